This design comes from an exercise in tuning for small area on the open sky130 flow, not from production work.
At most, simulation tests tie the RTL to the original design; equivalence was not proved.
Runs are listed by start time; runs that overlapped did not see each other's results, and the first one shown may already differ from the original design.
Some runs may be left out. An edit can pass the tests and still lose a function that they never use.
No functional check of the RTL was part of runs 4 to 8.
No activity file was given, so power comes from the tool's default toggle rates. No driver is modelled on the clock port, so clocking that relies on it looks cheaper here than on a real chip.

$ cat design.v
`default_nettype none
package spk_out_pkg;
    localparam int FLIT_W      = 59;
    localparam int TYPE_W      = 3;
    localparam int ROUTE_W     = 21;
    localparam int TYPE_MSB    = 58;
    localparam int ROUTE_MSB   = 55;
    localparam int ROUTE_LSB   = 35;
    localparam int NEURON_ID_W = 24;
    localparam int CONT_BIT = 0;
    localparam int DST_ADDR_W = 4;
    localparam int DST_DEPTH  = 16;
    localparam int FIFO_ADDR_W = 4;
    localparam int FIFO_DEPTH  = 16;
    localparam int FIFO_AFULL  = 15;
    localparam int CREDIT_W   = 4;
    localparam int CREDIT_MAX = 15;
    typedef logic [FLIT_W-1:0]      flit_t;
    typedef logic [TYPE_W-1:0]      flit_type_t;
    typedef logic [ROUTE_W-1:0]     route_t;
    typedef logic [NEURON_ID_W-1:0] neuron_id_t;
    typedef logic [DST_ADDR_W-1:0]  dst_addr_t;
    typedef logic [FIFO_ADDR_W-1:0] fifo_addr_t;
    typedef logic [CREDIT_W-1:0]    credit_t;
    localparam flit_type_t SPIKE    = 3'b000;
    localparam flit_type_t DATA     = 3'b001;
    localparam flit_type_t DATA_END = 3'b010;
    localparam flit_type_t WRITE    = 3'b110;
    localparam flit_type_t READ     = 3'b111;
    typedef enum logic [1:0] {
        S_IDLE,
        S_WAIT,
        S_SEND
    } send_state_t;
endpackage
`default_nettype wire
`timescale 1ns/1ns
`default_nettype none
import spk_out_pkg::*;
module dst_ram (
    input  wire                   clk,
    input  wire                   wr_en,
    input  spk_out_pkg::dst_addr_t wr_addr,
    input  spk_out_pkg::route_t    wr_data,
    input  wire                   rd_en,
    input  spk_out_pkg::dst_addr_t rd_addr,
    output spk_out_pkg::route_t    rd_data
);
    spk_out_pkg::route_t mem [0:DST_DEPTH-1];
    always_ff @(posedge clk) begin
        if (wr_en) begin
            mem[wr_addr] <= wr_data;
        end
    end
    always_ff @(posedge clk) begin
        if (rd_en) begin
            rd_data <= mem[rd_addr];
        end
    end
endmodule
`default_nettype wire
`timescale 1ns/1ns
`default_nettype none
import spk_out_pkg::*;
module data_fifo (
    input  wire                 clk,
    input  wire                 rst_n,
    input  wire                 wr_en,
    input  wire                 rd_en,
    input  spk_out_pkg::flit_t  din,
    output spk_out_pkg::flit_t  dout,
    output logic                almost_full,
    output logic                empty
);
    spk_out_pkg::flit_t                  mem [0:FIFO_DEPTH-1];
    spk_out_pkg::fifo_addr_t             wr_ptr;
    spk_out_pkg::fifo_addr_t             rd_ptr;
    logic [FIFO_ADDR_W:0]   count;
    logic                   full;
    logic                   do_wr;
    logic                   do_rd;
    assign full        = (count == FIFO_DEPTH);
    assign empty       = (count == '0);
    assign almost_full = (count >= FIFO_AFULL);
    assign do_wr = wr_en && !full;
    assign do_rd = rd_en && !empty;
    always_ff @(posedge clk) begin
        if (do_wr) begin
            mem[wr_ptr] <= din;
        end
    end
    always_ff @(posedge clk) begin
        if (do_rd) begin
            dout <= mem[rd_ptr];
        end
    end
    always_ff @(posedge clk or negedge rst_n) begin
        if (!rst_n) begin
            wr_ptr <= '0;
            rd_ptr <= '0;
            count  <= '0;
        end else begin
            if (do_wr) begin
                wr_ptr <= wr_ptr + 1'b1;
            end
            if (do_rd) begin
                rd_ptr <= rd_ptr + 1'b1;
            end
            if (do_wr && !do_rd) begin
                count <= count + 1'b1;
            end else if (do_rd && !do_wr) begin
                count <= count - 1'b1;
            end
        end
    end
endmodule
`default_nettype wire
`timescale 1ns/1ns
`default_nettype none
import spk_out_pkg::*;
module spike_ingress (
    input  wire                     clk,
    input  wire                     rst_n,
    input  wire                     soma_fire,
    input  spk_out_pkg::neuron_id_t neuron_id,
    input  wire                     config_we,
    input  spk_out_pkg::flit_t      config_flit,
    output logic                    config_full,
    input  wire                     pop,
    output spk_out_pkg::flit_t      pop_data,
    output logic                    empty
);
    logic  push;
    spk_out_pkg::flit_t push_data;
    spk_out_pkg::flit_t spike_flit;
    always_comb begin
        spike_flit                        = '0;
        spike_flit[TYPE_MSB:ROUTE_MSB+1]  = SPIKE;
        spike_flit[NEURON_ID_W-1:0]       = neuron_id;
    end
    assign push      = soma_fire || config_we;
    assign push_data = soma_fire ? spike_flit : config_flit;
    data_fifo i_data_fifo (
        .clk         (clk),
        .rst_n       (rst_n),
        .wr_en       (push),
        .rd_en       (pop),
        .din         (push_data),
        .dout        (pop_data),
        .almost_full (config_full),
        .empty       (empty)
    );
endmodule
`default_nettype wire
`timescale 1ns/1ns
`default_nettype none
import spk_out_pkg::*;
module flit_sender (
    input  wire                     clk,
    input  wire                     rst_n,
    output logic                    pop,
    input  spk_out_pkg::flit_t      pop_data,
    input  wire                     empty,
    input  wire                     credit_in,
    output logic                    flit_out_wr,
    output spk_out_pkg::flit_t      flit_out,
    input  wire                     dst_we,
    input  spk_out_pkg::dst_addr_t  dst_waddr,
    input  spk_out_pkg::route_t     dst_wdata,
    input  wire                     dst_re,
    input  spk_out_pkg::dst_addr_t  dst_raddr,
    output spk_out_pkg::route_t     dst_rdata
);
    spk_out_pkg::send_state_t state;
    spk_out_pkg::send_state_t state_nxt;
    spk_out_pkg::credit_t     credit;
    spk_out_pkg::dst_addr_t   dst_addr;
    spk_out_pkg::dst_addr_t   tbl_raddr;
    logic        tbl_re;
    logic        more_dst;
    logic        can_send;
    spk_out_pkg::flit_type_t  out_type;
    spk_out_pkg::flit_type_t  in_type;
    assign out_type = flit_out[TYPE_MSB:ROUTE_MSB+1];
    assign in_type  = pop_data[TYPE_MSB:ROUTE_MSB+1];
    assign more_dst = (out_type != READ) && flit_out[ROUTE_LSB+CONT_BIT];
    assign can_send = (credit != '0);
    assign flit_out_wr = (state == S_SEND);
    always_comb begin
        state_nxt = state;
        pop       = 1'b0;
        tbl_re    = 1'b0;
        tbl_raddr = '0;
        case (state)
            S_IDLE: begin
                if (!empty) begin
                    pop       = 1'b1;
                    tbl_re    = 1'b1;
                    state_nxt = S_WAIT;
                end
            end
            S_WAIT: begin
                if (can_send) begin
                    state_nxt = S_SEND;
                end
            end
            S_SEND: begin
                if (more_dst) begin
                    tbl_re    = 1'b1;
                    tbl_raddr = dst_addr + 1'b1;
                    state_nxt = S_WAIT;
                end else if (!empty) begin
                    pop       = 1'b1;
                    tbl_re    = 1'b1;
                    state_nxt = S_WAIT;
                end else begin
                    state_nxt = S_IDLE;
                end
            end
            default: begin
                state_nxt = S_IDLE;
            end
        endcase
    end
    always_ff @(posedge clk or negedge rst_n) begin
        if (!rst_n) begin
            state    <= S_IDLE;
            dst_addr <= '0;
        end else begin
            state <= state_nxt;
            if (tbl_re || flit_out_wr) begin
                dst_addr <= tbl_raddr;
            end
        end
    end
    always_ff @(posedge clk or negedge rst_n) begin
        if (!rst_n) begin
            flit_out <= '0;
        end else if ((state == S_WAIT) && can_send) begin
            if (in_type == READ) begin
                flit_out <= pop_data;
            end else begin
                flit_out <= {in_type, dst_rdata, pop_data[ROUTE_LSB-1:0]};
            end
        end
    end
    always_ff @(posedge clk or negedge rst_n) begin
        if (!rst_n) begin
            credit <= spk_out_pkg::credit_t'(CREDIT_MAX);
        end else begin
            case ({credit_in, flit_out_wr})
                2'b10:   credit <= credit + 1'b1;
                2'b01:   credit <= credit - 1'b1;
                default: credit <= credit;
            endcase
        end
    end
    dst_ram i_dst_ram (
        .clk     (clk),
        .wr_en   (dst_we),
        .wr_addr (dst_waddr),
        .wr_data (dst_wdata),
        .rd_en   (tbl_re || dst_re),
        .rd_addr (tbl_re ? tbl_raddr : dst_raddr),
        .rd_data (dst_rdata)
    );
endmodule
`default_nettype wire
`timescale 1ns/1ns
`default_nettype none
import spk_out_pkg::*;
module spk_out (
    input  wire                     clk,
    input  wire                     rst_n,
    input  wire                     soma_fire,
    input  spk_out_pkg::neuron_id_t neuron_id,
    input  wire                     config_we,
    input  spk_out_pkg::flit_t      config_flit,
    output logic                    config_full,
    input  wire                     credit_in,
    output logic                    flit_out_wr,
    output spk_out_pkg::flit_t      flit_out,
    input  wire                     dst_we,
    input  spk_out_pkg::dst_addr_t  dst_waddr,
    input  spk_out_pkg::route_t     dst_wdata,
    input  wire                     dst_re,
    input  spk_out_pkg::dst_addr_t  dst_raddr,
    output spk_out_pkg::route_t     dst_rdata
);
    logic  pop;
    spk_out_pkg::flit_t pop_data;
    logic  empty;
    spike_ingress i_spike_ingress (
        .clk         (clk),
        .rst_n       (rst_n),
        .soma_fire   (soma_fire),
        .neuron_id   (neuron_id),
        .config_we   (config_we),
        .config_flit (config_flit),
        .config_full (config_full),
        .pop         (pop),
        .pop_data    (pop_data),
        .empty       (empty)
    );
    flit_sender i_flit_sender (
        .clk         (clk),
        .rst_n       (rst_n),
        .pop         (pop),
        .pop_data    (pop_data),
        .empty       (empty),
        .credit_in   (credit_in),
        .flit_out_wr (flit_out_wr),
        .flit_out    (flit_out),
        .dst_we      (dst_we),
        .dst_waddr   (dst_waddr),
        .dst_wdata   (dst_wdata),
        .dst_re      (dst_re),
        .dst_raddr   (dst_raddr),
        .dst_rdata   (dst_rdata)
    );
endmodule
`default_nettype wire
$ cat run.sh
#!/bin/bash
# synth_recipe.tcl (not shown) runs the flow's synth.tcl, then flattens the netlist and writes it again
# the make line also repeats each setting of config.mk as NAME=value (left out here)
make -C /OpenROAD-flow-scripts/flow DESIGN_CONFIG=/design/flow/config.mk WORK_HOME=/design/flow/orfs CLKGATE_MAP_FILE= SYNTH_SCRIPT=/design/flow/synth_recipe.tcl finish
$ cat config.mk
export PLATFORM = sky130hd
export DESIGN_NAME = spk_out
export DESIGN_NICKNAME = spk_out
export VERILOG_FILES = /design/flow/design.v
export SDC_FILE = /design/flow/constraint.sdc
export NUM_CORES = 4
export LEC_CHECK = 0
export CAP_MARGIN = 20
export CORE_MARGIN = 2
export CORE_UTILIZATION = 40
export SLEW_MARGIN = 20
$ cat constraint.sdc
create_clock -name core_clock -period 5.0 [get_ports {clk}]
set_input_delay 1.0000 -clock core_clock [delete_from_list [all_inputs] [get_ports {clk}]]
set_output_delay 1.0000 -clock core_clock [all_outputs]
set_load 0.01 [all_outputs]
==> qor.log, run 1 <==
INFO  floorplanning  io_pins=201
INFO  detailed_routing drc=0
INFO  yosys          postSynth.topFlopCell=edfxtp_1
INFO  layout         final_cell_mix=edfxtp_1 (1360), mux4_2 (301), clkdlybuf4s50_1 (198), nand2_1 (174), clkbuf_16 (154)
INFO  floorplanning  start_util=40.4%
INFO  grt            grt_pass1_vias=28100
INFO  layout         design.final.nets=3020
INFO  detailed_routing drtPass1Iterations=7
INFO  yosys          ys_ff_latch=1442
INFO  outcome        status=timing/DRC/antenna clean
INFO  grt            globalRoute.totalOverflow=0
INFO  detailed_routing drtIter0Drc=2839
INFO  detailed_routing vias=27200
INFO  layout         layout.core_utilization=47.3%
INFO  power_and_ir_drop fin_total_pwr=38.0mW
INFO  timing         slew_headroom=24.5%
INFO  detailed_routing totalWireLength=136000um
INFO  timing         unrepaired_setup_endpoints_after_global_routing=no
INFO  grt            grt_start_max_net_pins=79
INFO  yosys          synth_cells=2605
INFO  timing         skew=0.0302ns
INFO  yosys          synth_enable_flop_cells=1360
INFO  job            cap_violations=0
INFO  floorplanning  core-area=138000squm
INFO  power_and_ir_drop power_density=583nW/um^2
INFO  clock_tree     cts_max_path_buffers=3
INFO  placement      buffer_ports.inserted=200
INFO  clock_tree     cts_root_buffer_type=clkbuf_16
INFO  clock_tree     numClockSinks=1442
INFO  critical_path  critical_path.cell_chain=nand3b_4 > or3_1 > o21ai_4 > buf_12 > mux2_2 > a222oi_1 > nand4_1
INFO  floorplanning  die_height=377um
INFO  critical_path  worstPathBufferInverterCount=1
INFO  yosys          ys_warnings=4
INFO  critical_path  worst_ep_required_time=5.50ns
INFO  detailed_routing route.detailed.wl_per_inst=28.2um
INFO  detailed_routing antenna_left=0
INFO  critical_path  worst-path-max-fanout=78
INFO  layout         syn_to_final_growth=17.2%
INFO  clock_tree     cts_resized=0
INFO  critical_path  endpoint_kind=flop
INFO  grt            first_pass_grt_wire_length=196000um
INFO  yosys          synthArstFlopShare=5.69%
INFO  floorplanning  std_cell_rows=136
INFO  critical_path  cp.arrival=3.96ns
INFO  clock_tree     cts_max_level=4
INFO  layout         most_common_cell_after_layout_fill_and_taps_aside=edfxtp_1
INFO  critical_path  cp_delay_by_family_top=simple AND/OR/NAND/NOR gates
INFO  grt            grt_use_total=19.2%
INFO  yosys          avgSynthCellArea=21.3squm
INFO  power_and_ir_drop vdd_drop_max=0.636mV
INFO  critical_path  rrSetupSlack=1.53ns
INFO  timing         totalNegativeSetupSlack=0ns
INFO  timing         final_hold_viol_count=0
INFO  timing         final_period_minus_worst_setup_slack=3.47ns
INFO  floorplanning  fp.dieW=377um
INFO  placement      gp_congestion=0.802
INFO  yosys          seq_area_frac_synth=77.2%
INFO  placement      dp_hpwl=73500um
INFO  clock_tree     cts.hold.buffers_added=0
INFO  clock_tree     tritoncts=done
INFO  critical_path  critPathKind=reg2reg
INFO  timing         setup_violations=0
INFO  yosys          post_synth_instance_area=55600squm
INFO  critical_path  cpPeakStageDelay=0.76ns
INFO  clock_tree     cts_setup_buffers=0
INFO  timing         finalMaxSlewViolations=0
INFO  timing         hold_slack=0.327ns
INFO  layout         layout-drive-gt1-share=24.3%
INFO  critical_path  cp_slowest_cell=dfrtp_1
INFO  clock_tree     cts_buffers=150
INFO  hold_path      min_path_type=in2async
INFO  timing         max_slew.worst_pin.slew=1.13ns
INFO  timing         final.period_utilization=69.3%
INFO  grt            antenna_found_initial=10
INFO  floorplanning  floorplan.die_area=142000squm
INFO  detailed_routing drt_via_density=5.66
INFO  critical_path  critical_path.startpoint_type=flop
INFO  timing         maxClockFrequency=288MHz
INFO  yosys          number_of_different_library_cells_in_the_post_synthesis_netlist=74
INFO  power_and_ir_drop leakage=21.2nW
INFO  clock_tree     clock_network_latency_to_the_later_pin_of_the_worst_skew_pair=0.77ns
INFO  clock_tree     clk_pin_slew_worst_paths=0.06ns
## state kept, by name (all words and copies together), names as in the netlist
| name | count |
|---|---|
| i_spike_ingress.i_data_fifo.mem | 944 |
| i_flit_sender.i_dst_ram.mem | 336 |
| i_flit_sender.flit_out | 59 |
| i_spike_ingress.i_data_fifo.dout | 59 |
| i_flit_sender.i_dst_ram.rd_data | 21 |
| i_spike_ingress.i_data_fifo.count | 5 |
| i_flit_sender.credit | 4 |
| i_flit_sender.dst_addr | 4 |
| i_spike_ingress.i_data_fifo.rd_ptr | 4 |
| i_spike_ingress.i_data_fifo.wr_ptr | 4 |
| i_flit_sender.state | 2 |
## cells in the mapped netlist, types with 5 or more instances
cell / number / share of area, %
a31oi_1: 7 / 0.079
mux4_2: 301 / 12
nor2b_1: 35 / 0.39
ha_1: 14 / 0.32
a221oi_1: 5 / 0.079
edfxtp_1: 1360 / 73
mux2_2: 85 / 1.7
o221ai_1: 16 / 0.25
buf_2: 36 / 0.32
and2_1: 7 / 0.079
o21ai_0: 28 / 0.25
nand3b_1: 5 / 0.068
nand3_1: 11 / 0.099
clkbuf_1: 67 / 0.45
o32a_1: 7 / 0.13
nor3_1: 13 / 0.12
a311oi_1: 5 / 0.079
a211o_1: 8 / 0.13
buf_4: 13 / 0.18
a21oi_1: 9 / 0.081
dfrtp_1: 78 / 3.5
nand4_1: 20 / 0.23
a222oi_1: 8 / 0.14
buf_6: 7 / 0.14
o211ai_1: 16 / 0.22
a32oi_1: 6 / 0.095
o22ai_1: 17 / 0.19
a22oi_1: 12 / 0.16
inv_1: 17 / 0.11
xor2_1: 5 / 0.079
buf_1: 12 / 0.081
mux2i_1: 103 / 1.9
nor2_1: 30 / 0.20
xnor2_1: 11 / 0.17
nand2_1: 174 / 1.2
## path summary, 6_finish.rpt
path | startpoint | end | depth (start not counted)
min | rst_n | i_flit_sender.flit_out[0] | 1
max in group asynchronous | rst_n | i_flit_sender.flit_out[36] | 2
min in group core_clock | i_spike_ingress.i_data_fifo.dout[4] | i_flit_sender.flit_out[4] | 2
min reg2reg | i_spike_ingress.i_data_fifo.dout[4] | i_flit_sender.flit_out[4] | 2
max reg2reg | i_flit_sender.flit_out[35] | i_flit_sender.i_dst_ram.rd_data[3] | 7
max | i_flit_sender.flit_out[35] | i_flit_sender.i_dst_ram.rd_data[3] | 7
## worst register-to-register path, stage by stage (launching register included)
cell and delay (ns):
dfrtp_1 0.76, nand3b_4 0.20, or3_1 0.64, o21ai_4 0.21
buf_12 0.38, mux2_2 0.51, a222oi_1 0.37, nand4_1 0.14
## layout make-up
cell class | instances | area (sq um)
multi-input combinational | 1009 | 12200
sequential | 1442 | 42900
antenna | 2 | 5.00
timing repair buffer | 265 | 2690
clock inverter | 67 | 880
inverter | 17 | 63.8
clock buffer | 209 | 4140
fill | 11100 | 72500
tap | 1794 | 2240
## metal layers
layer	track usage, %	share of wire (%)	vias up
li1	-	-	11400
met1	25.9	41	14600
met2	32.1	50	1029
met3	3.34	6.6	214
met4	5.48	2.1	6
met5	0	0.027	-
## cell families after synthesis
family	share of synthesized area (%)
flip-flops	77.2
multiplexers	15.8
AND/OR/NAND/NOR	2.75
AO/OA/AOI/OAI	2.35
buffers and inverters	1.33
XOR/XNOR	0.252
adder cells (fa/ha/maj)	0.387
## report_power, final
part | internal (mW) | total [mW] | switching [mW]
combinational | 4.68 | 10.0 | 5.35
sequential | 15.5 | 16.7 | 1.19
clock | 6.66 | 11.3 | 4.59
## per-stage QoR
step           setup WS (ns)  instances  area, sq um
2_1_floorplan          0.138       2605        55600
3_3_place_gp            1.10       4527        60100
3_5_place_dp            1.02       4527        60100
4_1_cts                 1.50       4803        65200
5_1_grt                 1.38       4804        65200
6_report                1.53       4805        65200
==> inputs of run 2 (changes only) <==
==> design.v (replaced) <==
`default_nettype none
package spk_out_pkg;
    localparam int FLIT_W      = 59;
    localparam int TYPE_W      = 3;
    localparam int ROUTE_W     = 21;
    localparam int TYPE_MSB    = 58;
    localparam int ROUTE_MSB   = 55;
    localparam int ROUTE_LSB   = 35;
    localparam int NEURON_ID_W = 24;
    localparam int CONT_BIT = 0;
    localparam int DST_ADDR_W = 4;
    localparam int DST_DEPTH  = 16;
    localparam int FIFO_ADDR_W = 4;
    localparam int FIFO_DEPTH  = 16;
    localparam int FIFO_AFULL  = 15;
    localparam int CREDIT_W   = 4;
    localparam int CREDIT_MAX = 15;
    typedef logic [FLIT_W-1:0]      flit_t;
    typedef logic [TYPE_W-1:0]      flit_type_t;
    typedef logic [ROUTE_W-1:0]     route_t;
    typedef logic [NEURON_ID_W-1:0] neuron_id_t;
    typedef logic [DST_ADDR_W-1:0]  dst_addr_t;
    typedef logic [FIFO_ADDR_W-1:0] fifo_addr_t;
    typedef logic [CREDIT_W-1:0]    credit_t;
    localparam flit_type_t SPIKE    = 3'b000;
    localparam flit_type_t DATA     = 3'b001;
    localparam flit_type_t DATA_END = 3'b010;
    localparam flit_type_t WRITE    = 3'b110;
    localparam flit_type_t READ     = 3'b111;
    typedef enum logic [1:0] {
        S_IDLE,
        S_WAIT,
        S_SEND
    } send_state_t;
endpackage
`default_nettype wire
`timescale 1ns/1ns
`default_nettype none
module spk_out (
    input  wire         clk,
    input  wire         rst_n,
    input  wire         soma_fire,
    input  wire [23:0]  neuron_id,
    input  wire         config_we,
    input  wire [58:0]  config_flit,
    output logic        config_full,
    input  wire         credit_in,
    output logic        flit_out_wr,
    output logic [58:0] flit_out,
    input  wire         dst_we,
    input  wire [3:0]   dst_waddr,
    input  wire [20:0]  dst_wdata,
    input  wire         dst_re,
    input  wire [3:0]   dst_raddr,
    output logic [20:0] dst_rdata
);
    localparam int N = 15;    
    localparam int W = 57;    
    logic [20:0] tbl [0:15];
    logic [3:0]  taddr;       
    always_ff @(posedge clk) begin
        if (dst_we) tbl[dst_waddr] <= dst_wdata;
    end
    assign dst_rdata = tbl[taddr];
    logic [W-1:0] q   [0:N-1];
    logic [N-1:0] v;
    logic [N:0]   rdy;        
    logic         push;
    logic         pop;
    logic [W-1:0] din;
    logic         cfg_read;
    assign push     = soma_fire || config_we;
    assign cfg_read = (config_flit[58:56] == 3'b111);
    always_comb begin
        din[56]    = !soma_fire && cfg_read;
        din[55:38] = config_flit[55:38];
        din[37:35] = soma_fire ? 3'b000 :
                     (cfg_read ? config_flit[37:35] : config_flit[58:56]);
        din[34:24] = soma_fire ? 11'b0 : config_flit[34:24];
        din[23:0]  = soma_fire ? neuron_id : config_flit[23:0];
    end
    always_comb begin
        rdy[N] = pop;
        for (int i = N - 1; i >= 0; i--) rdy[i] = !v[i] || rdy[i+1];
    end
    always_ff @(posedge clk) begin
        if (rdy[0]) q[0] <= din;
        for (int i = 1; i < N; i++) begin
            if (rdy[i]) q[i] <= q[i-1];
        end
    end
    always_ff @(posedge clk or negedge rst_n) begin
        if (!rst_n) begin
            v <= '0;
        end else begin
            if (rdy[0]) v[0] <= push;
            for (int i = 1; i < N; i++) begin
                if (rdy[i]) v[i] <= v[i-1];
            end
        end
    end
    assign config_full = &v;
    logic [W-1:0] head;
    logic [3:0]   credit;
    logic         head_read;
    logic [20:0]  route;
    assign head      = q[N-1];
    assign head_read = head[56];
    assign route     = dst_rdata;
    assign flit_out_wr = v[N-1] && (credit != 4'd0);
    assign flit_out    = {head_read ? 3'b111 : head[37:35],
                          head_read ? head[55:35] : route,
                          head[34:0]};
    assign pop         = flit_out_wr && (head_read || !route[0]);
    always_ff @(posedge clk or negedge rst_n) begin
        if (!rst_n) begin
            taddr <= 4'd0;
        end else if (dst_re) begin
            taddr <= dst_raddr;
        end else if (pop || !v[N-1]) begin
            taddr <= 4'd0;
        end else if (flit_out_wr) begin
            taddr <= taddr + 4'd1;
        end
    end
    always_ff @(posedge clk or negedge rst_n) begin
        if (!rst_n) begin
            credit <= 4'd15;
        end else if (credit_in && !flit_out_wr) begin
            credit <= credit + 4'd1;
        end else if (!credit_in && flit_out_wr) begin
            credit <= credit - 4'd1;
        end
    end
endmodule
`default_nettype wire
==> run 2 against run 1 <==
Compared with the run above: still clean on timing, DRC and antenna; utilization increased by 0.34 points; critical path depth fell by 2; total power shrank 17%; fmax down 25%; register-to-register slack got worse by 0.10 ns; non-clock buffer count shrank 25; count of clock-buffer cells in the layout shrank 56; sequential share of layout area rose by 10 points; die area is 27% lower; routed wire length shrank 53%; final cell count decreased by 31%; sequential cell count is 228 lower; critical endpoint is now flit_out[55].
==> qor.log, run 2 <==
INFO  timing         final_hold_viol_count=0 [unchanged]
INFO  yosys          synth_enable_flop_cells=1191 [-12%]
INFO  timing         skew=0.0474ns [+0.0172 ns]
INFO  detailed_routing route.detailed.wl_per_inst=19.1um [-32%]
INFO  critical_path  critPathKind=reg2out
INFO  timing         slew_headroom=39.5% [+15 points]
INFO  placement      dp_hpwl=37600um [-49%]
INFO  timing         totalNegativeSetupSlack=0ns [unchanged]
INFO  critical_path  worstPathBufferInverterCount=2 [+1]
INFO  yosys          synth_area_leader_cell=edfxtp_1
INFO  yosys          synthMuxAreaShare=7.23% [-8.5 points]
INFO  grt            first_pass_grt_wire_length=97300um [-50%]
INFO  timing         setup_violations=0 [unchanged]
INFO  clock_tree     tritoncts=done
INFO  critical_path  r2r.worst_path.cells=8 [+1]
INFO  yosys          cell_with_the_most_instances_after_synthesis=edfxtp_1
INFO  clock_tree     numClockSinks=1214 [-16%]
INFO  critical_path  critical_path.cell_chain=buf_12 > mux4_1 > mux4_2 > mux2_4 > clkdlybuf4s50_1
INFO  timing         finalMaxSlewViolations=0 [unchanged]
INFO  yosys          ys_ff_latch=1214 [-16%]
INFO  clock_tree     clock_network_latency_to_the_later_pin_of_the_worst_skew_pair=0.68ns [-0.09 ns]
INFO  yosys          yosys.area_share.xor_xnor=0.129% [-0.12 points]
INFO  floorplanning  floorplan.die_area=104000squm [-27%]
INFO  yosys          ys_warnings=2 [-2]
INFO  layout         multi_input_area=3850squm [-69%]
INFO  layout         top_register=q
INFO  yosys          synth-compound-area-share=0.554% [-1.8 points]
INFO  layout         largest_register_ffs=855 [-9.4%]
INFO  power_and_ir_drop vdd_drop_max=0.865mV [+36%]
INFO  critical_path  r2r-start=taddr[0]
INFO  grt            grt_pass1_vias=15900 [-43%]
INFO  grt            globalRoute.totalOverflow=0 [unchanged]
INFO  detailed_routing vias=15200 [-44%]
INFO  clock_tree     cts.hold.buffers_added=0 [unchanged]
INFO  clock_tree     clk_pin_slew_worst_paths=0.06ns [about the same]
INFO  yosys          synthArstFlopShare=1.89% [-3.8 points]
INFO  yosys          synth_cells=1578 [-39%]
INFO  critical_path  cpPeakStageDelay=0.62ns [-0.14 ns]
INFO  floorplanning  std_cell_rows=116 [-15%]
INFO  clock_tree     cts_buffers=114 [-24%]
INFO  yosys          post_synth_main_area_contributors=edfxtp_1 (88%), mux4_2 (5.5%), dfrtp_1 (1.2%)
INFO  critical_path  worst-path-max-fanout=55 [-29%]
INFO  layout         design.final.nets=1985 [-34%]
INFO  yosys          yosys.area_share.adder=0.172% [-0.21 points]
INFO  grt            antenna_found_initial=5 [-5]
INFO  clock_tree     cts_setup_buffers=0 [unchanged]
INFO  critical_path  rrSetupSlack=1.43ns [-0.10 ns]
INFO  yosys          avgSynthCellArea=25.7squm [+21%]
INFO  placement      buffer_ports.inserted=200 [unchanged]
INFO  hold_path      min_path_type=reg2reg
INFO  detailed_routing totalWireLength=63200um [-53%]
INFO  layout         fillers=8094 [-27%]
INFO  hold_path      endpoint_with_the_worst_hold_slack=q[5][53]
INFO  yosys          number_of_different_library_cells_in_the_post_synthesis_netlist=46 [-38%]
INFO  timing         max_slew.worst_pin.slew=0.907ns [-0.226 ns]
INFO  layout         syn_to_final_growth=17.9%
INFO  timing         final.period_utilization=92.4% [+23 points]
INFO  floorplanning  core-area=100000squm [-27%]
INFO  yosys          synth_simple_gate_area_share=1.23% [-1.5 points]
INFO  clock_tree     cts_resized=0 [unchanged]
INFO  hold_path      hold_depth=0
INFO  yosys          netlist.area_leader.share=88.0% [+15 points]
INFO  layout         layout-drive-gt1-share=19.0% [-5.2 points]
INFO  placement      gp_congestion=0.728 [-9.2%]
INFO  layout         final_cell_mix=edfxtp_1 (1191), clkdlybuf4s50_1 (199), clkbuf_16 (115), mux4_2 (99), buf_4 (38)
INFO  detailed_routing drtIter0Drc=1168 [-59%]
INFO  critical_path  worst_ep_required_time=4.00ns [-1.50 ns]
INFO  timing         post-route-worst-setup-slack=0.379ns [-1.15 ns]
INFO  critical_path  crit_reg_reg_endpoint=q[1][19]
INFO  yosys          post_synth_instance_area=40600squm [-27%]
INFO  timing         final_period_minus_worst_setup_slack=4.62ns [+1.15 ns]
INFO  critical_path  cp_delay_by_family_top=multiplexers
INFO  yosys          seq_area_frac_synth=89.5% [+12 points]
INFO  layout         most_common_cell_after_layout_fill_and_taps_aside=edfxtp_1
INFO  detailed_routing drc=0 [unchanged]
INFO  timing         maxClockFrequency=216MHz [-25%]
INFO  critical_path  cp.arrival=3.62ns [-0.34 ns]
INFO  floorplanning  fp.dieW=323um [-14%]
INFO  critical_path  cp_slowest_cell=dfrtp_4
INFO  layout         area.sequential=36400squm [-15%]
INFO  floorplanning  start_util=40.5% [+0.072 points]
INFO  grt            grt_use_total=12.4% [-6.8 points]
INFO  detailed_routing drtPass1Iterations=5 [-2]
INFO  yosys          dominant_combinational_cell_family_by_area_after_synthesis=multiplexers
INFO  yosys          postSynth.topFlopCell=edfxtp_1
INFO  floorplanning  die_height=323um [-14%]
INFO  power_and_ir_drop leakage=16.0nW [-24%]
INFO  clock_tree     cts_max_path_buffers=3 [unchanged]
INFO  timing         unrepaired_setup_endpoints_after_global_routing=no
INFO  detailed_routing antenna_left=0 [unchanged]
INFO  hold_path      hp-start=q[4][53]
INFO  floorplanning  io_pins=201 [unchanged]
INFO  job            cap_violations=0 [unchanged]
INFO  detailed_routing drt_via_density=4.59 [-19%]
INFO  layout         reg_top3=q (855), tbl (336), v (15)
INFO  clock_tree     cts_max_level=3 [-1]
INFO  outcome        status=timing/DRC/antenna clean
INFO  critical_path  endpoint_kind=output pin
INFO  power_and_ir_drop power_density=659nW/um^2 [+13%]
INFO  clock_tree     cts_root_buffer_type=clkbuf_16
INFO  placement      dpl_worst_slack=0.986ns [-0.0383 ns]
INFO  critical_path  critical_path.startpoint_type=flop
INFO  grt            grt_start_max_net_pins=88 [+11%]
INFO  yosys          synth_commonest_cells=edfxtp_1 (1191), mux4_2 (99), buf_4 (35)
## run 2: worst max path at each step
stage,start,end,slack [ns],cells past startpoint
floorplan,taddr[0],q[10][0],0.78,7
global placement,taddr[0],flit_out[35],0.96,7
detailed placement,taddr[0],flit_out[55],0.99,5
CTS,taddr[0],flit_out[55],0.29,5
global route,taddr[0],flit_out[35],0.18,7
finish,taddr[0],flit_out[55],0.38,5
## run 2: kinds of logic (layout without fill, tap and decap cells)
| kind of cell | after synthesis | count (layout) |
|---|---|---|
| AND/OR/NAND/NOR | 95 | 95 |
| adder cells (fa/ha/maj) | 5 | 5 |
| buffers and inverters | 78 | 453 |
| multiplexers | 153 | 153 |
| flip-flops | 1214 | 1214 |
| AO/OA/AOI/OAI | 27 | 27 |
| other | 0 | 2 |
| XOR/XNOR | 6 | 6 |
## run 2: worst reg2reg max path: stages, from the launching register on
cell and delay (ns):
dfrtp_4 0.62, buf_12 0.39, mux4_2 0.59, nor2_1 0.14
or4_1 0.15, o211ai_2 0.26, buf_4 0.33, nand4_1 0.13
buf_4 0.54
## run 2: final cells by class
class | instances | area share [%]
multi-input cells | 286 | 8.03
clock inverters | 55 | 1.29
diodes | 2 | 0.0105
well taps | 1357 | 3.55
inverters | 5 | 0.0392
flip-flops and latches | 1214 | 75.9
repair buffers | 240 | 4.85
clock buffers | 153 | 6.33
## run 2: report_power, final
group | switching (mW) | internal, mW | total [mW] | leakage, nW
Clock | 3.44 | 4.82 | 8.26 | 1.75
Combinational | 3.18 | 1.61 | 4.79 | 2.22
Sequential | 1.13 | 17.4 | 18.5 | 12.0
## run 2: metrics by stage
step,hold slack (ns),power [mW],std cells,area [sq um],util [%]
2_1_floorplan,0.400,21.6,1578,40600,-
3_3_place_gp,0.401,23.5,3102,44200,44.0
3_5_place_dp,0.405,23.7,3102,44200,44.0
4_1_cts,0.388,32.1,3310,47900,47.7
5_1_grt,0.408,33.2,3312,47900,47.7
6_report,0.388,31.6,3312,47900,47.7
## run 2: per-layer routing
layer	share of wire, %	vias up	GRT usage, %
li1	-	7027	-
met1	42	7586	16.5
met2	49	451	20.2
met3	5.8	123	2.35
met4	3.0	0	4.97
met5	0	-	0
==> inputs of run 3 (changes only) <==
--- a/config.mk
+++ b/config.mk
@@ -7,5 +7,7 @@
 export LEC_CHECK = 0
 export CAP_MARGIN = 20
 export CORE_MARGIN = 2
-export CORE_UTILIZATION = 40
+export CORE_UTILIZATION = 60
+export CTS_BUF_LIST = sky130_fd_sc_hd__clkbuf_8
+export CTS_CLUSTER_SIZE = 30
 export SLEW_MARGIN = 20
==> run 3 against run 2 <==
Compared with the run above: still clean; non-clock buffer count grew 2; register-to-register slack gained 0.15 ns; sequential power is essentially flat; clock skew shrank 0.019 ns; setup slack lost 0.072 ns; die area shrank 33%; final area shrank 1.9%; sequential share of layout area grew 1.5 points; first-iteration DRC count grew 4.6%; clock power shrank 15%; sequential cell count is the same; synthesized area is the same; critical path type unchanged; highest routed layer unchanged.
==> qor.log, run 3 <==
INFO  power_and_ir_drop power_density=650nW/um^2 [-1.4%]
INFO  timing         totalNegativeSetupSlack=0ns [unchanged]
INFO  yosys          netlist.area_leader.share=88.0% [unchanged]
INFO  detailed_routing drc=0 [unchanged]
INFO  grt            grt_start_max_net_pins=88 [unchanged]
INFO  grt            globalRoute.totalOverflow=0 [unchanged]
INFO  timing         hold_slack=0.201ns [-0.187 ns]
INFO  grt            antenna_found_initial=2 [-3]
INFO  floorplanning  start_util=60.5% [+20 points]
INFO  clock_tree     cts_max_level=4 [+1]
INFO  critical_path  worstPathBufferInverterCount=2 [unchanged]
INFO  layout         layout-drive-gt1-share=21.1% [+2.0 points]
INFO  detailed_routing drtPass1Iterations=5 [unchanged]
INFO  placement      buffer_ports.inserted=200 [unchanged]
INFO  yosys          avgSynthCellArea=25.7squm [unchanged]
INFO  layout         most_common_cell_after_layout_fill_and_taps_aside=edfxtp_1
INFO  yosys          postSynth.topFlopCell=edfxtp_1
INFO  layout         fillers=4010 [-50%]
INFO  outcome        status=timing/DRC/antenna clean
INFO  layout         syn_to_final_growth=15.6%
INFO  layout         largest_register_ffs=855 [unchanged]
INFO  power_and_ir_drop leakage=16.2nW [+1.1%]
INFO  timing         final_period_minus_worst_setup_slack=4.69ns [+0.0718 ns]
INFO  layout         fin_cells=2953 [-11%]
INFO  critical_path  endpoint_kind=output pin
INFO  layout         multi_input_area=3900squm [+1.4%]
INFO  clock_tree     cts.hold.buffers_added=0 [unchanged]
INFO  placement      dp_hpwl=34600um [-8.1%]
INFO  yosys          ys_warnings=2 [unchanged]
INFO  clock_tree     cts_resized=0 [unchanged]
INFO  detailed_routing totalWireLength=61900um [-2.1%]
INFO  clock_tree     clk_pin_slew_worst_paths=0.06ns [about the same]
INFO  layout         final_cell_mix=edfxtp_1 (1191), clkdlybuf4s50_1 (198), clkbuf_8 (188), mux4_2 (99), inv_1 (73)
INFO  layout         final_non_filler_cell_area=47000squm [-1.9%]
INFO  yosys          synth_area_leader_cell=edfxtp_1
INFO  yosys          post_synth_main_area_contributors=edfxtp_1 (88%), mux4_2 (5.5%), dfrtp_1 (1.2%)
INFO  critical_path  critical_path.startpoint_type=flop
INFO  critical_path  worst_ep_required_time=4.00ns [about the same]
INFO  timing         unrepaired_setup_endpoints_after_global_routing=no
INFO  timing         max_slew.worst_pin.slew=0.990ns [+0.0836 ns]
INFO  critical_path  critical_path.cell_chain=buf_12 > mux4_2 > mux4_2 > mux2_4 > clkdlybuf4s50_1
INFO  detailed_routing drt_via_density=5.30 [+15%]
INFO  power_and_ir_drop vdd_drop_max=1.11mV [+28%]
INFO  placement      place.detailed.instances=2620 [-16%]
INFO  yosys          synth_commonest_cells=edfxtp_1 (1191), mux4_2 (99), buf_4 (35)
INFO  grt            first_pass_grt_wire_length=94900um [-2.5%]
INFO  timing         setup_violations=0 [unchanged]
INFO  detailed_routing antenna_left=0 [unchanged]
INFO  placement      dpl_worst_slack=1.10ns [+0.112 ns]
INFO  placement      placed_cell_area=43700squm [-1.2%]
INFO  grt            grt_use_total=18.5% [+6.1 points]
INFO  detailed_routing route.detailed.wl_per_inst=21.0um [+9.8%]
INFO  critical_path  cp_slowest_cell=dfrtp_4
INFO  critical_path  cp_delay_by_family_top=multiplexers
INFO  hold_path      min_path_type=in2async
INFO  timing         final_hold_viol_count=0 [unchanged]
INFO  yosys          cell_with_the_most_instances_after_synthesis=edfxtp_1
INFO  yosys          seq_area_frac_synth=89.5% [unchanged]
INFO  layout         design.final.nets=2055 [+3.5%]
INFO  yosys          number_of_different_library_cells_in_the_post_synthesis_netlist=46 [unchanged]
INFO  floorplanning  io_pins=201 [unchanged]
INFO  yosys          post_synth_instance_area=40600squm [unchanged]
INFO  timing         slew_headroom=33.7% [-5.8 points]
INFO  timing         finalMaxSlewViolations=0 [unchanged]
INFO  job            cap_violations=0 [unchanged]
INFO  floorplanning  core-area=67200squm [-33%]
INFO  floorplanning  fp.dieW=264um [-18%]
INFO  layout         top_register=q
INFO  placement      gp_congestion=0.761 [+4.6%]
INFO  yosys          synthArstFlopShare=1.89% [unchanged]
INFO  floorplanning  die_height=264um [-18%]
INFO  timing         post-route-worst-setup-slack=0.308ns [-0.0718 ns]
INFO  yosys          ys_ff_latch=1214 [unchanged]
INFO  timing         maxClockFrequency=213MHz [-1.5%]
INFO  clock_tree     cts_buffers=182 [+60%]
INFO  layout         reg_top3=q (855), tbl (336), v (15)
INFO  clock_tree     numClockSinks=1214 [unchanged]
INFO  clock_tree     tritoncts=done
INFO  critical_path  critPathKind=reg2out
INFO  yosys          synth_cells=1578 [unchanged]
INFO  clock_tree     cts_root_buffer_type=clkbuf_8
INFO  critical_path  cp_common_cell=mux4_2
INFO  timing         skew=0.0280ns [-0.0193 ns]
INFO  floorplanning  std_cell_rows=95 [-18%]
INFO  yosys          synth_enable_flop_cells=1191 [unchanged]
INFO  critical_path  worst-path-max-fanout=33 [-40%]
INFO  critical_path  cp.arrival=3.69ns [+0.07 ns]
INFO  clock_tree     cts_setup_buffers=0 [unchanged]
INFO  timing         final.period_utilization=93.8% [+1.4 points]
INFO  clock_tree     clock_network_latency_to_the_later_pin_of_the_worst_skew_pair=0.79ns [+0.11 ns]
INFO  detailed_routing drtIter0Drc=1222 [+4.6%]
INFO  floorplanning  floorplan.die_area=69800squm [-33%]
INFO  clock_tree     cts_max_path_buffers=3 [unchanged]
INFO  grt            grt_pass1_vias=16200 [+1.7%]
INFO  layout         area.sequential=36400squm [unchanged]
INFO  critical_path  cpPeakStageDelay=0.65ns [+0.03 ns]
INFO  detailed_routing vias=15600 [+3.0%]
[run 3: cell count changes in the layout (fill, tap and decap cells not counted), moves of 3 or more]
cell        change
clkbuf_8      +187
clkbuf_16     -115
inv_1          +68
clkbuf_1       -37
clkinv_1       +29
bufinv_16      -10
nand3_2         -6
nand3_4         +6
clkinvlp_4      -4
clkinv_2        +3
inv_8           +3
[run 3: area by class of cell]
cell class | count | area share, %
Antenna cell | 2 | 0.0107
Clock buffer | 188 | 5.51
Clock inverter | 143 | 1.40
Inverter | 5 | 0.0400
Multi-Input combinational cell | 286 | 8.31
Sequential cell | 1214 | 77.4
Tap cell | 873 | 2.33
Timing Repair Buffer | 242 | 4.99
[run 3: power breakdown]
group          switching (mW)  internal (mW)
combinational            3.40           1.63
clock                    3.45           3.55
sequential               1.09           17.4
[run 3: final timing paths]
path	from	endpoint	slack [ns]	cells past startpoint
worst max-delay path	taddr[0]	flit_out[39]	0.31	5
max in group asynchronous	rst_n	taddr[0]	4.37	1
min in group core_clock	q[13][56]	q[14][56]	0.40	0
worst min register to register	q[13][56]	q[14][56]	0.40	0
worst min-delay path	rst_n	taddr[1]	0.20	1
worst max register to register	taddr[0]	q[10][25]	1.58	8
[run 3: kinds of logic (layout without fill, tap and decap cells)]
kind of cell / Yosys count / in the layout / share of synthesized area [%]
AOI/OAI and AO/OA: 27 / 27 / 0.554
buffers and inverters: 78 / 578 / 1.23
other: 0 / 2 / 0
adders and majority gates: 5 / 5 / 0.172
and+or+nand+nor: 95 / 95 / 1.23
xor gates and xnor gates: 6 / 6 / 0.129
muxes: 153 / 153 / 7.23
DFF: 1214 / 1214 / 89.5
[run 3: metrics by stage]
step | power (mW) | util (%)
2_1_floorplan | 21.6 | -
3_3_place_gp | 23.7 | 65.1
3_5_place_dp | 23.9 | 65.1
6_report | 30.5 | 69.9
4_1_cts | 31.0 | 69.9
5_1_grt | 32.1 | 69.9
[run 3: metal layers]
layer	up-vias	track usage, %	part of all wire (%)
li1	7212	-	-
met1	7845	26.7	45
met2	477	28.0	47
met3	103	4.74	5.8
met5	-	0	0
met4	0	6.88	2.1
==> inputs of run 4 (changes only) <==
--- a/design.v
+++ b/design.v
@@ -61,7 +61,17 @@
     always_ff @(posedge clk) begin
         if (dst_we) tbl[dst_waddr] <= dst_wdata;
     end
-    assign dst_rdata = tbl[taddr];
+    logic [15:0] tsel;
+    logic        rsel;
+    logic [20:0] rd_or;
+    always_comb begin
+        rd_or = rsel ? q[N-1][55:35] : 21'b0;
+        for (int i = 0; i < 16; i++) begin
+            tsel[i] = (taddr == 4'(i)) && !rsel;
+            rd_or   = rd_or | (tsel[i] ? tbl[i] : 21'b0);
+        end
+    end
+    assign dst_rdata = rd_or;
     logic [W-1:0] q   [0:N-1];
     logic [N-1:0] v;
     logic [N:0]   rdy;        
@@ -107,9 +117,10 @@
     assign head      = q[N-1];
     assign head_read = head[56];
     assign route     = dst_rdata;
+    assign rsel      = v[N-1] && head_read;
     assign flit_out_wr = v[N-1] && (credit != 4'd0);
     assign flit_out    = {head_read ? 3'b111 : head[37:35],
-                          head_read ? head[55:35] : route,
+                          route,
                           head[34:0]};
     assign pop         = flit_out_wr && (head_read || !route[0]);
     always_ff @(posedge clk or negedge rst_n) begin
--- a/config.mk
+++ b/config.mk
@@ -9,5 +9,6 @@
 export CORE_MARGIN = 2
 export CORE_UTILIZATION = 60
 export CTS_BUF_LIST = sky130_fd_sc_hd__clkbuf_8
-export CTS_CLUSTER_SIZE = 30
+export CTS_CLUSTER_DIAMETER = 60
+export CTS_CLUSTER_SIZE = 20
 export SLEW_MARGIN = 20
==> run 4 against run 3 <==
Compared with the run above: global-route usage up 0.87 points; worst hold slack better by 0.086 ns; clock skew up 0.0070 ns; synthesized cell count up 11%; still clean; synthesized area down 0.94%; total power down 7.9%; sequential cell count unchanged; fmax down 0.77%; sequential share of layout area up 3.8 points; largest power group unchanged; critical path depth up 3.
==> qor.log, run 4 <==
INFO  outcome        status=timing/DRC/antenna clean
INFO  yosys          postSynth.topFlopCell=edfxtp_1
INFO  yosys          netlist.area_leader.share=88.9% [+0.83 points]
INFO  critical_path  worst-path-max-fanout=11 [-67%]
INFO  timing         finalMaxSlewViolations=0 [unchanged]
INFO  yosys          seq_area_frac_synth=90.3% [+0.85 points]
INFO  timing         final_hold_viol_count=0 [unchanged]
INFO  layout         fin_cells=2877 [-2.6%]
INFO  grt            antenna_found_initial=3 [+1]
INFO  yosys          post_synth_instance_area=40200squm [-0.94%]
INFO  power_and_ir_drop fin_total_pwr=28.1mW [-7.9%]
INFO  grt            use_met1=27.6% [+0.88 points]
INFO  timing         final.period_utilization=94.6% [+0.73 points]
INFO  layout         fillers=4190 [+4.5%]
INFO  critical_path  cp_slowest_cell=and3_1
INFO  grt            grt_util_met3=3.55% [-1.2 points]
INFO  placement      dp_hpwl=39400um [+14%]
INFO  floorplanning  io_pins=201 [unchanged]
INFO  detailed_routing vias=16500 [+5.3%]
INFO  detailed_routing antenna_left=0 [unchanged]
INFO  layout         reg_top3=q (855), tbl (336), v (15)
INFO  detailed_routing totalWireLength=66500um [+7.5%]
INFO  layout         layout.core_utilization=67.7% [-2.2 points]
INFO  clock_tree     cts.hold.buffers_added=0 [unchanged]
INFO  placement      dpl_worst_slack=0.803ns [-0.294 ns]
INFO  floorplanning  die_height=263um [-0.46%]
INFO  floorplanning  fp.dieW=263um [-0.46%]
INFO  yosys          cell_with_the_most_instances_after_synthesis=edfxtp_1
INFO  grt            grt-busiest-layer=met2
INFO  clock_tree     cts_max_path_buffers=3 [unchanged]
INFO  critical_path  cp.arrival=3.73ns [+0.04 ns]
INFO  detailed_routing route.detailed.wl_per_inst=23.1um [+10%]
INFO  power_and_ir_drop leakage=15.2nW [-6.3%]
INFO  grt            grt_pass1_vias=16700 [+3.1%]
INFO  timing         final_period_minus_worst_setup_slack=4.73ns [+0.0366 ns]
INFO  job            cap_violations=0 [unchanged]
INFO  critical_path  rrSetupSlack=1.47ns [-0.11 ns]
INFO  grt            grt_use_total=19.4% [+0.87 points]
INFO  yosys          ys_ff_latch=1214 [unchanged]
INFO  timing         max_slew.worst_pin.slew=1.13ns [+0.139 ns]
INFO  clock_tree     cts_buffers=75 [-59%]
INFO  critical_path  worst_ep_required_time=4.00ns [about the same]
INFO  yosys          synth_enable_flop_cells=1191 [unchanged]
INFO  clock_tree     tritoncts=done
INFO  critical_path  worst_setup_path_startpoint=taddr[0]
INFO  critical_path  cp_delay_by_family_top=simple AND/OR/NAND/NOR gates
INFO  detailed_routing drtIter0Drc=1583 [+30%]
INFO  grt            grt_start_max_net_pins=58 [-34%]
INFO  critical_path  critical_path.cell_chain=inv_1 > ha_1 > and3_1 > buf_4 > a22oi_1 > and4_1 > nand4_1 > clkdlybuf4s50_1
INFO  layout         most_common_cell_after_layout_fill_and_taps_aside=edfxtp_1
INFO  critical_path  cpPeakStageDelay=0.75ns [+0.10 ns]
INFO  clock_tree     cts_resized=0 [unchanged]
INFO  critical_path  critical_path.startpoint_type=flop
INFO  timing         maxClockFrequency=211MHz [-0.77%]
INFO  power_and_ir_drop power_density=628nW/um^2 [-3.4%]
INFO  critical_path  endpoint_kind=output pin
INFO  clock_tree     cts_max_level=3 [-1]
INFO  timing         slew_headroom=24.3% [-9.4 points]
INFO  yosys          synth_area_leader_cell=edfxtp_1
INFO  clock_tree     clock_network_latency_to_the_later_pin_of_the_worst_skew_pair=0.70ns [-0.09 ns]
INFO  hold_path      min_path_type=in2async
INFO  timing         post-route-worst-setup-slack=0.271ns [-0.0366 ns]
INFO  clock_tree     cts_setup_buffers=0 [unchanged]
INFO  layout         design.final.nets=2116 [+3.0%]
INFO  layout         top_register=q
INFO  detailed_routing drt_via_density=5.72 [+8.1%]
INFO  critical_path  critPathKind=reg2out
INFO  grt            globalRoute.totalOverflow=0 [unchanged]
INFO  yosys          post_synth_main_area_contributors=edfxtp_1 (89%), a22oi_1 (1.9%), dfrtp_1 (1.2%)
INFO  layout         final_cell_mix=edfxtp_1 (1191), clkdlybuf4s50_1 (198), a22oi_1 (103), clkbuf_8 (77), buf_4 (52)
INFO  timing         setup_violations=0 [unchanged]
INFO  yosys          synthArstFlopShare=1.89% [unchanged]
INFO  clock_tree     numClockSinks=1214 [unchanged]
INFO  floorplanning  std_cell_rows=94 [-1.1%]
INFO  floorplanning  core-area=66100squm [-1.6%]
INFO  layout         largest_register_ffs=855 [unchanged]
INFO  yosys          synth_cells=1753 [+11%]
INFO  placement      buffer_ports.inserted=200 [unchanged]
INFO  placement      gp_congestion=0.851 [+12%]
INFO  critical_path  worstPathBufferInverterCount=3 [+1]
INFO  layout         syn_to_final_growth=11.2%
INFO  timing         totalNegativeSetupSlack=0ns [unchanged]
INFO  detailed_routing drtPass1Iterations=7 [+2]
INFO  floorplanning  floorplan.die_area=69200squm [-0.92%]
INFO  yosys          synth_commonest_cells=edfxtp_1 (1191), a22oi_1 (103), buf_4 (61)
INFO  yosys          number_of_different_library_cells_in_the_post_synthesis_netlist=60 [+30%]
INFO  detailed_routing drc=0 [unchanged]
INFO  yosys          avgSynthCellArea=23.0squm [-11%]
INFO  clock_tree     clk_pin_slew_worst_paths=0.11ns [+0.05 ns]
INFO  layout         layout-drive-gt1-share=11.8% [-9.2 points]
INFO  timing         skew=0.0350ns [+0.00697 ns]
INFO  grt            first_pass_grt_wire_length=100000um [+5.4%]
INFO  placement      place.detailed.instances=2776 [+6.0%]
INFO  yosys          ys_warnings=2 [unchanged]
INFO  floorplanning  start_util=60.9% [+0.39 points]
INFO  timing         unrepaired_setup_endpoints_after_global_routing=no
INFO  grt            grt.met2_usage=31.1% [+3.1 points]
INFO  power_and_ir_drop vdd_drop_max=0.460mV [-58%]
INFO  clock_tree     cts_root_buffer_type=clkbuf_8
INFO  critical_path  r2r-start=q[14][56]
## run 4: cell types whose count changed after synthesis, sizes merged, moves of 9 or more
| cell | change |
|---|---|
| buf | +33 |
| mux2 | -13 |
| a22o | +11 |
| mux2i | +10 |
| and4 | +9 |
| a221oi | +17 |
| a222oi | +12 |
| nand4 | +20 |
| and3 | +9 |
| a22oi | +103 |
| mux4 | -101 |
## run 4: cell families (layout without fill, tap and decap cells)
| family | after synthesis | after routing | share of synthesized area [%] |
|---|---|---|---|
| fa+ha+maj | 8 | 8 | 0.267 |
| buf+inv | 113 | 371 | 1.73 |
| xor+xnor | 5 | 5 | 0.109 |
| simple gates | 169 | 169 | 2.44 |
| compound gates | 195 | 195 | 3.83 |
| flops | 1214 | 1214 | 90.3 |
| mux | 49 | 49 | 1.34 |
| other cells | 0 | 2 | 0 |
## run 4: worst paths after layout
| check | endpoint | cells after the start |
|---|---|---|
| max | flit_out[41] | 8 |
| min reg2reg | q[1][17] | 0 |
| max reg2reg | q[8][0] | 6 |
| min in group core_clock | q[1][17] | 0 |
| max in group asynchronous | credit[3] | 1 |
| min | v[7] | 1 |
## run 4: routing by layer
metal  up-vias  part of all wire (%)
li1       7462                     -
met1      8247                    42
met2       623                    48
met3       126                   7.3
met4         4                   2.4
met5         -                 0.041
## run 4: final cells by class
class                      instances  area [sq um]  area share [%]
sequential                      1214         36300            81.2
inverter                           7          26.3          0.0587
clock buffer                      77          1060            2.37
clock inverter                    22           310           0.693
antenna                            2          5.00          0.0112
tap                              864          1080            2.41
multi-input combinational        426          3300            7.38
timing repair buffer             265          2640            5.90
## run 4: report_power, final
group	leakage [nW]	switching, mW	total (mW)	internal [mW]
registers	12.3	1.08	18.0	16.9
logic	2.21	3.65	5.59	1.94
clock network	0.708	2.79	4.55	1.77
total	15.2	7.51	28.1	20.6
## run 4: through the flow
| stage | hold WS [ns] | area, sq um |
|---|---|---|
| 2_1_floorplan | 0.400 | 40200 |
| 3_3_place_gp | 0.400 | 43400 |
| 3_5_place_dp | 0.405 | 43400 |
| 4_1_cts | 0.408 | 44800 |
| 5_1_grt | 0.275 | 44800 |
| 6_report | 0.287 | 44800 |
==> inputs of run 5 (changes only) <==
--- a/config.mk
+++ b/config.mk
@@ -8,7 +8,7 @@
 export CAP_MARGIN = 20
 export CORE_MARGIN = 2
 export CORE_UTILIZATION = 60
-export CTS_BUF_LIST = sky130_fd_sc_hd__clkbuf_8
-export CTS_CLUSTER_DIAMETER = 60
-export CTS_CLUSTER_SIZE = 20
+export CTS_BUF_LIST = sky130_fd_sc_hd__clkbuf_16
+export CTS_CLUSTER_DIAMETER = 80
+export CTS_CLUSTER_SIZE = 30
 export SLEW_MARGIN = 20
==> run 5 against run 4 <==
Compared with the run above: total power grew 0.42%; final cell count shrank 1.2%; largest power group unchanged; still clean on timing, DRC and antenna; combinational power about the same.
==> qor.log, run 5 <==
INFO  clock_tree     clock_network_latency_to_the_later_pin_of_the_worst_skew_pair=0.63ns [-0.07 ns]
INFO  timing         unrepaired_setup_endpoints_after_global_routing=no
INFO  detailed_routing vias=16300 [-1.1%]
INFO  yosys          yosys.area_share.xor_xnor=0.109% [unchanged]
INFO  clock_tree     tritoncts=done
INFO  clock_tree     clk_pin_slew_worst_paths=0.10ns [about the same]
INFO  floorplanning  die_height=263um [unchanged]
INFO  layout         layout.core_utilization=67.8% [about the same]
INFO  yosys          synth_simple_gate_area_share=2.44% [unchanged]
INFO  floorplanning  io_pins=201 [unchanged]
INFO  placement      dpl_worst_slack=0.803ns [unchanged]
INFO  yosys          post_synth_instance_area=40200squm [unchanged]
INFO  yosys          postSynth.topFlopCell=edfxtp_1
INFO  critical_path  cpPeakStageDelay=0.61ns [-0.14 ns]
INFO  timing         max_slew.worst_pin.slew=1.14ns [+0.0131 ns]
INFO  clock_tree     cts_max_path_buffers=3 [unchanged]
INFO  detailed_routing drtIter0Drc=1745 [+10%]
INFO  layout         design.final.nets=2089 [-1.3%]
INFO  layout         most_common_cell_after_layout_fill_and_taps_aside=edfxtp_1
INFO  layout         syn_to_final_growth=11.3% [about the same]
INFO  layout         fillers=4198 [+0.19%]
INFO  yosys          number_of_different_library_cells_in_the_post_synthesis_netlist=60 [unchanged]
INFO  grt            antenna_found_initial=2 [-1]
INFO  yosys          cell_with_the_most_instances_after_synthesis=edfxtp_1
INFO  timing         slew_headroom=23.4% [-0.88 points]
INFO  critical_path  critPathKind=reg2out
INFO  hold_path      min_path_type=in2async
INFO  power_and_ir_drop vdd_drop_max=0.469mV [+2.0%]
INFO  detailed_routing drt_via_density=5.73 [+0.13%]
INFO  detailed_routing drtPass1Iterations=6 [-1]
INFO  yosys          synthArstFlopShare=1.89% [unchanged]
INFO  layout         insertedDiodeCount=0 [-2]
INFO  timing         final_period_minus_worst_setup_slack=4.85ns [+0.117 ns]
INFO  yosys          seq_area_frac_synth=90.3% [unchanged]
INFO  outcome        status=timing/DRC/antenna clean
INFO  critical_path  worst-path-max-fanout=12 [+1]
INFO  layout         multi_input_area=3300squm [unchanged]
INFO  floorplanning  start_util=60.9% [unchanged]
INFO  grt            first_pass_grt_wire_length=99300um [-0.74%]
INFO  critical_path  endpoint_kind=output pin
INFO  timing         post-route-worst-setup-slack=0.154ns [-0.117 ns]
INFO  floorplanning  floorplan.die_area=69200squm [unchanged]
INFO  yosys          post_synth_main_area_contributors=edfxtp_1 (89%), a22oi_1 (1.9%), dfrtp_1 (1.2%)
INFO  power_and_ir_drop leakage=15.2nW [about the same]
INFO  grt            globalRoute.totalOverflow=0 [unchanged]
INFO  floorplanning  core-area=66100squm [unchanged]
INFO  clock_tree     cts_setup_buffers=0 [unchanged]
INFO  timing         skew=0.0201ns [-0.0150 ns]
INFO  layout         reg_top3=q (855), tbl (336), v (15)
INFO  power_and_ir_drop power_density=630nW/um^2 [+0.36%]
INFO  placement      dp_hpwl=39400um [unchanged]
INFO  detailed_routing route.detailed.wl_per_inst=23.2um [+0.27%]
INFO  detailed_routing drc=0 [unchanged]
INFO  floorplanning  std_cell_rows=94 [unchanged]
INFO  yosys          synth_enable_flop_cells=1191 [unchanged]
INFO  placement      gp_congestion=0.851 [unchanged]
INFO  placement      placed_cell_area=43400squm [unchanged]
INFO  timing         totalNegativeSetupSlack=0ns [unchanged]
INFO  power_and_ir_drop fin_total_pwr=28.2mW [+0.42%]
INFO  yosys          avgSynthCellArea=23.0squm [unchanged]
INFO  timing         setup_violations=0 [unchanged]
INFO  layout         final_cell_mix=edfxtp_1 (1191), clkdlybuf4s50_1 (198), a22oi_1 (103), buf_4 (52), clkbuf_16 (49)
INFO  job            cap_violations=0 [unchanged]
INFO  layout         largest_register_ffs=855 [unchanged]
INFO  detailed_routing antenna_left=0 [unchanged]
INFO  critical_path  cp_slowest_cell=a21boi_0
INFO  layout         layout-drive-gt1-share=10.2% [-1.6 points]
INFO  critical_path  critical_path.startpoint_type=flop
INFO  timing         maxClockFrequency=206MHz [-2.4%]
INFO  layout         top_register=q
INFO  grt            grt_pass1_vias=16400 [-1.5%]
INFO  layout         area.sequential=36300squm [unchanged]
INFO  yosys          yosys.area_share.adder=0.267% [unchanged]
INFO  timing         final_hold_viol_count=0 [unchanged]
INFO  critical_path  worst_ep_required_time=4.00ns [about the same]
INFO  yosys          netlist.area_leader.share=88.9% [unchanged]
INFO  yosys          dominant_combinational_cell_family_by_area_after_synthesis=compound AO/OA/AOI/OAI gates
INFO  yosys          synthMuxAreaShare=1.34% [unchanged]
INFO  yosys          ys_warnings=2 [unchanged]
INFO  placement      buffer_ports.inserted=200 [unchanged]
INFO  detailed_routing totalWireLength=65900um [-0.95%]
INFO  yosys          ys_ff_latch=1214 [unchanged]
INFO  yosys          synth_cells=1753 [unchanged]
INFO  floorplanning  fp.dieW=263um [unchanged]
INFO  clock_tree     cts_buffers=48 [-36%]
INFO  critical_path  cp_delay_by_family_top=buffers and inverters
INFO  layout         final_non_filler_cell_area=44800squm [about the same]
INFO  critical_path  critical_path.cell_chain=inv_1 > ha_1 > a21boi_0 > and2_1 > buf_4 > a22oi_1 > and4_1 > nand4_1 > clkdlybuf4s50_1
INFO  clock_tree     cts_root_buffer_type=clkbuf_16
INFO  grt            grt_start_max_net_pins=58 [unchanged]
INFO  timing         finalMaxSlewViolations=0 [unchanged]
INFO  clock_tree     cts_max_level=2 [-1]
INFO  critical_path  worstPathBufferInverterCount=3 [unchanged]
INFO  yosys          synth_commonest_cells=edfxtp_1 (1191), a22oi_1 (103), buf_4 (61)
INFO  clock_tree     numClockSinks=1214 [unchanged]
INFO  grt            grt_use_total=19.2% [-0.22 points]
INFO  yosys          synth_area_leader_cell=edfxtp_1
INFO  critical_path  cp.arrival=3.85ns [+0.12 ns]
INFO  timing         final.period_utilization=96.9% [+2.3 points]
INFO  yosys          synth-compound-area-share=3.83% [unchanged]
run 5: cell type report:
class / instances / share of cell area [%]
clock inverter: 17 / 0.394
clock buffer: 49 / 2.74
inverter: 7 / 0.0586
sequential: 1214 / 81.1
timing repair buffer: 265 / 5.90
tap: 864 / 2.41
multi-input combinational: 426 / 7.38
run 5: worst paths after layout:
path / startpoint / endpoint / slack [ns] / cells past startpoint
worst max-delay path: taddr[1] / flit_out[42] / 0.15 / 9
worst min-delay path: rst_n / v[9] / 0.35 / 1
worst max register to register: q[14][56] / q[8][10] / 1.45 / 6
worst min register to register: q[0][10] / q[1][10] / 0.42 / 0
max in group asynchronous: rst_n / credit[3] / 4.28 / 1
min in group core_clock: q[0][10] / q[1][10] / 0.42 / 0
run 5: report_power, final:
group	total, mW	switching, mW	internal, mW	leakage [nW]
Sequential	18.0	1.07	16.9	12.3
Clock	4.68	2.76	1.92	0.699
Combinational	5.58	3.64	1.94	2.21
Total	28.2	7.47	20.8	15.2
run 5: layer usage:
layer  wire length (um)  track usage, %
met5                 30               0
met4               1320            5.34
met3               4700            3.32
met2              32100            30.9
met1              27800            27.6
run 5: cells by family after synthesis:
kind of cell | count (synthesis)
and+or+nand+nor | 169
AOI/OAI and AO/OA | 195
adders and majority gates | 8
buffers and inverters | 113
muxes | 49
xor gates and xnor gates | 5
DFF | 1214
run 5: what timing repair did:
action / CTS / global route
endpoints found under the setup margin: 0 / 6
gates resized for setup: 0 / 1
hold buffers: 0 / 0
run 5: worst register-to-register path: cells and delay by family, from the launching register on:
kind	cells	cell delay (ns)
AND/OR/NAND/NOR	3	1.45
AO/OA/AOI/OAI	2	0.88
flip-flops	1	0.56
buffers and inverters	1	0.36
run 5: stage by stage:
step                cells  hold WS, ns
floorplan            1753        0.400
global placement     2776        0.400
detailed placement   2776        0.405
CTS                  2842        0.417
global route         2842        0.349
finish               2842        0.348
==> inputs of run 6 (changes only) <==
==> flow/run.sh (new file) <==
#!/bin/bash
# Standard ORFS layout with two changes: ports are buffered with the
# smallest buffer (buf_1), and clock tree synthesis uses large sink clusters
# of clkbuf_16 leaf buffers without dummy loads.
set -euo pipefail
export BUFFER_PORTS_ARGS="-buffer_cell sky130_fd_sc_hd__buf_1"
export CTS_ARGS="-sink_clustering_enable -repair_clock_nets -dont_use_dummy_load -buf_list sky130_fd_sc_hd__clkbuf_16 -sink_clustering_size 30 -sink_clustering_max_diameter 80"
bash standard.sh > make_finish.log 2>&1
==> standard.sh (new file) <==
#!/bin/bash
# synth_recipe.tcl (not shown) runs the flow's synth.tcl, then flattens the netlist and writes it again
# the make line also repeats each setting of config.mk as NAME=value (left out here)
make -C /OpenROAD-flow-scripts/flow DESIGN_CONFIG=/design/flow/config.mk WORK_HOME=/design/flow/orfs CLKGATE_MAP_FILE= SYNTH_SCRIPT=/design/flow/synth_recipe.tcl "${@:-finish}"
--- a/config.mk
+++ b/config.mk
@@ -8,7 +8,4 @@
 export CAP_MARGIN = 20
 export CORE_MARGIN = 2
 export CORE_UTILIZATION = 60
-export CTS_BUF_LIST = sky130_fd_sc_hd__clkbuf_16
-export CTS_CLUSTER_DIAMETER = 80
-export CTS_CLUSTER_SIZE = 30
 export SLEW_MARGIN = 20
removed: run.sh
==> run 6 against run 5 <==
Compared with the run above: synthesized area stayed put; register-to-register slack better by 0.02 ns; final area is 3.4% lower; synthesized cell count stayed put; highest routed layer unchanged; final cell count is 0.53% lower; still clean; clock skew is 0.033 ns higher; largest cell class unchanged; setup slack better by 0.50 ns; non-clock buffer count is 3 higher; clock power is 7.3% lower; routed wire length is 1.3% lower.
==> qor.log, run 6 <==
INFO  outcome        status=timing/DRC/antenna clean
INFO  timing         skew=0.0531ns [+0.0330 ns]
INFO  layout         most_common_cell_after_layout_fill_and_taps_aside=edfxtp_1
INFO  floorplanning  start_util=60.9% [unchanged]
INFO  timing         maxClockFrequency=230MHz [+11%]
INFO  yosys          synth_enable_flop_cells=1191 [unchanged]
INFO  floorplanning  fp.dieW=263um [unchanged]
INFO  layout         largest_register_ffs=855 [unchanged]
INFO  yosys          netlist.area_leader.share=88.9% [unchanged]
INFO  placement      dp_hpwl=40200um [+1.9%]
INFO  floorplanning  floorplan.die_area=69200squm [unchanged]
INFO  timing         totalNegativeSetupSlack=0ns [unchanged]
INFO  yosys          cell_with_the_most_instances_after_synthesis=edfxtp_1
INFO  detailed_routing drc=0 [unchanged]
INFO  floorplanning  std_cell_rows=94 [unchanged]
INFO  yosys          number_of_different_library_cells_in_the_post_synthesis_netlist=60 [unchanged]
INFO  clock_tree     numClockSinks=1214 [unchanged]
INFO  critical_path  endpoint_kind=output pin
INFO  yosys          synthArstFlopShare=1.89% [unchanged]
INFO  yosys          synth_commonest_cells=edfxtp_1 (1191), a22oi_1 (103), buf_4 (61)
INFO  layout         layout-drive-gt1-share=9.79% [-0.43 points]
INFO  detailed_routing totalWireLength=65000um [-1.3%]
INFO  clock_tree     cts_resized=0 [unchanged]
INFO  yosys          postSynth.topFlopCell=edfxtp_1
INFO  timing         hold_slack=0.350ns [+0.00234 ns]
INFO  grt            grt_pass1_vias=16300 [-0.81%]
INFO  critical_path  worst-path-max-fanout=12 [unchanged]
INFO  clock_tree     cts_setup_buffers=0 [unchanged]
INFO  yosys          synth_cells=1753 [unchanged]
INFO  timing         final_period_minus_worst_setup_slack=4.35ns [-0.499 ns]
INFO  layout         reg_top3=q (855), tbl (336), v (15)
INFO  clock_tree     clk_pin_slew_worst_paths=0.10ns [about the same]
INFO  detailed_routing drt_via_density=5.75 [+0.36%]
INFO  yosys          ys_warnings=2 [unchanged]
INFO  clock_tree     cts_buffers=47 [-2.1%]
INFO  floorplanning  core-area=66100squm [unchanged]
INFO  power_and_ir_drop power_density=626nW/um^2 [-0.73%]
INFO  detailed_routing drtPass1Iterations=5 [-1]
INFO  timing         finalMaxSlewViolations=0 [unchanged]
INFO  detailed_routing drtIter0Drc=1714 [-1.8%]
INFO  power_and_ir_drop leakage=14.5nW [-4.5%]
INFO  layout         syn_to_final_growth=7.48%
INFO  power_and_ir_drop vdd_drop_max=0.573mV [+22%]
INFO  placement      gp_congestion=0.849 [-0.21%]
INFO  yosys          post_synth_main_area_contributors=edfxtp_1 (89%), a22oi_1 (1.9%), dfrtp_1 (1.2%)
INFO  grt            antenna_found_initial=3 [+1]
INFO  floorplanning  io_pins=201 [unchanged]
INFO  yosys          avgSynthCellArea=23.0squm [unchanged]
INFO  job            cap_violations=0 [unchanged]
INFO  critical_path  worst_ep_required_time=4.00ns [about the same]
INFO  layout         design.final.nets=2091 [+0.096%]
INFO  layout         final_cell_mix=edfxtp_1 (1191), buf_1 (199), a22oi_1 (103), buf_4 (62), clkbuf_16 (47)
INFO  timing         max_slew.worst_pin.slew=1.10ns [-0.0394 ns]
INFO  timing         unrepaired_setup_endpoints_after_global_routing=no
INFO  yosys          post_synth_instance_area=40200squm [unchanged]
INFO  timing         slew_headroom=26.2% [+2.8 points]
INFO  yosys          ys_ff_latch=1214 [unchanged]
INFO  clock_tree     cts_root_buffer_type=clkbuf_16
INFO  yosys          synth_area_leader_cell=edfxtp_1
INFO  critical_path  cp.arrival=3.35ns [-0.50 ns]
INFO  clock_tree     cts.hold.buffers_added=0 [unchanged]
INFO  timing         final.period_utilization=86.9% [-10 points]
INFO  critical_path  critPathKind=reg2out
INFO  grt            globalRoute.totalOverflow=0 [unchanged]
INFO  hold_path      min_path_type=in2async
INFO  critical_path  critical_path.startpoint_type=flop
INFO  detailed_routing antenna_left=0 [unchanged]
INFO  timing         setup_violations=0 [unchanged]
INFO  grt            grt_use_total=19.1% [-0.054 points]
INFO  placement      placed_cell_area=42100squm [-3.0%]
INFO  detailed_routing vias=16300 [-0.17%]
INFO  clock_tree     cts_max_path_buffers=3 [unchanged]
INFO  timing         final_hold_viol_count=0 [unchanged]
INFO  power_and_ir_drop fin_total_pwr=27.1mW [-4.1%]
INFO  layout         final_non_filler_cell_area=43300squm [-3.4%]
INFO  clock_tree     cts_max_level=2 [unchanged]
INFO  grt            first_pass_grt_wire_length=99700um [+0.39%]
INFO  placement      buffer_ports.inserted=200 [unchanged]
INFO  yosys          seq_area_frac_synth=90.3% [unchanged]
INFO  layout         top_register=q
INFO  clock_tree     clock_network_latency_to_the_later_pin_of_the_worst_skew_pair=0.63ns [about the same]
INFO  grt            grt_start_max_net_pins=58 [unchanged]
INFO  detailed_routing route.detailed.wl_per_inst=23.0um [-0.82%]
INFO  clock_tree     tritoncts=done
INFO  floorplanning  die_height=263um [unchanged]
-- run 6: logic make-up after synthesis --
logic type | after synthesis | synth area share (%)
xor+xnor | 5 | 0.109
flops | 1214 | 90.3
compound gates | 195 | 3.83
simple gates | 169 | 2.44
buf+inv | 113 | 1.73
fa+ha+maj | 8 | 0.267
mux | 49 | 1.34
-- run 6: final timing paths --
path                                from      endpoint  slack, ns  cells after the start
max in group asynchronous          rst_n     credit[3]       4.33                      2
worst min-delay path               rst_n          v[7]       0.35                      2
worst min register to register  q[6][25]      q[7][25]       0.40                      0
worst max register to register     v[14]      q[5][14]       1.47                      7
min in group core_clock         q[6][25]      q[7][25]       0.40                      0
worst max-delay path            taddr[0]  flit_out[54]       0.65                      9
-- run 6: metrics by stage --
step           std cells  util [%]  worst slack [ns]
2_1_floorplan       1753         -             0.704
3_3_place_gp        2779      63.7              1.38
3_5_place_dp        2779      63.7              1.30
4_1_cts             2826      65.4             0.676
5_1_grt             2826      65.4             0.491
6_report            2827      65.5             0.653
-- run 6: power by group --
part	internal [mW]	switching, mW	leakage, nW	total [mW]
combinational	1.17	3.59	1.65	4.75
sequential	16.9	1.05	12.3	18.0
clock	1.70	2.65	0.579	4.34
total	19.8	7.28	14.5	27.1
-- run 6: final cells by class --
class	count	area, sq um
diodes	1	2.50
clock buffers	47	1180
fillers	4362	22800
inverters	7	26.3
multi-input cells	426	3290
flip-flops and latches	1214	36300
well taps	864	1080
repair buffers	268	1340
-- run 6: critical path: stages (launching register included) --
cell and delay (ns):
dfrtp_1 0.44, inv_1 0.10, ha_1 0.22, a21bo_2 0.28, nor3_4 0.79, buf_4 0.33
a22oi_1 0.07, and4_1 0.23, nand4_1 0.13, buf_1 0.17
-- run 6: layer usage --
layer / global-route usage (%) / vias to the layer above / wire length, um
li1: - / 7407 / -
met1: 28.5 / 8131 / 28100
met2: 29.0 / 610 / 30000
met3: 3.97 / 103 / 5220
met4: 5.93 / 4 / 1710
met5: 0 / - / 19
==> inputs of run 7 (changes only) <==
--- a/flow/run.sh
+++ b/flow/run.sh
@@ -4,5 +4,6 @@
 # of clkbuf_16 leaf buffers without dummy loads.
 set -euo pipefail
 export BUFFER_PORTS_ARGS="-buffer_cell sky130_fd_sc_hd__buf_1"
+export REMOVE_ABC_BUFFERS=1
 export CTS_ARGS="-sink_clustering_enable -repair_clock_nets -dont_use_dummy_load -buf_list sky130_fd_sc_hd__clkbuf_16 -sink_clustering_size 30 -sink_clustering_max_diameter 80"
 bash standard.sh > make_finish.log 2>&1
==> run 7 against run 6 <==
Compared with the run above: fmax shrank 3.0%; worst hold slack gained 0.00075 ns; register-to-register slack lost 0.30 ns; sequential power is essentially flat; die area is the same; setup slack lost 0.14 ns; clock skew shrank 0.014 ns; first-iteration DRC count shrank 0.47%.
==> qor.log, run 7 <==
INFO  critical_path  critical_path.cell_chain=inv_1 > ha_1 > a21bo_2 > nor3_4 > buf_4 > a222oi_1 > and4_1 > nand4_1 > buf_1
INFO  placement      dpl_worst_slack=1.18ns [-0.121 ns]
INFO  layout         insertedDiodeCount=0 [-1]
INFO  timing         max_slew.worst_pin.slew=1.10ns [-0.00393 ns]
INFO  grt            grt_use_total=19.3% [+0.23 points]
INFO  yosys          seq_area_frac_synth=90.3% [unchanged]
INFO  yosys          cell_with_the_most_instances_after_synthesis=edfxtp_1
INFO  yosys          ys_ff_latch=1214 [unchanged]
INFO  power_and_ir_drop fin_total_pwr=27.1mW [about the same]
INFO  power_and_ir_drop vdd_drop_max=0.664mV [+16%]
INFO  power_and_ir_drop internal_power=19.7mW [-0.34%]
INFO  clock_tree     cts_max_level=2 [unchanged]
INFO  hold_path      min_path_type=in2async
INFO  critical_path  crit_reg_reg_endpoint=q[3][16]
INFO  timing         finalMaxSlewViolations=0 [unchanged]
INFO  detailed_routing antenna_left=0 [unchanged]
INFO  floorplanning  core-area=66100squm [unchanged]
INFO  detailed_routing vias=16200 [-0.080%]
INFO  timing         maxClockFrequency=223MHz [-3.0%]
INFO  power_and_ir_drop part_of_the_total_power_dissipated_in_combinational_logic=17.3% [-0.3 points]
INFO  critical_path  rrSetupSlack=1.17ns [-0.30 ns]
INFO  grt            grt_pass1_vias=16300 [+0.42%]
INFO  clock_tree     cts_buffers=48 [+2.1%]
INFO  clock_tree     cts_max_path_buffers=3 [unchanged]
INFO  floorplanning  die_height=263um [unchanged]
INFO  clock_tree     numClockSinks=1214 [unchanged]
INFO  placement      gp_congestion=0.871 [+2.5%]
INFO  power_and_ir_drop power_density=627nW/um^2 [+0.19%]
INFO  yosys          netlist.area_leader.share=88.9% [unchanged]
INFO  clock_tree     cts.hold.buffers_added=0 [unchanged]
INFO  power_and_ir_drop swShare=27.2% [+0.25 points]
INFO  timing         skew=0.0389ns [-0.0142 ns]
INFO  detailed_routing totalWireLength=66200um [+1.8%]
INFO  timing         final_period_minus_worst_setup_slack=4.48ns [+0.137 ns]
INFO  layout         syn_to_final_growth=7.27%
INFO  layout         largest_register_ffs=855 [unchanged]
INFO  timing         final_hold_viol_count=0 [unchanged]
INFO  critical_path  cpPeakStageDelay=0.66ns [-0.13 ns]
INFO  detailed_routing drc=0 [unchanged]
INFO  placement      buffer_ports.inserted=200 [unchanged]
INFO  grt            antenna_found_initial=1 [-2]
INFO  critical_path  cp.arrival=3.48ns [+0.13 ns]
INFO  floorplanning  std_cell_rows=94 [unchanged]
INFO  detailed_routing drt_via_density=5.76 [+0.24%]
INFO  outcome        status=timing/DRC/antenna clean
INFO  layout         layout-drive-gt1-share=9.31% [-0.47 points]
INFO  power_and_ir_drop leakage=14.4nW [-0.33%]
INFO  timing         setup_violations=0 [unchanged]
INFO  job            cap_violations=0 [unchanged]
INFO  timing         totalNegativeSetupSlack=0ns [unchanged]
INFO  floorplanning  start_util=60.9% [unchanged]
INFO  yosys          synth_area_leader_cell=edfxtp_1
INFO  layout         final_cell_mix=edfxtp_1 (1191), buf_1 (199), a22oi_1 (103), buf_4 (56), clkbuf_16 (48)
INFO  floorplanning  fp.dieW=263um [unchanged]
INFO  yosys          synth_commonest_cells=edfxtp_1 (1191), a22oi_1 (103), buf_4 (61)
INFO  grt            grt_start_max_net_pins=58 [unchanged]
INFO  grt            globalRoute.totalOverflow=0 [unchanged]
INFO  detailed_routing drtIter0Drc=1706 [-0.47%]
INFO  critical_path  worst-path-max-fanout=12 [unchanged]
INFO  power_and_ir_drop sequentialPowerShare=66.5% [about the same]
INFO  clock_tree     clk_pin_slew_worst_paths=0.10ns [about the same]
INFO  power_and_ir_drop switching_power=7.35mW [+0.91%]
INFO  placement      dp_hpwl=39300um [-2.2%]
INFO  yosys          synth_cells=1753 [unchanged]
INFO  floorplanning  io_pins=201 [unchanged]
INFO  critical_path  r2r-start=taddr[2]
INFO  layout         reg_top3=q (855), tbl (336), v (15)
INFO  critical_path  critical_path.startpoint_type=flop
INFO  yosys          post_synth_instance_area=40200squm [unchanged]
INFO  yosys          ys_warnings=2 [unchanged]
INFO  timing         final.period_utilization=89.7% [+2.7 points]
INFO  layout         top_register=q
INFO  critical_path  cp_delay_by_family_top=simple AND/OR/NAND/NOR gates
INFO  detailed_routing drtPass1Iterations=7 [+2]
INFO  clock_tree     cts_resized=0 [unchanged]
INFO  floorplanning  floorplan.die_area=69200squm [unchanged]
INFO  yosys          post_synth_main_area_contributors=edfxtp_1 (89%), a22oi_1 (1.9%), dfrtp_1 (1.2%)
INFO  critical_path  worst_ep_required_time=4.00ns [about the same]
INFO  critical_path  worstPathBufferInverterCount=3 [unchanged]
INFO  critical_path  endpoint_kind=output pin
INFO  yosys          avgSynthCellArea=23.0squm [unchanged]
INFO  grt            first_pass_grt_wire_length=100000um [+0.73%]
INFO  yosys          postSynth.topFlopCell=edfxtp_1
INFO  timing         slew_headroom=26.7% [+0.47 points]
INFO  critical_path  critPathKind=reg2out
INFO  timing         unrepaired_setup_endpoints_after_global_routing=no
INFO  yosys          synthArstFlopShare=1.89% [unchanged]
INFO  yosys          number_of_different_library_cells_in_the_post_synthesis_netlist=60 [unchanged]
INFO  layout         design.final.nets=2083 [-0.38%]
INFO  clock_tree     clock_network_latency_to_the_later_pin_of_the_worst_skew_pair=0.62ns [about the same]
INFO  timing         post-route-worst-setup-slack=0.517ns [-0.137 ns]
INFO  clock_tree     tritoncts=done
INFO  critical_path  cp_slowest_cell=nor3_4
INFO  layout         layout.core_utilization=65.3% [-0.13 points]
INFO  clock_tree     cts_root_buffer_type=clkbuf_16
INFO  power_and_ir_drop clkPwrFrac=16.2% [+0.2 points]
INFO  critical_path  r2r.worst_path.cells=8 [+1]
INFO  clock_tree     cts_setup_buffers=0 [unchanged]
INFO  yosys          synth_enable_flop_cells=1191 [unchanged]
INFO  layout         most_common_cell_after_layout_fill_and_taps_aside=edfxtp_1
INFO  critical_path  worst_setup_path_startpoint=taddr[0]
INFO  detailed_routing route.detailed.wl_per_inst=23.5um [+2.2%]
==> run 7: cell families (layout without fill, tap and decap cells) <==
kind of cell	after synthesis	count (layout)	synth area share, %
muxes	49	49	1.34
xor gates and xnor gates	5	5	0.109
and+or+nand+nor	169	169	2.44
AOI/OAI and AO/OA	195	195	3.83
DFF	1214	1214	90.3
buffers and inverters	113	314	1.73
adders and majority gates	8	8	0.267
==> run 7: worst max path at each step <==
stage                   end  slack, ns  cells past startpoint
5_1_grt        flit_out[55]       0.36                      9
4_1_cts        flit_out[55]       0.49                      9
2_1_floorplan      q[11][0]      -0.08                      5
3_5_place_dp       q[3][29]       1.18                      8
6_report       flit_out[55]       0.52                      9
3_3_place_gp   flit_out[55]       1.23                      9
==> run 7: stage by stage <==
stage	instances	hold WS [ns]	cell area, sq um
2_1_floorplan	1647	0.400	39600
3_3_place_gp	2770	0.401	42000
3_5_place_dp	2770	0.405	42000
4_1_cts	2818	0.305	43200
5_1_grt	2818	0.335	43200
6_report	2818	0.351	43200
==> run 7: layout make-up <==
type                    count  area [sq um]
clock buffers              48          1200
fillers                  4371         22900
inverters                   7          26.3
multi-input cells         426          3290
flip-flops and latches   1214         36300
well taps                 864          1080
repair buffers            259          1230
==> run 7: per-layer routing <==
| metal | routed length (um) | vias up | part of all wire (%) | GRT usage (%) |
|---|---|---|---|---|
| met5 | 11 | - | 0.017 | 0 |
| met4 | 2100 | 2 | 3.2 | 6.58 |
| met3 | 4590 | 118 | 6.9 | 3.20 |
| met2 | 30500 | 631 | 46 | 29.6 |
| met1 | 29000 | 8109 | 44 | 29.0 |
| li1 | - | 7382 | - | - |
==> run 7: power groups by stage <==
stage          Sequential (mW)  Clock, mW  Combinational [mW]
2_1_floorplan             18.1          0                2.64
3_3_place_gp              18.1          0                4.75
3_5_place_dp              18.3          0                4.85
4_1_cts                   18.0       4.54                4.86
5_1_grt                   18.4       4.86                5.18
6_report                  18.0       4.38                4.69
==> inputs of run 8 (changes only) <==
==> flow/run.sh (replaced) <==
#!/bin/bash
# Standard ORFS layout with two changes: ports are buffered with the
# smallest buffer (buf_1), and clock tree synthesis uses large sink clusters
# of clkbuf_16 leaf buffers without dummy loads.
set -euo pipefail
export BUFFER_PORTS_ARGS="-buffer_cell sky130_fd_sc_hd__buf_1"
export REMOVE_ABC_BUFFERS=1
export CTS_ARGS="-sink_clustering_enable -repair_clock_nets -dont_use_dummy_load -buf_list sky130_fd_sc_hd__clkbuf_8 -sink_clustering_size 20 -sink_clustering_max_diameter 60"
bash standard.sh > make_finish.log 2>&1
==> run 8 against run 7 <==
Compared with the run above: worst hold slack worse by 0.060 ns; clock skew increased by 0.015 ns; utilization is 0.25 points lower; total power shrank 1.4%; routed wire length is 0.60% higher; setup slack got worse by 0.039 ns; sequential share of layout area grew 0.33 points; largest power group unchanged; non-clock buffer count stayed put; first-iteration DRC count is 3.7% higher; combinational power about the same; sequential power hardly changed; synthesized cell count unchanged.
==> qor.log, run 8 <==
INFO  timing         slew_headroom=26.9% [+0.17 points]
INFO  yosys          avgSynthCellArea=23.0squm [unchanged]
INFO  detailed_routing drtPass1Iterations=8 [+1]
INFO  timing         totalNegativeSetupSlack=0ns [unchanged]
INFO  yosys          cell_with_the_most_instances_after_synthesis=edfxtp_1
INFO  grt            grt_start_max_net_pins=58 [unchanged]
INFO  critical_path  cp_delay_by_family_top=simple AND/OR/NAND/NOR gates
INFO  yosys          post_synth_main_area_contributors=edfxtp_1 (89%), a22oi_1 (1.9%), dfrtp_1 (1.2%)
INFO  grt            grt_pass1_vias=16500 [+1.1%]
INFO  detailed_routing antenna_left=0 [unchanged]
INFO  detailed_routing vias=16300 [+0.25%]
INFO  timing         max_slew.worst_pin.slew=1.10ns [-0.00257 ns]
INFO  timing         skew=0.0539ns [+0.0150 ns]
INFO  grt            first_pass_grt_wire_length=101000um [+0.64%]
INFO  yosys          synth_commonest_cells=edfxtp_1 (1191), a22oi_1 (103), buf_4 (61)
INFO  critical_path  critical_path.cell_chain=inv_1 > ha_1 > a21bo_2 > nor3_4 > buf_4 > a222oi_1 > and4_1 > nand4_1 > buf_1
INFO  clock_tree     cts_max_path_buffers=3 [unchanged]
INFO  critical_path  endpoint_kind=output pin
INFO  critical_path  worst_ep_required_time=4.00ns [about the same]
INFO  clock_tree     cts_buffers=75 [+56%]
INFO  placement      placed_cell_area=42000squm [unchanged]
INFO  critical_path  rrSetupSlack=1.10ns [-0.07 ns]
INFO  hold_path      min_path_type=in2async
INFO  power_and_ir_drop part_of_the_total_power_dissipated_in_combinational_logic=17.5% [+0.2 points]
INFO  clock_tree     cts_max_level=3 [+1]
INFO  detailed_routing drc=0 [unchanged]
INFO  power_and_ir_drop leakage=14.4nW [-0.36%]
INFO  layout         top_register=q
INFO  layout         syn_to_final_growth=6.85%
INFO  detailed_routing drt_via_density=5.72 [-0.73%]
INFO  floorplanning  std_cell_rows=94 [unchanged]
INFO  timing         maxClockFrequency=221MHz [-0.86%]
INFO  layout         largest_register_ffs=855 [unchanged]
INFO  placement      gp_congestion=0.871 [unchanged]
INFO  yosys          netlist.area_leader.share=88.9% [unchanged]
INFO  grt            antenna_found_initial=2 [+1]
INFO  layout         final_non_filler_cell_area=43000squm [-0.39%]
INFO  clock_tree     cts_setup_buffers=0 [unchanged]
INFO  yosys          synthArstFlopShare=1.89% [unchanged]
INFO  clock_tree     cts.hold.buffers_added=0 [unchanged]
INFO  power_and_ir_drop sequentialPowerShare=67.4% [+0.9 points]
INFO  critical_path  critPathKind=reg2out
INFO  yosys          synth_cells=1753 [unchanged]
INFO  placement      dp_hpwl=39300um [unchanged]
INFO  yosys          seq_area_frac_synth=90.3% [unchanged]
INFO  layout         design.final.nets=2110 [+1.3%]
INFO  grt            globalRoute.totalOverflow=0 [unchanged]
INFO  critical_path  worstPathBufferInverterCount=3 [unchanged]
INFO  power_and_ir_drop clkPwrFrac=15.1% [-1.1 points]
INFO  power_and_ir_drop vdd_drop_max=0.698mV [+5.2%]
INFO  power_and_ir_drop internal_power=19.3mW [-1.9%]
INFO  critical_path  worst-path-max-fanout=12 [unchanged]
INFO  detailed_routing totalWireLength=66600um [+0.60%]
INFO  critical_path  crit_path_end=flit_out[55]
INFO  power_and_ir_drop power_density=621nW/um^2 [-1.0%]
INFO  layout         fillers=4415 [+1.0%]
INFO  floorplanning  fp.dieW=263um [unchanged]
INFO  timing         final_hold_viol_count=0 [unchanged]
INFO  timing         setup_violations=0 [unchanged]
INFO  clock_tree     clk_pin_slew_worst_paths=0.11ns [about the same]
INFO  grt            grt_use_total=19.5% [+0.22 points]
INFO  clock_tree     cts_resized=0 [unchanged]
INFO  critical_path  r2r-start=taddr[2]
INFO  floorplanning  floorplan.die_area=69200squm [unchanged]
INFO  critical_path  cp.depth=9 [unchanged]
INFO  clock_tree     tritoncts=done
INFO  layout         layout-drive-gt1-share=10.6% [+1.2 points]
INFO  clock_tree     cts_root_buffer_type=clkbuf_8
INFO  outcome        status=timing/DRC/antenna clean
INFO  clock_tree     clock_network_latency_to_the_later_pin_of_the_worst_skew_pair=0.68ns [+0.06 ns]
INFO  critical_path  crit_reg_reg_endpoint=q[3][21]
INFO  job            cap_violations=0 [unchanged]
INFO  yosys          postSynth.topFlopCell=edfxtp_1
INFO  critical_path  critical_path.startpoint_type=flop
INFO  power_and_ir_drop swShare=27.5% [+0.37 points]
INFO  placement      buffer_ports.inserted=200 [unchanged]
INFO  detailed_routing drtIter0Drc=1769 [+3.7%]
INFO  critical_path  cp.arrival=3.52ns [+0.04 ns]
INFO  yosys          ys_ff_latch=1214 [unchanged]
INFO  floorplanning  start_util=60.9% [unchanged]
INFO  clock_tree     numClockSinks=1214 [unchanged]
INFO  floorplanning  io_pins=201 [unchanged]
INFO  power_and_ir_drop switching_power=7.35mW [about the same]
INFO  layout         most_common_cell_after_layout_fill_and_taps_aside=edfxtp_1
INFO  detailed_routing route.detailed.wl_per_inst=23.4um [-0.39%]
INFO  critical_path  cp_slowest_cell=nor3_4
INFO  yosys          number_of_different_library_cells_in_the_post_synthesis_netlist=60 [unchanged]
INFO  timing         final.period_utilization=90.4% [+0.78 points]
INFO  critical_path  worst_setup_path_startpoint=taddr[0]
INFO  yosys          post_synth_instance_area=40200squm [unchanged]
INFO  yosys          ys_warnings=2 [unchanged]
INFO  critical_path  r2r.worst_path.cells=8 [unchanged]
INFO  critical_path  cpPeakStageDelay=0.66ns [about the same]
INFO  floorplanning  die_height=263um [unchanged]
INFO  floorplanning  core-area=66100squm [unchanged]
INFO  yosys          synth_area_leader_cell=edfxtp_1
INFO  timing         final_period_minus_worst_setup_slack=4.52ns [+0.0388 ns]
INFO  layout         reg_top3=q (855), tbl (336), v (15)
INFO  timing         finalMaxSlewViolations=0 [unchanged]
INFO  yosys          synth_enable_flop_cells=1191 [unchanged]
INFO  timing         unrepaired_setup_endpoints_after_global_routing=no
INFO  layout         final_cell_mix=edfxtp_1 (1191), buf_1 (199), a22oi_1 (103), clkbuf_8 (75), buf_4 (56)
-- run 8: cell counts after synthesis --
No cell type changed its count.
-- run 8: per-layer routing --
| metal | share of wire (%) | wire length (um) | track usage [%] | up-vias |
|---|---|---|---|---|
| met4 | 3.5 | 2300 | 7.51 | 2 |
| met2 | 46 | 30500 | 29.5 | 643 |
| met5 | 0.020 | 13 | 0 | - |
| met3 | 7.2 | 4830 | 3.46 | 146 |
| li1 | - | - | - | 7422 |
| met1 | 43 | 29000 | 29.1 | 8070 |
-- run 8: how the worst min path moves through the flow --
stage                end  cells after the start       from
4_1_cts            v[11]                      2      rst_n
3_3_place_gp   q[14][49]                      0  q[13][49]
5_1_grt            v[11]                      2      rst_n
6_report           v[11]                      2      rst_n
2_1_floorplan   q[10][0]                      0    q[9][0]
3_5_place_dp   q[10][11]                      0   q[9][11]
-- run 8: cell families after synthesis --
| group | after synthesis | share of synthesized area, % |
|---|---|---|
| buf+inv | 113 | 1.73 |
| simple gates | 169 | 2.44 |
| flops | 1214 | 90.3 |
| xor+xnor | 5 | 0.109 |
| mux | 49 | 1.34 |
| compound gates | 195 | 3.83 |
| fa+ha+maj | 8 | 0.267 |
-- run 8: cell type report --
cell class                      instances  area, sq um  share of cell area [%]
Inverter                                7         26.3                  0.0611
Multi-Input combinational cell        426         3290                    7.65
Clock buffer                           75         1030                    2.40
Antenna cell                            1         2.50                 0.00582
Sequential cell                      1214        36300                    84.5
Tap cell                              864         1080                    2.51
Timing Repair Buffer                  259         1230                    2.87
-- run 8: power by group through the flow --
stage,Sequential (mW),Clock (mW),Combinational [mW]
2_1_floorplan,18.1,0,2.64
3_3_place_gp,18.1,0,4.75
3_5_place_dp,18.3,0,4.85
4_1_cts,18.0,4.19,4.86
5_1_grt,18.4,4.52,5.18
6_report,18.0,4.02,4.68
-- run 8: worst reg2reg max path: stages (launching register included) --
cell	delay, ns
dfrtp_1	0.71
buf_4	0.55
inv_1	0.15
a2111oi_0	0.35
a2111o_1	0.21
a2bb2oi_2	0.83
buf_4	0.30
nand3_2	0.07
buf_4	0.32
-- run 8: stage by stage --
stage                     cells  hold WS, ns  util (%)  worst slack, ns  power (mW)
after floorplan            1647        0.400         -          -0.0802        20.7
after global routing       2846        0.252      65.1            0.287        28.1
after detailed placement   2770        0.405      63.5             1.18        23.1
final                      2846        0.290      65.1            0.478        26.7
after global placement     2770        0.401      63.5             1.23        22.9
after CTS                  2845        0.222      65.1            0.414        27.1
==> inputs of run 9 (changes only) <==
--- a/design.v
+++ b/design.v
@@ -111,14 +111,14 @@
     end
     assign config_full = &v;
     logic [W-1:0] head;
-    logic [3:0]   credit;
+    logic [3:0]   owed;       
     logic         head_read;
     logic [20:0]  route;
     assign head      = q[N-1];
     assign head_read = head[56];
     assign route     = dst_rdata;
     assign rsel      = v[N-1] && head_read;
-    assign flit_out_wr = v[N-1] && (credit != 4'd0);
+    assign flit_out_wr = v[N-1] && (owed != 4'd15);
     assign flit_out    = {head_read ? 3'b111 : head[37:35],
                           route,
                           head[34:0]};
@@ -136,11 +136,11 @@
     end
     always_ff @(posedge clk or negedge rst_n) begin
         if (!rst_n) begin
-            credit <= 4'd15;
+            owed <= 4'd0;
         end else if (credit_in && !flit_out_wr) begin
-            credit <= credit + 4'd1;
+            owed <= owed - 4'd1;
         end else if (!credit_in && flit_out_wr) begin
-            credit <= credit - 4'd1;
+            owed <= owed + 4'd1;
         end
     end
 endmodule
==> flow/run.sh (replaced) <==
#!/bin/bash
# Standard ORFS layout (standard.sh, unchanged synthesis, floorplan, power
# grid and routing) with three settings changed:
#  - ports are buffered with the smallest buffer, buf_1;
#  - buffers that abc inserted during synthesis are removed at floorplan,
#    so repair_design sizes the fanout buffering itself;
#  - clock tree synthesis uses clkbuf_8 with sink clusters of up to 20
#    flip-flops and no dummy loads.
# make's full output goes to make_finish.log; ORFS writes each step's log
# under orfs/logs.
set -euo pipefail
export BUFFER_PORTS_ARGS="-buffer_cell sky130_fd_sc_hd__buf_1"
export REMOVE_ABC_BUFFERS=1
export CTS_ARGS="-sink_clustering_enable -repair_clock_nets -dont_use_dummy_load -buf_list sky130_fd_sc_hd__clkbuf_8 -sink_clustering_size 20 -sink_clustering_max_diameter 60"
bash standard.sh > make_finish.log 2>&1
==> run 9 against run 8 <==
Compared with the run above: synthesized cell count increased by 1.8%; fmax is 6.0% higher; via count is 1.9% higher; setup slack gained 0.26 ns; sequential share of layout area is 0.21 points lower; critical path type unchanged; synthesized area down 0.49%; largest power group unchanged.
==> qor.log, run 9 <==
INFO  yosys          synth_area_leader_cell=edfxtp_1
INFO  job            cap_violations=0 [unchanged]
INFO  floorplanning  std_cell_rows=94 [unchanged]
INFO  timing         final.period_utilization=85.3% [-5.1 points]
INFO  yosys          synth_commonest_cells=edfxtp_1 (1191), a22oi_1 (155), nand2_1 (63)
INFO  yosys          avgSynthCellArea=22.4squm [-2.3%]
INFO  clock_tree     cts_max_level=3 [unchanged]
INFO  yosys          number_of_different_library_cells_in_the_post_synthesis_netlist=51 [-15%]
INFO  detailed_routing drc=0 [unchanged]
INFO  grt            first_pass_grt_wire_length=100000um [-0.89%]
INFO  critical_path  endpoint_kind=output pin
INFO  yosys          synthArstFlopShare=1.89% [unchanged]
INFO  critical_path  cp_slowest_cell=nor3_1
INFO  timing         totalNegativeSetupSlack=0ns [unchanged]
INFO  layout         fin_cells=2894 [+1.7%]
INFO  timing         max_slew.worst_pin.slew=1.00ns [-0.0957 ns]
INFO  critical_path  worstPathBufferInverterCount=3 [unchanged]
INFO  critical_path  critPathKind=reg2out
INFO  grt            grt_start_max_net_pins=58 [unchanged]
INFO  detailed_routing drt_via_density=5.73 [+0.23%]
INFO  layout         design.final.nets=2156 [+2.2%]
INFO  power_and_ir_drop vdd_drop_max=0.691mV [-1.1%]
INFO  clock_tree     cts_setup_buffers=0 [unchanged]
INFO  critical_path  critical_path.startpoint_type=flop
INFO  critical_path  cp.arrival=3.26ns [-0.26 ns]
INFO  placement      placed_cell_area=42100squm [+0.23%]
INFO  critical_path  cp_common_cell=nand3_1
INFO  floorplanning  floorplan.die_area=68800squm [-0.49%]
INFO  critical_path  worst_ep_required_time=4.00ns [about the same]
INFO  clock_tree     cts_root_buffer_type=clkbuf_8
INFO  clock_tree     cts_resized=0 [unchanged]
INFO  floorplanning  io_pins=201 [unchanged]
INFO  layout         largest_register_ffs=855 [unchanged]
INFO  hold_path      min_path_type=in2async
INFO  detailed_routing drtIter0Drc=1701 [-3.8%]
INFO  timing         final_hold_viol_count=0 [unchanged]
INFO  grt            grt_pass1_vias=16600 [+0.23%]
INFO  critical_path  r2r.worst_path.cells=8 [unchanged]
INFO  floorplanning  start_util=60.7% [-0.19 points]
INFO  yosys          synth_enable_flop_cells=1191 [unchanged]
INFO  layout         final_non_filler_cell_area=43100squm [+0.24%]
INFO  layout         final_cell_mix=edfxtp_1 (1191), buf_1 (199), a22oi_1 (155), clkbuf_8 (75)
INFO  clock_tree     tritoncts=done
INFO  detailed_routing route.detailed.wl_per_inst=22.8um [-2.6%]
INFO  clock_tree     cts_max_path_buffers=3 [unchanged]
INFO  detailed_routing antenna_left=0 [unchanged]
INFO  placement      place.detailed.instances=2816 [+1.7%]
INFO  yosys          synth_cells=1785 [+1.8%]
INFO  clock_tree     clock_network_latency_to_the_later_pin_of_the_worst_skew_pair=0.70ns [+0.02 ns]
INFO  critical_path  cp_delay_by_family_top=simple AND/OR/NAND/NOR gates
INFO  yosys          postSynth.topFlopCell=edfxtp_1
INFO  critical_path  r2r-start=q[14][56]
INFO  timing         final_period_minus_worst_setup_slack=4.26ns [-0.257 ns]
INFO  timing         unrepaired_setup_endpoints_after_global_routing=no
INFO  clock_tree     cts.hold.buffers_added=0 [unchanged]
INFO  timing         finalMaxSlewViolations=0 [unchanged]
INFO  grt            grt_use_total=19.3% [-0.21 points]
INFO  layout         layout-drive-gt1-share=10.3% [-0.24 points]
INFO  timing         setup_violations=0 [unchanged]
INFO  layout         layout.core_utilization=65.3% [+0.27 points]
INFO  power_and_ir_drop leakage=14.6nW [+1.1%]
INFO  clock_tree     numClockSinks=1214 [unchanged]
INFO  yosys          post_synth_main_area_contributors=edfxtp_1 (89%), a22oi_1 (2.9%), dfrtp_1 (1.4%)
INFO  layout         reg_top3=q (855), tbl (336), v (15)
INFO  floorplanning  core-area=66000squm [-0.18%]
INFO  grt            antenna_found_initial=3 [+1]
INFO  timing         post-route-worst-setup-slack=0.735ns [+0.257 ns]
INFO  yosys          seq_area_frac_synth=90.7% [+0.44 points]
INFO  placement      gp_congestion=0.850 [-2.3%]
INFO  placement      buffer_ports.inserted=200 [unchanged]
INFO  critical_path  worst-path-max-fanout=20 [+8]
INFO  critical_path  cp.depth=10 [+1]
INFO  yosys          ys_ff_latch=1214 [unchanged]
INFO  timing         slew_headroom=33.3% [+6.4 points]
INFO  detailed_routing totalWireLength=66000um [-0.92%]
INFO  yosys          post_synth_instance_area=40100squm [-0.49%]
INFO  yosys          ys_warnings=2 [unchanged]
INFO  clock_tree     clk_pin_slew_worst_paths=0.10ns [about the same]
INFO  timing         maxClockFrequency=234MHz [+6.0%]
INFO  placement      dp_hpwl=37900um [-3.3%]
INFO  layout         most_common_cell_after_layout_fill_and_taps_aside=edfxtp_1
INFO  yosys          cell_with_the_most_instances_after_synthesis=edfxtp_1
INFO  placement      dpl_worst_slack=1.09ns [-0.0913 ns]
INFO  critical_path  worst_setup_path_startpoint=taddr[0]
INFO  detailed_routing vias=16600 [+1.9%]
INFO  critical_path  cpPeakStageDelay=0.44ns [-0.22 ns]
INFO  power_and_ir_drop power_density=614nW/um^2 [-1.1%]
INFO  clock_tree     cts_buffers=75 [unchanged]
INFO  floorplanning  die_height=262um [-0.24%]
INFO  layout         top_register=q
INFO  floorplanning  fp.dieW=262um [-0.24%]
INFO  grt            globalRoute.totalOverflow=0 [unchanged]
INFO  critical_path  critical_path.cell_chain=inv_1 > ha_1 > a21bo_1 > nor3_2 > buf_4 > a22oi_1 > nand3_1 > nor3_1 > nand3_1 > buf_1
INFO  layout         syn_to_final_growth=7.64%
INFO  yosys          netlist.area_leader.share=89.3% [+0.44 points]
INFO  outcome        status=timing/DRC/antenna clean
INFO  timing         skew=0.0731ns [+0.0192 ns]
INFO  detailed_routing drtPass1Iterations=6 [-2]
run 9: cell count changes in the layout (fill, tap and decap cells not counted), sizes merged, moves of 16 or more:
cell,delta
a22oi,+52
nand2,+38
nand3,+31
nor2,+17
a221oi,-16
nor3,+16
run 9: stage by stage:
step / power [mW] / hold slack [ns]
2_1_floorplan: 20.3 / 0.400
3_3_place_gp: 22.6 / 0.400
3_5_place_dp: 22.9 / 0.405
4_1_cts: 26.9 / 0.240
5_1_grt: 27.8 / 0.284
6_report: 26.5 / 0.296
run 9: logic make-up (layout without fill, tap and decap cells):
family | count (synthesis) | count (layout) | synth area share (%)
buffers and inverters | 109 | 351 | 1.57
flip-flops | 1214 | 1214 | 90.7
XOR/XNOR | 4 | 4 | 0.0875
adder cells (fa/ha/maj) | 8 | 8 | 0.269
AND/OR/NAND/NOR | 224 | 224 | 2.71
AO/OA/AOI/OAI | 201 | 201 | 3.93
multiplexers | 25 | 25 | 0.700
other | 0 | 3 | 0
run 9: final cells by class:
cell class                      count  area (sq um)
Antenna cell                        3          7.51
Clock buffer                       75          1030
Fill cell                        4345         22900
Inverter                            7          26.3
Multi-Input combinational cell    462          3190
Sequential cell                  1214         36300
Tap cell                          864          1080
Timing Repair Buffer              269          1430
run 9: path summary, 6_finish.rpt:
path,to,slack [ns]
worst max-delay path,flit_out[44],0.74
worst max register to register,q[6][11],1.08
worst min-delay path,v[3],0.30
worst min register to register,q[3][12],0.38
max in group asynchronous,taddr[3],4.44
min in group core_clock,q[3][12],0.38
run 9: power by group:
part / leakage [nW] / switching (mW) / internal (mW)
combinational: 1.74 / 3.38 / 1.20
clock: 0.539 / 2.67 / 1.36
sequential: 12.3 / 1.07 / 16.8
run 9: per-layer routing:
metal	wire [um]	GRT usage, %	vias up
met4	1450	6.03	2
met2	31000	30.2	640
met5	11	0	-
met3	4860	3.37	107
met1	28600	28.5	8351
li1	-	-	7496
==> inputs of run 10 (changes only) <==
--- a/config.mk
+++ b/config.mk
@@ -7,5 +7,5 @@
 export LEC_CHECK = 0
 export CAP_MARGIN = 20
 export CORE_MARGIN = 2
-export CORE_UTILIZATION = 60
+export CORE_UTILIZATION = 70
 export SLEW_MARGIN = 20
==> run 10 against run 9 <==
Compared with the run above: utilization rose by 10 points; via count fell by 2.7%; routed wire length fell by 7.0%; fmax fell by 3.3%; count of clock-buffer cells in the layout fell by 3; non-clock buffer count fell by 17; global-route usage rose by 2.1 points; critical endpoint is now dst_rdata[3]; highest routed layer unchanged.
==> qor.log, run 10 <==
INFO  placement      gp_congestion=0.870 [+2.3%]
INFO  job            cap_violations=0 [unchanged]
INFO  detailed_routing totalWireLength=61400um [-7.0%]
INFO  clock_tree     tritoncts=done
INFO  yosys          synth_commonest_cells=edfxtp_1 (1191), a22oi_1 (155), nand2_1 (63)
INFO  yosys          post_synth_instance_area=40100squm [unchanged]
INFO  timing         setup_violations=0 [unchanged]
INFO  detailed_routing vias=16100 [-2.7%]
INFO  critical_path  endpoint_kind=output pin
INFO  clock_tree     numClockSinks=1214 [unchanged]
INFO  clock_tree     cts_buffers=72 [-4.0%]
INFO  yosys          netlist.area_leader.share=89.3% [unchanged]
INFO  layout         reg_top3=q (855), tbl (336), v (15)
INFO  timing         final_hold_viol_count=0 [unchanged]
INFO  power_and_ir_drop vdd_drop_max=0.645mV [-6.6%]
INFO  timing         max_slew.worst_pin.slew=1.05ns [+0.0510 ns]
INFO  placement      buffer_ports.inserted=200 [unchanged]
INFO  layout         most_common_cell_after_layout_fill_and_taps_aside=edfxtp_1
INFO  critical_path  cpPeakStageDelay=0.78ns [+0.34 ns]
INFO  yosys          seq_area_frac_synth=90.7% [unchanged]
INFO  clock_tree     cts_max_path_buffers=3 [unchanged]
INFO  layout         layout-drive-gt1-share=9.77% [-0.54 points]
INFO  power_and_ir_drop fin_total_pwr=25.9mW [-2.1%]
INFO  yosys          postSynth.topFlopCell=edfxtp_1
INFO  floorplanning  fp.dieW=243um [-7.3%]
INFO  grt            grt_pass1_vias=16000 [-3.7%]
INFO  power_and_ir_drop power_density=606nW/um^2 [-1.2%]
INFO  timing         final_period_minus_worst_setup_slack=4.41ns [+0.147 ns]
INFO  detailed_routing drc=0 [unchanged]
INFO  critical_path  r2r.worst_path.cells=8 [unchanged]
INFO  floorplanning  io_pins=201 [unchanged]
INFO  yosys          avgSynthCellArea=22.4squm [unchanged]
INFO  layout         largest_register_ffs=855 [unchanged]
INFO  timing         slew_headroom=29.6% [-3.7 points]
INFO  layout         final_non_filler_cell_area=42700squm [-0.92%]
INFO  timing         skew=0.0445ns [-0.0286 ns]
INFO  floorplanning  std_cell_rows=87 [-7.4%]
INFO  layout         final_cell_mix=edfxtp_1 (1191), buf_1 (198), a22oi_1 (155), clkbuf_8 (72), nand2_1 (56)
INFO  detailed_routing antenna_left=0 [unchanged]
INFO  critical_path  critical_path.startpoint_type=flop
INFO  detailed_routing route.detailed.wl_per_inst=22.2um [-2.6%]
INFO  timing         final.period_utilization=88.2% [+2.9 points]
INFO  clock_tree     cts_setup_buffers=0 [unchanged]
INFO  timing         maxClockFrequency=227MHz [-3.3%]
INFO  critical_path  critPathKind=reg2out
INFO  grt            globalRoute.totalOverflow=0 [unchanged]
INFO  hold_path      min_path_type=in2async
INFO  floorplanning  die_height=243um [-7.3%]
INFO  outcome        status=timing/DRC/antenna clean
INFO  detailed_routing drtPass1Iterations=5 [-1]
INFO  floorplanning  floorplan.die_area=59100squm [-14%]
INFO  yosys          synthArstFlopShare=1.89% [unchanged]
INFO  detailed_routing drtIter0Drc=1581 [-7.1%]
INFO  yosys          synth_enable_flop_cells=1191 [unchanged]
INFO  critical_path  critical_path.cell_chain=nand2b_1 > nor2_2 > buf_4 > a22oi_1 > nand3_1 > nor3_1 > nand2_1 > buf_1
INFO  critical_path  cp_slowest_cell=dfrtp_1
INFO  clock_tree     clk_pin_slew_worst_paths=0.11ns [about the same]
INFO  yosys          post_synth_main_area_contributors=edfxtp_1 (89%), a22oi_1 (2.9%), dfrtp_1 (1.4%)
INFO  floorplanning  start_util=70.9% [+10 points]
INFO  timing         finalMaxSlewViolations=0 [unchanged]
INFO  yosys          ys_ff_latch=1214 [unchanged]
INFO  grt            antenna_found_initial=4 [+1]
INFO  clock_tree     cts.hold.buffers_added=0 [unchanged]
INFO  critical_path  worst_ep_required_time=4.00ns [about the same]
INFO  yosys          cell_with_the_most_instances_after_synthesis=edfxtp_1
INFO  power_and_ir_drop leakage=14.4nW [-1.0%]
INFO  layout         top_register=q
INFO  floorplanning  core-area=56500squm [-14%]
INFO  timing         unrepaired_setup_endpoints_after_global_routing=no
INFO  yosys          synth_cells=1785 [unchanged]
INFO  grt            grt_use_total=21.4% [+2.1 points]
INFO  yosys          number_of_different_library_cells_in_the_post_synthesis_netlist=51 [unchanged]
INFO  detailed_routing drt_via_density=5.84 [+1.8%]
INFO  grt            first_pass_grt_wire_length=93900um [-6.3%]
INFO  yosys          ys_warnings=2 [unchanged]
INFO  clock_tree     cts_max_level=3 [unchanged]
INFO  grt            grt_start_max_net_pins=58 [unchanged]
INFO  yosys          synth_area_leader_cell=edfxtp_1
INFO  placement      placed_cell_area=41700squm [-0.84%]
INFO  clock_tree     cts_resized=0 [unchanged]
INFO  placement      dp_hpwl=35800um [-5.6%]
INFO  clock_tree     cts_root_buffer_type=clkbuf_8
INFO  layout         design.final.nets=2136 [-0.93%]
INFO  critical_path  cp.arrival=3.41ns [+0.15 ns]
INFO  layout         syn_to_final_growth=6.65%
INFO  clock_tree     clock_network_latency_to_the_later_pin_of_the_worst_skew_pair=0.66ns [-0.04 ns]
INFO  critical_path  worst-path-max-fanout=14 [-30%]
## run 10: worst paths after layout
check / startpoint / endpoint / slack, ns
worst max-delay path: taddr[3] / dst_rdata[3] / 0.59
worst min-delay path: rst_n / owed[1] / 0.30
worst max register to register: v[14] / q[8][30] / 1.35
worst min register to register: q[0][33] / q[1][33] / 0.38
max in group asynchronous: rst_n / taddr[3] / 4.31
min in group core_clock: q[0][33] / q[1][33] / 0.38
## run 10: final cells by class
type / count / area, sq um
antenna: 2 / 5.00
clock buffer: 72 / 991
fill: 3062 / 13800
inverter: 7 / 26.3
multi-input combinational: 462 / 3210
sequential: 1214 / 36300
tap: 756 / 946
timing repair buffer: 252 / 1190
## run 10: cell families after synthesis
family          Yosys count  synth area share [%]
flops                  1214                  90.7
simple gates            224                  2.71
compound gates          201                  3.93
buf+inv                 109                  1.57
mux                      25                 0.700
fa+ha+maj                 8                 0.269
xor+xnor                  4                0.0875
## run 10: power by group
group          switching [mW]  internal, mW  total, mW
clock network            2.57          1.31       3.87
registers                1.03          16.8       17.8
logic                    3.26         0.927       4.19
## run 10: through the flow
step	setup slack, ns	setup TNS (ns)	hold slack (ns)	cells	utilization (%)
after CTS	0.567	0	0.245	2763	75.6
after global routing	0.450	0	0.302	2765	75.6
after detailed placement	1.09	0	0.405	2691	73.8
after floorplan	-0.489	-103.84	0.400	1683	-
after global placement	1.24	0	0.400	2691	73.8
final	0.589	0	0.296	2765	75.6
## run 10: routing by layer
layer	global-route usage, %	share of wire [%]	wire length [um]
met5	0	0.034	21
met4	6.66	2.3	1390
met3	3.98	8.8	5370
met2	33.0	48	29300
met1	32.1	41	25300
## run 10: worst max-delay path: cells and delay by family (launching register included)
family	cells	cell delay, ns
AOI/OAI and AO/OA	1	0.11
buffers and inverters	2	0.49
DFF	1	0.78
and+or+nand+nor	5	1.39
==> inputs of run 11 (changes only) <==
--- a/flow/run.sh
+++ b/flow/run.sh
@@ -11,5 +11,5 @@
 set -euo pipefail
 export BUFFER_PORTS_ARGS="-buffer_cell sky130_fd_sc_hd__buf_1"
 export REMOVE_ABC_BUFFERS=1
-export CTS_ARGS="-sink_clustering_enable -repair_clock_nets -dont_use_dummy_load -buf_list sky130_fd_sc_hd__clkbuf_8 -sink_clustering_size 20 -sink_clustering_max_diameter 60"
+export CTS_ARGS="-sink_clustering_enable -repair_clock_nets -dont_use_dummy_load -buf_list sky130_fd_sc_hd__clkbuf_4 -sink_clustering_size 12 -sink_clustering_max_diameter 40"
 bash standard.sh > make_finish.log 2>&1
--- a/config.mk
+++ b/config.mk
@@ -7,5 +7,5 @@
 export LEC_CHECK = 0
 export CAP_MARGIN = 20
 export CORE_MARGIN = 2
-export CORE_UTILIZATION = 70
+export CORE_UTILIZATION = 60
 export SLEW_MARGIN = 20
==> run 11 against run 10 <==
Compared with the run above: critical path depth unchanged; count of clock-buffer cells in the layout increased by 67; final cell count increased by 7.0%; highest routed layer unchanged; final area increased by 0.98%; die area increased by 16%; fmax decreased by 2.0%; setup slack got worse by 0.088 ns; routed wire length increased by 8.3%; critical endpoint is now flit_out[54]; total power increased by 2.1%; critical path type unchanged; register-to-register slack got worse by 0.30 ns; sequential power about the same; sequential cell count unchanged.
==> qor.log, run 11 <==
INFO  outcome        status=timing/DRC/antenna clean
INFO  floorplanning  fp.dieW=262um [+7.9%]
INFO  power_and_ir_drop sequentialPowerShare=67.5% [-1.4 points]
INFO  critical_path  cp_delay_by_family_top=simple AND/OR/NAND/NOR gates
INFO  critical_path  worst_setup_path_startpoint=taddr[3]
INFO  critical_path  cp_common_cell=nand3_1
INFO  layout         layout-drive-gt1-share=13.0% [+3.3 points]
INFO  floorplanning  core-area=66000squm [+17%]
INFO  yosys          yosys.area_share.xor_xnor=0.0875% [unchanged]
INFO  timing         setup_violations=0 [unchanged]
INFO  detailed_routing drt_via_density=5.71 [-2.2%]
INFO  clock_tree     tritoncts=done
INFO  yosys          number_of_different_library_cells_in_the_post_synthesis_netlist=51 [unchanged]
INFO  detailed_routing antenna_left=0 [unchanged]
INFO  floorplanning  std_cell_rows=94 [+8.0%]
INFO  yosys          dominant_combinational_cell_family_by_area_after_synthesis=compound AO/OA/AOI/OAI gates
INFO  detailed_routing route.detailed.wl_per_inst=22.5um [+1.2%]
INFO  yosys          synthMuxAreaShare=0.700% [unchanged]
INFO  critical_path  worstPathBufferInverterCount=2 [unchanged]
INFO  layout         area.sequential=36300squm [unchanged]
INFO  detailed_routing drtPass1Iterations=5 [unchanged]
INFO  yosys          synth_area_leader_cell=edfxtp_1
INFO  timing         final_period_minus_worst_setup_slack=4.50ns [+0.0882 ns]
INFO  timing         unrepaired_setup_endpoints_after_global_routing=no
INFO  clock_tree     cts_root_buffer_type=clkbuf_4
INFO  yosys          synth_cells=1785 [unchanged]
INFO  yosys          yosys.area_share.adder=0.269% [unchanged]
INFO  power_and_ir_drop swShare=27.1% [+0.66 points]
INFO  job            cap_violations=0 [unchanged]
INFO  floorplanning  io_pins=201 [unchanged]
INFO  yosys          seq_area_frac_synth=90.7% [unchanged]
INFO  layout         largest_register_ffs=855 [unchanged]
INFO  placement      gp_congestion=0.850 [-2.3%]
INFO  yosys          postSynth.topFlopCell=edfxtp_1
INFO  yosys          post_synth_main_area_contributors=edfxtp_1 (89%), a22oi_1 (2.9%), dfrtp_1 (1.4%)
INFO  critical_path  critical_path.cell_chain=nand2b_1 > nor2_1 > buf_4 > a22oi_1 > nand3_1 > nor3_1 > nand3_1 > buf_1
INFO  hold_path      min_path_type=in2reg
INFO  layout         top_register=q
INFO  critical_path  endpoint_kind=output pin
INFO  timing         max_slew.worst_pin.slew=1.01ns [-0.0366 ns]
INFO  power_and_ir_drop switching_power=7.18mW [+4.7%]
INFO  layout         design.final.nets=2221 [+4.0%]
INFO  power_and_ir_drop clkPwrFrac=15.2% [+0.3 points]
INFO  layout         layout.core_utilization=65.4% [-10 points]
INFO  hold_path      endpoint_with_the_worst_hold_slack=q[0][39]
INFO  power_and_ir_drop power_density=613nW/um^2 [+1.1%]
INFO  clock_tree     clock_network_latency_to_the_later_pin_of_the_worst_skew_pair=0.94ns [+0.28 ns]
INFO  yosys          ys_warnings=2 [unchanged]
INFO  critical_path  rrSetupSlack=1.05ns [-0.30 ns]
INFO  floorplanning  start_util=60.7% [-10 points]
INFO  timing         maxClockFrequency=222MHz [-2.0%]
INFO  yosys          synth_commonest_cells=edfxtp_1 (1191), a22oi_1 (155), nand2_1 (63)
INFO  hold_path      hold_depth=1
INFO  grt            grt_use_total=19.7% [-1.7 points]
INFO  detailed_routing vias=16900 [+4.7%]
INFO  clock_tree     numClockSinks=1214 [unchanged]
INFO  detailed_routing drc=0 [unchanged]
INFO  grt            grt_start_max_net_pins=58 [unchanged]
INFO  layout         most_common_cell_after_layout_fill_and_taps_aside=edfxtp_1
INFO  yosys          synth_enable_flop_cells=1191 [unchanged]
INFO  layout         fillers=4398 [+44%]
INFO  yosys          netlist.area_leader.share=89.3% [unchanged]
INFO  power_and_ir_drop internal_power=19.3mW [+1.2%]
INFO  yosys          synthArstFlopShare=1.89% [unchanged]
INFO  clock_tree     cts_buffers=139 [+93%]
INFO  yosys          synth_simple_gate_area_share=2.71% [unchanged]
INFO  critical_path  cpPeakStageDelay=0.77ns [about the same]
INFO  timing         finalMaxSlewViolations=0 [unchanged]
INFO  critical_path  cp_slowest_cell=dfrtp_1
INFO  timing         final_hold_viol_count=0 [unchanged]
INFO  layout         reg_top3=q (855), tbl (336), v (15)
INFO  layout         syn_to_final_growth=7.69%
INFO  timing         hold_slack=0.234ns [-0.0621 ns]
INFO  critical_path  worst_ep_required_time=4.00ns [about the same]
INFO  critical_path  worst-path-max-fanout=20 [+6]
INFO  clock_tree     cts_setup_buffers=0 [unchanged]
INFO  timing         skew=0.0720ns [+0.0275 ns]
INFO  clock_tree     cts_max_path_buffers=3 [unchanged]
INFO  power_and_ir_drop vdd_drop_max=0.632mV [-2.0%]
INFO  placement      dp_hpwl=37900um [+6.0%]
INFO  yosys          ys_ff_latch=1214 [unchanged]
INFO  clock_tree     clk_pin_slew_worst_paths=0.11ns [about the same]
INFO  grt            antenna_found_initial=3 [-1]
INFO  clock_tree     cts_max_level=4 [+1]
INFO  detailed_routing drtIter0Drc=1385 [-12%]
INFO  timing         slew_headroom=32.3% [+2.7 points]
INFO  yosys          post_synth_instance_area=40100squm [unchanged]
INFO  yosys          cell_with_the_most_instances_after_synthesis=edfxtp_1
INFO  layout         multi_input_area=3190squm [-0.70%]
INFO  detailed_routing totalWireLength=66500um [+8.3%]
INFO  placement      buffer_ports.inserted=200 [unchanged]
INFO  floorplanning  floorplan.die_area=68800squm [+16%]
INFO  yosys          synth-compound-area-share=3.93% [unchanged]
INFO  grt            grt_pass1_vias=17100 [+7.0%]
INFO  power_and_ir_drop fin_total_pwr=26.5mW [+2.1%]
INFO  critical_path  crit_reg_reg_endpoint=q[6][1]
INFO  layout         final_cell_mix=edfxtp_1 (1191), buf_1 (199), a22oi_1 (155), clkbuf_4 (139)
INFO  power_and_ir_drop leakage=14.7nW [+1.8%]
INFO  floorplanning  die_height=262um [+7.9%]
INFO  timing         final.period_utilization=90.0% [+1.8 points]
INFO  yosys          avgSynthCellArea=22.4squm [unchanged]
INFO  power_and_ir_drop part_of_the_total_power_dissipated_in_combinational_logic=17.3% [+1.1 points]
INFO  critical_path  critical_path.startpoint_type=flop
INFO  hold_path      hp-start=config_flit[39]
INFO  critical_path  r2r.worst_path.cells=8 [unchanged]
INFO  critical_path  cp.arrival=3.50ns [+0.09 ns]
INFO  critical_path  critPathKind=reg2out
INFO  critical_path  r2r-start=q[14][56]
INFO  grt            first_pass_grt_wire_length=101000um [+8.0%]
INFO  grt            globalRoute.totalOverflow=0 [unchanged]
run 11: cell counts after synthesis:
No cell type changed its count.
run 11: final cells by class:
type,instances,area share [%]
timing repair buffer,270,3.34
sequential,1214,84.3
antenna,3,0.0174
tap,864,2.51
multi-input combinational,462,7.40
inverter,7,0.0609
clock buffer,139,2.42
run 11: power by group through the flow:
stage | sequential, mW | clock, mW | combinational (mW)
2_1_floorplan | 17.9 | 0 | 2.41
3_3_place_gp | 18.0 | 0 | 4.60
3_5_place_dp | 18.2 | 0 | 4.72
4_1_cts | 17.9 | 4.22 | 4.73
5_1_grt | 18.3 | 4.57 | 5.06
6_report | 17.9 | 4.01 | 4.58
run 11: per-stage QoR:
step | instance area, sq um | TNS [ns] | instances | setup WS, ns
after global placement | 42100 | 0 | 2816 | 1.25
after floorplan | 39400 | -103.84 | 1683 | -0.489
after detailed placement | 42100 | 0 | 2816 | 1.09
after CTS | 43100 | 0 | 2956 | 0.347
final | 43100 | 0 | 2959 | 0.500
after global routing | 43100 | 0 | 2958 | 0.211
run 11: how the worst max path moves through the flow:
stage	to	cells past startpoint
floorplan	q[1][0]	8
global placement	q[6][3]	8
detailed placement	q[6][28]	8
CTS	dst_rdata[17]	10
global route	dst_rdata[2]	10
finish	flit_out[54]	8
run 11: what timing repair did:
item | 4_1_cts | 5_1_grt
hold endpoints to repair | 23 | 0
gates resized for setup | 0 | 0
hold buffers | 1 | 0
run 11: cell families (layout without fill, tap and decap cells):
group / count (synthesis) / count (layout)
AO/OA/AOI/OAI: 201 / 201
XOR/XNOR: 4 / 4
adder cells (fa/ha/maj): 8 / 8
buffers and inverters: 109 / 416
flip-flops: 1214 / 1214
multiplexers: 25 / 25
other: 0 / 3
AND/OR/NAND/NOR: 224 / 224
run 11: per-layer routing:
| metal | vias up | GRT usage (%) | part of all wire [%] |
|---|---|---|---|
| met5 | - | 0 | 0.020 |
| met4 | 2 | 7.53 | 2.8 |
| met3 | 152 | 4.39 | 7.2 |
| met2 | 657 | 30.0 | 47 |
| met1 | 8400 | 28.5 | 43 |
| li1 | 7695 | - | - |
==> inputs of run 12 (changes only) <==
--- a/design.v
+++ b/design.v
@@ -90,7 +90,7 @@
         din[23:0]  = soma_fire ? neuron_id : config_flit[23:0];
     end
     always_comb begin
-        rdy[N] = pop;
+        rdy[N] = done;
         for (int i = N - 1; i >= 0; i--) rdy[i] = !v[i] || rdy[i+1];
     end
     always_ff @(posedge clk) begin
@@ -109,7 +109,8 @@
             end
         end
     end
-    assign config_full = &v;
+    logic done;
+    assign config_full = &v && !done;
     logic [W-1:0] head;
     logic [3:0]   owed;       
     logic         head_read;
@@ -118,7 +119,7 @@
     assign head_read = head[56];
     assign route     = dst_rdata;
     assign rsel      = v[N-1] && head_read;
-    assign flit_out_wr = v[N-1] && (owed != 4'd15);
+    assign flit_out_wr = v[N-1] && !done && (owed != 4'd15);
     assign flit_out    = {head_read ? 3'b111 : head[37:35],
                           route,
                           head[34:0]};
@@ -128,10 +129,17 @@
             taddr <= 4'd0;
         end else if (dst_re) begin
             taddr <= dst_raddr;
-        end else if (pop || !v[N-1]) begin
+        end else if (pop || done || !v[N-1]) begin
             taddr <= 4'd0;
         end else if (flit_out_wr) begin
             taddr <= taddr + 4'd1;
+        end
+    end
+    always_ff @(posedge clk or negedge rst_n) begin
+        if (!rst_n) begin
+            done <= 1'b0;
+        end else begin
+            done <= pop;
         end
     end
     always_ff @(posedge clk or negedge rst_n) begin
--- a/flow/run.sh
+++ b/flow/run.sh
@@ -11,5 +11,5 @@
 set -euo pipefail
 export BUFFER_PORTS_ARGS="-buffer_cell sky130_fd_sc_hd__buf_1"
 export REMOVE_ABC_BUFFERS=1
-export CTS_ARGS="-sink_clustering_enable -repair_clock_nets -dont_use_dummy_load -buf_list sky130_fd_sc_hd__clkbuf_4 -sink_clustering_size 12 -sink_clustering_max_diameter 40"
+export CTS_ARGS="-sink_clustering_enable -repair_clock_nets -dont_use_dummy_load -buf_list sky130_fd_sc_hd__clkbuf_8 -sink_clustering_size 20 -sink_clustering_max_diameter 60"
 bash standard.sh > make_finish.log 2>&1
--- a/config.mk
+++ b/config.mk
@@ -7,5 +7,5 @@
 export LEC_CHECK = 0
 export CAP_MARGIN = 20
 export CORE_MARGIN = 2
-export CORE_UTILIZATION = 60
+export CORE_UTILIZATION = 70
 export SLEW_MARGIN = 20
==> run 12 against run 11 <==
Compared with the run above: synthesized area about the same; synthesized cell count fell by 1.1%; fmax grew 2.5%; sequential cell count is 1 higher; critical path depth increased by 2; critical endpoint is now flit_out[48].
==> qor.log, run 12 <==
INFO  outcome        status=timing/DRC/antenna clean
INFO  critical_path  cp.arrival=3.39ns [-0.11 ns]
INFO  timing         unrepaired_setup_endpoints_after_global_routing=no
INFO  grt            grt_pass1_vias=15800 [-7.3%]
INFO  layout         fin_cells=2752 [-7.0%]
INFO  clock_tree     cts_max_level=3 [-1]
INFO  power_and_ir_drop leakage=13.7nW [-6.4%]
INFO  timing         setup_violations=0 [unchanged]
INFO  detailed_routing drt_via_density=5.86 [+2.6%]
INFO  yosys          post_synth_instance_area=40000squm [about the same]
INFO  power_and_ir_drop part_of_the_total_power_dissipated_in_combinational_logic=12.6% [-4.7 points]
INFO  power_and_ir_drop clkPwrFrac=15.7% [+0.5 points]
INFO  layout         top_register=q
INFO  timing         skew=0.0315ns [-0.0404 ns]
INFO  yosys          synth_commonest_cells=edfxtp_1 (1191), a22oi_1 (147), buf_4 (59)
INFO  critical_path  endpoint_kind=output pin
INFO  detailed_routing drc=0 [unchanged]
INFO  timing         finalMaxSlewViolations=0 [unchanged]
INFO  layout         reg_top3=q (855), tbl (336), v (15)
INFO  layout         layout.core_utilization=75.4% [+10 points]
INFO  clock_tree     cts_buffers=71 [-49%]
INFO  placement      place.detailed.instances=2680 [-4.8%]
INFO  clock_tree     cts_max_path_buffers=3 [unchanged]
INFO  yosys          synthArstFlopShare=1.98% [+0.081 points]
INFO  yosys          ys_ff_latch=1215 [+0.082%]
INFO  floorplanning  io_pins=201 [unchanged]
INFO  grt            grt_use_total=21.0% [+1.3 points]
INFO  clock_tree     clk_pin_slew_worst_paths=0.11ns [about the same]
INFO  yosys          synth_simple_gate_area_share=2.65% [-0.058 points]
INFO  yosys          postSynth.topFlopCell=edfxtp_1
INFO  layout         most_common_cell_after_layout_fill_and_taps_aside=edfxtp_1
INFO  yosys          synth_enable_flop_cells=1191 [unchanged]
INFO  grt            globalRoute.totalOverflow=0 [unchanged]
INFO  clock_tree     tritoncts=done
INFO  critical_path  worst_ep_required_time=4.00ns [about the same]
INFO  critical_path  r2r-start=v[14]
INFO  clock_tree     numClockSinks=1215 [+0.082%]
INFO  placement      gp_congestion=0.877 [+3.2%]
INFO  clock_tree     cts_resized=0 [unchanged]
INFO  yosys          seq_area_frac_synth=90.9% [+0.12 points]
INFO  grt            antenna_found_initial=3 [unchanged]
INFO  floorplanning  core-area=56500squm [-14%]
INFO  power_and_ir_drop switching_power=6.03mW [-16%]
INFO  yosys          synthMuxAreaShare=0.700% [about the same]
INFO  detailed_routing drtPass1Iterations=7 [+2]
INFO  layout         syn_to_final_growth=6.37%
INFO  critical_path  worst-path-max-fanout=20 [unchanged]
INFO  critical_path  critical_path.startpoint_type=flop
INFO  clock_tree     cts.hold.buffers_added=0 [-1]
INFO  yosys          yosys.area_share.adder=0.269% [about the same]
INFO  critical_path  crit_reg_reg_endpoint=q[10][14]
INFO  clock_tree     cts_root_buffer_type=clkbuf_8
INFO  placement      buffer_ports.inserted=200 [unchanged]
INFO  floorplanning  floorplan.die_area=59100squm [-14%]
INFO  yosys          dominant_combinational_cell_family_by_area_after_synthesis=compound AO/OA/AOI/OAI gates
INFO  floorplanning  fp.dieW=243um [-7.3%]
INFO  yosys          netlist.area_leader.share=89.4% [about the same]
INFO  timing         slew_headroom=38.4% [+6.1 points]
INFO  yosys          synth_area_leader_cell=edfxtp_1
INFO  power_and_ir_drop swShare=24.6% [-2.6 points]
INFO  yosys          synth_cells=1766 [-1.1%]
INFO  yosys          post_synth_main_area_contributors=edfxtp_1 (89%), a22oi_1 (2.8%), dfrtp_1 (1.5%)
INFO  clock_tree     clock_network_latency_to_the_later_pin_of_the_worst_skew_pair=0.67ns [-0.27 ns]
INFO  power_and_ir_drop internal_power=18.5mW [-3.9%]
INFO  yosys          avgSynthCellArea=22.7squm [+1.0%]
INFO  detailed_routing drtIter0Drc=1533 [+11%]
INFO  yosys          yosys.area_share.xor_xnor=0.131% [+0.044 points]
INFO  detailed_routing totalWireLength=60600um [-8.8%]
INFO  detailed_routing antenna_left=0 [unchanged]
INFO  job            cap_violations=0 [unchanged]
INFO  power_and_ir_drop vdd_drop_max=0.628mV [-0.64%]
INFO  hold_path      min_path_type=in2async
INFO  layout         design.final.nets=2124 [-4.4%]
INFO  layout         fillers=3085 [-30%]
INFO  layout         final_cell_mix=edfxtp_1 (1191), buf_1 (199), a22oi_1 (147), clkbuf_8 (71), buf_4 (57)
INFO  placement      dp_hpwl=35900um [-5.4%]
INFO  layout         largest_register_ffs=855 [unchanged]
INFO  floorplanning  die_height=243um [-7.3%]
INFO  timing         final_period_minus_worst_setup_slack=4.39ns [-0.108 ns]
INFO  floorplanning  start_util=70.8% [+10 points]
INFO  timing         final.period_utilization=87.8% [-2.2 points]
INFO  yosys          cell_with_the_most_instances_after_synthesis=edfxtp_1
INFO  yosys          number_of_different_library_cells_in_the_post_synthesis_netlist=46 [-9.8%]
INFO  timing         max_slew.worst_pin.slew=0.923ns [-0.0915 ns]
INFO  yosys          synth-compound-area-share=3.65% [-0.28 points]
INFO  layout         final_non_filler_cell_area=42600squm [-1.3%]
INFO  timing         final_hold_viol_count=0 [unchanged]
INFO  detailed_routing vias=16100 [-4.5%]
INFO  power_and_ir_drop power_density=576nW/um^2 [-6.0%]
INFO  critical_path  rrSetupSlack=2.17ns [+1.12 ns]
INFO  grt            grt_start_max_net_pins=60 [+3.4%]
INFO  grt            first_pass_grt_wire_length=92600um [-8.6%]
INFO  layout         layout-drive-gt1-share=9.67% [-3.4 points]
INFO  placement      placed_cell_area=41600squm [-1.1%]
INFO  yosys          ys_warnings=2 [unchanged]
INFO  clock_tree     cts_setup_buffers=0 [unchanged]
INFO  timing         maxClockFrequency=228MHz [+2.5%]
INFO  detailed_routing route.detailed.wl_per_inst=22.0um [-1.9%]
INFO  critical_path  critPathKind=reg2out
INFO  critical_path  r2r.worst_path.cells=5 [-3]
INFO  power_and_ir_drop sequentialPowerShare=71.7% [+4.2 points]
INFO  floorplanning  std_cell_rows=87 [-7.4%]
[run 12: final cells by class]
cell class                 instances  area, sq um  share of cell area (%)
clock buffer                      71          977                    2.30
antenna                            1         2.50                 0.00588
timing repair buffer             257         1180                    2.77
sequential                      1215        36400                    85.4
tap                              756          946                    2.22
multi-input combinational        439         3060                    7.18
inverter                          13         48.8                   0.115
[run 12: stage by stage]
step | hold WS [ns] | power [mW] | worst slack, ns | TNS, ns
floorplan | 0.400 | 19.4 | -1.15 | -70.26
global placement | 0.401 | 20.8 | 1.48 | 0
detailed placement | 0.405 | 21.1 | 1.36 | 0
CTS | 0.248 | 24.8 | 0.604 | 0
global route | 0.292 | 25.7 | 0.467 | 0
finish | 0.299 | 24.5 | 0.608 | 0
[run 12: cells by family after synthesis]
family                   Yosys count
AO/OA/AOI/OAI                    189
buffers and inverters            112
adder cells (fa/ha/maj)            8
XOR/XNOR                           6
multiplexers                      25
flip-flops                      1215
AND/OR/NAND/NOR                  211
[run 12: how the worst max path moves through the flow]
| stage | start | to | slack, ns | cells past startpoint |
|---|---|---|---|---|
| finish | taddr[1] | flit_out[48] | 0.61 | 10 |
| global route | taddr[1] | dst_rdata[13] | 0.47 | 10 |
| CTS | taddr[2] | flit_out[45] | 0.60 | 8 |
| detailed placement | taddr[2] | flit_out[45] | 1.36 | 8 |
| global placement | taddr[2] | dst_rdata[12] | 1.48 | 8 |
| floorplan | done | q[6][0] | -1.15 | 5 |
[run 12: power by group through the flow]
stage	sequential (mW)	clock, mW	combinational, mW
2_1_floorplan	17.6	0	1.83
6_report	17.6	3.84	3.10
5_1_grt	18.0	4.31	3.45
3_5_place_dp	17.9	0	3.17
4_1_cts	17.7	3.99	3.18
3_3_place_gp	17.7	0	3.10
[run 12: critical path: stages (launching register included)]
cell and delay [ns]:
dfrtp_1 0.45, inv_1 0.09, ha_1 0.25, a21bo_2 0.29, nor2_1 0.07, buf_4 0.25
a22oi_1 0.23, nand3_1 0.11, nor4_1 0.68, nand2_1 0.15, buf_1 0.16
[run 12: layer usage]
metal / global-route usage, % / vias to the layer above / wire length (um)
met2: 32.8 / 696 / 28600
met5: 0 / - / 26
met4: 6.24 / 4 / 1380
met1: 31.5 / 7935 / 25500
met3: 3.56 / 107 / 5070
li1: - / 7395 / -
==> inputs of run 13 (changes only) <==
--- a/flow/run.sh
+++ b/flow/run.sh
@@ -11,5 +11,5 @@
 set -euo pipefail
 export BUFFER_PORTS_ARGS="-buffer_cell sky130_fd_sc_hd__buf_1"
 export REMOVE_ABC_BUFFERS=1
-export CTS_ARGS="-sink_clustering_enable -repair_clock_nets -dont_use_dummy_load -buf_list sky130_fd_sc_hd__clkbuf_8 -sink_clustering_size 20 -sink_clustering_max_diameter 60"
+export CTS_ARGS="-sink_clustering_enable -repair_clock_nets -dont_use_dummy_load -buf_list sky130_fd_sc_hd__clkbuf_8 -sink_clustering_size 24 -sink_clustering_max_diameter 50"
 bash standard.sh > make_finish.log 2>&1
--- a/config.mk
+++ b/config.mk
@@ -5,7 +5,7 @@
 export SDC_FILE = /design/flow/constraint.sdc
 export NUM_CORES = 4
 export LEC_CHECK = 0
-export CAP_MARGIN = 20
+export CAP_MARGIN = 10
 export CORE_MARGIN = 2
 export CORE_UTILIZATION = 70
-export SLEW_MARGIN = 20
+export SLEW_MARGIN = 10
==> run 13 against run 12 <==
Compared with the run above: still clean; sequential cell count unchanged; setup slack got worse by 0.010 ns; combinational power about the same; register-to-register slack got worse by 0.03 ns; sequential share of layout area decreased by 0.14 points; critical endpoint unchanged.
==> qor.log, run 13 <==
INFO  detailed_routing drt_via_density=5.87 [+0.15%]
INFO  timing         final_period_minus_worst_setup_slack=4.40ns [+0.0105 ns]
INFO  layout         syn_to_final_growth=6.55%
INFO  timing         max_slew.worst_pin.slew=0.932ns [+0.00862 ns]
INFO  floorplanning  std_cell_rows=87 [unchanged]
INFO  power_and_ir_drop power_density=578nW/um^2 [+0.22%]
INFO  floorplanning  io_pins=201 [unchanged]
INFO  yosys          ys_ff_latch=1215 [unchanged]
INFO  hold_path      min_path_type=in2async
INFO  floorplanning  die_height=243um [unchanged]
INFO  critical_path  critPathKind=reg2out
INFO  clock_tree     clk_pin_slew_worst_paths=0.12ns [about the same]
INFO  layout         design.final.nets=2129 [+0.24%]
INFO  yosys          seq_area_frac_synth=90.9% [unchanged]
INFO  critical_path  worst_setup_path_startpoint=taddr[0]
INFO  timing         final.period_utilization=88.0% [+0.21 points]
INFO  clock_tree     cts.hold.buffers_added=0 [unchanged]
INFO  yosys          avgSynthCellArea=22.7squm [unchanged]
INFO  yosys          ys_warnings=2 [unchanged]
INFO  placement      dp_hpwl=35900um [unchanged]
INFO  yosys          number_of_different_library_cells_in_the_post_synthesis_netlist=46 [unchanged]
INFO  timing         final_hold_viol_count=0 [unchanged]
INFO  grt            globalRoute.totalOverflow=0 [unchanged]
INFO  layout         final_cell_mix=edfxtp_1 (1191), buf_1 (199), a22oi_1 (147), clkbuf_8 (76), buf_4 (57)
INFO  yosys          post_synth_instance_area=40000squm [unchanged]
INFO  timing         unrepaired_setup_endpoints_after_global_routing=no
INFO  critical_path  critical_path.startpoint_type=flop
INFO  yosys          synth_enable_flop_cells=1191 [unchanged]
INFO  detailed_routing vias=16200 [+0.33%]
INFO  placement      gp_congestion=0.877 [unchanged]
INFO  detailed_routing drtPass1Iterations=6 [-1]
INFO  placement      buffer_ports.inserted=200 [unchanged]
INFO  clock_tree     cts_buffers=76 [+7.0%]
INFO  layout         most_common_cell_after_layout_fill_and_taps_aside=edfxtp_1
INFO  yosys          post_synth_main_area_contributors=edfxtp_1 (89%), a22oi_1 (2.8%), dfrtp_1 (1.5%)
INFO  clock_tree     cts_max_path_buffers=3 [unchanged]
INFO  critical_path  r2r-start=v[14]
INFO  floorplanning  fp.dieW=243um [unchanged]
INFO  detailed_routing drc=0 [unchanged]
INFO  detailed_routing totalWireLength=60700um [+0.15%]
INFO  grt            first_pass_grt_wire_length=92600um [about the same]
INFO  yosys          cell_with_the_most_instances_after_synthesis=edfxtp_1
INFO  power_and_ir_drop leakage=13.8nW [+0.26%]
INFO  grt            antenna_found_initial=3 [unchanged]
INFO  clock_tree     numClockSinks=1215 [unchanged]
INFO  timing         slew_headroom=37.9% [-0.57 points]
INFO  grt            grt_pass1_vias=15800 [unchanged]
INFO  power_and_ir_drop fin_total_pwr=24.6mW [+0.38%]
INFO  critical_path  worst_ep_required_time=4.00ns [about the same]
INFO  critical_path  rrSetupSlack=2.14ns [-0.03 ns]
INFO  timing         maxClockFrequency=227MHz [-0.24%]
INFO  clock_tree     cts_setup_buffers=0 [unchanged]
INFO  outcome        status=timing/DRC/antenna clean
INFO  clock_tree     cts_root_buffer_type=clkbuf_8
INFO  clock_tree     clock_network_latency_to_the_later_pin_of_the_worst_skew_pair=0.68ns [about the same]
INFO  clock_tree     cts_resized=0 [unchanged]
INFO  grt            grt_start_max_net_pins=60 [unchanged]
INFO  floorplanning  floorplan.die_area=59100squm [unchanged]
INFO  yosys          netlist.area_leader.share=89.4% [unchanged]
INFO  clock_tree     cts_max_level=3 [unchanged]
INFO  detailed_routing drtIter0Drc=1579 [+3.0%]
INFO  timing         skew=0.0604ns [+0.0288 ns]
INFO  floorplanning  core-area=56500squm [unchanged]
INFO  yosys          synth_area_leader_cell=edfxtp_1
INFO  yosys          synth_cells=1766 [unchanged]
INFO  critical_path  r2r.worst_path.cells=5 [unchanged]
INFO  layout         largest_register_ffs=855 [unchanged]
INFO  detailed_routing antenna_left=0 [unchanged]
INFO  timing         setup_violations=0 [unchanged]
INFO  critical_path  worst-path-max-fanout=20 [unchanged]
INFO  layout         reg_top3=q (855), tbl (336), v (15)
INFO  timing         finalMaxSlewViolations=0 [unchanged]
INFO  layout         layout-drive-gt1-share=9.90% [+0.23 points]
INFO  yosys          postSynth.topFlopCell=edfxtp_1
INFO  job            cap_violations=0 [unchanged]
INFO  critical_path  endpoint_kind=output pin
INFO  yosys          synthArstFlopShare=1.98% [unchanged]
INFO  floorplanning  start_util=70.8% [unchanged]
INFO  critical_path  cp.arrival=3.40ns [about the same]
INFO  grt            grt_use_total=21.0% [+0.041 points]
INFO  yosys          synth_commonest_cells=edfxtp_1 (1191), a22oi_1 (147), buf_4 (59)
INFO  layout         layout.core_utilization=75.5% [+0.12 points]
INFO  detailed_routing route.detailed.wl_per_inst=22.0um [about the same]
INFO  layout         top_register=q
INFO  power_and_ir_drop vdd_drop_max=0.626mV [-0.42%]
INFO  clock_tree     tritoncts=done
-- run 13: cell counts after synthesis --
Identical to the previous run, type by type.
-- run 13: report_power, final --
part / internal, mW / leakage, nW / switching (mW)
Sequential: 16.6 / 11.6 / 0.999
Combinational: 0.625 / 1.62 / 2.47
Clock: 1.37 / 0.546 / 2.56
Total: 18.6 / 13.8 / 6.04
-- run 13: layout make-up --
| class | count | area, sq um |
|---|---|---|
| diodes | 1 | 2.50 |
| clock buffers | 76 | 1050 |
| fillers | 3076 | 13800 |
| inverters | 13 | 48.8 |
| multi-input cells | 439 | 3060 |
| flip-flops and latches | 1215 | 36400 |
| well taps | 756 | 946 |
| repair buffers | 257 | 1180 |
-- run 13: path summary, 6_finish.rpt --
kind                           endpoint
setup / recovery           flit_out[48]
hold / removal                     v[0]
hold reg to reg                q[7][32]
max in group asynchronous         v[14]
setup reg to reg              q[10][14]
min in group core_clock        q[7][32]
-- run 13: routing by layer --
layer  GRT usage (%)  vias to the layer above  share of wire, %
met5               0                        -             0.043
met4            6.87                        4               2.7
met3            4.15                      127               9.1
met2            32.7                      723                47
met1            31.0                     7923                41
li1                -                     7413                 -
-- run 13: cell families (layout without fill, tap and decap cells) --
family	count (synthesis)	after routing	synth area share [%]
DFF	1215	1215	90.9
other	0	1	0
adders and majority gates	8	8	0.269
AOI/OAI and AO/OA	189	189	3.65
xor gates and xnor gates	6	6	0.131
and+or+nand+nor	211	211	2.65
buffers and inverters	112	346	1.74
muxes	25	25	0.700
-- run 13: critical path, stage by stage (launching register included) --
cell and delay [ns]:
dfrtp_1 0.46, ha_1 0.28, a21bo_2 0.29, nor2_1 0.07, buf_4 0.25, a22oi_1 0.23, nand3_1 0.11, nor4_1 0.70
nand2_1 0.15, buf_1 0.16
-- run 13: stage by stage --
step	cells	instance area [sq um]	hold slack (ns)	setup TNS (ns)	setup slack [ns]
final	2757	42600	0.277	0	0.598
after global routing	2757	42600	0.257	0	0.489
after CTS	2756	42600	0.207	0	0.598
after detailed placement	2680	41600	0.405	0	1.36
after global placement	2680	41600	0.401	0	1.48
after floorplan	1667	39400	0.400	-70.26	-1.15
==> inputs of run 14 (changes only) <==
--- a/flow/run.sh
+++ b/flow/run.sh
@@ -11,5 +11,5 @@
 set -euo pipefail
 export BUFFER_PORTS_ARGS="-buffer_cell sky130_fd_sc_hd__buf_1"
 export REMOVE_ABC_BUFFERS=1
-export CTS_ARGS="-sink_clustering_enable -repair_clock_nets -dont_use_dummy_load -buf_list sky130_fd_sc_hd__clkbuf_8 -sink_clustering_size 24 -sink_clustering_max_diameter 50"
+export CTS_ARGS="-sink_clustering_enable -repair_clock_nets -dont_use_dummy_load -buf_list sky130_fd_sc_hd__clkbuf_8 -sink_clustering_size 20 -sink_clustering_max_diameter 60"
 bash standard.sh > make_finish.log 2>&1
--- a/config.mk
+++ b/config.mk
@@ -5,7 +5,9 @@
 export SDC_FILE = /design/flow/constraint.sdc
 export NUM_CORES = 4
 export LEC_CHECK = 0
-export CAP_MARGIN = 10
+export CAP_MARGIN = 20
 export CORE_MARGIN = 2
 export CORE_UTILIZATION = 70
-export SLEW_MARGIN = 10
+export GPL_ROUTABILITY_DRIVEN = 0
+export GPL_TIMING_DRIVEN = 0
+export SLEW_MARGIN = 20
==> run 14 against run 13 <==
Compared with the run above: still clean on timing, DRC and antenna; count of clock-buffer cells in the layout fell by 5; clock skew decreased by 0.018 ns; sequential cell count did not move; synthesized area did not move; global-route usage up 0.87 points; combinational power is 14% higher; total power is 1.3% higher; critical endpoint is now flit_out[49].
==> qor.log, run 14 <==
INFO  outcome        status=timing/DRC/antenna clean
INFO  power_and_ir_drop vdd_drop_max=0.727mV [+16%]
INFO  critical_path  cpPeakStageDelay=0.64ns [-0.06 ns]
INFO  detailed_routing vias=16400 [+1.0%]
INFO  detailed_routing totalWireLength=63300um [+4.1%]
INFO  yosys          synthArstFlopShare=1.98% [unchanged]
INFO  yosys          post_synth_instance_area=40000squm [unchanged]
INFO  timing         hold_slack=0.301ns [+0.0234 ns]
INFO  power_and_ir_drop fin_total_pwr=25.0mW [+1.3%]
INFO  critical_path  r2r-start=v[14]
INFO  floorplanning  die_height=243um [unchanged]
INFO  placement      place.detailed.instances=2693 [+0.49%]
INFO  detailed_routing drt_via_density=5.91 [+0.72%]
INFO  yosys          number_of_different_library_cells_in_the_post_synthesis_netlist=46 [unchanged]
INFO  critical_path  crit_reg_reg_endpoint=q[7][7]
INFO  timing         max_slew.worst_pin.slew=0.833ns [-0.0987 ns]
INFO  layout         fin_cells=2766 [+0.33%]
INFO  layout         final_non_filler_cell_area=43600squm [+2.2%]
INFO  clock_tree     cts_max_level=3 [unchanged]
INFO  hold_path      min_path_type=in2async
INFO  grt            grt_pass1_vias=16100 [+1.9%]
INFO  layout         design.final.nets=2137 [+0.38%]
INFO  critical_path  critPathKind=reg2out
INFO  power_and_ir_drop swShare=24.8% [+0.28 points]
INFO  layout         layout-drive-gt1-share=11.4% [+1.5 points]
INFO  clock_tree     cts_max_path_buffers=3 [unchanged]
INFO  yosys          postSynth.topFlopCell=edfxtp_1
INFO  power_and_ir_drop leakage=14.0nW [+2.0%]
INFO  yosys          ys_warnings=2 [unchanged]
INFO  critical_path  worstPathBufferInverterCount=5 [+3]
INFO  placement      buffer_ports.inserted=200 [unchanged]
INFO  layout         syn_to_final_growth=8.92%
INFO  timing         post-route-worst-setup-slack=0.422ns [-0.176 ns]
INFO  grt            grt_use_total=21.9% [+0.87 points]
INFO  timing         unrepaired_setup_endpoints_after_global_routing=no
INFO  placement      placed_cell_area=42600squm [+2.4%]
INFO  timing         setup_violations=0 [unchanged]
INFO  floorplanning  std_cell_rows=87 [unchanged]
INFO  clock_tree     cts_buffers=71 [-6.6%]
INFO  clock_tree     clock_network_latency_to_the_later_pin_of_the_worst_skew_pair=0.68ns [about the same]
INFO  power_and_ir_drop internal_power=18.8mW [+0.90%]
INFO  grt            grt_start_max_net_pins=59 [-1.7%]
INFO  placement      dp_hpwl=39800um [+11%]
INFO  critical_path  worst_ep_required_time=4.00ns [about the same]
INFO  critical_path  cp_common_cell=buf_4
INFO  critical_path  worst-path-max-fanout=7 [-65%]
INFO  power_and_ir_drop part_of_the_total_power_dissipated_in_combinational_logic=14.2% [+1.6 points]
INFO  yosys          netlist.area_leader.share=89.4% [unchanged]
INFO  timing         finalMaxSlewViolations=0 [unchanged]
INFO  critical_path  critical_path.cell_chain=inv_1 > ha_1 > a21bo_2 > nor3_2 > buf_6 > buf_4 > buf_4 > a22oi_1 > nand4_1 > nor2_1 > nand2_1 > buf_1
INFO  yosys          synth_cells=1766 [unchanged]
INFO  detailed_routing drtPass1Iterations=5 [-1]
INFO  critical_path  cp_slowest_cell=nor3_2
INFO  timing         slew_headroom=44.1% [+6.3 points]
INFO  yosys          synth_area_leader_cell=edfxtp_1
INFO  floorplanning  start_util=70.8% [unchanged]
INFO  critical_path  r2r.worst_path.cells=7 [+2]
INFO  floorplanning  io_pins=201 [unchanged]
INFO  timing         skew=0.0423ns [-0.0181 ns]
INFO  timing         maxClockFrequency=218MHz [-3.8%]
INFO  power_and_ir_drop power_density=572nW/um^2 [-0.94%]
INFO  critical_path  cp_delay_by_family_top=simple AND/OR/NAND/NOR gates
INFO  timing         totalNegativeSetupSlack=0ns [unchanged]
INFO  placement      dpl_worst_slack=1.19ns [-0.173 ns]
INFO  yosys          avgSynthCellArea=22.7squm [unchanged]
INFO  floorplanning  floorplan.die_area=59100squm [unchanged]
INFO  grt            antenna_found_initial=3 [unchanged]
INFO  yosys          ys_ff_latch=1215 [unchanged]
INFO  yosys          post_synth_main_area_contributors=edfxtp_1 (89%), a22oi_1 (2.8%), dfrtp_1 (1.5%)
INFO  power_and_ir_drop clkPwrFrac=15.5% [-0.5 points]
INFO  yosys          synth_enable_flop_cells=1191 [unchanged]
INFO  layout         top_register=q
INFO  critical_path  endpoint_kind=output pin
INFO  clock_tree     numClockSinks=1215 [unchanged]
INFO  power_and_ir_drop switching_power=6.18mW [+2.4%]
INFO  layout         final_cell_mix=edfxtp_1 (1191), buf_1 (198), a22oi_1 (147), clkbuf_8 (71), nand2_1 (47)
INFO  detailed_routing drtIter0Drc=1772 [+12%]
INFO  clock_tree     cts_setup_buffers=0 [unchanged]
INFO  layout         layout.core_utilization=77.2% [+1.7 points]
INFO  detailed_routing drc=0 [unchanged]
INFO  floorplanning  fp.dieW=243um [unchanged]
INFO  job            cap_violations=0 [unchanged]
INFO  timing         final_period_minus_worst_setup_slack=4.58ns [+0.176 ns]
INFO  layout         largest_register_ffs=855 [unchanged]
INFO  yosys          synth_commonest_cells=edfxtp_1 (1191), a22oi_1 (147), buf_4 (59)
INFO  timing         final_hold_viol_count=0 [unchanged]
INFO  layout         most_common_cell_after_layout_fill_and_taps_aside=edfxtp_1
INFO  clock_tree     cts_root_buffer_type=clkbuf_8
INFO  floorplanning  core-area=56500squm [unchanged]
INFO  clock_tree     cts_resized=0 [unchanged]
INFO  detailed_routing antenna_left=0 [unchanged]
INFO  timing         final.period_utilization=91.6% [+3.5 points]
INFO  yosys          seq_area_frac_synth=90.9% [unchanged]
INFO  detailed_routing route.detailed.wl_per_inst=22.9um [+3.8%]
INFO  yosys          cell_with_the_most_instances_after_synthesis=edfxtp_1
INFO  clock_tree     tritoncts=done
INFO  grt            first_pass_grt_wire_length=95600um [+3.2%]
INFO  critical_path  rrSetupSlack=1.91ns [-0.23 ns]
INFO  layout         reg_top3=q (855), tbl (336), v (15)
INFO  power_and_ir_drop sequentialPowerShare=70.3% [-1.1 points]
INFO  grt            globalRoute.totalOverflow=0 [unchanged]
INFO  critical_path  critical_path.startpoint_type=flop
INFO  clock_tree     cts.hold.buffers_added=0 [unchanged]
INFO  critical_path  cp.arrival=3.58ns [+0.18 ns]
INFO  clock_tree     clk_pin_slew_worst_paths=0.11ns [about the same]
==> run 14: cell counts after synthesis <==
Identical to the previous run, type by type.
==> run 14: cell families after synthesis <==
group	after synthesis	share of synthesized area, %
AOI/OAI and AO/OA	189	3.65
buffers and inverters	112	1.74
xor gates and xnor gates	6	0.131
DFF	1215	90.9
and+or+nand+nor	211	2.65
adders and majority gates	8	0.269
muxes	25	0.700
==> run 14: how the worst max path moves through the flow <==
stage / slack [ns] / to / startpoint / cells past startpoint
detailed placement: 1.19 / flit_out[49] / taddr[1] / 12
global route: 0.28 / dst_rdata[14] / taddr[1] / 12
floorplan: -1.15 / q[6][0] / done / 5
global placement: -4.01 / q[6][7] / v[14] / 5
finish: 0.42 / flit_out[49] / taddr[1] / 12
CTS: 0.43 / flit_out[49] / taddr[1] / 12
==> run 14: cell type report <==
| type | instances | area, sq um |
|---|---|---|
| Antenna cell | 2 | 5.00 |
| Timing Repair Buffer | 270 | 1990 |
| Sequential cell | 1215 | 36400 |
| Multi-Input combinational cell | 439 | 3250 |
| Inverter | 13 | 61.3 |
| Tap cell | 756 | 946 |
| Fill cell | 2952 | 12900 |
| Clock buffer | 71 | 977 |
==> run 14: power by group through the flow <==
stage          combinational, mW  clock, mW  sequential (mW)
2_1_floorplan               1.83          0             17.6
3_3_place_gp                2.98          0             18.0
3_5_place_dp                3.61          0             17.8
4_1_cts                     3.62       4.01             17.6
5_1_grt                     3.89       4.33             17.9
6_report                    3.54       3.88             17.5
==> run 14: metal layers <==
metal  share of wire [%]  wire length (um)  up-vias  track usage [%]
li1                    -                 -     7434                -
met1                  41             25700     8069             32.1
met2                  48             30600      733             34.6
met3                 8.4              5330      119             3.52
met4                 2.5              1570        4             7.67
met5               0.035                22        -                0
==> inputs of run 15 (changes only) <==
--- a/config.mk
+++ b/config.mk
@@ -7,7 +7,5 @@
 export LEC_CHECK = 0
 export CAP_MARGIN = 20
 export CORE_MARGIN = 2
-export CORE_UTILIZATION = 70
-export GPL_ROUTABILITY_DRIVEN = 0
-export GPL_TIMING_DRIVEN = 0
+export CORE_UTILIZATION = 75
 export SLEW_MARGIN = 20
==> run 15 against run 14 <==
Compared with the run above: non-clock buffer count fell by 16; routed wire length rose by 0.58%; count of clock-buffer cells in the layout did not move; first-iteration DRC count rose by 13%; register-to-register slack improved by 0.10 ns; combinational power fell by 12%; via count rose by 1.3%; largest cell class unchanged.
==> qor.log, run 15 <==
INFO  outcome        status=timing/DRC/antenna clean
INFO  clock_tree     cts_buffers=71 [unchanged]
INFO  layout         design.final.nets=2121 [-0.75%]
INFO  critical_path  cp_slowest_cell=dfrtp_1
INFO  detailed_routing totalWireLength=63600um [+0.58%]
INFO  placement      dpl_worst_slack=1.21ns [+0.0252 ns]
INFO  timing         finalMaxSlewViolations=0 [unchanged]
INFO  critical_path  worst_ep_required_time=4.00ns [about the same]
INFO  clock_tree     cts_max_path_buffers=3 [unchanged]
INFO  yosys          yosys.area_share.xor_xnor=0.131% [unchanged]
INFO  yosys          yosys.area_share.adder=0.269% [unchanged]
INFO  critical_path  worstPathBufferInverterCount=3 [-2]
INFO  layout         most_common_cell_after_layout_fill_and_taps_aside=edfxtp_1
INFO  timing         slew_headroom=28.9% [-15 points]
INFO  critical_path  endpoint_kind=output pin
INFO  clock_tree     cts_root_buffer_type=clkbuf_8
INFO  yosys          number_of_different_library_cells_in_the_post_synthesis_netlist=46 [unchanged]
INFO  critical_path  critPathKind=reg2out
INFO  floorplanning  fp.dieW=235um [-3.3%]
INFO  placement      gp_congestion=0.863
INFO  layout         top_register=q
INFO  grt            grt_start_max_net_pins=60 [+1.7%]
INFO  timing         post-route-worst-setup-slack=0.443ns [+0.0203 ns]
INFO  yosys          dominant_combinational_cell_family_by_area_after_synthesis=compound AO/OA/AOI/OAI gates
INFO  yosys          post_synth_instance_area=40000squm [unchanged]
INFO  clock_tree     cts_max_level=3 [unchanged]
INFO  yosys          ys_ff_latch=1215 [unchanged]
INFO  layout         largest_register_ffs=855 [unchanged]
INFO  critical_path  r2r.worst_path.cells=7 [unchanged]
INFO  critical_path  rrSetupSlack=2.01ns [+0.10 ns]
INFO  timing         final_hold_viol_count=0 [unchanged]
INFO  critical_path  crit_reg_reg_endpoint=q[1][27]
INFO  yosys          netlist.area_leader.share=89.4% [unchanged]
INFO  critical_path  cp.arrival=3.56ns [-0.02 ns]
INFO  grt            grt_pass1_vias=16300 [+1.2%]
INFO  yosys          synthArstFlopShare=1.98% [unchanged]
INFO  critical_path  cpPeakStageDelay=0.76ns [+0.12 ns]
INFO  timing         hold_slack=0.296ns [-0.00502 ns]
INFO  yosys          ys_warnings=2 [unchanged]
INFO  grt            antenna_found_initial=2 [-1]
INFO  critical_path  cp_delay_by_family_top=simple AND/OR/NAND/NOR gates
INFO  yosys          synth_enable_flop_cells=1191 [unchanged]
INFO  power_and_ir_drop vdd_drop_max=0.512mV [-30%]
INFO  floorplanning  floorplan.die_area=55200squm [-6.6%]
INFO  yosys          avgSynthCellArea=22.7squm [unchanged]
INFO  clock_tree     cts_setup_buffers=0 [unchanged]
INFO  yosys          synth_commonest_cells=edfxtp_1 (1191), a22oi_1 (147), buf_4 (59)
INFO  timing         skew=0.0546ns [+0.0123 ns]
INFO  yosys          synthMuxAreaShare=0.700% [unchanged]
INFO  detailed_routing drtIter0Drc=1996 [+13%]
INFO  critical_path  critical_path.startpoint_type=flop
INFO  grt            grt_use_total=23.5% [+1.6 points]
INFO  floorplanning  io_pins=201 [unchanged]
INFO  detailed_routing vias=16600 [+1.3%]
INFO  job            cap_violations=0 [unchanged]
INFO  yosys          post_synth_main_area_contributors=edfxtp_1 (89%), a22oi_1 (2.8%), dfrtp_1 (1.5%)
INFO  clock_tree     numClockSinks=1215 [unchanged]
INFO  yosys          cell_with_the_most_instances_after_synthesis=edfxtp_1
INFO  layout         syn_to_final_growth=6.15%
INFO  detailed_routing drt_via_density=6.18 [+4.4%]
INFO  yosys          seq_area_frac_synth=90.9% [unchanged]
INFO  layout         final_cell_mix=edfxtp_1 (1191), buf_1 (199), a22oi_1 (147), clkbuf_8 (71), buf_4 (54)
INFO  timing         max_slew.worst_pin.slew=1.06ns [+0.229 ns]
INFO  timing         final.period_utilization=91.1% [-0.41 points]
INFO  floorplanning  core-area=52700squm [-6.8%]
INFO  yosys          synth_simple_gate_area_share=2.65% [unchanged]
INFO  floorplanning  start_util=76.0% [+5.2 points]
INFO  grt            globalRoute.totalOverflow=0 [unchanged]
INFO  floorplanning  std_cell_rows=84 [-3.4%]
INFO  layout         layout.core_utilization=80.7% [+3.5 points]
INFO  clock_tree     cts.hold.buffers_added=0 [unchanged]
INFO  yosys          postSynth.topFlopCell=edfxtp_1
INFO  layout         layout-drive-gt1-share=9.64% [-1.7 points]
INFO  detailed_routing drtPass1Iterations=8 [+3]
INFO  power_and_ir_drop fin_total_pwr=24.7mW [-1.2%]
INFO  critical_path  worst-path-max-fanout=12 [+5]
INFO  hold_path      min_path_type=in2async
INFO  power_and_ir_drop power_density=580nW/um^2 [+1.4%]
INFO  timing         maxClockFrequency=219MHz [+0.45%]
INFO  layout         fillers=2479 [-16%]
INFO  yosys          synth_area_leader_cell=edfxtp_1
INFO  clock_tree     clk_pin_slew_worst_paths=0.11ns [about the same]
INFO  critical_path  r2r-start=v[14]
INFO  placement      dp_hpwl=37700um [-5.2%]
INFO  placement      place.detailed.instances=2609 [-3.1%]
INFO  timing         final_period_minus_worst_setup_slack=4.56ns [-0.0203 ns]
INFO  layout         reg_top3=q (855), tbl (336), v (15)
INFO  floorplanning  die_height=235um [-3.3%]
INFO  clock_tree     cts_resized=0 [unchanged]
INFO  critical_path  critical_path.cell_chain=nand2_1 > nor2_1 > buf_4 > buf_4 > a22oi_1 > nand4_1 > nor2_1 > nand2_1 > buf_1
INFO  clock_tree     clock_network_latency_to_the_later_pin_of_the_worst_skew_pair=0.70ns [+0.02 ns]
INFO  layout         fin_cells=2682 [-3.0%]
INFO  power_and_ir_drop leakage=13.7nW [-2.3%]
INFO  detailed_routing drc=0 [unchanged]
INFO  timing         unrepaired_setup_endpoints_after_global_routing=no
INFO  timing         setup_violations=0 [unchanged]
INFO  detailed_routing route.detailed.wl_per_inst=23.7um [+3.7%]
INFO  clock_tree     tritoncts=done
INFO  yosys          synth-compound-area-share=3.65% [unchanged]
INFO  placement      buffer_ports.inserted=200 [unchanged]
INFO  grt            first_pass_grt_wire_length=96600um [+1.0%]
INFO  yosys          synth_cells=1766 [unchanged]
INFO  detailed_routing antenna_left=0 [unchanged]
==> run 15: cell counts after synthesis <==
No cell type changed its count.
==> run 15: per-stage QoR <==
step | area [sq um] | TNS (ns)
6_report | 42500 | 0
3_5_place_dp | 41500 | 0
3_3_place_gp | 41500 | 0
5_1_grt | 42500 | 0
2_1_floorplan | 39400 | -70.26
4_1_cts | 42500 | 0
==> run 15: cell type report <==
cell class                      count  area (sq um)  area share [%]
Clock buffer                       71           977            2.30
Tap cell                          688           861            2.03
Multi-Input combinational cell    439          3070            7.24
Antenna cell                        2          5.00          0.0118
Timing Repair Buffer              254          1160            2.72
Inverter                           13          48.8           0.115
Sequential cell                  1215         36400            85.6
==> run 15: where the power goes <==
part	total [mW]	internal (mW)	leakage, nW	switching (mW)
logic	3.13	0.620	1.60	2.51
clock network	3.85	1.29	0.510	2.56
registers	17.7	16.6	11.6	1.06
total	24.7	18.5	13.7	6.13
==> run 15: routing by layer <==
layer / global-route usage (%) / vias to the layer above / wire, um
li1: - / 7396 / -
met1: 35.1 / 8116 / 24900
met2: 36.4 / 925 / 30600
met3: 4.42 / 130 / 6510
met4: 7.92 / 0 / 1650
met5: 0 / - / 0
==> run 15: worst max path at each step <==
stage | startpoint | endpoint | slack [ns] | cells past startpoint
global route | taddr[1] | flit_out[48] | 0.39 | 10
CTS | taddr[2] | flit_out[37] | 0.51 | 9
global placement | taddr[2] | dst_rdata[2] | 1.34 | 9
finish | taddr[2] | flit_out[37] | 0.44 | 9
detailed placement | taddr[2] | flit_out[37] | 1.21 | 9
floorplan | done | q[6][0] | -1.15 | 5
==> run 15: cells by family after synthesis <==
group / count (synthesis)
adder cells (fa/ha/maj): 8
AND/OR/NAND/NOR: 211
buffers and inverters: 112
XOR/XNOR: 6
AO/OA/AOI/OAI: 189
flip-flops: 1215
multiplexers: 25

-- separate check: timing with driven ports --
The flow's constraints put no driver on any port. The routed layouts listed below were extracted and timed again, unchanged, in two steps. Step 1: set_driving_cell puts a clkbuf_16 on clk and a buf_2 on each other input, an assumption about the parent block. Step 2 moves the port delays by t, midway between the first and last clock arrival at a register: inputs arrive t later, outputs are due t later. That takes back most of the time a late clock gives input paths. a / b / c = ideal / step 1 / step 2; a / b = the first two.
run | t, ns | setup slack, ns | hold slack, ns | worst setup path at the end
run 1 | 0.833 | 1.534 / 1.534 / 0.938 | 0.327 / 0.282 / 0.440 | input to register
run 2 | 0.724 | 0.379 / 0.319 / 1.043 | 0.388 / 0.388 / 0.388 | register to output
run 3 | 0.839 | 0.308 / 0.247 / 1.087 | 0.201 / 0.163 / 0.405 | register to output
run 4 | 0.734 | 0.271 / 0.213 / 0.948 | 0.287 / 0.252 / 0.413 | register to output
run 5 | 0.681 | 0.154 / 0.091 / 0.773 | 0.348 / 0.307 / 0.416 | register to output
run 6 | 0.666 | 0.653 / 0.590 / 1.256 | 0.350 / 0.314 / 0.405 | register to output
run 7 | 0.665 | 0.517 / 0.452 / 1.118 | 0.351 / 0.313 / 0.419 | register to output
run 8 | 0.720 | 0.478 / 0.415 / 1.096 | 0.290 / 0.254 / 0.380 | register to register
run 9 | 0.721 | 0.735 / 0.675 / 1.079 | 0.296 / 0.264 / 0.379 | register to register
run 10 | 0.706 | 0.589 / 0.526 / 1.232 | 0.296 / 0.256 / 0.380 | register to output
run 11 | 0.972 | 0.500 / 0.440 / 1.052 | 0.234 / 0.195 / 0.387 | register to register
run 12 | 0.714 | 0.608 / 0.548 / 1.262 | 0.299 / 0.261 / 0.411 | register to output
run 13 | 0.705 | 0.598 / 0.537 / 1.242 | 0.277 / 0.239 / 0.371 | register to output
run 14 | 0.722 | 0.422 / 0.362 / 1.084 | 0.301 / 0.261 / 0.404 | register to output
run 15 | 0.726 | 0.443 / 0.381 / 1.107 | 0.296 / 0.257 / 0.392 | register to output
After both steps every run listed still meets setup and hold. The setup slack of run 1, which loses most, moves by 0.000 ns with the drivers and by -0.596 ns with both steps.
